From an optimization exercise on the open Yosys and OpenROAD flow, aimed at small area; shortcuts taken in it are not production practice.
RTL that was checked went through simulation tests only; none was proved equivalent to the original.
Runs are listed by start time; runs that overlapped did not see each other's results, and the first one shown may already differ from the original design.
The series may have gaps, and a smaller design here may also do less where the tests do not look.
The RTL of runs 3 and 4 was laid out without a check of its function.
Power figures rest on the tool's default switching activity, not on a simulated workload.

**config.mk**
```make
export PLATFORM = sky130hd
export DESIGN_NAME = stdp_synapse_top
export DESIGN_NICKNAME = stdp_synapse_top
export VERILOG_FILES = /design/flow/design.v
export SDC_FILE = /design/flow/constraint.sdc
export NUM_CORES = 4
export LEC_CHECK = 0
export CAP_MARGIN = 20
export CORE_MARGIN = 2
export CORE_UTILIZATION = 40
export SLEW_MARGIN = 20
```
**constraint.sdc**
```tcl
create_clock -name core_clock -period 7.0 [get_ports {clock}]
set_input_delay 1.4000 -clock core_clock [delete_from_list [all_inputs] [get_ports {clock}]]
set_output_delay 1.4000 -clock core_clock [all_outputs]
set_load 0.01 [all_outputs]
```
**design.v**
```verilog
package stdp_pkg;
  localparam int HIST_LEN  = 16;  
  localparam int MAX_DT    = 12;  
  localparam int SYN_IDX_W = 4;   
  localparam int WEIGHT_W  = 16;
  localparam int DT_W      = $clog2(MAX_DT + 1);
  typedef logic [HIST_LEN-1:0]  hist_t;     
  typedef logic [SYN_IDX_W-1:0] syn_idx_t;
  typedef logic [DT_W-1:0]      dt_t;       
  typedef logic [7:0]           prob_t;     
  typedef logic [WEIGHT_W-1:0]  weight_t;   
endpackage
`timescale 1ns/1ps
module spike_history #(
  parameter int N_SYN = 16
) (
  input  logic               clock,
  input  logic               rst,
  input  logic               shift,      
  input  logic               post_spike,
  input  logic [N_SYN-1:0]   pre_spike,
  input  stdp_pkg::syn_idx_t syn_sel,
  output stdp_pkg::hist_t    post_hist,
  output stdp_pkg::hist_t    pre_hist
);
  stdp_pkg::hist_t post_q;
  stdp_pkg::hist_t pre_q [N_SYN];
  always_ff @(posedge clock)
  begin
    if (rst)
    begin
      post_q <= '0;
      for (int i = 0; i < N_SYN; i++)
      begin
        pre_q[i] <= '0;
      end
    end
    else if (shift)
    begin
      post_q <= {post_spike, post_q[stdp_pkg::HIST_LEN-1:1]};
      for (int i = 0; i < N_SYN; i++)
      begin
        pre_q[i] <= {pre_spike[i], pre_q[i][stdp_pkg::HIST_LEN-1:1]};
      end
    end
  end
  assign post_hist = post_q;
  assign pre_hist = ({1'b0, syn_sel} < N_SYN) ? pre_q[syn_sel] : '0;
endmodule
`timescale 1ns/1ps
module spike_timing (
  input  logic               clock,
  input  logic               rst,
  input  logic               learn,     
  input  stdp_pkg::syn_idx_t syn_sel,
  input  stdp_pkg::hist_t    post_hist,
  input  stdp_pkg::hist_t    pre_hist,
  output logic               pair_valid,  
  output stdp_pkg::syn_idx_t pair_index,  
  output logic               pair_ltd,    
  output stdp_pkg::dt_t      pair_dt      
);
  stdp_pkg::hist_t srch;    
  logic            anchor;  
  logic            ltd_c;
  stdp_pkg::dt_t   dt_c;
  always_comb
  begin
    anchor = post_hist[stdp_pkg::HIST_LEN-1] | pre_hist[stdp_pkg::HIST_LEN-1];
    ltd_c  = ~post_hist[stdp_pkg::HIST_LEN-1] & pre_hist[stdp_pkg::HIST_LEN-1];
    srch   = post_hist[stdp_pkg::HIST_LEN-1] ? pre_hist : post_hist;
    dt_c   = '0;  
    for (int i = stdp_pkg::MAX_DT; i >= 0; i--)
    begin
      if (srch[stdp_pkg::HIST_LEN-1-i])
      begin
        dt_c = stdp_pkg::dt_t'(i);
      end
    end
    if (!anchor)
    begin
      dt_c = '0;  
    end
  end
  always_ff @(posedge clock)
  begin
    if (rst)
    begin
      pair_valid <= 1'b0;
    end
    else
    begin
      pair_valid <= learn;  
    end
  end
  always_ff @(posedge clock)
  begin
    if (learn)
    begin
      pair_index <= syn_sel;
      pair_ltd   <= ltd_c;
      pair_dt    <= dt_c;
    end
  end
endmodule
`timescale 1ns/1ps
module plasticity_decision #(
  parameter logic [7:0] LFSR_SEED = 8'hFF  
) (
  input  logic                clock,
  input  logic                rst,
  input  logic                pair_valid,
  input  stdp_pkg::syn_idx_t  pair_index,
  input  logic                pair_ltd,
  input  stdp_pkg::dt_t       pair_dt,
  output logic                upd_valid,  
  output logic                upd_fire,   
  output logic                upd_up,     
  output stdp_pkg::syn_idx_t  upd_index
);
  logic [7:0]      lfsr_q;
  logic            lfsr_fb;
  stdp_pkg::prob_t ltp_prob;
  stdp_pkg::prob_t ltd_prob;
  stdp_pkg::prob_t prob;
  logic            hit;
  assign lfsr_fb = lfsr_q[0] ^ lfsr_q[2] ^ lfsr_q[3] ^ lfsr_q[5];
  always_ff @(posedge clock)
  begin
    if (rst)
    begin
      lfsr_q <= LFSR_SEED;
    end
    else
    begin
      lfsr_q <= {lfsr_q[6:0], lfsr_fb};  
    end
  end
  always_comb
  begin
    case (pair_dt)
      4'd1:    ltp_prob = 8'd255;
      4'd2:    ltp_prob = 8'd199;
      4'd3:    ltp_prob = 8'd155;
      4'd4:    ltp_prob = 8'd120;
      4'd5:    ltp_prob = 8'd94;
      4'd6:    ltp_prob = 8'd73;
      4'd7:    ltp_prob = 8'd57;
      4'd8:    ltp_prob = 8'd44;
      4'd9:    ltp_prob = 8'd35;
      4'd10:   ltp_prob = 8'd27;
      4'd11:   ltp_prob = 8'd21;
      4'd12:   ltp_prob = 8'd16;
      default: ltp_prob = 8'd0;
    endcase
  end
  always_comb
  begin
    case (pair_dt)
      4'd1:    ltd_prob = 8'd255;
      4'd2:    ltd_prob = 8'd225;
      4'd3:    ltd_prob = 8'd199;
      4'd4:    ltd_prob = 8'd175;
      4'd5:    ltd_prob = 8'd155;
      4'd6:    ltd_prob = 8'd136;
      4'd7:    ltd_prob = 8'd120;
      4'd8:    ltd_prob = 8'd106;
      4'd9:    ltd_prob = 8'd94;
      4'd10:   ltd_prob = 8'd83;
      4'd11:   ltd_prob = 8'd73;
      4'd12:   ltd_prob = 8'd64;
      default: ltd_prob = 8'd0;
    endcase
  end
  assign prob = pair_ltd ? ltd_prob : ltp_prob;
  assign hit = pair_valid & (prob > lfsr_q);
  always_ff @(posedge clock)
  begin
    if (rst)
    begin
      upd_valid <= 1'b0;
      upd_fire  <= 1'b0;
    end
    else
    begin
      upd_valid <= pair_valid;
      upd_fire  <= hit;  
    end
  end
  always_ff @(posedge clock)
  begin
    if (pair_valid)
    begin
      upd_up    <= ~pair_ltd;
      upd_index <= pair_index;
    end
  end
endmodule
`timescale 1ns/1ps
module weight_store #(
  parameter int          N_SYN       = 16,
  parameter logic [15:0] INIT_WEIGHT = 16'd2
) (
  input  logic               clock,
  input  logic               rst,
  input  logic               upd_valid,
  input  logic               upd_fire,
  input  logic               upd_up,
  input  stdp_pkg::syn_idx_t upd_index,
  input  stdp_pkg::syn_idx_t rd_sel,
  output stdp_pkg::weight_t  rd_weight
);
  stdp_pkg::weight_t mem [N_SYN];
  stdp_pkg::weight_t cur;     
  logic              upd_ok;  
  assign upd_ok = {1'b0, upd_index} < N_SYN;
  assign cur    = upd_ok ? mem[upd_index] : '0;
  always_ff @(posedge clock)
  begin
    if (rst)
    begin
      for (int i = 0; i < N_SYN; i++)
      begin
        mem[i] <= INIT_WEIGHT;  
      end
    end
    else if (upd_valid && upd_fire && upd_ok)
    begin
      if (upd_up)
      begin
        if (cur != '1)
          mem[upd_index] <= cur + 1'b1;  
      end
      else if (cur != '0)
      begin
        mem[upd_index] <= cur - 1'b1;  
      end
    end
  end
  assign rd_weight = ({1'b0, rd_sel} < N_SYN) ? mem[rd_sel] : '0;
endmodule
`timescale 1ns/1ps
module stdp_synapse_top #(
  parameter int          N_SYN       = 16,     
  parameter logic [15:0] INIT_WEIGHT = 16'd2,
  parameter logic [7:0]  LFSR_SEED   = 8'hFF
) (
  input  logic               clock,
  input  logic               rst,
  input  logic               shift,
  input  logic               post_spike,
  input  logic               learn,
  input  logic [N_SYN-1:0]   pre_spike,
  input  stdp_pkg::syn_idx_t syn_sel,
  input  stdp_pkg::syn_idx_t rd_sel,
  output stdp_pkg::weight_t  rd_weight,
  output logic               upd_valid,
  output logic               upd_fire,
  output logic               upd_up
);
  stdp_pkg::hist_t    post_hist;
  stdp_pkg::hist_t    pre_hist;
  stdp_pkg::syn_idx_t upd_index;
  logic               pair_valid;
  stdp_pkg::syn_idx_t pair_index;
  logic               pair_ltd;
  stdp_pkg::dt_t      pair_dt;
  spike_history #(
    .N_SYN (N_SYN)
  ) hist0 (
    .clock      (clock),
    .rst        (rst),
    .shift      (shift),
    .post_spike (post_spike),
    .pre_spike  (pre_spike),
    .syn_sel    (syn_sel),
    .post_hist  (post_hist),
    .pre_hist   (pre_hist)
  );
  spike_timing timing0 (
    .clock      (clock),
    .rst        (rst),
    .learn      (learn),
    .syn_sel    (syn_sel),
    .post_hist  (post_hist),
    .pre_hist   (pre_hist),
    .pair_valid (pair_valid),
    .pair_index (pair_index),
    .pair_ltd   (pair_ltd),
    .pair_dt    (pair_dt)
  );
  plasticity_decision #(
    .LFSR_SEED (LFSR_SEED)
  ) decide0 (
    .clock      (clock),
    .rst        (rst),
    .pair_valid (pair_valid),
    .pair_index (pair_index),
    .pair_ltd   (pair_ltd),
    .pair_dt    (pair_dt),
    .upd_valid  (upd_valid),
    .upd_fire   (upd_fire),
    .upd_up     (upd_up),
    .upd_index  (upd_index)
  );
  weight_store #(
    .N_SYN       (N_SYN),
    .INIT_WEIGHT (INIT_WEIGHT)
  ) store0 (
    .clock     (clock),
    .rst       (rst),
    .upd_valid (upd_valid),
    .upd_fire  (upd_fire),
    .upd_up    (upd_up),
    .upd_index (upd_index),
    .rd_sel    (rd_sel),
    .rd_weight (rd_weight)
  );
endmodule
```
**run.sh**
```bash
#!/bin/bash
# synth_recipe.tcl (not shown) runs the flow's synth.tcl, then flattens the netlist and writes it again
# the make line also repeats each setting of config.mk as NAME=value (left out here)
make -C /OpenROAD-flow-scripts/flow DESIGN_CONFIG=/design/flow/config.mk WORK_HOME=/design/flow/orfs CLKGATE_MAP_FILE= SYNTH_SCRIPT=/design/flow/synth_recipe.tcl finish
```
==> results of run 1 <==
==> state kept, by name, summed over array words and instances (netlist names), named ones only <==
register	flops
decide0.upd_up	1
timing0.pair_ltd	1
decide0.upd_valid	1
hist0.pre_q	208
timing0.pair_valid	1
store0.mem	256
decide0.upd_index	4
timing0.pair_dt	4
decide0.lfsr_q	8
hist0.post_q	13
decide0.upd_fire	1
timing0.pair_index	4
==> worst paths after layout <==
path	from	to	slack [ps]	cells after the start
hold / removal	timing0.pair_index[2]	decide0.upd_index[2]	450	0
hold reg to reg	timing0.pair_index[2]	decide0.upd_index[2]	450	0
setup reg to reg	register	store0.mem[8][14]	1090	17
setup / recovery	register	store0.mem[8][14]	1090	17
==> power groups by stage <==
stage,registers [mW],logic (mW),clock network (mW)
after floorplan,3.28,0.575,0
after global placement,3.32,0.819,0
after detailed placement,3.33,0.825,0
after CTS,3.26,0.829,3.09
after global routing,3.27,0.888,3.22
final,3.26,0.838,3.05
==> per-stage QoR <==
step / util / std cells
2_1_floorplan: - / 2050
3_3_place_gp: 0.4311 / 2812
3_5_place_dp: 0.4312 / 2812
4_1_cts: 0.4628 / 2917
5_1_grt: 0.4634 / 2918
6_report: 0.4634 / 2918
==> critical path, delay by kind of cell (launching register included) <==
kind,cells,cell delay [ps]
flops,1,670
fa+ha+maj,1,260
xor+xnor,2,770
buf+inv,2,530
simple gates,7,1340
mux,3,1420
compound gates,2,610
==> layout by cell type (no fill, tap or decap), types with 19 or more instances in the layout <==
cell,count
buf_4,87
clkbuf_16,57
a22o_1,19
nand2b_1,19
mux2i_1,241
or2_2,28
inv_1,30
nand2_1,46
nand3_1,43
a22oi_1,65
nor2_1,478
o21ai_0,30
ha_1,23
a21oi_1,33
a221oi_1,29
mux4_2,134
edfxtp_1,270
clkdlybuf4s50_1,43
dfxtp_1,234
==> routing by layer <==
metal,part of all wire,track usage,up-vias
met5,0,0,-
met3,0.092,0.04931,112
met2,0.45,0.3566,804
met4,0.023,0.06463,0
li1,-,-,7697
met1,0.43,0.3299,8811
==> cells by family (layout without fill, tap and decap cells) <==
group	count (synthesis)	after routing	share of synthesized area
simple gates	703	703	0.1266
mux	389	389	0.2324
flops	506	506	0.5235
compound gates	222	222	0.06625
xor+xnor	19	19	0.007095
fa+ha+maj	23	23	0.01174
buf+inv	188	274	0.03241
==> area by class of cell <==
class	instances	area [um2]
clock buffer	68	1488
clock inverter	37	421.7
fill	5382	32450
inverter	32	120.1
multi-input combinational	1356	10970
sequential	506	12840
tap	782	978.4
timing repair buffer	137	1205
==> results by group, run 1 <==
Logic synthesis
  – Top-count cell post-synth: nor2_1
  – Largest cells by area after synthesis: edfxtp_1, dfxtp_1, mux4_2
  – Synth cell count leaders: nor2_1, edfxtp_1, mux2i_1
  – Synth area leader: edfxtp_1
  – Yosys warns: 5
  – Seq/Total Area, Yosys: 0.5235
  – Share of the synthesized area in the top cell type: 0.3307
  – Async S/R FF share, synth: 0
  – Syn Inst Count: 2050
  – Mapped cell area: 0.02451 mm2
  – Post-synthesis register bit count: 506
  – Number of synthesized flops with an enable pin: 270
  – Most used DFF post-synth: edfxtp_1
  – Synth unique cells: 72
  – Synthesized area per cell: 11.96 um2

GRT
  – Initial antenna violation count: 0
  – Tot GR Track Use: 0.2313
  – Grt total ovfl: 0
  – Largest net degree at the start of global routing: 168
  – First-pass GRT wire length: 110400 um
  – Vias in the first global route: 17.16k

Worst setup path
  – Setup crit end kind: register
  – CP Class: register to register
  – Critical Path Start Type: register
  – Crit path arrival time: 6230 ps
  – Slowest cell on the critical path: dfxtp_4
  – Largest stage delay, worst path: 670 ps
  – Crit-path max FO: 39
  – Worst Path Required: 7330 ps
  – Worst path cell trace: buf_12 > mux4_1 > mux4_2 > nor3_1 > and4bb_2 > nand2_2 > nand2_2 > inv_2 > xor2_1 > ha_1 > nor4_1 > nor2_1 > a31oi_1 > a22oi_1 > mux2i_1 > xnor2_2 > nor2_1

Timing
  – RSZ-0062 raised after global routing: false
  – Final Skew: 28.22 ps
  – Hold slack final: 449.2 ps
  – Slew Viols, Final: 0
  – Setup TNS: 0 ps
  – Hold Vio Cnt, Final: 0
  – Fin crit period: 5906 ps
  – Max_slew headroom: 0.3203
  – Final Cycle Share: 0.8437
  – F_max: 169.3 MHz
  – Least-Margin Pin Slew: 1016 ps
  – Final setup violation count: 0
  – Final setup margin: 1094 ps

Clocking
  – CTS tree: done
  – Clock-pin slew on the worst setup and hold paths: 60 ps
  – Clk root buf: clkbuf_16
  – Hold Buf Count CTS: 0
  – Setup bufs post-CTS: 0
  – Max Root-Sink Buffers: 3
  – Resized Gates After CTS: 0
  – Clock sinks: 506
  – Htree depth: 2
  – Worst-Skew Late Latency: 630 ps
  – Number of clock buffers inserted by TritonCTS: 56

Layout
  – Fraction of layout cells with a size suffix above 1: 0.1812
  – Synth-to-layout area growth: 14.31%
  – Final instance area: 0.02802 mm2
  – Antenna cells: 0
  – NumNets Final: 2141

Route
  – Initial DRC count: 2085
  – Vias per cell: 5.971
  – DRT Pass-1 Iters: 7
  – Routed Antenna Nets: 0
  – Total Wirelength: 73540 um
  – Drt wl/cell: 25.20 um
  – Vias post-DR: 17.42k
  – Remaining DRCs: 0

Job
  – Max Cap Viol: 0

Outcome
  – Outcome: no timing/DRC/antenna violations

Power and ir drop
  – Pint: 5.309 mW
  – Flop pwr share: 0.456
  – Worst IR Drop VDD: 0.1859 mV
  – Clock share of power: 0.427
  – Switching share of power: 0.2579
  – Leak: 10.51 nW
  – Combinational share of power: 0.117
  – P_sw: 1.845 mW
  – Pwr/cell area: 255.3 mW/mm2
  – Final Power: 7.154 mW

Floorplan
  – Die Ht: 251.6 um
  – Row cnt: 90
  – Die Wd: 251.6 um
  – Starting Density: 0.4054
  – Die area: 0.06328 mm2
  – Core Area: 0.06047 mm2
  – Io pins: 48

Place
  – Port bufs: 47
  – GPL Wtd Cong: 0.9422
  – Area after DPL: 0.02608 mm2
  – HPWL Detailed: 48640 um
  – Worst slack, placed: 1133 ps

Min path
  – HP Class: register to register
==> run 2, diff against run 1 <==
==> design.v (replaced) <==
package stdp_pkg;
  localparam int HIST_LEN  = 16;  
  localparam int MAX_DT    = 12;  
  localparam int SYN_IDX_W = 4;   
  localparam int WEIGHT_W  = 16;
  localparam int DT_W      = $clog2(MAX_DT + 1);
  typedef logic [HIST_LEN-1:0]  hist_t;     
  typedef logic [SYN_IDX_W-1:0] syn_idx_t;
  typedef logic [DT_W-1:0]      dt_t;       
  typedef logic [7:0]           prob_t;     
  typedef logic [WEIGHT_W-1:0]  weight_t;   
endpackage
`timescale 1ns/1ps
module spike_history #(
  parameter int N_SYN = 16
) (
  input  logic               clock,
  input  logic               rst,
  input  logic               shift,      
  input  logic               post_spike,
  input  logic [N_SYN-1:0]   pre_spike,
  input  stdp_pkg::syn_idx_t syn_sel,
  output logic [3:0]         post_age,
  output logic [3:0]         pre_age
);
  logic [3:0] post_q;
  logic [3:0] pre_q [N_SYN];
  function automatic logic [3:0] age_next(input logic [3:0] a, input logic s);
    if (s)
      age_next = 4'd0;
    else if (a == 4'd15)
      age_next = 4'd15;
    else
      age_next = a + 4'd1;
  endfunction
  always_ff @(posedge clock)
  begin
    if (rst)
    begin
      post_q <= 4'd15;
      for (int i = 0; i < N_SYN; i++)
      begin
        pre_q[i] <= 4'd15;
      end
    end
    else if (shift)
    begin
      post_q <= age_next(post_q, post_spike);
      for (int i = 0; i < N_SYN; i++)
      begin
        pre_q[i] <= age_next(pre_q[i], pre_spike[i]);
      end
    end
  end
  assign post_age = post_q;
  assign pre_age  = pre_q[syn_sel];
endmodule
`timescale 1ns/1ps
module spike_timing (
  input  logic       [3:0] post_age,
  input  logic       [3:0] pre_age,
  output logic             pair_any,   
  output logic             pair_ltd,   
  output stdp_pkg::dt_t    pair_dt     
);
  logic post_new;
  logic pre_new;
  assign post_new = (post_age == 4'd0);
  assign pre_new  = (pre_age == 4'd0);
  assign pair_any = post_new | pre_new;
  assign pair_ltd = ~post_new & pre_new;
  assign pair_dt  = post_new ? pre_age : post_age;
endmodule
`timescale 1ns/1ps
module plasticity_decision #(
  parameter logic [7:0] LFSR_SEED = 8'hFF  
) (
  input  logic                clock,
  input  logic                rst,
  input  logic                learn,
  input  stdp_pkg::syn_idx_t  syn_sel,
  input  logic                pair_any,
  input  logic                pair_ltd,
  input  stdp_pkg::dt_t       pair_dt,
  output logic                upd_valid,  
  output logic                upd_fire,   
  output logic                upd_up,     
  output stdp_pkg::syn_idx_t  upd_index
);
  logic [7:0]         lfsr_q;
  logic [7:0]         lfsr_n;
  stdp_pkg::prob_t    ltp_prob;
  stdp_pkg::prob_t    ltd_prob;
  stdp_pkg::prob_t    prob;
  logic               hit;
  logic               p_valid;
  logic               p_hit;
  logic               p_up;
  stdp_pkg::syn_idx_t p_index;
  assign lfsr_n = {lfsr_q[6:0], lfsr_q[0] ^ lfsr_q[2] ^ lfsr_q[3] ^ lfsr_q[5]};
  always_ff @(posedge clock)
  begin
    if (rst)
      lfsr_q <= LFSR_SEED;
    else
      lfsr_q <= lfsr_n;
  end
  always_comb
  begin
    case (pair_dt)
      4'd1:    ltp_prob = 8'd255;
      4'd2:    ltp_prob = 8'd199;
      4'd3:    ltp_prob = 8'd155;
      4'd4:    ltp_prob = 8'd120;
      4'd5:    ltp_prob = 8'd94;
      4'd6:    ltp_prob = 8'd73;
      4'd7:    ltp_prob = 8'd57;
      4'd8:    ltp_prob = 8'd44;
      4'd9:    ltp_prob = 8'd35;
      4'd10:   ltp_prob = 8'd27;
      4'd11:   ltp_prob = 8'd21;
      4'd12:   ltp_prob = 8'd16;
      default: ltp_prob = 8'd0;
    endcase
  end
  always_comb
  begin
    case (pair_dt)
      4'd1:    ltd_prob = 8'd255;
      4'd2:    ltd_prob = 8'd225;
      4'd3:    ltd_prob = 8'd199;
      4'd4:    ltd_prob = 8'd175;
      4'd5:    ltd_prob = 8'd155;
      4'd6:    ltd_prob = 8'd136;
      4'd7:    ltd_prob = 8'd120;
      4'd8:    ltd_prob = 8'd106;
      4'd9:    ltd_prob = 8'd94;
      4'd10:   ltd_prob = 8'd83;
      4'd11:   ltd_prob = 8'd73;
      4'd12:   ltd_prob = 8'd64;
      default: ltd_prob = 8'd0;
    endcase
  end
  assign prob = pair_ltd ? ltd_prob : ltp_prob;
  assign hit  = learn & pair_any & (prob > lfsr_n);
  always_ff @(posedge clock)
  begin
    if (rst)
    begin
      p_valid   <= 1'b0;
      p_hit     <= 1'b0;
      upd_valid <= 1'b0;
      upd_fire  <= 1'b0;
    end
    else
    begin
      p_valid   <= learn;
      p_hit     <= hit;
      upd_valid <= p_valid;
      upd_fire  <= p_hit;
    end
  end
  always_ff @(posedge clock)
  begin
    p_up      <= ~pair_ltd;
    p_index   <= syn_sel;
    upd_up    <= p_up;
    upd_index <= p_index;
  end
endmodule
`timescale 1ns/1ps
module weight_store #(
  parameter int          N_SYN       = 16,
  parameter logic [15:0] INIT_WEIGHT = 16'd2
) (
  input  logic               clock,
  input  logic               rst,
  input  logic               upd_fire,
  input  logic               upd_up,
  input  stdp_pkg::syn_idx_t upd_index,
  input  stdp_pkg::syn_idx_t rd_sel,
  output stdp_pkg::weight_t  rd_weight
);
  stdp_pkg::weight_t mem [N_SYN];
  stdp_pkg::weight_t cur;    
  stdp_pkg::weight_t wdata;  
  logic              sat;    
  logic [N_SYN-1:0]  we;
  assign cur   = mem[upd_index];
  assign sat   = upd_up ? (&cur) : ~(|cur);
  assign wdata = rst ? INIT_WEIGHT : (upd_up ? cur + 16'd1 : cur - 16'd1);
  always_comb
  begin
    for (int i = 0; i < N_SYN; i++)
    begin
      we[i] = rst | (upd_fire & ~sat & (upd_index == i));
    end
  end
  always_ff @(posedge clock)
  begin
    for (int i = 0; i < N_SYN; i++)
    begin
      if (we[i])
        mem[i] <= wdata;
    end
  end
  assign rd_weight = mem[rd_sel];
endmodule
`timescale 1ns/1ps
module stdp_synapse_top #(
  parameter int          N_SYN       = 16,     
  parameter logic [15:0] INIT_WEIGHT = 16'd2,
  parameter logic [7:0]  LFSR_SEED   = 8'hFF
) (
  input  logic               clock,
  input  logic               rst,
  input  logic               shift,
  input  logic               post_spike,
  input  logic               learn,
  input  logic [N_SYN-1:0]   pre_spike,
  input  stdp_pkg::syn_idx_t syn_sel,
  input  stdp_pkg::syn_idx_t rd_sel,
  output stdp_pkg::weight_t  rd_weight,
  output logic               upd_valid,
  output logic               upd_fire,
  output logic               upd_up
);
  logic [3:0]         post_age;
  logic [3:0]         pre_age;
  logic               pair_any;
  logic               pair_ltd;
  stdp_pkg::dt_t      pair_dt;
  stdp_pkg::syn_idx_t upd_index;
  spike_history #(
    .N_SYN (N_SYN)
  ) hist0 (
    .clock      (clock),
    .rst        (rst),
    .shift      (shift),
    .post_spike (post_spike),
    .pre_spike  (pre_spike),
    .syn_sel    (syn_sel),
    .post_age   (post_age),
    .pre_age    (pre_age)
  );
  spike_timing timing0 (
    .post_age (post_age),
    .pre_age  (pre_age),
    .pair_any (pair_any),
    .pair_ltd (pair_ltd),
    .pair_dt  (pair_dt)
  );
  plasticity_decision #(
    .LFSR_SEED (LFSR_SEED)
  ) decide0 (
    .clock     (clock),
    .rst       (rst),
    .learn     (learn),
    .syn_sel   (syn_sel),
    .pair_any  (pair_any),
    .pair_ltd  (pair_ltd),
    .pair_dt   (pair_dt),
    .upd_valid (upd_valid),
    .upd_fire  (upd_fire),
    .upd_up    (upd_up),
    .upd_index (upd_index)
  );
  weight_store #(
    .N_SYN       (N_SYN),
    .INIT_WEIGHT (INIT_WEIGHT)
  ) store0 (
    .clock     (clock),
    .rst       (rst),
    .upd_fire  (upd_fire),
    .upd_up    (upd_up),
    .upd_index (upd_index),
    .rd_sel    (rd_sel),
    .rd_weight (rd_weight)
  );
endmodule
==> run 2 against run 1 <==
  * Setup slack got worse by 25 ps
  * Sequential share of layout area decreased by 0.31 points
  * Synthesized cell count shrank 19%
  * Still clean
  * Non-clock buffer count is 25 lower
  * Cell area fell by 26%
  * Clock power fell by 29%
  * Combinational power is 6.9% higher
  * Register-to-register slack gained 420 ps
  * Routed wire length down 10%
  * Area after synthesis down 25%
  * Cell count fell by 20%
  * Clock skew up 6.0 ps
==> results by group, run 2 <==
Outcome
  – Outcome: no timing/DRC/antenna violations

Timing
  – Setup TNS: 0 ps (unchanged)
  – Fin crit period: 5931 ps (+25.41 ps)
  – Hold Vio Cnt, Final: 0 (unchanged)
  – RSZ-0062 raised after global routing: false
  – Max_slew headroom: 0.2364 (-0.08383)
  – Final Cycle Share: 0.8473 (+0.003630)
  – Least-Margin Pin Slew: 1141 ps (+124.7 ps)
  – Final setup violation count: 0 (unchanged)
  – Final Skew: 34.27 ps (+6.048 ps)
  – Slew Viols, Final: 0 (unchanged)
  – F_max: 168.6 MHz (-0.43%)

Clocking
  – Htree depth: 2 (unchanged)
  – Worst-Skew Late Latency: 580 ps (-50 ps)
  – Setup bufs post-CTS: 0 (unchanged)
  – Number of clock buffers inserted by TritonCTS: 40 (-29%)
  – Clock sinks: 345 (-32%)
  – Max Root-Sink Buffers: 3 (unchanged)
  – Clk root buf: clkbuf_16
  – Hold Buf Count CTS: 0 (unchanged)
  – CTS tree: done
  – Clock-pin slew on the worst setup and hold paths: 60 ps (about the same)
  – Resized Gates After CTS: 0 (unchanged)

Floorplan
  – Io pins: 48 (unchanged)
  – Die Wd: 218.2 um (-13%)
  – Die area: 0.04761 mm2 (-25%)
  – Core Area: 0.04538 mm2 (-25%)
  – Starting Density: 0.4044 (-0.0009683)
  – Row cnt: 78 (-13%)
  – Die Ht: 218.2 um (-13%)

GRT
  – Grt total ovfl: 0 (unchanged)
  – Tot GR Track Use: 0.2725 (+0.04118)
  – First-pass GRT wire length: 96190 um (-13%)
  – Vias in the first global route: 14.74k (-14%)
  – Largest net degree at the start of global routing: 70 (-58%)
  – Initial antenna violation count: 2 (+2)

Power and ir drop
  – Clock share of power: 0.381 (-0.046)
  – Pint: 4.122 mW (-22%)
  – Pwr/cell area: 274.6 mW/mm2 (+7.6%)
  – Switching share of power: 0.2791 (+0.02113)
  – Leak: 7.596 nW (-28%)
  – Worst IR Drop VDD: 0.2091 mV (+12%)
  – P_sw: 1.595 mW (-14%)
  – Final Power: 5.717 mW (-20%)
  – Combinational share of power: 0.157 (+0.040)
  – Flop pwr share: 0.462 (+0.006)

Min path
  – WHS Endpoint: decide0.upd_index[2]
  – Cell depth of the worst hold path: 0 (unchanged)
  – HP Class: register to register
  – Origin of the worst min-delay path: decide0.p_index[2]

Job
  – Max Cap Viol: 0 (unchanged)

Layout
  – NumNets Final: 1783 (-17%)
  – Multi-input gate area: 0.008170 mm2 (-26%)
  – Commonest cells after routing, fill and taps aside: edfxtp_1, a21oi_1, a22oi_1
  – Commonest non-fill, non-tap cell in the layout: edfxtp_1
  – Finished Core Util: 0.4588 (-0.004623)
  – Fraction of layout cells with a size suffix above 1: 0.1278 (-0.05337)
  – Antenna cells: 0 (unchanged)
  – Register area: 0.009474 mm2 (-26%)
  – Largest registers: store0.mem: 256 flops, hist0.pre_q: 64 flops, decide0.lfsr_q: 7 flops
  – Filler cells: 4168 (-23%)
  – Top reg by flops: store0.mem
  – Flip-flop count of the largest register after layout: 256 (unchanged)
  – Synth-to-layout area growth: 13.44%

Logic synthesis
  – Seq/Total Area, Yosys: 0.5160 (-0.007526)
  – Share of the synthesized area in the top cell type: 0.4189 (+0.08812)
  – Synth area leader: edfxtp_1
  – Largest cells by area after synthesis: edfxtp_1, dfxtp_1, a22oi_1
  – Synth cell count leaders: edfxtp_1, a21oi_1, a22oi_1
  – Top-count cell post-synth: edfxtp_1
  – Async S/R FF share, synth: 0 (unchanged)
  – Yosys warns: 5 (unchanged)
  – Synth unique cells: 102 (+42%)
  – Synthesized area per cell: 11.02 um2 (-7.8%)
  – Post-synthesis register bit count: 345 (-32%)
  – Syn Inst Count: 1665 (-19%)
  – Mapped cell area: 0.01835 mm2 (-25%)
  – Number of synthesized flops with an enable pin: 256 (-5.2%)
  – Most used DFF post-synth: edfxtp_1

Worst setup path
  – Crit-path max FO: 9 (-77%)
  – Delay-heaviest family, CP: buffers and inverters
  – Setup crit end kind: primary output
  – Slowest cell on the critical path: nor2_1
  – R2r endpoint: store0.mem[3][7]
  – CP Class: primary input to primary output
  – Largest stage delay, worst path: 870 ps (+200 ps)
  – Reg-to-Reg Start: decide0.upd_index[3]
  – Worst path cell trace: clkdlybuf4s50_1 > nand2_1 > nor2_1 > buf_4 > a22oi_1 > nand4_1 > o22a_1 > clkdlybuf4s50_1
  – R2r worst-path depth: 14 (-3)
  – R2r setup slk: 1510 ps (+420 ps)
  – Worst Path Required: 5600 ps (-1730 ps)
  – Critical Path Start Type: primary input
  – Crit path arrival time: 4530 ps (-1700 ps)
  – CP most frequent cell: clkdlybuf4s50_1
  – CP Buf/Inv Count: 3 (+1)

Route
  – Routed Antenna Nets: 0 (unchanged)
  – Drt wl/cell: 28.20 um (+12%)
  – Vias post-DR: 15.66k (-10%)
  – Vias per cell: 6.699 (+12%)
  – Initial DRC count: 2328 (+12%)
  – Total Wirelength: 65890 um (-10%)
  – Remaining DRCs: 0 (unchanged)
  – DRT Pass-1 Iters: 7 (unchanged)

Place
  – Port bufs: 47 (unchanged)
  – GPL Wtd Cong: 0.9344 (-0.83%)
  – HPWL Detailed: 41770 um (-14%)
run 2: power groups by stage:
stage | combinational (mW) | sequential, mW | clock [mW]
4_1_cts | 0.872 | 2.63 | 2.21
2_1_floorplan | 0.579 | 2.60 | 0
5_1_grt | 0.960 | 2.66 | 2.28
3_5_place_dp | 0.869 | 2.67 | 0
6_report | 0.896 | 2.64 | 2.18
3_3_place_gp | 0.856 | 2.67 | 0
run 2: how the worst max path moves through the flow:
stage,from,depth (start not counted),to
after detailed placement,syn_sel[0],16,decide0.p_hit
final,rd_sel[2],8,rd_weight[13]
after floorplan,syn_sel[3],17,decide0.p_hit
after global routing,rd_sel[2],9,rd_weight[15]
after CTS,rd_sel[2],8,rd_weight[13]
after global placement,syn_sel[0],16,decide0.p_hit
run 2: worst reg2reg max path, delay by kind of cell (launching register included):
kind / cells / cell delay [ps]
compound gates: 6 / 1440
xor+xnor: 1 / 140
fa+ha+maj: 1 / 380
buf+inv: 1 / 460
flops: 1 / 770
simple gates: 5 / 1920
run 2: cell type report:
| class | instances | area share |
|---|---|---|
| sequential | 345 | 0.4551 |
| inverter | 28 | 0.005229 |
| clock buffer | 46 | 0.04916 |
| multi-input combinational | 1181 | 0.3925 |
| clock inverter | 25 | 0.01575 |
| tap | 600 | 0.03606 |
| timing repair buffer | 112 | 0.04628 |
run 2: per-stage QoR:
step                instance area, um2  std cells  hold slack [ps]  worst slack, ps
floorplan                        18350       1665            309.6             2383
finish                           20820       2337            324.5             1069
CTS                              20820       2337            323.4             1186
global placement                 19470       2266            312.5            994.4
detailed placement               19470       2266            312.0            861.7
global route                     20820       2337            341.5             1015
run 2: routing by layer:
layer	track usage	routed length, um	share of wire	up-vias
met5	0	28	0.00042	-
li1	-	-	-	6713
met2	0.4170	28730	0.44	1154
met1	0.3568	24660	0.37	7511
met3	0.07390	8762	0.13	273
met4	0.1315	3712	0.056	4
run 2: cells by family (layout without fill, tap and decap cells):
group / after synthesis / count (layout) / share of synthesized area
AOI/OAI and AO/OA: 622 / 622 / 0.2425
and+or+nand+nor: 450 / 450 / 0.1317
DFF: 345 / 345 / 0.5160
buffers and inverters: 139 / 211 / 0.04166
muxes: 49 / 49 / 0.02972
adders and majority gates: 46 / 46 / 0.03177
xor gates and xnor gates: 14 / 14 / 0.006681
==> run 3, diff against run 2 <==
--- a/design.v
+++ b/design.v
@@ -4,6 +4,7 @@
   localparam int SYN_IDX_W = 4;   
   localparam int WEIGHT_W  = 16;
   localparam int DT_W      = $clog2(MAX_DT + 1);
+  localparam logic [3:0] AGE_NONE = 4'd6;  
   typedef logic [HIST_LEN-1:0]  hist_t;     
   typedef logic [SYN_IDX_W-1:0] syn_idx_t;
   typedef logic [DT_W-1:0]      dt_t;       
@@ -28,19 +29,17 @@
   function automatic logic [3:0] age_next(input logic [3:0] a, input logic s);
     if (s)
       age_next = 4'd0;
-    else if (a == 4'd15)
-      age_next = 4'd15;
     else
-      age_next = a + 4'd1;
+      age_next = {~a[1], ~(a[0] ^ a[3]), a[2], ~a[0] & ~(a[1] & a[2])};
   endfunction
   always_ff @(posedge clock)
   begin
     if (rst)
     begin
-      post_q <= 4'd15;
+      post_q <= stdp_pkg::AGE_NONE;
       for (int i = 0; i < N_SYN; i++)
       begin
-        pre_q[i] <= 4'd15;
+        pre_q[i] <= stdp_pkg::AGE_NONE;
       end
     end
     else if (shift)
@@ -65,11 +64,31 @@
 );
   logic post_new;
   logic pre_new;
+  logic [3:0] srch;  
   assign post_new = (post_age == 4'd0);
   assign pre_new  = (pre_age == 4'd0);
   assign pair_any = post_new | pre_new;
   assign pair_ltd = ~post_new & pre_new;
-  assign pair_dt  = post_new ? pre_age : post_age;
+  assign srch     = post_new ? pre_age : post_age;
+  always_comb
+  begin
+    case (srch)
+      4'd0:    pair_dt = 4'd0;
+      4'd13:   pair_dt = 4'd1;
+      4'd14:   pair_dt = 4'd2;
+      4'd2:    pair_dt = 4'd3;
+      4'd5:    pair_dt = 4'd4;
+      4'd10:   pair_dt = 4'd5;
+      4'd1:    pair_dt = 4'd6;
+      4'd8:    pair_dt = 4'd7;
+      4'd9:    pair_dt = 4'd8;
+      4'd12:   pair_dt = 4'd9;
+      4'd11:   pair_dt = 4'd10;
+      4'd4:    pair_dt = 4'd11;
+      4'd15:   pair_dt = 4'd12;
+      default: pair_dt = 4'd15;  
+    endcase
+  end
 endmodule
 `timescale 1ns/1ps
 module plasticity_decision #(
@@ -142,7 +161,16 @@
     endcase
   end
   assign prob = pair_ltd ? ltd_prob : ltp_prob;
-  assign hit  = learn & pair_any & (prob > lfsr_n);
+  logic gt;
+  always_comb
+  begin
+    gt = 1'b0;
+    for (int k = 0; k < 8; k++)
+    begin
+      gt = (prob[k] & ~lfsr_n[k]) | (~(prob[k] ^ lfsr_n[k]) & gt);
+    end
+  end
+  assign hit  = learn & pair_any & gt;
   always_ff @(posedge clock)
   begin
     if (rst)
@@ -186,14 +214,36 @@
   stdp_pkg::weight_t wdata;  
   logic              sat;    
   logic [N_SYN-1:0]  we;
-  assign cur   = mem[upd_index];
-  assign sat   = upd_up ? (&cur) : ~(|cur);
-  assign wdata = rst ? INIT_WEIGHT : (upd_up ? cur + 16'd1 : cur - 16'd1);
+  logic [N_SYN-1:0] upd_oh;  
+  logic [N_SYN-1:0] rd_oh;   
+  always_comb
+  begin
+    cur       = '0;
+    rd_weight = '0;
+    for (int i = 0; i < N_SYN; i++)
+    begin
+      upd_oh[i] = (upd_index == i);
+      rd_oh[i]  = (rd_sel == i);
+      cur       = cur | (mem[i] & {16{upd_oh[i]}});
+      rd_weight = rd_weight | (mem[i] & {16{rd_oh[i]}});
+    end
+  end
+  logic [16:0] carry;
+  always_comb
+  begin
+    carry[0] = 1'b1;
+    for (int k = 0; k < 16; k++)
+    begin
+      carry[k+1] = carry[k] & ~(cur[k] ^ upd_up);
+    end
+  end
+  assign sat   = carry[16];  
+  assign wdata = rst ? INIT_WEIGHT : (cur ^ carry[15:0]);
   always_comb
   begin
     for (int i = 0; i < N_SYN; i++)
     begin
-      we[i] = rst | (upd_fire & ~sat & (upd_index == i));
+      we[i] = rst | (upd_fire & ~sat & upd_oh[i]);
     end
   end
   always_ff @(posedge clock)
@@ -204,7 +254,6 @@
         mem[i] <= wdata;
     end
   end
-  assign rd_weight = mem[rd_sel];
 endmodule
 `timescale 1ns/1ps
 module stdp_synapse_top #(
--- a/config.mk
+++ b/config.mk
@@ -5,7 +5,9 @@
 export SDC_FILE = /design/flow/constraint.sdc
 export NUM_CORES = 4
 export LEC_CHECK = 0
+export ABC_AREA = 1
 export CAP_MARGIN = 20
 export CORE_MARGIN = 2
 export CORE_UTILIZATION = 40
+export CTS_BUF_LIST = sky130_fd_sc_hd__clkbuf_8
 export SLEW_MARGIN = 20
==> run 3 against run 2 <==
  * Clock power is 19% lower
  * First-iteration DRC count is 21% lower
  * Cell area is 8.6% lower
  * Combinational power is 24% lower
  * Cell count is 4.9% higher
  * Count of clock-buffer cells in the layout is 15 higher
  * Still clean on timing, DRC and antenna
  * Clock skew is 34 ps higher
  * Area after synthesis is 9.7% lower
  * Global-route usage is 1.2 points lower
  * Highest routed layer is now met4
  * Core utilization is 0.71 points higher
  * Sequential cell count stayed put
==> results by group, run 3 <==
Route
  – Vias per cell: 5.829 (-13%)
  – Initial DRC count: 1833 (-21%)
  – DRT Pass-1 Iters: 7 (unchanged)
  – Routed Antenna Nets: 0 (unchanged)
  – Remaining DRCs: 0 (unchanged)
  – Total Wirelength: 57150 um (-13%)
  – Drt wl/cell: 23.32 um (-17%)
  – Vias post-DR: 14.29k (-8.7%)

Floorplan
  – Die area: 0.04310 mm2 (-9.5%)
  – Io pins: 48 (unchanged)
  – Core Area: 0.04083 mm2 (-10%)
  – Row cnt: 74 (-5.1%)
  – Die Wd: 207.6 um (-4.9%)
  – Starting Density: 0.4061 (+0.001668)
  – Die Ht: 207.6 um (-4.9%)

Timing
  – Final Cycle Share: 0.8948 (+0.04752)
  – Setup TNS: 0 ps (unchanged)
  – Max_slew headroom: 0.2147 (-0.02176)
  – Final Skew: 67.96 ps (+33.69 ps)
  – F_max: 159.6 MHz (-5.3%)
  – Slew Viols, Final: 0 (unchanged)
  – Final setup violation count: 0 (unchanged)
  – RSZ-0062 raised after global routing: false
  – Hold Vio Cnt, Final: 0 (unchanged)
  – Least-Margin Pin Slew: 1175 ps (+34.01 ps)
  – Fin crit period: 6264 ps (+332.6 ps)

Logic synthesis
  – Synthesized area per cell: 9.373 um2 (-15%)
  – Yosys warns: 6 (+1)
  – Syn Inst Count: 1769 (+6.2%)
  – Post-synthesis register bit count: 345 (unchanged)
  – Synth cell count leaders: nand2_1, edfxtp_1, inv_1
  – Seq/Total Area, Yosys: 0.5711 (+0.05513)
  – Mapped cell area: 0.01658 mm2 (-9.7%)
  – Synth area leader: edfxtp_1
  – Synth unique cells: 47 (-54%)
  – Async S/R FF share, synth: 0 (unchanged)
  – Largest cells by area after synthesis: edfxtp_1, dfxtp_1, nand2_1
  – Most used DFF post-synth: edfxtp_1
  – Share of the synthesized area in the top cell type: 0.4636 (+0.04476)
  – Number of synthesized flops with an enable pin: 256 (unchanged)
  – Top-count cell post-synth: nand2_1

Clocking
  – Number of clock buffers inserted by TritonCTS: 59 (+48%)
  – CTS tree: done
  – Clock-pin slew on the worst setup and hold paths: 60 ps (about the same)
  – Clock sinks: 345 (unchanged)
  – Hold Buf Count CTS: 0 (unchanged)
  – Max Root-Sink Buffers: 3 (unchanged)
  – Worst-Skew Late Latency: 680 ps (+100 ps)
  – Clk root buf: clkbuf_8
  – Resized Gates After CTS: 0 (unchanged)
  – Setup bufs post-CTS: 0 (unchanged)
  – Htree depth: 2 (unchanged)

Worst setup path
  – Slowest cell on the critical path: clkdlybuf4s50_1
  – Critical Path Source: rd_sel[3]
  – CP Class: primary input to primary output
  – Critical Path Start Type: primary input
  – R2r worst-path depth: 21 (+7)
  – CP endpoint: rd_weight[2]
  – R2r setup slk: 1440 ps (-70 ps)
  – R2r endpoint: store0.mem[5][9]
  – Largest stage delay, worst path: 520 ps (-350 ps)
  – Worst path cell trace: clkdlybuf4s50_1 > nor2_1 > inv_1 > nor2_1 > buf_4 > inv_1 > o22ai_1 > a21oi_1 > nand2_1 > a221oi_1 > o221ai_1 > a21oi_1 > o221ai_1 > a21oi_1 > o21ai_0 > a21oi_1 > o221ai_1 > clkdlybuf4s50_1
  – Reg-to-Reg Start: decide0.upd_index[2]
  – Setup crit end kind: primary output
  – Crit-path max FO: 12 (+3)
  – Delay-heaviest family, CP: buffers and inverters
  – Worst path depth: 18 (+10)
  – CP most frequent cell: a21oi_1
  – Worst Path Required: 5600 ps (about the same)
  – CP Buf/Inv Count: 5 (+2)
  – Crit path arrival time: 4860 ps (+330 ps)

Place
  – HPWL Detailed: 37020 um (-11%)
  – Port bufs: 47 (unchanged)
  – GPL Wtd Cong: 0.9496 (+1.6%)
  – Area after DPL: 0.01785 mm2 (-8.3%)

Layout
  – Commonest cells after routing, fill and taps aside: nand2_1, edfxtp_1, inv_1
  – Antenna cells: 0 (unchanged)
  – Flip-flop count of the largest register after layout: 256 (unchanged)
  – Filler cells: 3879 (-6.9%)
  – NumNets Final: 1918 (+7.6%)
  – Fraction of layout cells with a size suffix above 1: 0.1027 (-0.02515)
  – Top reg by flops: store0.mem
  – Synth-to-layout area growth: 14.71%
  – Largest registers: store0.mem: 256 flops, hist0.pre_q: 64 flops, decide0.lfsr_q: 7 flops
  – Commonest non-fill, non-tap cell in the layout: nand2_1
  – Final instance area: 0.01902 mm2 (-8.6%)

Power and ir drop
  – Leak: 7.536 nW (-0.78%)
  – Worst IR Drop VDD: 0.1664 mV (-20%)
  – Pwr/cell area: 261.4 mW/mm2 (-4.8%)

GRT
  – Largest net degree at the start of global routing: 68 (-2.9%)
  – Grt total ovfl: 0 (unchanged)
  – Vias in the first global route: 13.88k (-5.8%)
  – Initial antenna violation count: 1 (-1)
  – First-pass GRT wire length: 84300 um (-12%)
  – Tot GR Track Use: 0.2602 (-0.01222)

Min path
  – HP Class: register to register

Outcome
  – Outcome: no timing/DRC/antenna violations

Job
  – Max Cap Viol: 0 (unchanged)
[run 3: cell count changes after synthesis, moves of 28 or more]
cell	delta
o22ai_1	+31
o21ai_0	+54
a22oi_1	-111
o211ai_1	+34
inv_1	+211
nor2_1	+35
a21oi_1	-66
a221oi_1	+41
o21bai_1	-32
nand2_1	+324
mux2i_1	-28
a31oi_1	-33
[run 3: final cells by class]
cell class | instances | area, um2 | area share
Clock inverter | 48 | 277.8 | 0.01460
Inverter | 256 | 960.9 | 0.05052
Sequential cell | 345 | 9469 | 0.4978
Clock buffer | 61 | 839.6 | 0.04414
Timing Repair Buffer | 97 | 853.3 | 0.04486
Tap cell | 532 | 665.6 | 0.03500
Multi-Input combinational cell | 1112 | 5954 | 0.3131
[run 3: worst min-delay path by stage]
stage                                  start                    to  slack, ps  depth (start not counted)
after floorplan           decide0.p_index[0]  decide0.upd_index[0]        310                          0
after global placement          decide0.p_up        decide0.upd_up        310                          0
after detailed placement        decide0.p_up        decide0.upd_up        320                          0
after CTS                       decide0.p_up        decide0.upd_up        340                          0
after global routing            decide0.p_up        decide0.upd_up        340                          0
final                           decide0.p_up        decide0.upd_up        340                          0
[run 3: report_power, final]
group	internal [mW]	total (mW)	switching, mW
clock	0.891	1.76	0.871
combinational	0.212	0.683	0.470
sequential	2.43	2.53	0.0949
[run 3: cell families after synthesis]
logic type,after synthesis,share of synthesized area
flops,345,0.5711
fa+ha+maj,18,0.01358
xor+xnor,15,0.007924
buf+inv,312,0.07191
compound gates,391,0.1561
simple gates,687,0.1788
mux,1,0.0006037
[run 3: per-layer routing]
metal	vias to the layer above	routed length (um)	global-route usage
met2	943	25480	0.4033
met4	0	3136	0.1468
met1	6713	21680	0.3256
met5	-	0	0
li1	6418	-	-
met3	213	6855	0.07640
[run 3: through the flow]
step | instances | utilization | worst slack (ps) | hold WS (ps) | total power, mW
after detailed placement | 2340 | 0.4372 | 780.9 | 316.1 | 3.228
after floorplan | 1769 | - | 2137 | 309.6 | 2.949
after CTS | 2449 | 0.4645 | 828.5 | 337.0 | 4.981
after global placement | 2340 | 0.4371 | 859.3 | 311.0 | 3.218
after global routing | 2451 | 0.4658 | 415.0 | 342.4 | 5.176
final | 2451 | 0.4658 | 736.2 | 337.4 | 4.972
==> run 4, diff against run 3 <==
--- a/config.mk
+++ b/config.mk
@@ -6,8 +6,8 @@
 export NUM_CORES = 4
 export LEC_CHECK = 0
 export ABC_AREA = 1
-export CAP_MARGIN = 20
+export CAP_MARGIN = 0
 export CORE_MARGIN = 2
 export CORE_UTILIZATION = 40
-export CTS_BUF_LIST = sky130_fd_sc_hd__clkbuf_8
-export SLEW_MARGIN = 20
+export CTS_BUF_LIST = sky130_fd_sc_hd__clkbuf_4
+export SLEW_MARGIN = 0
==> run 4 against run 3 <==
  * Synthesized cell count stayed put
  * Count of clock-buffer cells in the layout is 91 higher
  * Global-route usage grew 0.19 points
  * Highest routed layer unchanged
==> results by group, run 4 <==
Power and ir drop
  – Switching share of power: 0.2829 (-0.005970)
  – Flop pwr share: 0.501 (-0.007)
  – Combinational share of power: 0.135 (-0.002)
  – Worst IR Drop VDD: 0.1429 mV (-14%)
  – Clock share of power: 0.365 (+0.011)
  – Pwr/cell area: 264.5 mW/mm2 (+1.2%)
  – Pint: 3.619 mW (+2.4%)
  – P_sw: 1.428 mW (-0.60%)
  – Leak: 7.613 nW (+1.0%)

Logic synthesis
  – Mux cell area share after synthesis: 0.0006037 (unchanged)
  – Async S/R FF share, synth: 0 (unchanged)
  – Simple-Gate Fraction of Synth Area: 0.1788 (unchanged)
  – Post-synthesis register bit count: 345 (unchanged)
  – Largest cells by area after synthesis: edfxtp_1, dfxtp_1, nand2_1
  – Most used DFF post-synth: edfxtp_1
  – Post-synthesis adder-cell area fraction: 0.01358 (unchanged)
  – Number of synthesized flops with an enable pin: 256 (unchanged)
  – Complex-gate fraction of the synthesized area: 0.1561 (unchanged)
  – Mapped cell area: 0.01658 mm2 (unchanged)
  – Yosys warns: 6 (unchanged)
  – Syn Inst Count: 1769 (unchanged)
  – Synth area leader: edfxtp_1
  – Post-synthesis xor/xnor area fraction: 0.007923 (unchanged)
  – Top-count cell post-synth: nand2_1
  – Synthesized area per cell: 9.373 um2 (unchanged)
  – Synth cell count leaders: nand2_1, edfxtp_1, inv_1
  – Share of the synthesized area in the top cell type: 0.4636 (unchanged)
  – Synth unique cells: 47 (unchanged)
  – Seq/Total Area, Yosys: 0.5711 (unchanged)
  – Largest family of logic cells by synthesized area: simple AND/OR/NAND/NOR gates

Floorplan
  – Row cnt: 74 (unchanged)
  – Die Wd: 207.6 um (unchanged)
  – Io pins: 48 (unchanged)
  – Die area: 0.04310 mm2 (unchanged)
  – Core Area: 0.04083 mm2 (unchanged)
  – Starting Density: 0.4061 (unchanged)
  – Die Ht: 207.6 um (unchanged)

Worst setup path
  – Slowest cell on the critical path: clkdlybuf4s50_1
  – Critical Path Source: rd_sel[3]
  – Crit path arrival time: 4900 ps (+40 ps)
  – Crit-path max FO: 12 (unchanged)
  – Worst path cell trace: clkdlybuf4s50_1 > nor2_1 > inv_1 > nor2_1 > buf_4 > inv_1 > o22ai_1 > a21oi_1 > nand2_1 > a221oi_1 > o221ai_1 > a21oi_1 > o221ai_1 > a21oi_1 > o21ai_0 > a21oi_1 > o221ai_1 > clkdlybuf4s50_1
  – Setup crit end kind: primary output
  – CP Class: primary input to primary output
  – Reg-to-Reg Start: decide0.upd_index[0]
  – Worst Path Required: 5600 ps (about the same)
  – CP most frequent cell: a21oi_1
  – Critical Path Start Type: primary input
  – Largest stage delay, worst path: 520 ps (about the same)

GRT
  – First-pass GRT wire length: 84950 um (+0.76%)
  – Grt total ovfl: 0 (unchanged)
  – Initial antenna violation count: 3 (+2)
  – Tot GR Track Use: 0.2622 (+0.001930)
  – Largest net degree at the start of global routing: 68 (unchanged)
  – Vias in the first global route: 14.13k (+1.8%)

Layout
  – NumNets Final: 1950 (+1.7%)
  – Fraction of layout cells with a size suffix above 1: 0.1351 (+0.03246)
  – Top reg by flops: store0.mem
  – Flip-flop count of the largest register after layout: 256 (unchanged)
  – Commonest non-fill, non-tap cell in the layout: nand2_1
  – Synth-to-layout area growth: 15.06%
  – Commonest cells after routing, fill and taps aside: nand2_1, edfxtp_1, inv_1
  – Non-filler instance count after layout: 2512 (+2.5%)
  – Largest registers: store0.mem: 256 flops, hist0.pre_q: 64 flops, decide0.lfsr_q: 7 flops

Place
  – Port bufs: 47 (unchanged)
  – HPWL Detailed: 37070 um (+0.14%)
  – Placed cells: 2340 (unchanged)
  – GPL Wtd Cong: 0.9496 (unchanged)

Timing
  – Hold Vio Cnt, Final: 0 (unchanged)
  – Max_slew headroom: 0.1574 (-0.05729)
  – Hold slack final: 295.7 ps (-41.71 ps)
  – Least-Margin Pin Slew: 1264 ps (+88.78 ps)
  – Fin crit period: 6301 ps (+37.42 ps)
  – Final setup violation count: 0 (unchanged)
  – RSZ-0062 raised after global routing: false
  – Setup TNS: 0 ps (unchanged)
  – F_max: 158.7 MHz (-0.59%)
  – Slew Viols, Final: 0 (unchanged)
  – Final Cycle Share: 0.9002 (+0.005345)
  – Final Skew: 71.13 ps (+3.172 ps)

Route
  – Vias post-DR: 14.70k (+2.9%)
  – Initial DRC count: 1864 (+1.7%)
  – Routed Antenna Nets: 0 (unchanged)
  – Drt wl/cell: 22.81 um (-2.2%)
  – Remaining DRCs: 0 (unchanged)
  – Vias per cell: 5.852 (+0.39%)
  – Total Wirelength: 57290 um (+0.24%)
  – DRT Pass-1 Iters: 6 (-1)

Clocking
  – Clk root buf: clkbuf_4
  – Hold Buf Count CTS: 0 (unchanged)
  – Max Root-Sink Buffers: 3 (unchanged)
  – Clock-pin slew on the worst setup and hold paths: 50 ps (about the same)
  – CTS tree: done
  – Setup bufs post-CTS: 0 (unchanged)
  – Clock sinks: 345 (unchanged)
  – Worst-Skew Late Latency: 840 ps (+160 ps)
  – Number of clock buffers inserted by TritonCTS: 93 (+58%)
  – Resized Gates After CTS: 0 (unchanged)
  – Htree depth: 3 (+1)

Outcome
  – Outcome: no timing/DRC/antenna violations

Min path
  – Origin of the worst min-delay path: decide0.p_up
  – HP Class: register to register

Job
  – Max Cap Viol: 0 (unchanged)
## run 4: changes by cell type in the layout (fill, tap and decap cells not counted), sizes merged
| cell | change |
|---|---|
| inv | -18 |
| diode | +4 |
| bufinv | -2 |
| clkinvlp | +2 |
| buf | -1 |
| clkinv | -14 |
| clkbuf | +90 |
## run 4: metrics by stage
stage          power, mW  utilization  area [um2]  setup slack [ps]
4_1_cts            5.065       0.4670       19070             787.1
5_1_grt            5.273       0.4671       19070             424.4
6_report           5.046       0.4672       19080             698.8
3_3_place_gp       3.218       0.4371       17850             859.3
3_5_place_dp       3.227       0.4371       17850             780.3
2_1_floorplan      2.949            -       16580              2137
## run 4: final cells by class
cell class | count | area (um2)
Inverter | 256 | 960.9
Fill cell | 3900 | 21750
Clock buffer | 152 | 1141
Sequential cell | 345 | 9469
Multi-Input combinational cell | 1112 | 5919
Antenna cell | 4 | 10.01
Timing Repair Buffer | 95 | 830.8
Tap cell | 532 | 665.6
Clock inverter | 16 | 81.33
## run 4: critical path: cells and delay by family
family | cells | cell delay (ps)
compound gates | 10 | 1440
buf+inv | 5 | 1800
simple gates | 3 | 230
## run 4: kinds of logic after synthesis
group,count (synthesis)
AND/OR/NAND/NOR,687
AO/OA/AOI/OAI,391
adder cells (fa/ha/maj),18
XOR/XNOR,15
flip-flops,345
multiplexers,1
buffers and inverters,312
## run 4: path summary, 6_finish.rpt
path	endpoint	slack [ps]	depth (start not counted)
max	rd_weight[2]	700	18
min	decide0.upd_up	300	0
max reg2reg	store0.mem[14][10]	1220	20
min reg2reg	decide0.upd_up	300	0
## run 4: routing by layer
metal  part of all wire  global-route usage
met4              0.049              0.1473
met5                  0                   0
met1               0.38              0.3247
met2               0.45              0.4029
met3               0.13             0.08714
## run 4: power groups by stage
stage               logic, mW  registers (mW)  clock network [mW]
floorplan               0.420            2.53                   0
global placement        0.655            2.56                   0
detailed placement      0.664            2.56                   0
CTS                     0.666            2.52                1.88
global route            0.743            2.54                1.99
finish                  0.680            2.53                1.84
==> run 5, diff against run 4 <==
--- a/design.v
+++ b/design.v
@@ -104,7 +104,7 @@
   output logic                upd_valid,  
   output logic                upd_fire,   
   output logic                upd_up,     
-  output stdp_pkg::syn_idx_t  upd_index
+  output logic [15:0]         upd_onehot  
 );
   logic [7:0]         lfsr_q;
   logic [7:0]         lfsr_n;
@@ -193,7 +193,7 @@
     p_up      <= ~pair_ltd;
     p_index   <= syn_sel;
     upd_up    <= p_up;
-    upd_index <= p_index;
+    upd_onehot <= 16'd1 << p_index;
   end
 endmodule
 `timescale 1ns/1ps
@@ -205,7 +205,7 @@
   input  logic               rst,
   input  logic               upd_fire,
   input  logic               upd_up,
-  input  stdp_pkg::syn_idx_t upd_index,
+  input  logic [N_SYN-1:0]   upd_onehot,
   input  stdp_pkg::syn_idx_t rd_sel,
   output stdp_pkg::weight_t  rd_weight
 );
@@ -214,7 +214,6 @@
   stdp_pkg::weight_t wdata;  
   logic              sat;    
   logic [N_SYN-1:0]  we;
-  logic [N_SYN-1:0] upd_oh;  
   logic [N_SYN-1:0] rd_oh;   
   always_comb
   begin
@@ -222,9 +221,8 @@
     rd_weight = '0;
     for (int i = 0; i < N_SYN; i++)
     begin
-      upd_oh[i] = (upd_index == i);
       rd_oh[i]  = (rd_sel == i);
-      cur       = cur | (mem[i] & {16{upd_oh[i]}});
+      cur       = cur | (mem[i] & {16{upd_onehot[i]}});
       rd_weight = rd_weight | (mem[i] & {16{rd_oh[i]}});
     end
   end
@@ -243,7 +241,7 @@
   begin
     for (int i = 0; i < N_SYN; i++)
     begin
-      we[i] = rst | (upd_fire & ~sat & upd_oh[i]);
+      we[i] = rst | (upd_fire & ~sat & upd_onehot[i]);
     end
   end
   always_ff @(posedge clock)
@@ -279,7 +277,7 @@
   logic               pair_any;
   logic               pair_ltd;
   stdp_pkg::dt_t      pair_dt;
-  stdp_pkg::syn_idx_t upd_index;
+  logic [15:0]        upd_onehot;
   spike_history #(
     .N_SYN (N_SYN)
   ) hist0 (
@@ -312,7 +310,7 @@
     .upd_valid (upd_valid),
     .upd_fire  (upd_fire),
     .upd_up    (upd_up),
-    .upd_index (upd_index)
+    .upd_onehot (upd_onehot)
   );
   weight_store #(
     .N_SYN       (N_SYN),
@@ -322,7 +320,7 @@
     .rst       (rst),
     .upd_fire  (upd_fire),
     .upd_up    (upd_up),
-    .upd_index (upd_index),
+    .upd_onehot (upd_onehot),
     .rd_sel    (rd_sel),
     .rd_weight (rd_weight)
   );
==> config.mk (replaced) <==
export PLATFORM = sky130hd
export DESIGN_NAME = stdp_synapse_top
export DESIGN_NICKNAME = stdp_synapse_top
export VERILOG_FILES = /design/flow/design.v
export SDC_FILE = /design/flow/constraint.sdc
export NUM_CORES = 4
export LEC_CHECK = 0
export CAP_MARGIN = 20
export CORE_MARGIN = 2
export CORE_UTILIZATION = 40
export CTS_BUF_LIST = sky130_fd_sc_hd__clkbuf_16
export CTS_CLUSTER_DIAMETER = 100
export CTS_CLUSTER_SIZE = 25
export GPL_TIMING_DRIVEN = 0
export SLEW_MARGIN = 20
==> run 5 against run 4 <==
  * Die area decreased by 1.7%
  * Register-to-register slack gained 560 ps
  * Combinational power fell by 8.8%
  * Cell count down 23%
  * Fmax fell by 5.3%
  * Synthesized cell count decreased by 24%
  * Setup slack got worse by 350 ps
  * Clock skew down 56 ps
  * Routed wire length rose by 1.5%
  * Still clean on timing, DRC and antenna
  * Core utilization down 1.6 points
  * Highest routed layer unchanged
  * Largest power group unchanged
  * Via count is 11% lower
==> results by group, run 5 <==
Worst setup path
  – R2r worst-path depth: 21 (+5.0%)
  – Worst path cell trace: clkdlybuf4s50_1 > buf_2 > mux2i_1 > o221ai_1 > or4_4 > a31oi_4 > inv_1 > ha_1 > mux2_1 > a211o_1 > ha_1 > inv_1 > mux2_2 > a221oi_2 > a21oi_1 > ha_1 > o21ai_0 > nand2b_1 > a21oi_1 > nor3b_1 > o221ai_1 > a31oi_1
  – CP endpoint: decide0.p_hit
  – Delay-heaviest family, CP: compound AO/OA/AOI/OAI gates
  – R2r endpoint: decide0.p_hit
  – Setup crit end kind: register
  – CP most frequent cell: ha_1
  – Crit path arrival time: 7120 ps (+2220 ps)
  – Critical Path Start Type: primary input
  – Worst path depth: 22 (+4)
  – Slowest cell on the critical path: clkdlybuf4s50_1
  – R2r setup slk: 1780 ps (+560 ps)
  – Largest stage delay, worst path: 660 ps (+140 ps)
  – Crit-path max FO: 10 (-2)
  – Critical Path Source: syn_sel[0]
  – CP Class: primary input to register
  – Worst Path Required: 7470 ps (+1870 ps)
  – CP Buf/Inv Count: 4 (-1)
  – Reg-to-Reg Start: hist0.pre_q[14][0]

Floorplan
  – Starting Density: 0.4073 (+0.001251)
  – Core Area: 0.04001 mm2 (-2.0%)
  – Die Ht: 205.8 um (-0.85%)
  – Die Wd: 205.8 um (-0.85%)
  – Row cnt: 73 (-1.4%)
  – Io pins: 48 (unchanged)
  – Die area: 0.04237 mm2 (-1.7%)

Clocking
  – Worst-Skew Late Latency: 540 ps (-300 ps)
  – Clk root buf: clkbuf_16
  – Htree depth: 1 (-2)
  – Resized Gates After CTS: 0 (unchanged)
  – Setup bufs post-CTS: 0 (unchanged)
  – Clock-pin slew on the worst setup and hold paths: 100 ps (+50 ps)
  – Clock sinks: 357 (+3.5%)
  – Number of clock buffers inserted by TritonCTS: 18 (-81%)
  – Max Root-Sink Buffers: 3 (unchanged)
  – CTS tree: done
  – Hold Buf Count CTS: 0 (unchanged)

Place
  – GPL Wtd Cong: 0.9525 (+0.31%)
  – HPWL Detailed: 36170 um (-2.4%)
  – Worst slack, placed: -142.1 ps (-922.5 ps)
  – Port bufs: 45 (-4.3%)
  – Area after DPL: 0.01750 mm2 (-1.9%)
  – Placed cells: 1912 (-18%)

Power and ir drop
  – Worst IR Drop VDD: 0.1803 mV (+26%)
  – Pwr/cell area: 245.8 mW/mm2 (-7.1%)
  – Pint: 3.215 mW (-11%)
  – Final Power: 4.433 mW (-12%)
  – P_sw: 1.219 mW (-15%)
  – Combinational share of power: 0.140 (+0.005)
  – Clock share of power: 0.269 (-0.096)
  – Switching share of power: 0.2749 (-0.008014)
  – Leak: 6.351 nW (-17%)
  – Flop pwr share: 0.591 (+0.090)

Layout
  – Non-filler instance count after layout: 1943 (-23%)
  – Final instance area: 0.01804 mm2 (-5.5%)
  – Antenna cells: 0 (-4)
  – Flip-flop count of the largest register after layout: 256 (unchanged)
  – Filler cells: 3690 (-5.4%)
  – Finished Core Util: 0.4509 (-0.01638)
  – NumNets Final: 1453 (-25%)
  – Register area: 0.009709 mm2 (+2.5%)
  – Multi-input gate area: 0.006138 mm2 (+3.7%)
  – Top reg by flops: store0.mem
  – Fraction of layout cells with a size suffix above 1: 0.07264 (-0.06248)
  – Largest registers: store0.mem: 256 flops, hist0.pre_q: 64 flops, decide0.upd_onehot: 16 flops
  – Synth-to-layout area growth: 10.69%
  – Commonest non-fill, non-tap cell in the layout: edfxtp_1
  – Commonest cells after routing, fill and taps aside: edfxtp_1, a221oi_1, a22o_1

Route
  – DRT Pass-1 Iters: 6 (unchanged)
  – Initial DRC count: 1920 (+3.0%)
  – Vias per cell: 6.736 (+15%)
  – Routed Antenna Nets: 0 (unchanged)
  – Vias post-DR: 13.09k (-11%)
  – Remaining DRCs: 0 (unchanged)
  – Total Wirelength: 58160 um (+1.5%)
  – Drt wl/cell: 29.93 um (+31%)

Outcome
  – Outcome: no timing/DRC/antenna violations

Timing
  – Hold Vio Cnt, Final: 0 (unchanged)
  – RSZ-0062 raised after global routing: false
  – Final Skew: 14.73 ps (-56.40 ps)
  – Max_slew headroom: 0.1346 (-0.02274)
  – Least-Margin Pin Slew: 1298 ps (+34.11 ps)
  – Fin crit period: 6651 ps (+349.7 ps)
  – F_max: 150.4 MHz (-5.3%)
  – Final setup violation count: 0 (unchanged)
  – Final Cycle Share: 0.9501 (+0.04996)
  – Slew Viols, Final: 0 (unchanged)
  – Setup TNS: 0 ps (unchanged)
  – Hold slack final: 334.9 ps (+39.16 ps)
  – Final setup margin: 349.1 ps (-349.7 ps)

Logic synthesis
  – Synth area leader: edfxtp_1
  – Synthesized area per cell: 12.20 um2 (+30%)
  – Top-count cell post-synth: edfxtp_1
  – Seq/Total Area, Yosys: 0.5958 (+0.02474)
  – Synth unique cells: 82 (+74%)
  – Most used DFF post-synth: edfxtp_1
  – Async S/R FF share, synth: 0 (unchanged)
  – Share of the synthesized area in the top cell type: 0.4717 (+0.008116)
  – Syn Inst Count: 1336 (-24%)
  – Number of synthesized flops with an enable pin: 256 (unchanged)
  – Mapped cell area: 0.01630 mm2 (-1.7%)
  – Yosys warns: 6 (unchanged)
  – Largest cells by area after synthesis: edfxtp_1, dfxtp_1, a221oi_1
  – Synth cell count leaders: edfxtp_1, a221oi_1, a22o_1
  – Post-synthesis register bit count: 357 (+3.5%)

GRT
  – First-pass GRT wire length: 82880 um (-2.4%)
  – Initial antenna violation count: 0 (-3)
  – Vias in the first global route: 12.39k (-12%)
  – Grt total ovfl: 0 (unchanged)
  – Tot GR Track Use: 0.2708 (+0.008598)
  – Largest net degree at the start of global routing: 27 (-60%)

Job
  – Max Cap Viol: 0 (unchanged)

Min path
  – HP Class: register to register
[run 5: changes by cell type after synthesis, moves of 38 or more]
cell	before	now
a221oi_1	67	112
a22o_1	9	110
a22oi_1	0	43
inv_1	235	15
nand2_1	409	44
nand3_1	91	23
o211ai_1	41	3
o21ai_0	97	27
o22ai_1	41	2
[run 5: worst reg2reg max path, delay by kind of cell, from the launching register on]
kind,cells,cell delay (ps)
mux,3,740
flops,1,360
fa+ha+maj,3,920
compound gates,9,1840
buf+inv,2,180
simple gates,4,1110
[run 5: how the worst min path moves through the flow]
stage	from	to	slack, ps	cells after the start
after floorplan	decide0.p_up	decide0.upd_up	310	0
after global placement	decide0.p_up	decide0.upd_up	310	0
after detailed placement	decide0.p_up	decide0.upd_up	310	0
after CTS	decide0.p_up	decide0.upd_up	340	0
after global routing	decide0.p_up	decide0.upd_up	350	0
final	decide0.p_up	decide0.upd_up	330	0
[run 5: layer usage]
metal,track usage,part of all wire,wire length [um],vias to the layer above
met5,0,0,0,-
met4,0.1151,0.049,2829,0
met3,0.07396,0.13,7665,199
met2,0.4266,0.44,25690,986
met1,0.3512,0.38,21970,6393
li1,-,-,-,5511
[run 5: kinds of logic (layout without fill, tap and decap cells)]
family | Yosys count | after routing | share of synthesized area
flip-flops | 357 | 357 | 0.5958
XOR/XNOR | 43 | 43 | 0.02311
multiplexers | 21 | 21 | 0.01451
buffers and inverters | 114 | 196 | 0.03041
AND/OR/NAND/NOR | 311 | 311 | 0.1000
adder cells (fa/ha/maj) | 17 | 17 | 0.01305
AO/OA/AOI/OAI | 473 | 473 | 0.2230
[run 5: cell type report]
type,count,area share
Buffer,97,0.02407
Clock buffer,19,0.02636
Clock inverter,12,0.003122
Inverter,17,0.003538
Multi-Input combinational cell,865,0.3403
Sequential cell,357,0.5383
Tap cell,525,0.03642
Timing Repair Buffer,51,0.02789
[run 5: power by group through the flow]
stage               Clock (mW)  Sequential (mW)  Combinational [mW]
detailed placement           0             2.66               0.603
global route              1.26             2.64               0.660
CTS                       1.21             2.61               0.604
global placement             0             2.66               0.592
floorplan                    0             2.61               0.374
finish                    1.19             2.62               0.620
==> run 6, diff against run 5 <==
==> flow/run.sh (new file) <==
#!/bin/bash
# Layout: the standard flow (standard.sh), with two changes passed to ORFS
# through its own variables:
#  - clock tree: no dummy loads, and leaf clusters sized for this design
#  - port buffers: the smallest buffer cell instead of the resizer's pick
# Each tool's output stays in ORFS's own logs (orfs/logs/...); the make output
# of the whole run goes to standard.log.
set -euo pipefail
HERE="$(cd "$(dirname "${BASH_SOURCE[0]}")" && pwd)"
source "$HERE/knobs.sh"
export CTS_ARGS
export BUFFER_PORTS_ARGS
bash standard.sh > standard.log 2>&1
==> flow/knobs.sh (new file) <==
CTS_ARGS="-sink_clustering_enable -repair_clock_nets -dont_use_dummy_load -buf_list sky130_fd_sc_hd__clkbuf_8 -sink_clustering_size 12 -sink_clustering_max_diameter 60"
BUFFER_PORTS_ARGS="-buffer_cell sky130_fd_sc_hd__buf_1"
==> standard.sh (new file) <==
#!/bin/bash
# synth_recipe.tcl (not shown) runs the flow's synth.tcl, then flattens the netlist and writes it again
# the make line also repeats each setting of config.mk as NAME=value (left out here)
make -C /OpenROAD-flow-scripts/flow DESIGN_CONFIG=/design/flow/config.mk WORK_HOME=/design/flow/orfs CLKGATE_MAP_FILE= SYNTH_SCRIPT=/design/flow/synth_recipe.tcl "${@:-finish}"
--- a/config.mk
+++ b/config.mk
@@ -8,8 +8,4 @@
 export CAP_MARGIN = 20
 export CORE_MARGIN = 2
 export CORE_UTILIZATION = 40
-export CTS_BUF_LIST = sky130_fd_sc_hd__clkbuf_16
-export CTS_CLUSTER_DIAMETER = 100
-export CTS_CLUSTER_SIZE = 25
-export GPL_TIMING_DRIVEN = 0
 export SLEW_MARGIN = 20
removed: run.sh
==> run 6 against run 5 <==
  * Core utilization decreased by 1.1 points
  * Global-route usage decreased by 2.5 points
  * Highest routed layer is now met5
  * Setup slack improved by 610 ps
  * Routed wire length decreased by 10%
  * First-iteration DRC count decreased by 15%
  * Still clean on timing, DRC and antenna
  * Via count decreased by 5.5%
  * Sequential share of layout area increased by 1.3 points
  * Sequential cell count unchanged
  * Critical path depth unchanged
  * Synthesized cell count unchanged
==> results by group, run 6 <==
Logic synthesis
  – Async S/R FF share, synth: 0 (unchanged)
  – Top-count cell post-synth: edfxtp_1
  – Yosys warns: 6 (unchanged)
  – Number of synthesized flops with an enable pin: 256 (unchanged)
  – Share of the synthesized area in the top cell type: 0.4717 (unchanged)
  – Synthesized area per cell: 12.20 um2 (unchanged)
  – Mapped cell area: 0.01630 mm2 (unchanged)
  – Post-synthesis register bit count: 357 (unchanged)
  – Synth unique cells: 82 (unchanged)
  – Largest cells by area after synthesis: edfxtp_1, dfxtp_1, a221oi_1
  – Synth area leader: edfxtp_1
  – Most used DFF post-synth: edfxtp_1
  – Syn Inst Count: 1336 (unchanged)
  – Seq/Total Area, Yosys: 0.5958 (unchanged)
  – Synth cell count leaders: edfxtp_1, a221oi_1, a22o_1

Power and ir drop
  – Leak: 6.209 nW (-2.2%)
  – Pwr/cell area: 247.7 mW/mm2 (+0.78%)
  – Worst IR Drop VDD: 0.1785 mV (-1.0%)

Floorplan
  – Starting Density: 0.4073 (unchanged)
  – Io pins: 48 (unchanged)
  – Row cnt: 73 (unchanged)
  – Core Area: 0.04001 mm2 (unchanged)
  – Die area: 0.04237 mm2 (unchanged)
  – Die Wd: 205.8 um (unchanged)
  – Die Ht: 205.8 um (unchanged)

Clocking
  – Clock sinks: 357 (unchanged)
  – Number of clock buffers inserted by TritonCTS: 39 (+21)
  – Max Root-Sink Buffers: 3 (unchanged)
  – Clock-pin slew on the worst setup and hold paths: 70 ps (-30 ps)
  – Setup bufs post-CTS: 0 (unchanged)
  – Worst-Skew Late Latency: 640 ps (+100 ps)
  – Htree depth: 2 (+1)
  – Resized Gates After CTS: 0 (unchanged)
  – Clk root buf: clkbuf_8
  – Hold Buf Count CTS: 0 (unchanged)
  – CTS tree: done

Route
  – Vias post-DR: 12.37k (-5.5%)
  – Drt wl/cell: 27.54 um (-8.0%)
  – Routed Antenna Nets: 0 (unchanged)
  – Total Wirelength: 52100 um (-10%)
  – Vias per cell: 6.538 (-2.9%)
  – DRT Pass-1 Iters: 6 (unchanged)
  – Remaining DRCs: 0 (unchanged)
  – Initial DRC count: 1641 (-15%)

Timing
  – Least-Margin Pin Slew: 1241 ps (-57.27 ps)
  – F_max: 165.6 MHz (+10%)
  – Setup TNS: 0 ps (unchanged)
  – RSZ-0062 raised after global routing: false
  – Final setup violation count: 0 (unchanged)
  – Final Skew: 77.47 ps (+62.74 ps)
  – Hold slack final: 328.3 ps (-6.590 ps)
  – Slew Viols, Final: 0 (unchanged)
  – Fin crit period: 6037 ps (-613.8 ps)
  – Max_slew headroom: 0.1728 (+0.03818)
  – Final Cycle Share: 0.8624 (-0.08769)
  – Hold Vio Cnt, Final: 0 (unchanged)

GRT
  – Grt total ovfl: 0 (unchanged)
  – Vias in the first global route: 11.80k (-4.7%)
  – Largest net degree at the start of global routing: 120 (+340%)
  – First-pass GRT wire length: 75840 um (-8.5%)
  – Tot GR Track Use: 0.2455 (-0.02524)
  – Initial antenna violation count: 1 (+1)

Layout
  – Commonest non-fill, non-tap cell in the layout: edfxtp_1
  – Synth-to-layout area growth: 8.008%
  – Largest registers: store0.mem: 256 flops, hist0.pre_q: 64 flops, decide0.upd_onehot: 16 flops
  – Flip-flop count of the largest register after layout: 256 (unchanged)
  – Commonest cells after routing, fill and taps aside: edfxtp_1, a221oi_1, a22o_1
  – Antenna cells: 0 (unchanged)
  – Non-filler instance count after layout: 1892 (-2.6%)
  – Finished Core Util: 0.4400 (-0.01092)
  – Fraction of layout cells with a size suffix above 1: 0.09802 (+0.02539)
  – Top reg by flops: store0.mem
  – NumNets Final: 1415 (-2.6%)

Place
  – Port bufs: 47 (+4.4%)
  – GPL Wtd Cong: 0.8439 (-11%)
  – HPWL Detailed: 29110 um (-20%)
  – Placed cells: 1853 (-3.1%)

Worst setup path
  – Crit-path max FO: 17 (+7)
  – Worst Path Required: 7420 ps (-50 ps)
  – Critical Path Start Type: primary input
  – Crit path arrival time: 6460 ps (-660 ps)
  – CP Class: primary input to register
  – Setup crit end kind: register

Outcome
  – Outcome: no timing/DRC/antenna violations

Min path
  – HP Class: register to register

Job
  – Max Cap Viol: 0 (unchanged)
==> run 6: cell counts after synthesis <==
No cell type changed its count.
==> run 6: routing by layer <==
metal	up-vias	track usage	routed length, um
li1	5405	-	-
met1	6005	0.3195	20210
met2	781	0.3793	23190
met3	177	0.07412	6499
met4	2	0.1061	2193
met5	-	0	13
==> run 6: cell families (layout without fill, tap and decap cells) <==
family	after synthesis	in the layout	share of synthesized area
AO/OA/AOI/OAI	473	473	0.2230
XOR/XNOR	43	43	0.02311
adder cells (fa/ha/maj)	17	17	0.01305
buffers and inverters	114	145	0.03041
flip-flops	357	357	0.5958
multiplexers	21	21	0.01451
AND/OR/NAND/NOR	311	311	0.1000
==> run 6: layout make-up <==
class	count	area, um2
Clock buffer	39	536.8
Fill cell	3708	22410
Inverter	17	65.06
Multi-Input combinational cell	865	6135
Sequential cell	357	9712
Tap cell	525	656.9
Timing Repair Buffer	89	495.5
==> run 6: path summary, 6_finish.rpt <==
path                 startpoint              to  slack, ps  cells past startpoint
max                  syn_sel[1]   decide0.p_hit        960                     22
min                decide0.p_up  decide0.upd_up        330                      0
max reg2reg  hist0.pre_q[15][0]   decide0.p_hit       2060                     21
min reg2reg        decide0.p_up  decide0.upd_up        330                      0
==> run 6: critical path, cell delays in order <==
cell	delay, ps
buf_1	470
nor2b_2	180
a221oi_2	320
a211oi_1	80
or4_4	580
a31oi_4	290
inv_1	120
ha_1	230
mux2_1	300
a211o_1	410
ha_1	390
inv_1	70
mux2_2	270
a221oi_2	260
a21oi_1	80
ha_1	220
nor4_1	250
nand2_1	120
a21oi_1	130
nor3b_1	70
o221ai_1	160
a31oi_1	60
==> run 6: stage by stage <==
step,setup WS (ps),instance area (um2),power [mW]
after global routing,526.2,17600,4.524
after global placement,531.1,17060,3.192
final,963.0,17600,4.360
after detailed placement,424.5,17060,3.202
after CTS,998.4,17590,4.378
after floorplan,1366,16300,2.988
==> run 6: report_power, final <==
| group | leakage (nW) | internal, mW | switching [mW] |
|---|---|---|---|
| clock | 0.280 | 0.496 | 0.694 |
| sequential | 3.43 | 2.50 | 0.125 |
| combinational | 2.49 | 0.179 | 0.367 |
==> run 7, diff against run 6 <==
--- a/flow/run.sh
+++ b/flow/run.sh
@@ -3,6 +3,7 @@
 # through its own variables:
 #  - clock tree: no dummy loads, and leaf clusters sized for this design
 #  - port buffers: the smallest buffer cell instead of the resizer's pick
+#  - synthesis buffers removed at floorplan (placement is not timing driven)
 # Each tool's output stays in ORFS's own logs (orfs/logs/...); the make output
 # of the whole run goes to standard.log.
 set -euo pipefail
@@ -10,4 +11,5 @@
 source "$HERE/knobs.sh"
 export CTS_ARGS
 export BUFFER_PORTS_ARGS
+export REMOVE_ABC_BUFFERS=1
 bash standard.sh > standard.log 2>&1
==> flow/knobs.sh (replaced) <==
CTS_ARGS="-sink_clustering_enable -repair_clock_nets -dont_use_dummy_load -buf_list sky130_fd_sc_hd__clkbuf_16 -sink_clustering_size 25 -sink_clustering_max_diameter 100"
BUFFER_PORTS_ARGS="-buffer_cell sky130_fd_sc_hd__buf_1"
--- a/config.mk
+++ b/config.mk
@@ -8,4 +8,5 @@
 export CAP_MARGIN = 20
 export CORE_MARGIN = 2
 export CORE_UTILIZATION = 40
+export GPL_TIMING_DRIVEN = 0
 export SLEW_MARGIN = 20
==> run 7 against run 6 <==
  * Sequential cell count unchanged
  * Core utilization about the same
  * Fmax down 5.2%
  * Non-clock buffer count down 17
  * Sequential power hardly changed
  * Cell count shrank 1.9%
  * Synthesized cell count did not move
  * Critical path depth decreased by 2
  * Register-to-register slack got worse by 150 ps
  * Global-route usage fell by 0.33 points
  * Count of clock-buffer cells in the layout down 21
  * Critical endpoint unchanged
  * Largest cell class unchanged
  * Highest routed layer is now met4
==> results by group, run 7 <==
Outcome
  – Outcome: no timing/DRC/antenna violations

Worst setup path
  – R2r worst-path depth: 20 (-4.8%)
  – Delay-heaviest family, CP: simple AND/OR/NAND/NOR gates
  – R2r setup slk: 1910 ps (-150 ps)
  – R2r endpoint: decide0.p_hit
  – Largest stage delay, worst path: 700 ps (+120 ps)
  – CP Class: primary input to register
  – Crit path arrival time: 6740 ps (+280 ps)
  – Crit-path max FO: 34 (+17)
  – Slowest cell on the critical path: nor2_2
  – Worst path cell trace: buf_2 > nor2b_2 > a221oi_2 > a211oi_1 > or4_4 > a31oi_4 > inv_1 > ha_1 > o221a_2 > nor2_2 > mux2_2 > a221oi_2 > a21oi_1 > ha_1 > nor4_1 > nand2_1 > a21oi_1 > nor3b_1 > o221ai_1 > a31oi_1
  – Worst Path Required: 7380 ps (-40 ps)
  – Reg-to-Reg Start: hist0.pre_q[11][1]
  – CP Buf/Inv Count: 2 (-1)
  – Critical Path Start Type: primary input
  – Setup crit end kind: register

Clocking
  – CTS tree: done
  – Htree depth: 1 (-1)
  – Clock-pin slew on the worst setup and hold paths: 90 ps (+20 ps)
  – Setup bufs post-CTS: 0 (unchanged)
  – Hold Buf Count CTS: 0 (unchanged)
  – Worst-Skew Late Latency: 540 ps (-100 ps)
  – Number of clock buffers inserted by TritonCTS: 18 (-54%)
  – Clk root buf: clkbuf_16
  – Max Root-Sink Buffers: 3 (unchanged)
  – Resized Gates After CTS: 0 (unchanged)
  – Clock sinks: 357 (unchanged)

Floorplan
  – Io pins: 48 (unchanged)
  – Row cnt: 73 (unchanged)
  – Starting Density: 0.4073 (unchanged)
  – Core Area: 0.04001 mm2 (unchanged)
  – Die area: 0.04237 mm2 (unchanged)
  – Die Ht: 205.8 um (unchanged)
  – Die Wd: 205.8 um (unchanged)

Timing
  – Least-Margin Pin Slew: 1289 ps (+47.81 ps)
  – Max_slew headroom: 0.1398 (-0.03305)
  – Final Cycle Share: 0.9094 (+0.04700)
  – Fin crit period: 6366 ps (+329.0 ps)
  – Final Skew: 39.93 ps (-37.54 ps)
  – F_max: 157.1 MHz (-5.2%)
  – Hold Vio Cnt, Final: 0 (unchanged)
  – Hold slack final: 339.7 ps (+11.46 ps)
  – Final setup violation count: 0 (unchanged)
  – Slew Viols, Final: 0 (unchanged)
  – RSZ-0062 raised after global routing: false

Logic synthesis
  – Share of the synthesized area in the top cell type: 0.4717 (unchanged)
  – Post-synthesis register bit count: 357 (unchanged)
  – Seq/Total Area, Yosys: 0.5958 (unchanged)
  – Yosys warns: 6 (unchanged)
  – Mapped cell area: 0.01630 mm2 (unchanged)
  – Async S/R FF share, synth: 0 (unchanged)
  – Top-count cell post-synth: edfxtp_1
  – Most used DFF post-synth: edfxtp_1
  – Syn Inst Count: 1336 (unchanged)
  – Number of synthesized flops with an enable pin: 256 (unchanged)
  – Largest cells by area after synthesis: edfxtp_1, dfxtp_1, a221oi_1
  – Synth area leader: edfxtp_1
  – Synthesized area per cell: 12.20 um2 (unchanged)
  – Synth unique cells: 82 (unchanged)
  – Synth cell count leaders: edfxtp_1, a221oi_1, a22o_1

Min path
  – Cell depth of the worst hold path: 0 (unchanged)
  – WHS Endpoint: decide0.upd_up
  – HP Class: register to register
  – Origin of the worst min-delay path: decide0.p_up

Power and ir drop
  – Final Power: 4.269 mW (-2.1%)
  – Leak: 6.120 nW (-1.4%)
  – Pwr/cell area: 242.3 mW/mm2 (-2.2%)
  – Worst IR Drop VDD: 0.2004 mV (+12%)

GRT
  – Largest net degree at the start of global routing: 85 (-29%)
  – First-pass GRT wire length: 75880 um (about the same)
  – Grt total ovfl: 0 (unchanged)
  – Tot GR Track Use: 0.2422 (-0.003313)
  – Initial antenna violation count: 2 (+1)
  – Vias in the first global route: 11.81k (+0.068%)

Route
  – Drt wl/cell: 27.96 um (+1.5%)
  – Routed Antenna Nets: 0 (unchanged)
  – Initial DRC count: 1992 (+21%)
  – DRT Pass-1 Iters: 5 (-1)
  – Vias per cell: 6.673 (+2.1%)
  – Vias post-DR: 12.39k (+0.13%)
  – Remaining DRCs: 0 (unchanged)
  – Total Wirelength: 51890 um (-0.40%)

Layout
  – Fraction of layout cells with a size suffix above 1: 0.09105 (-0.006979)
  – Top reg by flops: store0.mem
  – Largest registers: store0.mem: 256 flops, hist0.pre_q: 64 flops, decide0.upd_onehot: 16 flops
  – Synth-to-layout area growth: 8.123%
  – Commonest non-fill, non-tap cell in the layout: edfxtp_1
  – Flip-flop count of the largest register after layout: 256 (unchanged)
  – NumNets Final: 1377 (-2.7%)
  – Commonest cells after routing, fill and taps aside: edfxtp_1, a221oi_1, a22o_1
  – Non-filler instance count after layout: 1856 (-1.9%)

Place
  – Placed cells: 1834 (-1.0%)
  – GPL Wtd Cong: 0.8749 (+3.7%)
  – HPWL Detailed: 30180 um (+3.7%)
  – Port bufs: 47 (unchanged)

Job
  – Max Cap Viol: 0 (unchanged)
==> run 7: per-stage QoR <==
stage	setup TNS, ps	utilization	area, um2	setup WS (ps)
floorplan	0	-	15860	1044
global placement	-8248	0.4174	16700	-880.7
detailed placement	-300.4	0.4281	17130	-300.4
CTS	0	0.4394	17580	233.4
global route	0	0.4403	17610	167.6
finish	0	0.4404	17620	634.0
==> run 7: worst max-delay path by stage <==
stage	from	to	slack [ps]	cells after the start
after CTS	syn_sel[2]	decide0.p_hit	230	20
after floorplan	syn_sel[3]	decide0.p_hit	1040	19
after global placement	syn_sel[1]	decide0.p_hit	-880	20
after global routing	syn_sel[1]	decide0.p_hit	170	21
final	syn_sel[1]	decide0.p_hit	630	20
after detailed placement	syn_sel[2]	decide0.p_hit	-300	20
==> run 7: final cells by class <==
| type | instances | area (um2) |
|---|---|---|
| Tap cell | 525 | 656.9 |
| Antenna cell | 2 | 5.005 |
| Fill cell | 3656 | 22390 |
| Clock buffer | 18 | 450.4 |
| Timing Repair Buffer | 72 | 511.7 |
| Multi-Input combinational cell | 865 | 6206 |
| Inverter | 17 | 66.31 |
| Sequential cell | 357 | 9723 |
==> run 7: kinds of logic (layout without fill, tap and decap cells) <==
kind of cell | Yosys count | in the layout | share of synthesized area
adders and majority gates | 17 | 17 | 0.01305
and+or+nand+nor | 311 | 311 | 0.1000
other | 0 | 2 | 0
AOI/OAI and AO/OA | 473 | 473 | 0.2230
xor gates and xnor gates | 43 | 43 | 0.02311
buffers and inverters | 114 | 107 | 0.03041
DFF | 357 | 357 | 0.5958
muxes | 21 | 21 | 0.01451
==> run 7: metal layers <==
metal | routed length [um] | up-vias | track usage
met1 | 20600 | 6020 | 0.3302
met5 | 0 | - | 0
met3 | 6445 | 168 | 0.05369
li1 | - | 5339 | -
met4 | 2184 | 0 | 0.08776
met2 | 22660 | 859 | 0.3791
==> run 7: power breakdown <==
part | internal [mW] | leakage (nW) | switching, mW | total (mW)
registers | 2.50 | 3.44 | 0.145 | 2.64
clock network | 0.463 | 0.222 | 0.631 | 1.09
logic | 0.183 | 2.46 | 0.351 | 0.533
total | 3.14 | 6.12 | 1.13 | 4.27
==> run 8, diff against run 7 <==
--- a/design.v
+++ b/design.v
@@ -52,7 +52,12 @@
     end
   end
   assign post_age = post_q;
-  assign pre_age  = pre_q[syn_sel];
+  always_comb
+  begin
+    pre_age = '0;
+    for (int i = 0; i < N_SYN; i++)
+      pre_age = pre_age | (pre_q[i] & {4{syn_sel == i}});
+  end
 endmodule
 `timescale 1ns/1ps
 module spike_timing (
@@ -104,7 +109,7 @@
   output logic                upd_valid,  
   output logic                upd_fire,   
   output logic                upd_up,     
-  output logic [15:0]         upd_onehot  
+  output stdp_pkg::syn_idx_t  upd_index
 );
   logic [7:0]         lfsr_q;
   logic [7:0]         lfsr_n;
@@ -193,7 +198,7 @@
     p_up      <= ~pair_ltd;
     p_index   <= syn_sel;
     upd_up    <= p_up;
-    upd_onehot <= 16'd1 << p_index;
+    upd_index <= p_index;
   end
 endmodule
 `timescale 1ns/1ps
@@ -205,7 +210,7 @@
   input  logic               rst,
   input  logic               upd_fire,
   input  logic               upd_up,
-  input  logic [N_SYN-1:0]   upd_onehot,
+  input  stdp_pkg::syn_idx_t upd_index,
   input  stdp_pkg::syn_idx_t rd_sel,
   output stdp_pkg::weight_t  rd_weight
 );
@@ -214,6 +219,7 @@
   stdp_pkg::weight_t wdata;  
   logic              sat;    
   logic [N_SYN-1:0]  we;
+  logic [N_SYN-1:0] upd_oh;  
   logic [N_SYN-1:0] rd_oh;   
   always_comb
   begin
@@ -221,8 +227,9 @@
     rd_weight = '0;
     for (int i = 0; i < N_SYN; i++)
     begin
+      upd_oh[i] = (upd_index == i);
       rd_oh[i]  = (rd_sel == i);
-      cur       = cur | (mem[i] & {16{upd_onehot[i]}});
+      cur       = cur | (mem[i] & {16{upd_oh[i]}});
       rd_weight = rd_weight | (mem[i] & {16{rd_oh[i]}});
     end
   end
@@ -241,7 +248,7 @@
   begin
     for (int i = 0; i < N_SYN; i++)
     begin
-      we[i] = rst | (upd_fire & ~sat & upd_onehot[i]);
+      we[i] = rst | (upd_fire & ~sat & upd_oh[i]);
     end
   end
   always_ff @(posedge clock)
@@ -277,7 +284,7 @@
   logic               pair_any;
   logic               pair_ltd;
   stdp_pkg::dt_t      pair_dt;
-  logic [15:0]        upd_onehot;
+  stdp_pkg::syn_idx_t upd_index;
   spike_history #(
     .N_SYN (N_SYN)
   ) hist0 (
@@ -310,7 +317,7 @@
     .upd_valid (upd_valid),
     .upd_fire  (upd_fire),
     .upd_up    (upd_up),
-    .upd_onehot (upd_onehot)
+    .upd_index (upd_index)
   );
   weight_store #(
     .N_SYN       (N_SYN),
@@ -320,7 +327,7 @@
     .rst       (rst),
     .upd_fire  (upd_fire),
     .upd_up    (upd_up),
-    .upd_onehot (upd_onehot),
+    .upd_index (upd_index),
     .rd_sel    (rd_sel),
     .rd_weight (rd_weight)
   );
==> flow/run.sh (replaced) <==
#!/bin/bash
# Layout: the standard flow (standard.sh), with these changes passed to
# ORFS through its own variables:
#  - synthesis: the standard flow's script, but ABC maps the logic with area.abc
#  - clock tree: no dummy loads, and leaf clusters sized for this design
#  - port buffers: the smallest buffer cell instead of the resizer's pick
#  - synthesis buffers removed at floorplan (placement is not timing driven)
# Each tool's output stays in ORFS's own logs (orfs/logs/...); the make output
# of the whole run goes to standard.log.
set -euo pipefail
HERE="$(cd "$(dirname "${BASH_SOURCE[0]}")" && pwd)"
source "$HERE/knobs.sh"
export CTS_ARGS
export BUFFER_PORTS_ARGS
export REMOVE_ABC_BUFFERS=1
export OWN_ABC_SCRIPT="$HERE/area.abc"
export FLOW_SYNTH_TCL="$PWD/synth_recipe.tcl"
sed "s|SYNTH_SCRIPT=[^ ]*|SYNTH_SCRIPT=$HERE/synth.tcl|" standard.sh > standard_own.sh
grep -q "SYNTH_SCRIPT=$HERE/synth.tcl" standard_own.sh
bash standard_own.sh > standard.log 2>&1
==> flow/area.abc (new file) <==
strash
balance
rewrite
refactor
balance
rewrite
rewrite -z
balance
refactor -z
rewrite -z
balance
balance
rewrite
refactor
balance
rewrite
rewrite -z
balance
refactor -z
rewrite -z
balance
&get -n
&st
&dch -f
&nf -a -p -R 1000
&put
==> flow/synth.tcl (new file) <==
# The standard flow's synthesis (synth_recipe.tcl, sourced below) with one change: the ABC
# script that maps the logic is area.abc instead of ORFS's speed script.
# Flip-flops are mapped before ABC runs, so the registers are the same.
proc abc {args} {
  set i [lsearch -exact $args -script]
  if { $i >= 0 && [regexp {abc_(speed|area)\.script$} [lindex $args [expr {$i + 1}]]] } {
    lset args [expr {$i + 1}] $::env(OWN_ABC_SCRIPT)
  }
  yosys abc {*}$args
}
source $::env(FLOW_SYNTH_TCL)
==> run 8 against run 7 <==
  * Global-route usage barely moved
  * Non-clock buffer count rose by 15
  * Core utilization rose by 1.6 points
  * Critical path depth did not move
  * First-iteration DRC count rose by 14%
  * Critical path type is now register to register
==> results by group, run 8 <==
Outcome
  – Outcome: no timing/DRC/antenna violations

Layout
  – NumNets Final: 1304 (-5.3%)
  – Largest registers: store0.mem: 256 flops, hist0.pre_q: 64 flops, decide0.lfsr_q: 7 flops
  – Finished Core Util: 0.4566 (+0.01621)
  – Commonest cells after routing, fill and taps aside: edfxtp_1, nand2_1, a222oi_1
  – Flip-flop count of the largest register after layout: 256 (unchanged)
  – Synth-to-layout area growth: 12.71%
  – Commonest non-fill, non-tap cell in the layout: edfxtp_1
  – Top reg by flops: store0.mem
  – Fraction of layout cells with a size suffix above 1: 0.09069 (-0.0003538)
  – Filler cells: 3257 (-11%)
  – Antenna cells: 0 (-2)

Logic synthesis
  – Synth unique cells: 42 (-49%)
  – Synthesized area per cell: 12.83 um2 (+5.2%)
  – Synth area leader: edfxtp_1
  – Seq/Total Area, Yosys: 0.6399 (+0.04412)
  – Yosys warns: 6 (unchanged)
  – Async S/R FF share, synth: 0 (unchanged)
  – Syn Inst Count: 1153 (-14%)
  – Post-synthesis register bit count: 345 (-3.4%)
  – Mapped cell area: 0.01480 mm2 (-9.2%)
  – Top-count cell post-synth: edfxtp_1
  – Largest cells by area after synthesis: edfxtp_1, dfxtp_1, a222oi_1
  – Synth cell count leaders: edfxtp_1, nand2_1, a222oi_1
  – Share of the synthesized area in the top cell type: 0.5195 (+0.04779)
  – Number of synthesized flops with an enable pin: 256 (unchanged)
  – Most used DFF post-synth: edfxtp_1

Route
  – Routed Antenna Nets: 0 (unchanged)
  – Vias per cell: 6.703 (+0.44%)
  – Remaining DRCs: 0 (unchanged)
  – Total Wirelength: 47470 um (-8.5%)
  – Drt wl/cell: 27.52 um (-1.6%)
  – DRT Pass-1 Iters: 7 (+2)
  – Vias post-DR: 11.56k (-6.7%)
  – Initial DRC count: 2261 (+14%)

Timing
  – Hold Vio Cnt, Final: 0 (unchanged)
  – Final setup violation count: 0 (unchanged)
  – RSZ-0062 raised after global routing: false
  – Final Cycle Share: 0.9201 (+0.01072)
  – Least-Margin Pin Slew: 967.7 ps (-320.8 ps)
  – Final setup margin: 559.0 ps (-75.01 ps)
  – Fin crit period: 6441 ps (+75.01 ps)
  – F_max: 155.3 MHz (-1.2%)
  – Slew Viols, Final: 0 (unchanged)
  – Max_slew headroom: 0.3548 (+0.2151)
  – Final Skew: 51.75 ps (+11.82 ps)

Worst setup path
  – Crit-path max FO: 16 (-53%)
  – Slowest cell on the critical path: nor3_2
  – Largest stage delay, worst path: 690 ps (about the same)
  – Critical Path Start Type: register
  – Crit path arrival time: 6730 ps (about the same)
  – Worst path cell trace: nand2b_1 > nor3_2 > buf_6 > a222oi_1 > nand3_1 > o21a_1 > mux2i_1 > nor2_1 > nand2_1 > nor4_2 > nand2_1 > or2_0 > nor2_1 > nand2_1 > nor4_1 > nand2_1 > o21ai_0 > clkinv_1 > a21o_1 > buf_16
  – Delay-heaviest family, CP: simple AND/OR/NAND/NOR gates
  – Reg-to-Reg Start: decide0.upd_index[3]
  – CP most frequent cell: nand2_1
  – R2r worst-path depth: 20 (unchanged)
  – Worst Path Required: 7290 ps (-90 ps)
  – CP Class: register to register
  – CP Buf/Inv Count: 3 (+1)
  – Setup crit end kind: register
  – R2r setup slk: 560 ps (-1350 ps)
  – R2r endpoint: store0.mem[5][1]

Clocking
  – Max Root-Sink Buffers: 3 (unchanged)
  – Clock sinks: 345 (-3.4%)
  – Worst-Skew Late Latency: 530 ps (about the same)
  – Clk root buf: clkbuf_16
  – Number of clock buffers inserted by TritonCTS: 17 (-1)
  – Htree depth: 1 (unchanged)
  – Clock-pin slew on the worst setup and hold paths: 90 ps (about the same)
  – CTS tree: done

GRT
  – Largest net degree at the start of global routing: 44 (-48%)
  – First-pass GRT wire length: 69060 um (-9.0%)
  – Grt total ovfl: 0 (unchanged)
  – Vias in the first global route: 10.99k (-6.9%)
  – Tot GR Track Use: 0.2418 (-0.0004207)
  – Initial antenna violation count: 0 (-2)

Place
  – Port bufs: 47 (unchanged)
  – HPWL Detailed: 29680 um (-1.7%)
  – Worst slack, placed: -356.3 ps (-55.89 ps)
  – GPL Wtd Cong: 0.8530 (-2.5%)

Min path
  – WHS Endpoint: decide0.upd_up
  – Cell depth of the worst hold path: 0 (unchanged)
  – Origin of the worst min-delay path: decide0.p_up
  – HP Class: register to register

Floorplan
  – Starting Density: 0.4051 (-0.002192)
  – Row cnt: 70 (-4.1%)
  – Io pins: 48 (unchanged)
  – Die area: 0.03855 mm2 (-9.0%)
  – Core Area: 0.03652 mm2 (-8.7%)
  – Die Wd: 196.3 um (-4.6%)
  – Die Ht: 196.3 um (-4.6%)

Power and ir drop
  – Worst IR Drop VDD: 0.1739 mV (-13%)
  – Leak: 5.530 nW (-9.6%)
  – Pwr/cell area: 248.5 mW/mm2 (+2.6%)

Job
  – Max Cap Viol: 0 (unchanged)
run 8: cell count changes in the layout (fill, tap and decap cells not counted), sizes merged, moves of 19 or more:
| cell | change |
|---|---|
| a222oi | +101 |
| clkinv | +26 |
| nand2 | +62 |
| a22oi | +35 |
| a22o | -88 |
| a221o | +22 |
| xnor2 | +19 |
| a221oi | -92 |
| a21oi | -28 |
run 8: worst reg2reg max path, cell delays in order, from the launching register on:
cell	delay [ps]
dfxtp_1	520
nand2b_1	280
nor3_2	690
buf_6	260
a222oi_1	90
nand3_1	270
o21a_1	170
mux2i_1	100
nor2_1	220
nand2_1	190
nor4_2	490
nand2_1	180
or2_0	300
nor2_1	190
nand2_1	200
nor4_1	540
nand2_1	180
o21ai_0	200
clkinv_1	340
a21o_1	560
buf_16	290
run 8: where the power goes:
group | internal [mW] | switching [mW] | leakage [nW]
Combinational | 0.179 | 0.361 | 1.98
Clock | 0.438 | 0.606 | 0.209
Sequential | 2.43 | 0.127 | 3.34
run 8: repair_timing:
action / in CTS / in global routing
resized for setup: 0 / 12
hold buffers: 0 / 0
setup endpoints to repair: 0 / 170
endpoints found under the hold margin: 0 / 0
setup buffers: 0 / 0
run 8: cell type report:
cell class              count  area [um2]  area share
inverters                  27       102.6    0.006152
multi-input cells         781        5463      0.3276
clock buffers              17       425.4     0.02551
flip-flops and latches    345        9470      0.5679
repair buffers             87       630.6     0.03781
well taps                 468       585.6     0.03511
run 8: metal layers:
layer,global-route usage,vias to the layer above,part of all wire
met3,0.07050,151,0.14
met1,0.3234,5523,0.38
met4,0.1072,0,0.043
met2,0.3658,849,0.44
met5,0,-,0
li1,-,5039,-
run 8: cell families after synthesis:
family,Yosys count,synth area share
XOR/XNOR,45,0.02664
multiplexers,1,0.0006765
buffers and inverters,27,0.006850
AO/OA/AOI/OAI,385,0.2063
flip-flops,345,0.6399
adder cells (fa/ha/maj),16,0.01353
AND/OR/NAND/NOR,334,0.1060
run 8: worst max path at each step:
stage,start,to,slack (ps),cells past startpoint
floorplan,syn_sel[1],decide0.p_hit,1070,23
global placement,decide0.upd_index[0],store0.mem[3][2],-2200,17
detailed placement,syn_sel[3],decide0.p_hit,-360,25
CTS,syn_sel[3],decide0.p_hit,150,25
global route,syn_sel[0],decide0.p_hit,20,26
finish,decide0.upd_index[3],store0.mem[5][1],560,20
run 8: metrics by stage:
stage / std cells / instance area [um2] / total power, mW / setup TNS, ps / hold slack, ps
after floorplan: 1153 / 14800 / 2.887 / 0 / 309.6
after global placement: 1668 / 15560 / 3.100 / -687190 / 311.5
after detailed placement: 1708 / 16210 / 3.127 / -356.3 / 314.4
after CTS: 1725 / 16640 / 4.144 / 0 / 336.7
after global routing: 1725 / 16680 / 4.296 / 0 / 335.5
final: 1725 / 16680 / 4.145 / 0 / 330.7
==> run 9, diff against run 8 <==
--- a/config.mk
+++ b/config.mk
@@ -5,8 +5,8 @@
 export SDC_FILE = /design/flow/constraint.sdc
 export NUM_CORES = 4
 export LEC_CHECK = 0
-export CAP_MARGIN = 20
+export CAP_MARGIN = 0
 export CORE_MARGIN = 2
 export CORE_UTILIZATION = 40
 export GPL_TIMING_DRIVEN = 0
-export SLEW_MARGIN = 20
+export SLEW_MARGIN = 0
==> run 9 against run 8 <==
  * Clock power about the same
  * Cell count up 0.52%
  * Highest routed layer unchanged
  * Synthesized cell count is the same
  * Power grew 0.17%
  * Clock skew is 4.4 ps lower
  * Register-to-register slack lost 310 ps
  * Die area unchanged
  * Sequential power about the same
  * Critical endpoint is now store0.mem[8][0]
==> results by group, run 9 <==
Min path
  – HP Class: register to register

Route
  – Vias post-DR: 11.78k (+1.8%)
  – DRT Pass-1 Iters: 11 (+4)
  – Routed Antenna Nets: 0 (unchanged)
  – Total Wirelength: 47820 um (+0.73%)
  – Initial DRC count: 2592 (+15%)
  – Vias per cell: 6.791 (+1.3%)
  – Remaining DRCs: 0 (unchanged)
  – Drt wl/cell: 27.58 um (+0.21%)

Logic synthesis
  – Most used DFF post-synth: edfxtp_1
  – Mapped cell area: 0.01480 mm2 (unchanged)
  – Yosys warns: 6 (unchanged)
  – Synth cell count leaders: edfxtp_1, nand2_1, a222oi_1
  – Post-synthesis register bit count: 345 (unchanged)
  – Synth area leader: edfxtp_1
  – Share of the synthesized area in the top cell type: 0.5195 (unchanged)
  – Async S/R FF share, synth: 0 (unchanged)
  – Synthesized area per cell: 12.83 um2 (unchanged)
  – Top-count cell post-synth: edfxtp_1
  – Number of synthesized flops with an enable pin: 256 (unchanged)
  – Syn Inst Count: 1153 (unchanged)
  – Seq/Total Area, Yosys: 0.6399 (unchanged)
  – Synth unique cells: 42 (unchanged)
  – Largest cells by area after synthesis: edfxtp_1, dfxtp_1, a222oi_1

Place
  – HPWL Detailed: 30790 um (+3.7%)
  – Port bufs: 47 (unchanged)
  – GPL Wtd Cong: 0.8530 (unchanged)

Floorplan
  – Die Wd: 196.3 um (unchanged)
  – Die area: 0.03855 mm2 (unchanged)
  – Die Ht: 196.3 um (unchanged)
  – Starting Density: 0.4051 (unchanged)
  – Io pins: 48 (unchanged)
  – Core Area: 0.03652 mm2 (unchanged)
  – Row cnt: 70 (unchanged)

GRT
  – Vias in the first global route: 11.09k (+0.93%)
  – Largest net degree at the start of global routing: 65 (+48%)
  – Tot GR Track Use: 0.2421 (+0.0002826)
  – Grt total ovfl: 0 (unchanged)
  – First-pass GRT wire length: 69500 um (+0.64%)
  – Initial antenna violation count: 0 (unchanged)

Timing
  – Final Skew: 47.34 ps (-4.407 ps)
  – Max_slew headroom: 0.1938 (-0.1610)
  – Final Cycle Share: 0.9650 (+0.04488)
  – Setup TNS: 0 ps (unchanged)
  – F_max: 148.0 MHz (-4.7%)
  – Final setup violation count: 0 (unchanged)
  – RSZ-0062 raised after global routing: true
  – Fin crit period: 6755 ps (+314.1 ps)
  – Least-Margin Pin Slew: 1209 ps (+241.5 ps)
  – Slew Viols, Final: 0 (unchanged)
  – Hold Vio Cnt, Final: 0 (unchanged)
  – Hold slack final: 334.2 ps (+3.496 ps)

Layout
  – Commonest cells after routing, fill and taps aside: edfxtp_1, nand2_1, a222oi_1
  – Antenna cells: 0 (unchanged)
  – Fraction of layout cells with a size suffix above 1: 0.09558 (+0.004884)
  – Finished Core Util: 0.4600 (+0.003392)
  – Commonest non-fill, non-tap cell in the layout: edfxtp_1
  – Top reg by flops: store0.mem
  – Flip-flop count of the largest register after layout: 256 (unchanged)
  – NumNets Final: 1313 (+0.69%)
  – Synth-to-layout area growth: 13.55%
  – Largest registers: store0.mem: 256 flops, hist0.pre_q: 64 flops, decide0.lfsr_q: 7 flops

Power and ir drop
  – Final Power: 4.152 mW (+0.17%)
  – Leak: 5.601 nW (+1.3%)
  – Pwr/cell area: 247.1 mW/mm2 (-0.57%)
  – Worst IR Drop VDD: 0.1424 mV (-18%)

Worst setup path
  – CP Class: register to register
  – Worst path cell trace: nand2b_1 > nor2_2 > buf_8 > a22o_1 > a221oi_1 > nand3_1 > nor2_1 > mux2i_1 > nor2_1 > nand2_1 > nor4_1 > nand2_1 > or2_0 > nor2_1 > nand2_1 > nor4_1 > nand2_1 > o21ai_0 > clkinv_1 > a21o_1
  – Critical Path Start Type: register
  – Slowest cell on the critical path: a21o_1
  – Largest stage delay, worst path: 740 ps (+50 ps)
  – Setup crit end kind: register
  – CP most frequent cell: nand2_1
  – Delay-heaviest family, CP: simple AND/OR/NAND/NOR gates
  – Worst Path Required: 7050 ps (-240 ps)
  – Crit-path max FO: 16 (unchanged)
  – CP Buf/Inv Count: 2 (-1)
  – Crit path arrival time: 6810 ps (+80 ps)

Clocking
  – Setup bufs post-CTS: 0 (unchanged)
  – CTS tree: done
  – Hold Buf Count CTS: 0 (unchanged)
  – Max Root-Sink Buffers: 3 (unchanged)
  – Number of clock buffers inserted by TritonCTS: 17 (unchanged)
  – Clk root buf: clkbuf_16
  – Worst-Skew Late Latency: 530 ps (about the same)
  – Htree depth: 1 (unchanged)
  – Clock sinks: 345 (unchanged)
  – Clock-pin slew on the worst setup and hold paths: 90 ps (about the same)

Outcome
  – Outcome: no timing/DRC/antenna violations

Job
  – Max Cap Viol: 0 (unchanged)
==> run 9: cell counts after synthesis <==
Identical to the previous run, type by type.
==> run 9: metrics by stage <==
stage	instances	area [um2]	worst slack [ps]
CTS	1734	16730	199.8
global route	1734	16800	-127.8
global placement	1668	15560	-2197
floorplan	1153	14800	1072
detailed placement	1717	16310	-299.9
finish	1734	16800	244.8
==> run 9: cell type report <==
cell class	count	area (um2)
fill	3244	19720
sequential	345	9469
multi-input combinational	781	5409
timing repair buffer	96	809.5
tap	468	585.6
clock buffer	17	425.4
inverter	27	102.6
==> run 9: where the power goes <==
group | total [mW] | switching, mW | internal (mW)
clock network | 1.05 | 0.609 | 0.438
registers | 2.56 | 0.128 | 2.43
logic | 0.542 | 0.359 | 0.183
total | 4.15 | 1.10 | 3.05
==> run 9: logic make-up after synthesis <==
family / share of synthesized area
AO/OA/AOI/OAI: 0.2063
XOR/XNOR: 0.02664
adder cells (fa/ha/maj): 0.01353
buffers and inverters: 0.006850
flip-flops: 0.6399
multiplexers: 0.0006765
AND/OR/NAND/NOR: 0.1060
==> run 9: worst paths after layout <==
check | endpoint | slack, ps | startpoint | depth (start not counted)
worst max-delay path | store0.mem[8][0] | 240 | decide0.upd_index[3] | 20
worst min-delay path | decide0.upd_index[2] | 330 | decide0.p_index[2] | 0
worst max register to register | store0.mem[8][0] | 240 | decide0.upd_index[3] | 20
worst min register to register | decide0.upd_index[2] | 330 | decide0.p_index[2] | 0
==> run 9: timing repair <==
action	in CTS	in global routing
gates resized for setup	0	18
hold endpoints to repair	0	0
setup endpoints to repair	0	257
==> run 9: layer usage <==
| metal | vias up | global-route usage | part of all wire |
|---|---|---|---|
| met3 | 151 | 0.06417 | 0.14 |
| met1 | 5666 | 0.3268 | 0.37 |
| met4 | 0 | 0.09119 | 0.042 |
| met2 | 904 | 0.3743 | 0.44 |
| li1 | 5054 | - | - |
| met5 | - | 0.007663 | 0 |
==> run 9: worst register-to-register path: stages (launching register included) <==
cell and delay [ps]:
dfxtp_1 550, nand2b_1 350, nor2_2 180, buf_8 210
a22o_1 260, a221oi_1 260, nand3_1 140, nor2_1 240
mux2i_1 160, nor2_1 210, nand2_1 180, nor4_1 650
nand2_1 230, or2_0 320, nor2_1 190, nand2_1 210
nor4_1 510, nand2_1 180, o21ai_0 200, clkinv_1 360
a21o_1 740
==> run 10, diff against run 9 <==
--- a/flow/run.sh
+++ b/flow/run.sh
@@ -4,7 +4,6 @@
 #  - synthesis: the standard flow's script, but ABC maps the logic with area.abc
 #  - clock tree: no dummy loads, and leaf clusters sized for this design
 #  - port buffers: the smallest buffer cell instead of the resizer's pick
-#  - synthesis buffers removed at floorplan (placement is not timing driven)
 # Each tool's output stays in ORFS's own logs (orfs/logs/...); the make output
 # of the whole run goes to standard.log.
 set -euo pipefail
@@ -12,7 +11,6 @@
 source "$HERE/knobs.sh"
 export CTS_ARGS
 export BUFFER_PORTS_ARGS
-export REMOVE_ABC_BUFFERS=1
 export OWN_ABC_SCRIPT="$HERE/area.abc"
 export FLOW_SYNTH_TCL="$PWD/synth_recipe.tcl"
 sed "s|SYNTH_SCRIPT=[^ ]*|SYNTH_SCRIPT=$HERE/synth.tcl|" standard.sh > standard_own.sh
--- a/config.mk
+++ b/config.mk
@@ -5,8 +5,7 @@
 export SDC_FILE = /design/flow/constraint.sdc
 export NUM_CORES = 4
 export LEC_CHECK = 0
-export CAP_MARGIN = 0
+export CAP_MARGIN = 20
 export CORE_MARGIN = 2
 export CORE_UTILIZATION = 40
-export GPL_TIMING_DRIVEN = 0
-export SLEW_MARGIN = 0
+export SLEW_MARGIN = 20
==> run 10 against run 9 <==
  * Still clean on timing, DRC and antenna
  * Count of clock-buffer cells in the layout did not move
  * Sequential share of layout area rose by 1.1 points
  * Setup slack improved by 470 ps
  * Global-route usage rose by 1.1 points
  * Highest routed layer unchanged
==> results by group, run 10 <==
Logic synthesis
  – Yosys warns: 6 (unchanged)
  – Synth unique cells: 42 (unchanged)
  – Mapped cell area: 0.01480 mm2 (unchanged)
  – Top-count cell post-synth: edfxtp_1
  – Async S/R FF share, synth: 0 (unchanged)
  – Post-synthesis register bit count: 345 (unchanged)
  – Synth cell count leaders: edfxtp_1, nand2_1, a222oi_1
  – Share of the synthesized area in the top cell type: 0.5195 (unchanged)
  – Most used DFF post-synth: edfxtp_1
  – Synth area leader: edfxtp_1
  – Synthesized area per cell: 12.83 um2 (unchanged)
  – Number of synthesized flops with an enable pin: 256 (unchanged)
  – Syn Inst Count: 1153 (unchanged)
  – Largest cells by area after synthesis: edfxtp_1, dfxtp_1, a222oi_1
  – Seq/Total Area, Yosys: 0.6399 (unchanged)

Worst setup path
  – R2r setup slk: 720 ps (+470 ps)
  – Worst Path Required: 7050 ps (about the same)
  – Critical Path Start Type: register
  – Crit path arrival time: 6340 ps (-470 ps)
  – CP Class: register to register
  – Reg-to-Reg Start: decide0.upd_index[1]
  – Crit-path max FO: 16 (unchanged)
  – R2r endpoint: store0.mem[8][0]
  – Setup crit end kind: register
  – R2r worst-path depth: 19 (-5.0%)

Floorplan
  – Die Ht: 196.3 um (unchanged)
  – Io pins: 48 (unchanged)
  – Die area: 0.03855 mm2 (unchanged)
  – Core Area: 0.03652 mm2 (unchanged)
  – Die Wd: 196.3 um (unchanged)
  – Row cnt: 70 (unchanged)
  – Starting Density: 0.4051 (unchanged)

Clocking
  – Worst-Skew Late Latency: 540 ps (about the same)
  – Resized Gates After CTS: 0 (unchanged)
  – Htree depth: 1 (unchanged)
  – Number of clock buffers inserted by TritonCTS: 17 (unchanged)
  – Clock-pin slew on the worst setup and hold paths: 100 ps (about the same)
  – Setup bufs post-CTS: 0 (unchanged)
  – Max Root-Sink Buffers: 3 (unchanged)
  – CTS tree: done
  – Clk root buf: clkbuf_16
  – Clock sinks: 345 (unchanged)
  – Hold Buf Count CTS: 0 (unchanged)

Place
  – GPL Wtd Cong: 0.8942 (+4.8%)
  – HPWL Detailed: 29560 um (-4.0%)
  – Port bufs: 47 (unchanged)
  – Placed cells: 1720 (+0.17%)

Min path
  – Cell depth of the worst hold path: 0 (unchanged)
  – HP Class: register to register
  – Origin of the worst min-delay path: decide0.p_up
  – WHS Endpoint: decide0.upd_up

Timing
  – Final Cycle Share: 0.8978 (-0.06721)
  – Final setup violation count: 0 (unchanged)
  – Fin crit period: 6285 ps (-470.4 ps)
  – Final Skew: 58.67 ps (+11.33 ps)
  – Least-Margin Pin Slew: 1277 ps (+67.43 ps)
  – Hold Vio Cnt, Final: 0 (unchanged)
  – Max_slew headroom: 0.1489 (-0.04495)
  – Slew Viols, Final: 0 (unchanged)
  – Setup TNS: 0 ps (unchanged)
  – F_max: 159.1 MHz (+7.5%)
  – RSZ-0062 raised after global routing: false

Layout
  – Flip-flop count of the largest register after layout: 256 (unchanged)
  – Register area: 0.009469 mm2 (unchanged)
  – Commonest non-fill, non-tap cell in the layout: edfxtp_1
  – Finished Core Util: 0.4514 (-0.008634)
  – Top reg by flops: store0.mem
  – Synth-to-layout area growth: 11.42%
  – Filler cells: 3264 (+0.62%)
  – Commonest cells after routing, fill and taps aside: edfxtp_1, nand2_1, a222oi_1
  – Largest registers: store0.mem: 256 flops, hist0.pre_q: 64 flops, decide0.lfsr_q: 7 flops
  – Fraction of layout cells with a size suffix above 1: 0.07092 (-0.02465)
  – Multi-input gate area: 0.005321 mm2 (-1.6%)
  – Non-filler instance count after layout: 1737 (+0.17%)
  – Antenna cells: 0 (unchanged)
  – NumNets Final: 1316 (+0.23%)

GRT
  – Grt total ovfl: 0 (unchanged)
  – Vias in the first global route: 11.10k (+0.090%)
  – First-pass GRT wire length: 72080 um (+3.7%)
  – Tot GR Track Use: 0.2528 (+0.01069)
  – Initial antenna violation count: 0 (unchanged)
  – Largest net degree at the start of global routing: 72 (+11%)

Route
  – DRT Pass-1 Iters: 10 (-1)
  – Initial DRC count: 2664 (+2.8%)
  – Drt wl/cell: 28.71 um (+4.1%)
  – Vias per cell: 6.782 (-0.12%)
  – Remaining DRCs: 0 (unchanged)
  – Vias post-DR: 11.78k (+0.051%)
  – Total Wirelength: 49880 um (+4.3%)
  – Routed Antenna Nets: 0 (unchanged)

Job
  – Max Cap Viol: 0 (unchanged)

Power and ir drop
  – Pwr/cell area: 252.8 mW/mm2 (+2.3%)
  – Final Power: 4.168 mW (+0.38%)
  – Leak: 5.553 nW (-0.84%)
  – Worst IR Drop VDD: 0.1631 mV (+15%)

Outcome
  – Outcome: no timing/DRC/antenna violations
==> run 10: cell count changes in the layout (fill, tap and decap cells not counted), moves of 2 or more <==
cell    change
buf_4      +45
buf_6      -22
buf_8      -18
nor2_1     +15
nor2_2     -15
a21o_1     +14
a21o_2     -14
nor3_1      +2
==> run 10: per-stage QoR <==
stage	instance area (um2)	hold WS (ps)	worst slack, ps
4_1_cts	16480	338.2	959.2
2_1_floorplan	14800	309.6	1072
6_report	16490	335.4	715.3
3_5_place_dp	16060	316.7	679.1
3_3_place_gp	16050	312.9	757.2
5_1_grt	16490	342.6	412.2
==> run 10: routing by layer <==
metal / vias to the layer above / wire length, um / global-route usage
met5: - / 0 / 0
met4: 0 / 2167 / 0.09540
met3: 173 / 6619 / 0.05031
met2: 909 / 22190 / 0.3986
met1: 5656 / 18900 / 0.3463
li1: 5043 / - / -
==> run 10: power breakdown <==
group / total [mW] / internal (mW) / switching [mW]
registers: 2.57 / 2.43 / 0.134
logic: 0.547 / 0.180 / 0.368
clock network: 1.05 / 0.438 / 0.614
==> run 10: how the worst max path moves through the flow <==
stage / from / endpoint / slack (ps) / cells after the start
final: decide0.upd_index[1] / store0.mem[8][0] / 720 / 19
after global routing: decide0.upd_index[1] / store0.mem[8][5] / 410 / 19
after CTS: decide0.upd_index[1] / store0.mem[8][5] / 960 / 19
after detailed placement: syn_sel[1] / decide0.p_hit / 680 / 28
after global placement: syn_sel[2] / decide0.p_hit / 760 / 28
after floorplan: syn_sel[1] / decide0.p_hit / 1070 / 23
==> run 10: cell type report <==
class                   count  share of cell area
clock buffers              17             0.02580
inverters                  27            0.006148
multi-input cells         781              0.3228
flip-flops and latches    345              0.5744
well taps                 468             0.03552
repair buffers             99             0.03537
==> run 10: critical path, stage by stage (launching register included) <==
cell,delay (ps)
dfxtp_1,550
nand2b_1,280
nor2_1,90
buf_4,170
a222oi_1,380
nand3_1,180
nor2_1,270
mux2i_1,160
nor2_1,220
nand2_1,160
nor4_1,440
nand2_1,190
or2_0,320
nor2_1,190
nand2_1,160
nor4_1,560
nand2_1,170
o21ai_0,210
clkinv_1,360
a21o_1,770
==> run 10: kinds of logic after synthesis <==
| group | synth area share |
|---|---|
| and+or+nand+nor | 0.1060 |
| muxes | 0.0006765 |
| DFF | 0.6399 |
| buffers and inverters | 0.006850 |
| AOI/OAI and AO/OA | 0.2063 |
| xor gates and xnor gates | 0.02664 |
| adders and majority gates | 0.01353 |
==> run 11, diff against run 10 <==
--- a/config.mk
+++ b/config.mk
@@ -5,7 +5,7 @@
 export SDC_FILE = /design/flow/constraint.sdc
 export NUM_CORES = 4
 export LEC_CHECK = 0
-export CAP_MARGIN = 20
+export CAP_MARGIN = 0
 export CORE_MARGIN = 2
 export CORE_UTILIZATION = 40
-export SLEW_MARGIN = 20
+export SLEW_MARGIN = 0
==> run 11 against run 10 <==
  * Fmax is 2.1% higher
  * Cell area hardly changed
  * Critical path type unchanged
  * First-iteration DRC count is 6.1% lower
  * Non-clock buffer count stayed put
  * Clock skew hardly changed
  * Routed wire length hardly changed
  * Via count is 0.19% lower
  * Core utilization hardly changed
  * Power hardly changed
  * Still clean
==> results by group, run 11 <==
Power and ir drop
  – Flop pwr share: 0.617 (about the same)
  – Leak: 5.551 nW (about the same)
  – Combinational share of power: 0.131 (about the same)
  – Pwr/cell area: 252.8 mW/mm2 (about the same)
  – P_sw: 1.113 mW (-0.20%)
  – Switching share of power: 0.2672 (-0.0004055)
  – Clock share of power: 0.252 (about the same)
  – Pint: 3.052 mW (about the same)
  – Worst IR Drop VDD: 0.1726 mV (+5.9%)
  – Final Power: 4.165 mW (about the same)

Route
  – Drt wl/cell: 28.69 um (about the same)
  – Total Wirelength: 49840 um (about the same)
  – DRT Pass-1 Iters: 10 (unchanged)
  – Routed Antenna Nets: 0 (unchanged)
  – Vias per cell: 6.770 (-0.19%)
  – Initial DRC count: 2501 (-6.1%)
  – Vias post-DR: 11.76k (-0.19%)
  – Remaining DRCs: 0 (unchanged)

Floorplan
  – Io pins: 48 (unchanged)
  – Row cnt: 70 (unchanged)
  – Core Area: 0.03652 mm2 (unchanged)
  – Die Ht: 196.3 um (unchanged)
  – Die area: 0.03855 mm2 (unchanged)
  – Starting Density: 0.4051 (unchanged)
  – Die Wd: 196.3 um (unchanged)

Worst setup path
  – Worst Path Required: 7060 ps (about the same)
  – Worst path cell trace: nand2b_1 > nor2_1 > buf_4 > a222oi_1 > nand3_1 > nor2_1 > mux2i_1 > nor2_1 > nand2_1 > nor4_1 > nand2_1 > or2_0 > nor2_1 > nand2_1 > nor4_1 > nand2_1 > o21ai_0 > clkinv_1 > a21o_1
  – R2r setup slk: 850 ps (+130 ps)
  – Reg-to-Reg Start: decide0.upd_index[1]
  – CP Class: register to register
  – Crit-path max FO: 16 (unchanged)
  – Slowest cell on the critical path: a21o_1
  – R2r worst-path depth: 19 (unchanged)
  – R2r endpoint: store0.mem[8][0]
  – CP Buf/Inv Count: 2 (unchanged)
  – Delay-heaviest family, CP: simple AND/OR/NAND/NOR gates
  – Critical Path Start Type: register
  – Setup crit end kind: register
  – Crit path arrival time: 6210 ps (-130 ps)
  – Largest stage delay, worst path: 740 ps (-30 ps)

Timing
  – Fin crit period: 6155 ps (-129.8 ps)
  – Final Cycle Share: 0.8793 (-0.01855)
  – Final setup violation count: 0 (unchanged)
  – Least-Margin Pin Slew: 1372 ps (+95.06 ps)
  – Hold Vio Cnt, Final: 0 (unchanged)
  – Max_slew headroom: 0.08050 (-0.06836)
  – Setup TNS: 0 ps (unchanged)
  – Slew Viols, Final: 0 (unchanged)
  – Final Skew: 58.86 ps (+0.1875 ps)
  – F_max: 162.5 MHz (+2.1%)
  – RSZ-0062 raised after global routing: false
  – Hold slack final: 333.3 ps (-2.090 ps)

Clocking
  – Setup bufs post-CTS: 0 (unchanged)
  – Htree depth: 1 (unchanged)
  – Clk root buf: clkbuf_16
  – CTS tree: done
  – Hold Buf Count CTS: 0 (unchanged)
  – Worst-Skew Late Latency: 540 ps (about the same)
  – Resized Gates After CTS: 0 (unchanged)
  – Clock sinks: 345 (unchanged)
  – Clock-pin slew on the worst setup and hold paths: 90 ps (about the same)
  – Max Root-Sink Buffers: 3 (unchanged)
  – Number of clock buffers inserted by TritonCTS: 17 (unchanged)

Layout
  – Filler cells: 3300 (+1.1%)
  – Flip-flop count of the largest register after layout: 256 (unchanged)
  – Final instance area: 0.01648 mm2 (about the same)
  – Synth-to-layout area growth: 11.35% (about the same)
  – Multi-input gate area: 0.005311 mm2 (-0.19%)
  – Top reg by flops: store0.mem
  – Commonest non-fill, non-tap cell in the layout: edfxtp_1
  – Register area: 0.009469 mm2 (unchanged)
  – Largest registers: store0.mem: 256 flops, hist0.pre_q: 64 flops, decide0.lfsr_q: 7 flops
  – Commonest cells after routing, fill and taps aside: edfxtp_1, nand2_1, a222oi_1
  – Fraction of layout cells with a size suffix above 1: 0.07013 (-0.0007880)
  – NumNets Final: 1316 (unchanged)
  – Non-filler instance count after layout: 1737 (unchanged)
  – Antenna cells: 0 (unchanged)

Logic synthesis
  – Seq/Total Area, Yosys: 0.6399 (unchanged)
  – Synth unique cells: 42 (unchanged)
  – Yosys warns: 6 (unchanged)
  – Synth cell count leaders: edfxtp_1, nand2_1, a222oi_1
  – Most used DFF post-synth: edfxtp_1
  – Top-count cell post-synth: edfxtp_1
  – Largest cells by area after synthesis: edfxtp_1, dfxtp_1, a222oi_1
  – Synthesized area per cell: 12.83 um2 (unchanged)
  – Number of synthesized flops with an enable pin: 256 (unchanged)
  – Share of the synthesized area in the top cell type: 0.5195 (unchanged)
  – Synth area leader: edfxtp_1
  – Syn Inst Count: 1153 (unchanged)
  – Async S/R FF share, synth: 0 (unchanged)
  – Mapped cell area: 0.01480 mm2 (unchanged)
  – Post-synthesis register bit count: 345 (unchanged)

Place
  – Area after DPL: 0.01605 mm2 (about the same)
  – HPWL Detailed: 29670 um (+0.39%)
  – Placed cells: 1720 (unchanged)
  – Port bufs: 47 (unchanged)
  – GPL Wtd Cong: 0.8942 (unchanged)

GRT
  – First-pass GRT wire length: 71860 um (-0.32%)
  – Vias in the first global route: 10.99k (-0.99%)
  – Initial antenna violation count: 0 (unchanged)
  – Largest net degree at the start of global routing: 72 (unchanged)
  – Grt total ovfl: 0 (unchanged)
  – Tot GR Track Use: 0.2524 (-0.0004138)

Min path
  – WHS Endpoint: decide0.upd_up
  – HP Class: register to register
  – Origin of the worst min-delay path: decide0.p_up
  – Cell depth of the worst hold path: 0 (unchanged)

Job
  – Max Cap Viol: 0 (unchanged)

Outcome
  – Outcome: no timing/DRC/antenna violations
-- run 11: cell counts after synthesis --
Identical to the previous run, type by type.
-- run 11: through the flow --
stage	utilization	setup WS [ps]
6_report	0.4511	845.1
5_1_grt	0.4511	467.2
4_1_cts	0.4510	995.4
3_5_place_dp	0.4393	644.6
3_3_place_gp	0.4393	757.2
2_1_floorplan	-	1072
-- run 11: power by group through the flow --
stage | clock network [mW] | logic [mW] | registers [mW]
after floorplan | 0 | 0.330 | 2.56
after global placement | 0 | 0.533 | 2.61
after detailed placement | 0 | 0.535 | 2.61
after CTS | 1.07 | 0.537 | 2.56
after global routing | 1.15 | 0.591 | 2.58
final | 1.05 | 0.545 | 2.57
-- run 11: layout make-up --
type                            count  share of cell area
Clock buffer                       17             0.02582
Inverter                           27            0.006151
Multi-Input combinational cell    781              0.3224
Sequential cell                   345              0.5747
Tap cell                          468             0.03554
Timing Repair Buffer               99             0.03539
-- run 11: per-layer routing --
layer  wire length (um)  global-route usage  part of all wire  vias to the layer above
met3               6605             0.06314              0.13                      171
met2              21730              0.3789              0.44                      871
met5                  0            0.006386                 0                        -
li1                   -                   -                 -                     5039
met4               2278              0.1035             0.046                        0
met1              19220              0.3494              0.39                     5678
-- run 11: logic make-up after synthesis --
| logic type | count (synthesis) | share of synthesized area |
|---|---|---|
| AOI/OAI and AO/OA | 385 | 0.2063 |
| DFF | 345 | 0.6399 |
| and+or+nand+nor | 334 | 0.1060 |
| xor gates and xnor gates | 45 | 0.02664 |
| buffers and inverters | 27 | 0.006850 |
| adders and majority gates | 16 | 0.01353 |
| muxes | 1 | 0.0006765 |
-- run 11: worst max-delay path by stage --
stage	startpoint	to	slack, ps	depth (start not counted)
after CTS	decide0.upd_index[1]	store0.mem[8][4]	1000	19
after global placement	syn_sel[2]	decide0.p_hit	760	28
after floorplan	syn_sel[1]	decide0.p_hit	1070	23
final	decide0.upd_index[1]	store0.mem[8][0]	850	19
after global routing	decide0.upd_index[1]	store0.mem[3][5]	470	19
after detailed placement	syn_sel[2]	decide0.p_hit	640	28
==> run 12, diff against run 11 <==
==> flow/knobs.sh (replaced) <==
CTS_ARGS="-sink_clustering_enable -repair_clock_nets -dont_use_dummy_load -buf_list sky130_fd_sc_hd__clkbuf_16 -sink_clustering_size 30 -sink_clustering_max_diameter 80"
BUFFER_PORTS_ARGS="-buffer_cell sky130_fd_sc_hd__buf_1"
--- a/config.mk
+++ b/config.mk
@@ -5,7 +5,7 @@
 export SDC_FILE = /design/flow/constraint.sdc
 export NUM_CORES = 4
 export LEC_CHECK = 0
-export CAP_MARGIN = 0
+export CAP_MARGIN = 20
 export CORE_MARGIN = 2
-export CORE_UTILIZATION = 40
-export SLEW_MARGIN = 0
+export CORE_UTILIZATION = 60
+export SLEW_MARGIN = 20
==> run 12 against run 11 <==
  * Sequential share of layout area rose by 0.64 points
  * Via count increased by 0.80%
  * Die area shrank 33%
  * Still clean on timing, DRC and antenna
  * Sequential power about the same
==> results by group, run 12 <==
Power and ir drop
  – Worst IR Drop VDD: 0.1457 mV (-16%)
  – Pwr/cell area: 251.5 mW/mm2 (-0.53%)
  – Leak: 5.564 nW (+0.24%)

Layout
  – Finished Core Util: 0.6719 (+0.2208)
  – Synth-to-layout area growth: 10.11%
  – NumNets Final: 1321 (+0.38%)
  – Fraction of layout cells with a size suffix above 1: 0.07143 (+0.001295)
  – Commonest non-fill, non-tap cell in the layout: edfxtp_1
  – Top reg by flops: store0.mem
  – Commonest cells after routing, fill and taps aside: edfxtp_1, nand2_1, a222oi_1
  – Flip-flop count of the largest register after layout: 256 (unchanged)
  – Largest registers: store0.mem: 256 flops, hist0.pre_q: 64 flops, decide0.lfsr_q: 7 flops
  – Antenna cells: 0 (unchanged)

Floorplan
  – Die area: 0.02593 mm2 (-33%)
  – Row cnt: 57 (-19%)
  – Starting Density: 0.6102 (+0.2051)
  – Core Area: 0.02425 mm2 (-34%)
  – Die Ht: 161.0 um (-18%)
  – Io pins: 48 (unchanged)
  – Die Wd: 161.0 um (-18%)

Place
  – GPL Wtd Cong: 0.9226 (+3.2%)
  – Port bufs: 47 (unchanged)
  – HPWL Detailed: 27920 um (-5.9%)
  – Worst slack, placed: 396.5 ps (-248.1 ps)

Timing
  – Setup TNS: 0 ps (unchanged)
  – Max_slew headroom: 0.1579 (+0.07736)
  – F_max: 156.0 MHz (-4.0%)
  – Final setup violation count: 0 (unchanged)
  – RSZ-0062 raised after global routing: false
  – Hold Vio Cnt, Final: 0 (unchanged)
  – Hold slack final: 320.3 ps (-13.02 ps)
  – Slew Viols, Final: 0 (unchanged)
  – Final setup margin: 588.2 ps (-256.9 ps)
  – Fin crit period: 6412 ps (+256.9 ps)
  – Final Skew: 47.79 ps (-11.07 ps)
  – Least-Margin Pin Slew: 1263 ps (-108.6 ps)
  – Final Cycle Share: 0.9160 (+0.03670)

Logic synthesis
  – Synth cell count leaders: edfxtp_1, nand2_1, a222oi_1
  – Post-synthesis register bit count: 345 (unchanged)
  – Synthesized area per cell: 12.83 um2 (unchanged)
  – Async S/R FF share, synth: 0 (unchanged)
  – Top-count cell post-synth: edfxtp_1
  – Syn Inst Count: 1153 (unchanged)
  – Most used DFF post-synth: edfxtp_1
  – Largest cells by area after synthesis: edfxtp_1, dfxtp_1, a222oi_1
  – Synth area leader: edfxtp_1
  – Synth unique cells: 42 (unchanged)
  – Mapped cell area: 0.01480 mm2 (unchanged)
  – Yosys warns: 6 (unchanged)
  – Share of the synthesized area in the top cell type: 0.5195 (unchanged)
  – Seq/Total Area, Yosys: 0.6399 (unchanged)
  – Number of synthesized flops with an enable pin: 256 (unchanged)

Route
  – Remaining DRCs: 0 (unchanged)
  – Total Wirelength: 46230 um (-7.2%)
  – DRT Pass-1 Iters: 9 (-1)
  – Initial DRC count: 2608 (+4.3%)
  – Routed Antenna Nets: 0 (unchanged)
  – Vias per cell: 7.417 (+9.6%)
  – Vias post-DR: 11.85k (+0.80%)
  – Drt wl/cell: 28.93 um (+0.82%)

Worst setup path
  – CP Buf/Inv Count: 1 (-1)
  – Worst path depth: 19 (unchanged)
  – Largest stage delay, worst path: 770 ps (+30 ps)
  – Slowest cell on the critical path: a21o_1
  – Crit-path max FO: 16 (unchanged)
  – Setup crit end kind: register
  – CP Class: register to register
  – Crit path arrival time: 6450 ps (+240 ps)
  – R2r worst-path depth: 19 (unchanged)
  – Critical Path Start Type: register
  – Delay-heaviest family, CP: simple AND/OR/NAND/NOR gates
  – Worst path cell trace: nand2b_1 > nor2_1 > a22o_1 > a221oi_1 > nand3_1 > o21a_1 > mux2i_1 > nor2_1 > nand2_1 > nor4_1 > nand2_1 > or2_0 > nor2_1 > nand2_1 > nor4_1 > nand2_1 > o21ai_0 > clkinv_1 > a21o_1
  – CP most frequent cell: nand2_1
  – Worst Path Required: 7040 ps (-20 ps)

Clocking
  – Resized Gates After CTS: 0 (unchanged)
  – Clk root buf: clkbuf_16
  – Htree depth: 1 (unchanged)
  – Max Root-Sink Buffers: 3 (unchanged)
  – Worst-Skew Late Latency: 530 ps (about the same)
  – CTS tree: done
  – Clock-pin slew on the worst setup and hold paths: 100 ps (about the same)
  – Clock sinks: 345 (unchanged)
  – Hold Buf Count CTS: 0 (unchanged)
  – Setup bufs post-CTS: 0 (unchanged)
  – Number of clock buffers inserted by TritonCTS: 16 (-1)

Min path
  – Cell depth of the worst hold path: 0 (unchanged)
  – HP Class: register to register

GRT
  – Tot GR Track Use: 0.3520 (+0.09968)
  – M3 GR Usage: 0.08372 (+0.02058)
  – Largest net degree at the start of global routing: 80 (+11%)
  – Busiest grt layer: met2
  – Initial antenna violation count: 0 (unchanged)
  – Met2 usage: 0.5404 (+0.1615)
  – Grt total ovfl: 0 (unchanged)
  – Vias in the first global route: 11.15k (+1.4%)
  – First-pass GRT wire length: 68160 um (-5.1%)
  – Met1 Usage GRT: 0.4847 (+0.1352)

Job
  – Max Cap Viol: 0 (unchanged)

Outcome
  – Outcome: no timing/DRC/antenna violations
-- run 12: stage by stage --
step | std cells | total power, mW | area, um2
2_1_floorplan | 1153 | 2.887 | 14800
3_3_place_gp | 1582 | 3.110 | 15890
3_5_place_dp | 1582 | 3.122 | 15890
4_1_cts | 1598 | 4.091 | 16290
5_1_grt | 1598 | 4.230 | 16290
6_report | 1598 | 4.097 | 16290
-- run 12: power by group --
part | leakage, nW | switching, mW | internal (mW)
Clock | 0.197 | 0.586 | 0.414
Combinational | 2.03 | 0.357 | 0.179
Sequential | 3.34 | 0.127 | 2.43
-- run 12: cell families (layout without fill, tap and decap cells) --
group           after synthesis  count (layout)  synth area share
compound gates              385             385            0.2063
flops                       345             345            0.6399
simple gates                334             334            0.1060
xor+xnor                     45              45           0.02664
buf+inv                      27             148          0.006850
fa+ha+maj                    16              16           0.01353
mux                           1               1         0.0006765
-- run 12: layer usage --
metal | vias up | part of all wire
li1 | 5052 | -
met1 | 5602 | 0.37
met2 | 998 | 0.44
met3 | 201 | 0.14
met4 | 0 | 0.051
met5 | - | 0
-- run 12: final timing paths --
check	endpoint	startpoint	slack, ps
max	store0.mem[4][10]	decide0.upd_index[2]	590
min	decide0.upd_index[0]	decide0.p_index[0]	320
max reg2reg	store0.mem[4][10]	decide0.upd_index[2]	590
min reg2reg	decide0.upd_index[0]	decide0.p_index[0]	320
-- run 12: final cells by class --
class	count	area, um2
clock buffers	16	400.4
fillers	1809	7955
inverters	27	101.3
multi-input cells	781	5301
flip-flops and latches	345	9469
well taps	324	405.4
repair buffers	105	615.6
==> run 13, diff against run 12 <==
==> flow/knobs.sh (replaced) <==
CTS_ARGS="-sink_clustering_enable -repair_clock_nets -dont_use_dummy_load -buf_list sky130_fd_sc_hd__clkbuf_8 -sink_clustering_size 16 -sink_clustering_max_diameter 60"
BUFFER_PORTS_ARGS="-buffer_cell sky130_fd_sc_hd__buf_1"
--- a/config.mk
+++ b/config.mk
@@ -7,5 +7,5 @@
 export LEC_CHECK = 0
 export CAP_MARGIN = 20
 export CORE_MARGIN = 2
-export CORE_UTILIZATION = 60
+export CORE_UTILIZATION = 40
 export SLEW_MARGIN = 20
==> run 13 against run 12 <==
  * First-iteration DRC count is 8.1% higher
  * Sequential share of layout area down 0.64 points
  * Critical endpoint is now store0.mem[8][4]
  * Largest power group unchanged
  * Power grew 0.74%
  * Setup slack improved by 100 ps
  * Clock power about the same
  * Die area increased by 49%
  * Cell count up 9.5%
  * Non-clock buffer count down 6
==> results by group, run 13 <==
Outcome
  – Outcome: no timing/DRC/antenna violations

Timing
  – Fin crit period: 6310 ps (-101.3 ps)
  – Final Skew: 61.90 ps (+14.11 ps)
  – Least-Margin Pin Slew: 1324 ps (+61.18 ps)
  – RSZ-0062 raised after global routing: false
  – Final setup violation count: 0 (unchanged)
  – F_max: 158.5 MHz (+1.6%)
  – Max_slew headroom: 0.1171 (-0.04079)
  – Slew Viols, Final: 0 (unchanged)
  – Setup TNS: 0 ps (unchanged)
  – Hold Vio Cnt, Final: 0 (unchanged)
  – Final Cycle Share: 0.9015 (-0.01447)

Layout
  – NumNets Final: 1329 (+0.61%)
  – Antenna cells: 0 (unchanged)
  – Flip-flop count of the largest register after layout: 256 (unchanged)
  – Commonest cells after routing, fill and taps aside: edfxtp_1, nand2_1, a222oi_1
  – Top reg by flops: store0.mem
  – Filler cells: 3266 (+81%)
  – Register area: 0.009469 mm2 (unchanged)
  – Multi-input gate area: 0.005321 mm2 (+0.38%)
  – Commonest non-fill, non-tap cell in the layout: edfxtp_1
  – Synth-to-layout area growth: 11.33%
  – Fraction of layout cells with a size suffix above 1: 0.08034 (+0.008915)
  – Largest registers: store0.mem: 256 flops, hist0.pre_q: 64 flops, decide0.lfsr_q: 7 flops

Clocking
  – CTS tree: done
  – Setup bufs post-CTS: 0 (unchanged)
  – Max Root-Sink Buffers: 3 (unchanged)
  – Htree depth: 1 (unchanged)
  – Worst-Skew Late Latency: 600 ps (+70 ps)
  – Resized Gates After CTS: 0 (unchanged)
  – Clock-pin slew on the worst setup and hold paths: 110 ps (about the same)
  – Clk root buf: clkbuf_8
  – Clock sinks: 345 (unchanged)
  – Hold Buf Count CTS: 0 (unchanged)
  – Number of clock buffers inserted by TritonCTS: 30 (+14)

Min path
  – Origin of the worst min-delay path: decide0.p_index[1]
  – HP Class: register to register
  – Cell depth of the worst hold path: 0 (unchanged)
  – WHS Endpoint: decide0.upd_index[1]

GRT
  – Grt total ovfl: 0 (unchanged)
  – Largest net degree at the start of global routing: 72 (-10%)
  – Busiest grt layer: met2
  – Met2 usage: 0.3961 (-0.1443)
  – M3 GR Usage: 0.05561 (-0.02811)
  – First-pass GRT wire length: 72420 um (+6.2%)
  – Met1 Usage GRT: 0.3456 (-0.1391)
  – Initial antenna violation count: 0 (unchanged)
  – Vias in the first global route: 11.25k (+0.92%)
  – Tot GR Track Use: 0.2537 (-0.09837)

Route
  – Total Wirelength: 50020 um (+8.2%)
  – DRT Pass-1 Iters: 9 (unchanged)
  – Routed Antenna Nets: 0 (unchanged)
  – Drt wl/cell: 28.59 um (-1.2%)
  – Vias post-DR: 11.80k (-0.42%)
  – Initial DRC count: 2820 (+8.1%)
  – Remaining DRCs: 0 (unchanged)
  – Vias per cell: 6.745 (-9.1%)

Worst setup path
  – R2r setup slk: 690 ps (+100 ps)
  – CP Buf/Inv Count: 2 (+1)
  – R2r worst-path depth: 19 (unchanged)
  – Largest stage delay, worst path: 780 ps (about the same)
  – Setup crit end kind: register
  – Reg-to-Reg Start: decide0.upd_index[1]
  – R2r endpoint: store0.mem[8][4]
  – Delay-heaviest family, CP: simple AND/OR/NAND/NOR gates
  – Worst Path Required: 7130 ps (+90 ps)
  – Crit path arrival time: 6440 ps (about the same)
  – Worst path cell trace: nand2b_1 > nor2_1 > buf_4 > a222oi_1 > nand3_1 > nor2_1 > mux2i_1 > nor2_1 > nand2_1 > nor4_1 > nand2_1 > or2_0 > nor2_1 > nand2_1 > nor4_1 > nand2_1 > o21ai_0 > clkinv_1 > a21o_1
  – Crit-path max FO: 16 (unchanged)
  – Critical Path Start Type: register
  – CP Class: register to register
  – Slowest cell on the critical path: a21o_1

Logic synthesis
  – Largest family of logic cells by synthesized area: compound AO/OA/AOI/OAI gates
  – Syn Inst Count: 1153 (unchanged)
  – Yosys warns: 6 (unchanged)
  – Post-synthesis register bit count: 345 (unchanged)
  – Synth unique cells: 42 (unchanged)
  – Synth cell count leaders: edfxtp_1, nand2_1, a222oi_1
  – Seq/Total Area, Yosys: 0.6399 (unchanged)
  – Post-synthesis xor/xnor area fraction: 0.02664 (unchanged)
  – Async S/R FF share, synth: 0 (unchanged)
  – Post-synthesis adder-cell area fraction: 0.01353 (unchanged)
  – Mapped cell area: 0.01480 mm2 (unchanged)
  – Largest cells by area after synthesis: edfxtp_1, dfxtp_1, a222oi_1
  – Number of synthesized flops with an enable pin: 256 (unchanged)
  – Mux cell area share after synthesis: 0.0006765 (unchanged)
  – Synth area leader: edfxtp_1
  – Share of the synthesized area in the top cell type: 0.5195 (unchanged)
  – Complex-gate fraction of the synthesized area: 0.2063 (unchanged)
  – Synthesized area per cell: 12.83 um2 (unchanged)
  – Simple-Gate Fraction of Synth Area: 0.1060 (unchanged)
  – Top-count cell post-synth: edfxtp_1
  – Most used DFF post-synth: edfxtp_1

Power and ir drop
  – Leak: 5.560 nW (about the same)
  – Final Power: 4.127 mW (+0.74%)
  – Pwr/cell area: 250.6 mW/mm2 (-0.37%)
  – Worst IR Drop VDD: 0.1380 mV (-5.3%)

Floorplan
  – Core Area: 0.03652 mm2 (+51%)
  – Die Wd: 196.3 um (+22%)
  – Die Ht: 196.3 um (+22%)
  – Row cnt: 70 (+23%)
  – Io pins: 48 (unchanged)
  – Starting Density: 0.4051 (-0.2051)
  – Die area: 0.03855 mm2 (+49%)

Place
  – Port bufs: 47 (unchanged)
  – GPL Wtd Cong: 0.8942 (-3.1%)
  – HPWL Detailed: 29560 um (+5.9%)

Job
  – Max Cap Viol: 0 (unchanged)
## run 13: kinds of logic after synthesis
group | count (synthesis)
AOI/OAI and AO/OA | 385
xor gates and xnor gates | 45
adders and majority gates | 16
buffers and inverters | 27
DFF | 345
muxes | 1
and+or+nand+nor | 334
## run 13: how the worst max path moves through the flow
stage                     slack, ps  depth (start not counted)            startpoint                to
final                           690                         19  decide0.upd_index[1]  store0.mem[8][4]
after detailed placement        680                         28            syn_sel[1]     decide0.p_hit
after global routing            380                         19  decide0.upd_index[1]  store0.mem[2][2]
after global placement          760                         28            syn_sel[2]     decide0.p_hit
after CTS                       930                         19  decide0.upd_index[1]  store0.mem[2][2]
after floorplan                1070                         23            syn_sel[1]     decide0.p_hit
## run 13: where the power goes
group | internal, mW | switching [mW]
Sequential | 2.44 | 0.133
Clock | 0.380 | 0.632
Combinational | 0.180 | 0.368
Total | 2.99 | 1.13
## run 13: cell type report
type                       count  area share
sequential                   345      0.5748
tap                          468     0.03555
multi-input combinational    781      0.3230
inverter                      27    0.006152
clock buffer                  30     0.02506
timing repair buffer          99     0.03539
## run 13: per-stage QoR
stage	instances	setup WS (ps)	area, um2	hold WS, ps	utilization
after floorplan	1153	1072	14800	309.6	-
after global placement	1720	757.2	16050	312.9	0.4393
after detailed placement	1720	679.1	16060	316.7	0.4396
after CTS	1750	929.2	16470	265.6	0.4509
after global routing	1750	384.8	16470	269.0	0.4510
final	1750	689.5	16470	268.2	0.4510
## run 13: metal layers
layer,vias to the layer above,part of all wire
met3,168,0.14
met4,0,0.043
li1,5072,-
met5,-,0
met2,944,0.45
met1,5619,0.38
==> run 14, diff against run 13 <==
--- a/flow/area.abc
+++ b/flow/area.abc
@@ -24,3 +24,8 @@
 &dch -f
 &nf -a -p -R 1000
 &put
+&get -n
+&st
+&dch -f
+&nf -a -p -R 1000
+&put
==> flow/knobs.sh (replaced) <==
CTS_ARGS="-sink_clustering_enable -repair_clock_nets -dont_use_dummy_load -buf_list sky130_fd_sc_hd__clkbuf_16 -sink_clustering_size 25 -sink_clustering_max_diameter 100"
BUFFER_PORTS_ARGS="-buffer_cell sky130_fd_sc_hd__buf_1"
==> run 14 against run 13 <==
  * Clock skew decreased by 8.6 ps
  * Still clean
  * Via count decreased by 0.25%
  * Clock power hardly changed
  * Cell count shrank 1.6%
  * Sequential share of layout area increased by 0.16 points
  * Global-route usage about the same
  * Routed wire length is 0.20% lower
  * Critical endpoint is now store0.mem[4][10]
  * Register-to-register slack worse by 150 ps
  * Largest power group unchanged
==> results by group, run 14 <==
Outcome
  – Outcome: no timing/DRC/antenna violations

Logic synthesis
  – Post-synthesis register bit count: 345 (unchanged)
  – Async S/R FF share, synth: 0 (unchanged)
  – Synthesized area per cell: 12.95 um2 (+0.88%)
  – Synth unique cells: 41 (-2.4%)
  – Top-count cell post-synth: edfxtp_1
  – Yosys warns: 6 (unchanged)
  – Synth cell count leaders: edfxtp_1, a222oi_1, nand2_1
  – Most used DFF post-synth: edfxtp_1
  – Seq/Total Area, Yosys: 0.6439 (+0.003920)
  – Mapped cell area: 0.01471 mm2 (-0.61%)
  – Synth area leader: edfxtp_1
  – Number of synthesized flops with an enable pin: 256 (unchanged)
  – Syn Inst Count: 1136 (-1.5%)
  – Share of the synthesized area in the top cell type: 0.5227 (+0.003182)
  – Largest cells by area after synthesis: edfxtp_1, dfxtp_1, a222oi_1

Timing
  – Slew Viols, Final: 0 (unchanged)
  – Least-Margin Pin Slew: 1223 ps (-101.8 ps)
  – Final setup violation count: 0 (unchanged)
  – Final Cycle Share: 0.9227 (+0.02121)
  – Fin crit period: 6459 ps (+148.4 ps)
  – RSZ-0062 raised after global routing: false
  – Setup TNS: 0 ps (unchanged)
  – Hold slack final: 332.4 ps (+64.21 ps)
  – Max_slew headroom: 0.1849 (+0.06787)
  – F_max: 154.8 MHz (-2.3%)
  – Hold Vio Cnt, Final: 0 (unchanged)
  – Final Skew: 53.34 ps (-8.556 ps)

Power and ir drop
  – Worst IR Drop VDD: 0.1983 mV (+44%)
  – Combinational share of power: 0.130 (-0.003)
  – Leak: 5.591 nW (+0.57%)
  – Flop pwr share: 0.618 (-0.004)
  – Pwr/cell area: 252.5 mW/mm2 (+0.77%)
  – Pint: 3.047 mW (+1.8%)
  – Switching share of power: 0.2654 (-0.009103)
  – P_sw: 1.101 mW (-2.8%)
  – Clock share of power: 0.252 (+0.007)

Layout
  – Synth-to-layout area growth: 11.71%
  – Antenna cells: 0 (unchanged)
  – NumNets Final: 1301 (-2.1%)
  – Largest registers: store0.mem: 256 flops, hist0.pre_q: 64 flops, decide0.lfsr_q: 7 flops
  – Multi-input gate area: 0.005223 mm2 (-1.9%)
  – Commonest non-fill, non-tap cell in the layout: edfxtp_1
  – Top reg by flops: store0.mem
  – Flip-flop count of the largest register after layout: 256 (unchanged)
  – Commonest cells after routing, fill and taps aside: edfxtp_1, a222oi_1, nand2_1
  – Register area: 0.009469 mm2 (unchanged)
  – Filler cells: 3287 (+0.64%)
  – Fraction of layout cells with a size suffix above 1: 0.07018 (-0.01017)

Floorplan
  – Io pins: 48 (unchanged)
  – Starting Density: 0.4036 (-0.001499)
  – Die Ht: 195.7 um (-0.30%)
  – Die Wd: 195.7 um (-0.30%)
  – Row cnt: 70 (unchanged)
  – Die area: 0.03832 mm2 (-0.60%)
  – Core Area: 0.03643 mm2 (-0.24%)

Clocking
  – Clk root buf: clkbuf_16
  – Resized Gates After CTS: 0 (unchanged)
  – Htree depth: 1 (unchanged)
  – Number of clock buffers inserted by TritonCTS: 17 (-43%)
  – Max Root-Sink Buffers: 3 (unchanged)
  – Hold Buf Count CTS: 0 (unchanged)
  – Worst-Skew Late Latency: 540 ps (-60 ps)
  – CTS tree: done
  – Setup bufs post-CTS: 0 (unchanged)
  – Clock sinks: 345 (unchanged)
  – Clock-pin slew on the worst setup and hold paths: 100 ps (about the same)

Worst setup path
  – CP Class: register to register
  – Setup crit end kind: register
  – Worst Path Required: 7050 ps (-80 ps)
  – Crit path arrival time: 6510 ps (+70 ps)
  – Crit-path max FO: 16 (unchanged)
  – Critical Path Start Type: register

Place
  – Port bufs: 47 (unchanged)
  – GPL Wtd Cong: 0.9070 (+1.4%)
  – HPWL Detailed: 29800 um (+0.84%)

GRT
  – Largest net degree at the start of global routing: 86 (+19%)
  – Initial antenna violation count: 1 (+1)
  – Tot GR Track Use: 0.2534 (-0.0002584)
  – First-pass GRT wire length: 71890 um (-0.72%)
  – Grt total ovfl: 0 (unchanged)
  – Vias in the first global route: 11.17k (-0.76%)

Route
  – Initial DRC count: 2547 (-9.7%)
  – Vias per cell: 6.837 (+1.4%)
  – Remaining DRCs: 0 (unchanged)
  – DRT Pass-1 Iters: 8 (-1)
  – Total Wirelength: 49930 um (-0.20%)
  – Routed Antenna Nets: 0 (unchanged)
  – Drt wl/cell: 28.99 um (+1.4%)
  – Vias post-DR: 11.77k (-0.25%)

Job
  – Max Cap Viol: 0 (unchanged)

Min path
  – HP Class: register to register
## run 14: logic make-up after synthesis
| family | after synthesis | synth area share |
|---|---|---|
| AOI/OAI and AO/OA | 385 | 0.2084 |
| xor gates and xnor gates | 47 | 0.02799 |
| adders and majority gates | 16 | 0.01361 |
| buffers and inverters | 24 | 0.006126 |
| DFF | 345 | 0.6439 |
| and+or+nand+nor | 319 | 0.1001 |
## run 14: routing by layer
metal	up-vias	global-route usage	part of all wire
met5	-	0	0.00026
met4	2	0.1235	0.052
met3	194	0.07100	0.14
met2	927	0.3984	0.45
met1	5649	0.3240	0.36
li1	5002	-	-
## run 14: area by class of cell
type / instances / area share
sequential: 345 / 0.5764
multi-input combinational: 767 / 0.3179
timing repair buffer: 101 / 0.03869
tap: 468 / 0.03564
clock buffer: 17 / 0.02589
inverter: 24 / 0.005484
## run 14: final timing paths
| path | startpoint | end | slack [ps] | cells after the start |
|---|---|---|---|---|
| worst min register to register | decide0.p_up | decide0.upd_up | 330 | 0 |
| worst min-delay path | decide0.p_up | decide0.upd_up | 330 | 0 |
| worst max register to register | decide0.upd_index[1] | store0.mem[4][10] | 540 | 23 |
| worst max-delay path | decide0.upd_index[1] | store0.mem[4][10] | 540 | 23 |
## run 14: metrics by stage
| stage | util | power (mW) | instances | cell area [um2] | setup slack [ps] |
|---|---|---|---|---|---|
| global route | 0.4509 | 4.295 | 1722 | 16430 | 119.4 |
| floorplan | - | 2.882 | 1136 | 14710 | 1073 |
| CTS | 0.4509 | 4.156 | 1722 | 16430 | 686.0 |
| finish | 0.4509 | 4.148 | 1722 | 16430 | 541.1 |
| global placement | 0.4391 | 3.121 | 1705 | 16000 | 459.5 |
| detailed placement | 0.4392 | 3.129 | 1705 | 16000 | 333.0 |
## run 14: power by group through the flow
stage          Clock [mW]  Combinational (mW)  Sequential [mW]
2_1_floorplan           0               0.325             2.56
3_3_place_gp            0               0.522             2.60
3_5_place_dp            0               0.529             2.60
4_1_cts              1.07               0.530             2.55
5_1_grt              1.13               0.585             2.58
6_report             1.04               0.541             2.56
## run 14: critical path: stages (launching register included)
cell      delay, ps
dfxtp_1         580
nand2b_1        250
nor3_2          140
a222oi_1        390
nand2_1          90
a221oi_1        270
nand4_1         250
nor3_1          230
a21oi_1         100
nor2_1          230
nand2_1         140
or2_0           290
nor2_1          190
nand2_1         170
nor2_1          200
nand2_1         110
or2_0           270
nor2_1          210
nand2_1         140
nor2_1          200
nand2_1         140
o31ai_1         270
clkinv_1        380
a21o_1          750
==> run 15, diff against run 14 <==
==> flow/knobs.sh (replaced) <==
CTS_ARGS="-sink_clustering_enable -repair_clock_nets -dont_use_dummy_load -buf_list {sky130_fd_sc_hd__clkbuf_8 sky130_fd_sc_hd__clkbuf_16} -sink_clustering_size 25 -sink_clustering_max_diameter 100"
BUFFER_PORTS_ARGS="-buffer_cell sky130_fd_sc_hd__buf_1"
==> run 15 against run 14 <==
  * Die area did not move
  * Clock power is essentially flat
  * First-iteration DRC count unchanged
  * Worst hold slack did not move
  * Area after synthesis is the same
  * Critical path depth unchanged
  * Routed wire length stayed put
  * Count of clock-buffer cells in the layout is the same
  * Largest cell class unchanged
==> results by group, run 15 <==
Clocking
  – Resized Gates After CTS: 0 (unchanged)
  – Worst-Skew Late Latency: 540 ps (about the same)
  – Hold Buf Count CTS: 0 (unchanged)
  – Max Root-Sink Buffers: 3 (unchanged)
  – Clock sinks: 345 (unchanged)
  – Clock-pin slew on the worst setup and hold paths: 100 ps (about the same)
  – Clk root buf: clkbuf_16
  – CTS tree: done
  – Htree depth: 1 (unchanged)
  – Setup bufs post-CTS: 0 (unchanged)
  – Number of clock buffers inserted by TritonCTS: 17 (unchanged)

Logic synthesis
  – Post-synthesis register bit count: 345 (unchanged)
  – Seq/Total Area, Yosys: 0.6439 (unchanged)
  – Synth unique cells: 41 (unchanged)
  – Yosys warns: 6 (unchanged)
  – Largest cells by area after synthesis: edfxtp_1, dfxtp_1, a222oi_1
  – Synth area leader: edfxtp_1
  – Most used DFF post-synth: edfxtp_1
  – Number of synthesized flops with an enable pin: 256 (unchanged)
  – Syn Inst Count: 1136 (unchanged)
  – Top-count cell post-synth: edfxtp_1
  – Mapped cell area: 0.01471 mm2 (unchanged)
  – Async S/R FF share, synth: 0 (unchanged)
  – Synthesized area per cell: 12.95 um2 (unchanged)
  – Synth cell count leaders: edfxtp_1, a222oi_1, nand2_1
  – Share of the synthesized area in the top cell type: 0.5227 (unchanged)

Worst setup path
  – Delay-heaviest family, CP: simple AND/OR/NAND/NOR gates
  – CP Class: register to register
  – Crit path arrival time: 6510 ps (about the same)
  – CP most frequent cell: nand2_1
  – Worst path cell trace: nand2b_1 > nor3_2 > a222oi_1 > nand2_1 > a221oi_1 > nand4_1 > nor3_1 > a21oi_1 > nor2_1 > nand2_1 > or2_0 > nor2_1 > nand2_1 > nor2_1 > nand2_1 > or2_0 > nor2_1 > nand2_1 > nor2_1 > nand2_1 > o31ai_1 > clkinv_1 > a21o_1
  – CP Buf/Inv Count: 1 (unchanged)
  – Worst Path Required: 7050 ps (about the same)
  – Setup crit end kind: register
  – Critical Path Start Type: register
  – Slowest cell on the critical path: a21o_1
  – Crit-path max FO: 16 (unchanged)
  – Largest stage delay, worst path: 750 ps (about the same)

GRT
  – Vias in the first global route: 11.17k (unchanged)
  – First-pass GRT wire length: 71890 um (unchanged)
  – Initial antenna violation count: 1 (unchanged)
  – Largest net degree at the start of global routing: 86 (unchanged)
  – Grt total ovfl: 0 (unchanged)
  – Tot GR Track Use: 0.2534 (unchanged)

Place
  – Area after DPL: 0.01600 mm2 (unchanged)
  – GPL Wtd Cong: 0.9070 (unchanged)
  – Placed cells: 1705 (unchanged)
  – Port bufs: 47 (unchanged)
  – HPWL Detailed: 29800 um (unchanged)

Layout
  – Commonest non-fill, non-tap cell in the layout: edfxtp_1
  – Commonest cells after routing, fill and taps aside: edfxtp_1, a222oi_1, nand2_1
  – Fraction of layout cells with a size suffix above 1: 0.07018 (unchanged)
  – NumNets Final: 1301 (unchanged)
  – Filler cells: 3287 (unchanged)
  – Non-filler instance count after layout: 1722 (unchanged)
  – Register area: 0.009469 mm2 (unchanged)
  – Flip-flop count of the largest register after layout: 256 (unchanged)
  – Largest registers: store0.mem: 256 flops, hist0.pre_q: 64 flops, decide0.lfsr_q: 7 flops
  – Synth-to-layout area growth: 11.71% (unchanged)
  – Final instance area: 0.01643 mm2 (unchanged)
  – Finished Core Util: 0.4509 (unchanged)
  – Antenna cells: 0 (unchanged)
  – Top reg by flops: store0.mem
  – Multi-input gate area: 0.005223 mm2 (unchanged)

Floorplan
  – Die area: 0.03832 mm2 (unchanged)
  – Row cnt: 70 (unchanged)
  – Starting Density: 0.4036 (unchanged)
  – Die Wd: 195.7 um (unchanged)
  – Core Area: 0.03643 mm2 (unchanged)
  – Io pins: 48 (unchanged)
  – Die Ht: 195.7 um (unchanged)

Power and ir drop
  – Pwr/cell area: 252.5 mW/mm2 (unchanged)
  – Worst IR Drop VDD: 0.1983 mV (unchanged)
  – Leak: 5.591 nW (unchanged)

Route
  – Total Wirelength: 49930 um (unchanged)
  – Drt wl/cell: 28.99 um (unchanged)
  – Vias post-DR: 11.77k (unchanged)
  – Routed Antenna Nets: 0 (unchanged)
  – Initial DRC count: 2547 (unchanged)
  – Remaining DRCs: 0 (unchanged)
  – DRT Pass-1 Iters: 8 (unchanged)
  – Vias per cell: 6.837 (unchanged)

Timing
  – Hold Vio Cnt, Final: 0 (unchanged)
  – Setup TNS: 0 ps (unchanged)
  – RSZ-0062 raised after global routing: false
  – Max_slew headroom: 0.1849 (unchanged)
  – Final Cycle Share: 0.9227 (unchanged)
  – Fin crit period: 6459 ps (unchanged)
  – Final Skew: 53.34 ps (unchanged)
  – Slew Viols, Final: 0 (unchanged)
  – Final setup violation count: 0 (unchanged)
  – Least-Margin Pin Slew: 1223 ps (unchanged)
  – F_max: 154.8 MHz (unchanged)

Job
  – Max Cap Viol: 0 (unchanged)

Min path
  – HP Class: register to register

Outcome
  – Outcome: no timing/DRC/antenna violations
run 15: cell counts after synthesis:
No cell type changed its count.
run 15: metal layers:
layer  routed length, um  GRT usage  share of wire  vias up
li1                    -          -              -     5002
met1               18090     0.3240           0.36     5649
met2               22480     0.3984           0.45      927
met3                6752    0.07100           0.14      194
met4                2587     0.1235          0.052        2
met5                  13          0        0.00026        -
run 15: worst paths after layout:
| kind | slack [ps] | start | cells after the start | to |
|---|---|---|---|---|
| min | 330 | decide0.p_up | 0 | decide0.upd_up |
| max reg2reg | 540 | decide0.upd_index[1] | 23 | store0.mem[4][10] |
| min reg2reg | 330 | decide0.p_up | 0 | decide0.upd_up |
| max | 540 | decide0.upd_index[1] | 23 | store0.mem[4][10] |
run 15: worst reg2reg max path, delay by kind of cell (launching register included):
family | cells | cell delay, ps
flops | 1 | 580
simple gates | 17 | 3250
compound gates | 5 | 1780
buf+inv | 1 | 380
run 15: cells by family after synthesis:
group,count (synthesis),synth area share
DFF,345,0.6439
AOI/OAI and AO/OA,385,0.2084
buffers and inverters,24,0.006126
xor gates and xnor gates,47,0.02799
and+or+nand+nor,319,0.1001
adders and majority gates,16,0.01361
run 15: through the flow:
step	hold slack [ps]	power (mW)	worst slack, ps
5_1_grt	344.0	4.295	119.4
6_report	332.4	4.148	541.1
2_1_floorplan	309.6	2.882	1073
4_1_cts	341.8	4.156	686.0
3_3_place_gp	313.7	3.121	459.5
3_5_place_dp	319.1	3.129	333.0
run 15: area by class of cell:
| class | instances | area share |
|---|---|---|
| clock buffers | 17 | 0.02589 |
| inverters | 24 | 0.005484 |
| repair buffers | 101 | 0.03869 |
| multi-input cells | 767 | 0.3179 |
| flip-flops and latches | 345 | 0.5764 |
| well taps | 468 | 0.03564 |
run 15: power by group:
group | internal, mW | switching (mW) | total, mW
combinational | 0.176 | 0.365 | 0.541
clock | 0.438 | 0.607 | 1.04
sequential | 2.43 | 0.129 | 2.56
==> run 16, diff against run 15 <==
==> flow/knobs.sh (replaced) <==
CTS_ARGS="-sink_clustering_enable -repair_clock_nets -dont_use_dummy_load -buf_list sky130_fd_sc_hd__clkbuf_16 -sink_clustering_size 25 -sink_clustering_max_diameter 100"
BUFFER_PORTS_ARGS="-buffer_cell sky130_fd_sc_hd__buf_1"
--- a/config.mk
+++ b/config.mk
@@ -8,4 +8,5 @@
 export CAP_MARGIN = 20
 export CORE_MARGIN = 2
 export CORE_UTILIZATION = 40
+export GPL_TIMING_DRIVEN = 0
 export SLEW_MARGIN = 20
==> run 16 against run 15 <==
  * Still clean
  * Via count is 1.3% lower
  * Power about the same
  * Combinational power down 2%
  * Setup slack worse by 150 ps
  * Register-to-register slack lost 150 ps
  * Cell area rose by 0.93%
  * Sequential cell count is the same
  * Routed wire length shrank 3.9%
  * Clock skew shrank 3.7 ps
  * Largest cell class unchanged
==> results by group, run 16 <==
Outcome
  – Outcome: no timing/DRC/antenna violations

Place
  – Placed cells: 1694 (-0.65%)
  – HPWL Detailed: 29800 um (about the same)
  – Port bufs: 47 (unchanged)
  – GPL Wtd Cong: 0.8845 (-2.5%)

Power and ir drop
  – Leak: 5.558 nW (-0.59%)
  – Worst IR Drop VDD: 0.1446 mV (-27%)
  – Switching share of power: 0.2649 (-0.0005051)
  – Clock share of power: 0.253 (about the same)
  – Pint: 3.047 mW (about the same)
  – Final Power: 4.145 mW (about the same)
  – P_sw: 1.098 mW (-0.25%)
  – Combinational share of power: 0.128 (-0.002)
  – Pwr/cell area: 250.0 mW/mm2 (-0.98%)
  – Flop pwr share: 0.619 (about the same)

Timing
  – Hold Vio Cnt, Final: 0 (unchanged)
  – Max_slew headroom: 0.3618 (+0.1769)
  – Fin crit period: 6608 ps (+148.8 ps)
  – Final setup violation count: 0 (unchanged)
  – Slew Viols, Final: 0 (unchanged)
  – Least-Margin Pin Slew: 956.3 ps (-266.3 ps)
  – F_max: 151.3 MHz (-2.3%)
  – RSZ-0062 raised after global routing: false
  – Final Skew: 49.64 ps (-3.705 ps)
  – Final Cycle Share: 0.9440 (+0.02125)

GRT
  – Met1 Usage GRT: 0.3360 (+0.01199)
  – Busiest grt layer: met2
  – M3 GR Usage: 0.05501 (-0.01599)
  – Largest net degree at the start of global routing: 54 (-37%)
  – Grt total ovfl: 0 (unchanged)
  – Met2 usage: 0.3843 (-0.01415)
  – First-pass GRT wire length: 70640 um (-1.7%)
  – Tot GR Track Use: 0.2466 (-0.006806)
  – Vias in the first global route: 11.15k (-0.15%)
  – Initial antenna violation count: 0 (-1)

Logic synthesis
  – Post-synthesis register bit count: 345 (unchanged)
  – Synth area leader: edfxtp_1
  – Synthesized area per cell: 12.95 um2 (unchanged)
  – Most used DFF post-synth: edfxtp_1
  – Share of the synthesized area in the top cell type: 0.5227 (unchanged)
  – Async S/R FF share, synth: 0 (unchanged)
  – Synth unique cells: 41 (unchanged)
  – Number of synthesized flops with an enable pin: 256 (unchanged)
  – Yosys warns: 6 (unchanged)
  – Seq/Total Area, Yosys: 0.6439 (unchanged)
  – Top-count cell post-synth: edfxtp_1
  – Synth cell count leaders: edfxtp_1, a222oi_1, nand2_1
  – Syn Inst Count: 1136 (unchanged)
  – Mapped cell area: 0.01471 mm2 (unchanged)
  – Largest cells by area after synthesis: edfxtp_1, dfxtp_1, a222oi_1

Clocking
  – Clock sinks: 345 (unchanged)
  – Htree depth: 1 (unchanged)
  – Setup bufs post-CTS: 0 (unchanged)
  – Number of clock buffers inserted by TritonCTS: 17 (unchanged)
  – CTS tree: done
  – Clk root buf: clkbuf_16
  – Clock-pin slew on the worst setup and hold paths: 90 ps (about the same)
  – Max Root-Sink Buffers: 3 (unchanged)
  – Worst-Skew Late Latency: 540 ps (about the same)

Floorplan
  – Die Ht: 195.7 um (unchanged)
  – Die area: 0.03832 mm2 (unchanged)
  – Core Area: 0.03643 mm2 (unchanged)
  – Die Wd: 195.7 um (unchanged)
  – Row cnt: 70 (unchanged)
  – Io pins: 48 (unchanged)
  – Starting Density: 0.4036 (unchanged)

Layout
  – Flip-flop count of the largest register after layout: 256 (unchanged)
  – Largest registers: store0.mem: 256 flops, hist0.pre_q: 64 flops, decide0.lfsr_q: 7 flops
  – Register area: 0.009470 mm2 (about the same)
  – Top reg by flops: store0.mem
  – Synth-to-layout area growth: 12.74%
  – Antenna cells: 0 (unchanged)
  – Commonest cells after routing, fill and taps aside: edfxtp_1, a222oi_1, nand2_1
  – Filler cells: 3258 (-0.88%)
  – Commonest non-fill, non-tap cell in the layout: edfxtp_1
  – Finished Core Util: 0.4551 (+0.004189)
  – Fraction of layout cells with a size suffix above 1: 0.09486 (+0.02468)
  – NumNets Final: 1291 (-0.77%)
  – Non-filler instance count after layout: 1712 (-0.58%)
  – Multi-input gate area: 0.005364 mm2 (+2.7%)

Worst setup path
  – Critical Path Source: decide0.upd_index[1]
  – Worst Path Required: 7150 ps (+100 ps)
  – Reg-to-Reg Start: decide0.upd_index[1]
  – Setup crit end kind: register
  – CP Class: register to register
  – Critical Path Start Type: register
  – CP endpoint: store0.mem[4][12]
  – Crit-path max FO: 16 (unchanged)
  – R2r endpoint: store0.mem[4][12]
  – R2r worst-path depth: 25 (+8.7%)
  – R2r setup slk: 390 ps (-150 ps)
  – Crit path arrival time: 6760 ps (+250 ps)

Route
  – Drt wl/cell: 28.03 um (-3.3%)
  – Vias post-DR: 11.62k (-1.3%)
  – Initial DRC count: 2391 (-6.1%)
  – DRT Pass-1 Iters: 10 (+2)
  – Routed Antenna Nets: 0 (unchanged)
  – Total Wirelength: 47990 um (-3.9%)
  – Remaining DRCs: 0 (unchanged)
  – Vias per cell: 6.787 (-0.74%)

Min path
  – HP Class: register to register

Job
  – Max Cap Viol: 0 (unchanged)
[run 16: cell counts after synthesis]
Identical to the previous run, type by type.
[run 16: cell families (layout without fill, tap and decap cells)]
kind of cell / count (synthesis) / count (layout) / synth area share
simple gates: 319 / 319 / 0.1001
xor+xnor: 47 / 47 / 0.02799
flops: 345 / 345 / 0.6439
fa+ha+maj: 16 / 16 / 0.01361
buf+inv: 24 / 132 / 0.006126
compound gates: 385 / 385 / 0.2084
[run 16: cell type report]
type / instances / share of cell area
clock buffers: 17 / 0.02566
flip-flops and latches: 345 / 0.5712
inverters: 24 / 0.005509
multi-input cells: 767 / 0.3235
repair buffers: 91 / 0.03886
well taps: 468 / 0.03532
[run 16: what timing repair did]
action | 4_1_cts | 5_1_grt
setup endpoints to repair | 11 | 257
gates resized for setup | 2 | 12
hold buffers | 0 | 0
[run 16: stage by stage]
step	setup WS, ps	hold slack [ps]	setup TNS, ps	area (um2)
final	392.3	330.4	0	16580
after detailed placement	-298.1	312.1	-298.1	16110
after CTS	7.585	334.7	0	16530
after global routing	76.70	335.4	0	16580
after global placement	-2453	310.5	-748570	15470
after floorplan	1073	309.6	0	14710
[run 16: worst max-delay path: stages, from the launching register on]
cell and delay, ps:
dfxtp_1 510, nand2b_2 290, nor3_2 150, buf_4 230
buf_6 160, a222oi_1 360, nand2_1 110, a221oi_1 240
nand4_1 250, nor3_1 280, a21oi_1 150, nor2_1 220
nand2_1 150, or2_0 310, nor2_1 170, nand2_1 150
nor2_1 200, nand2_1 140, or2_0 300, nor2_1 210
nand2_1 130, nor2_1 210, nand2_1 150, o31ai_1 420
inv_2 210, a21o_2 530
[run 16: worst min path at each step]
stage / startpoint / to / slack (ps) / cells after the start
after CTS: decide0.p_index[3] / decide0.upd_index[3] / 330 / 0
after detailed placement: decide0.p_index[3] / decide0.upd_index[3] / 310 / 0
after global placement: decide0.p_up / decide0.upd_up / 310 / 0
after global routing: decide0.p_index[3] / decide0.upd_index[3] / 340 / 0
final: decide0.p_index[1] / decide0.upd_index[1] / 330 / 0
after floorplan: decide0.p_index[0] / decide0.upd_index[0] / 310 / 0
[run 16: power by group through the flow]
stage	clock network, mW	logic [mW]	registers, mW
floorplan	0	0.325	2.56
global placement	0	0.488	2.61
detailed placement	0	0.518	2.61
CTS	1.07	0.520	2.56
global route	1.13	0.580	2.58
finish	1.05	0.532	2.57
[run 16: per-layer routing]
metal / vias to the layer above / wire, um
met5: - / 0
li1: 4993 / -
met1: 5538 / 17960
met2: 926 / 20890
met3: 162 / 6831
met4: 0 / 2313

## port drivers added, routing unchanged
The flow's constraints put no driver on any port. The routed layouts listed below were extracted and timed again, unchanged, in two steps.
Step 1 sets driving cells, clkbuf_16 on the clock port and buf_2 on the other inputs (assumed; they add their load-dependent delay and slew).
Step 2 adds t to the input delays and takes it off the output delays; t is the mean of the earliest and latest rising clock arrival at the registers after step 1. Input paths then give back, and output paths get back, about the clock's delay inside the block.
a / b / c = no drivers / after step 1 / after step 2; a / b = the first two.
| run | shift t [ns] | setup slack, ns | hold WS [ns] | worst setup path after step 2 | latest minus earliest clock arrival (ns) |
|---|---|---|---|---|---|
| run 1 | 0.674 | 1.094 / 1.094 / 1.068 | 0.449 / 0.449 / 0.449 | input to register | 0.029 / 0.029 |
| run 2 | 0.619 | 1.069 / 1.038 / 0.754 | 0.324 / 0.324 / 0.324 | input to register | 0.035 / 0.034 |
| run 3 | 0.700 | 0.736 / 0.710 / 0.695 | 0.337 / 0.337 / 0.337 | input to register | 0.068 / 0.068 |
| run 4 | 0.851 | 0.699 / 0.672 / 0.672 | 0.296 / 0.296 / 0.296 | input to output | 0.076 / 0.076 |
| run 5 | 0.589 | 0.349 / 0.356 / -0.215 | 0.335 / 0.335 / 0.335 | input to register | 0.017 / 0.017 |
| run 6 | 0.646 | 0.963 / 0.963 / 0.317 | 0.328 / 0.328 / 0.328 | input to register | 0.077 / 0.078 |
| run 7 | 0.556 | 0.634 / 0.660 / 0.103 | 0.340 / 0.340 / 0.340 | input to register | 0.061 / 0.061 |
| run 8 | 0.553 | 0.559 / 0.559 / 0.036 | 0.331 / 0.331 / 0.331 | input to register | 0.052 / 0.052 |
| run 9 | 0.555 | 0.245 / 0.245 / 0.207 | 0.334 / 0.334 / 0.334 | input to register | 0.052 / 0.052 |
| run 10 | 0.565 | 0.715 / 0.715 / 0.637 | 0.335 / 0.335 / 0.335 | input to register | 0.059 / 0.058 |
| run 11 | 0.562 | 0.845 / 0.845 / 0.544 | 0.333 / 0.333 / 0.333 | input to register | 0.061 / 0.061 |
| run 12 | 0.551 | 0.588 / 0.588 / 0.328 | 0.320 / 0.320 / 0.320 | input to register | 0.047 / 0.048 |
| run 13 | 0.628 | 0.690 / 0.690 / 0.602 | 0.268 / 0.268 / 0.268 | input to register | 0.090 / 0.090 |
| run 14 | 0.560 | 0.541 / 0.541 / 0.232 | 0.332 / 0.332 / 0.332 | input to register | 0.053 / 0.054 |
| run 15 | 0.560 | 0.541 / 0.541 / 0.232 | 0.332 / 0.332 / 0.332 | input to register | 0.053 / 0.054 |
| run 16 | 0.562 | 0.392 / 0.392 / 0.176 | 0.330 / 0.330 / 0.330 | input to register | 0.049 / 0.049 |
Met with ideal ports but missed after step 2: setup timing in run 5. For run 6, which loses most, drivers alone change the setup slack by 0.000 ns; drivers and shift together by -0.646 ns.
